What follows belongs to an exercise in optimizing a design on an open flow for small area, a short achievable clock period and few clock cycles per item; a production flow would make more cautious choices.
RTL that was checked went through simulation tests only; none was proved equivalent to the original.
Order is by start time. A run may have started before the one above it ended, and the first run may already hold edits.
Some runs may be left out. An edit can pass the tests and still lose a function that they never use.
No functional check of the RTL was part of runs 2 and 4.
Power figures rest on the tool's default switching activity, not on a simulated workload.

`flow/config.mk`:
```
export PLATFORM = sky130hd
export DESIGN_NAME = lsu_top
export DESIGN_NICKNAME = lsu_top
export VERILOG_FILES = /design/flow/design.v
export SDC_FILE = /design/flow/constraint.sdc
export NUM_CORES = 4
export LEC_CHECK = 0
export CAP_MARGIN = 20
export CORE_MARGIN = 2
export CORE_UTILIZATION = 40
export SLEW_MARGIN = 20
```
`flow/constraint.sdc`:
```
create_clock -name core_clock -period 8.5 [get_ports {clk}]
set_input_delay 1.7000 -clock core_clock [delete_from_list [all_inputs] [get_ports {clk}]]
set_output_delay 1.7000 -clock core_clock [all_outputs]
set_load 0.01 [all_outputs]
```
`flow/design.v`:
```
package lsu_pkg;
    localparam int ADDR_W   = 32;
    localparam int XLEN     = 32;
    localparam int MEM_W    = 64;
    localparam int STRB_W   = 8;
    localparam int SQ_DEPTH = 4;
    localparam int SQ_PTR_W = 2;
    localparam int TAG_W    = 5;
    typedef enum logic [3:0] {
        LB  = 4'd0,
        LBU = 4'd1,
        LH  = 4'd2,
        LHU = 4'd3,
        LW  = 4'd4,
        SB  = 4'd5,
        SH  = 4'd6,
        SW  = 4'd7
    } lsu_op_e;
    typedef enum logic [1:0] {
        BYTE = 2'd0,
        HALF = 2'd1,
        WORD = 2'd2
    } mem_size_e;
    typedef enum logic [1:0] {
        IDLE = 2'd0,
        REQ  = 2'd1,
        WAIT = 2'd2
    } mem_state_e;
    function automatic logic [XLEN/8-1:0] byte_mask(input mem_size_e size,
                                                    input logic [1:0] lo);
        unique case (size)
            2'd0:    byte_mask = 4'b0001 << lo;
            2'd1:    byte_mask = 4'b0011 << {lo[1], 1'b0};
            default: byte_mask = 4'b1111;
        endcase
    endfunction
endpackage
module lsu_top (
    input  logic                        clk,
    input  logic                        rst_n,
    input  logic                        issue_valid,
    output logic                        issue_ready,
    input  lsu_pkg::lsu_op_e            op,
    input  logic [lsu_pkg::ADDR_W-1:0]  base,
    input  logic [lsu_pkg::ADDR_W-1:0]  offset,
    input  logic [lsu_pkg::XLEN-1:0]    store_data,
    input  logic [lsu_pkg::TAG_W-1:0]   tag,
    input  logic                        commit,
    output logic                        wb_valid,
    input  logic                        wb_ready,
    output logic [lsu_pkg::TAG_W-1:0]   wb_tag,
    output logic [lsu_pkg::XLEN-1:0]    wb_data,
    output logic                        mem_req_valid,
    input  logic                        mem_req_ready,
    output logic                        mem_req_write,
    output logic [lsu_pkg::ADDR_W-1:0]  mem_req_addr,
    output logic [lsu_pkg::MEM_W-1:0]   mem_req_wdata,
    output logic [lsu_pkg::STRB_W-1:0]  mem_req_wstrb,
    input  logic                        mem_resp_valid,
    input  logic [lsu_pkg::MEM_W-1:0]   mem_resp_data
);
    localparam int SQN = 4;    
    localparam int LQN = 4;    
    localparam int RTN = 4;    
    logic        a_v;
    logic [2:0]  a_op;
    logic [31:0] a_base, a_off, a_data;
    logic [4:0]  a_tag;
    logic        b_v, b_st, b_uns;
    logic [1:0]  b_size;
    logic [3:0]  b_mask;
    logic [31:0] b_addr, b_data;
    logic [4:0]  b_tag;
    logic [SQN-1:0] sq_v;
    logic [29:0]    sq_a [SQN];
    logic [31:0]    sq_d [SQN];
    logic [3:0]     sq_m [SQN];
    logic [3:0]     n_unc, n_cmt;
    logic [LQN-1:0] lq_v, lq_rdy;
    logic [4:0]     lq_tag [LQN];
    logic [2:0]     lq_lo  [LQN];
    logic [1:0]     lq_size[LQN];
    logic [LQN-1:0] lq_uns;
    logic [3:0]     lq_hit [LQN];
    logic [31:0]    lq_d   [LQN];
    logic        req_v, req_w, req_a2;
    logic [28:0] req_a;
    logic [31:0] req_d;
    logic [7:0]  req_s;
    logic        raq_v;
    logic [29:0] raq_a;
    logic [RTN-1:0] rt_v, rt_w, rt_a2;
    logic        rsp_v;
    logic [31:0] rsp_d;
    logic b_go, a_go, fire, a_is_st;
    logic b_full_hit, b_ld_mem_go, req_free, wr_load;
    logic [3:0]  b_hit;
    logic [31:0] b_fwd;
    assign b_go        = b_v && (b_st ? !sq_v[SQN-1] : (!lq_v[LQN-1] && !raq_v));
    assign a_go        = a_v && (!b_v || b_go);
    assign issue_ready = !a_v || !b_v || b_go;
    assign fire        = issue_valid && issue_ready;
    assign a_is_st     = op[2] && (op[1] || op[0]);
    always_ff @(posedge clk or negedge rst_n) begin
        if (!rst_n) a_v <= 1'b0;
        else if (fire) a_v <= 1'b1;
        else if (a_go) a_v <= 1'b0;
    end
    always_ff @(posedge clk) begin
        if (fire) begin
            a_op   <= op[2:0];
            a_base <= base;
            a_off  <= offset;
            a_data <= store_data;
            a_tag  <= tag;
        end
    end
    logic [31:0] a_addr;
    logic        a_st, a_uns;
    logic [1:0]  a_size;
    logic [3:0]  a_mask;
    assign a_addr = a_base + a_off;
    assign a_st   = a_op[2] && (a_op[1] || a_op[0]);
    assign a_uns  = !a_op[2] && a_op[0];
    always_comb begin
        unique case (a_op)
            3'd0, 3'd1, 3'd5: a_size = 2'd0;
            3'd2, 3'd3, 3'd6: a_size = 2'd1;
            default:          a_size = 2'd2;
        endcase
        unique case (a_size)
            2'd0:    a_mask = 4'b0001 << a_addr[1:0];
            2'd1:    a_mask = a_addr[1] ? 4'b1100 : 4'b0011;
            default: a_mask = 4'b1111;
        endcase
    end
    always_ff @(posedge clk or negedge rst_n) begin
        if (!rst_n) b_v <= 1'b0;
        else if (a_go) b_v <= 1'b1;
        else if (b_go) b_v <= 1'b0;
    end
    always_ff @(posedge clk) begin
        if (a_go) begin
            b_st   <= a_st;
            b_uns  <= a_uns;
            b_size <= a_size;
            b_mask <= a_mask;
            b_addr <= a_addr;
            b_data <= a_data << {a_addr[1:0], 3'b000};
            b_tag  <= a_tag;
        end
    end
    logic st_acc, cmt_ok;
    assign st_acc = fire && a_is_st;
    assign cmt_ok = commit && (n_unc != 4'd0);
    always_ff @(posedge clk or negedge rst_n) begin
        if (!rst_n) begin
            n_unc <= '0;
            n_cmt <= '0;
        end else begin
            n_unc <= n_unc + {3'b0, st_acc} - {3'b0, cmt_ok};
            n_cmt <= n_cmt + {3'b0, cmt_ok} - {3'b0, wr_load};
        end
    end
    always_comb begin
        b_hit = '0;
        b_fwd = '0;
        for (int i = 0; i < SQN; i++) begin
            if (sq_v[i] && (sq_a[i] == b_addr[31:2])) begin
                for (int k = 0; k < 4; k++) begin
                    if (sq_m[i][k] && b_mask[k]) begin
                        b_hit[k]       = 1'b1;
                        b_fwd[k*8 +: 8] = sq_d[i][k*8 +: 8];
                    end
                end
            end
        end
    end
    assign b_full_hit  = (b_hit == b_mask);
    assign b_ld_mem_go = b_v && !b_st && b_go && !b_full_hit;
    assign req_free = !req_v || mem_req_ready;
    assign wr_load  = req_free && !raq_v && !b_ld_mem_go && sq_v[0] && (n_cmt != 4'd0);
    always_ff @(posedge clk or negedge rst_n) begin
        if (!rst_n) begin
            req_v <= 1'b0;
            raq_v <= 1'b0;
        end else begin
            if (req_free) req_v <= raq_v || b_ld_mem_go || wr_load;
            if (b_ld_mem_go && !req_free) raq_v <= 1'b1;
            else if (req_free) raq_v <= 1'b0;
        end
    end
    always_ff @(posedge clk) begin
        if (req_free) begin
            if (raq_v) begin
                req_w  <= 1'b0;
                req_a  <= raq_a[29:1];
                req_a2 <= raq_a[0];
            end else if (b_ld_mem_go) begin
                req_w  <= 1'b0;
                req_a  <= b_addr[31:3];
                req_a2 <= b_addr[2];
            end else begin
                req_w  <= 1'b1;
                req_a  <= sq_a[0][29:1];
                req_a2 <= sq_a[0][0];
            end
            req_d <= sq_d[0];
            req_s <= sq_a[0][0] ? {sq_m[0], 4'b0000} : {4'b0000, sq_m[0]};
        end
        if (b_ld_mem_go && !req_free) raq_a <= b_addr[31:2];
    end
    assign mem_req_valid = req_v;
    assign mem_req_write = req_w;
    assign mem_req_addr  = {req_a, 3'b000};
    assign mem_req_wdata = {req_d, req_d};
    assign mem_req_wstrb = req_s;
    logic           sq_push;
    logic [SQN-1:0] sq_vn;
    logic [29:0]    sq_an [SQN];
    logic [31:0]    sq_dn [SQN];
    logic [3:0]     sq_mn [SQN];
    assign sq_push = b_v && b_st && b_go;
    always_comb begin
        logic done;
        for (int i = 0; i < SQN; i++) begin
            if (wr_load) begin
                sq_vn[i] = (i < SQN-1) ? sq_v[(i+1)%SQN] : 1'b0;
                sq_an[i] = sq_a[(i+1)%SQN];
                sq_dn[i] = sq_d[(i+1)%SQN];
                sq_mn[i] = sq_m[(i+1)%SQN];
            end else begin
                sq_vn[i] = sq_v[i];
                sq_an[i] = sq_a[i];
                sq_dn[i] = sq_d[i];
                sq_mn[i] = sq_m[i];
            end
        end
        done = 1'b0;
        for (int i = 0; i < SQN; i++) begin
            if (sq_push && !sq_vn[i] && !done) begin
                done     = 1'b1;
                sq_vn[i] = 1'b1;
                sq_an[i] = b_addr[31:2];
                sq_dn[i] = b_data;
                sq_mn[i] = b_mask;
            end
        end
    end
    always_ff @(posedge clk or negedge rst_n) begin
        if (!rst_n) sq_v <= '0;
        else        sq_v <= sq_vn;
    end
    always_ff @(posedge clk) begin
        for (int i = 0; i < SQN; i++) begin
            sq_a[i] <= sq_an[i];
            sq_d[i] <= sq_dn[i];
            sq_m[i] <= sq_mn[i];
        end
    end
    logic           req_acc;
    logic [RTN-1:0] rt_vn, rt_wn, rt_a2n;
    assign req_acc = req_v && mem_req_ready;
    always_comb begin
        logic done;
        for (int i = 0; i < RTN; i++) begin
            if (mem_resp_valid) begin
                rt_vn[i]  = (i < RTN-1) ? rt_v[(i+1)%RTN] : 1'b0;
                rt_wn[i]  = rt_w[(i+1)%RTN];
                rt_a2n[i] = rt_a2[(i+1)%RTN];
            end else begin
                rt_vn[i]  = rt_v[i];
                rt_wn[i]  = rt_w[i];
                rt_a2n[i] = rt_a2[i];
            end
        end
        done = 1'b0;
        for (int i = 0; i < RTN; i++) begin
            if (req_acc && !rt_vn[i] && !done) begin
                done      = 1'b1;
                rt_vn[i]  = 1'b1;
                rt_wn[i]  = req_w;
                rt_a2n[i] = req_a2;
            end
        end
    end
    always_ff @(posedge clk or negedge rst_n) begin
        if (!rst_n) begin
            rt_v  <= '0;
            rsp_v <= 1'b0;
        end else begin
            rt_v  <= rt_vn;
            rsp_v <= mem_resp_valid && rt_v[0] && !rt_w[0];
        end
    end
    always_ff @(posedge clk) begin
        rt_w  <= rt_wn;
        rt_a2 <= rt_a2n;
        rsp_d <= rt_a2[0] ? mem_resp_data[63:32] : mem_resp_data[31:0];
    end
    logic [LQN-1:0] m_rdy;
    logic [31:0]    m_d [LQN];
    logic           lq_pop, lq_push;
    always_comb begin
        logic found;
        found = 1'b0;
        for (int i = 0; i < LQN; i++) begin
            m_rdy[i] = lq_rdy[i];
            m_d[i]   = lq_d[i];
            if (rsp_v && lq_v[i] && !lq_rdy[i] && !found) begin
                found    = 1'b1;
                m_rdy[i] = 1'b1;
                for (int k = 0; k < 4; k++)
                    if (!lq_hit[i][k]) m_d[i][k*8 +: 8] = rsp_d[k*8 +: 8];
            end
        end
    end
    assign lq_pop  = lq_v[0] && m_rdy[0] && (!wb_valid || wb_ready);
    assign lq_push = b_v && !b_st && b_go;
    logic [LQN-1:0] lq_vn, lq_rdyn, lq_unsn;
    logic [4:0]     lq_tagn [LQN];
    logic [2:0]     lq_lon  [LQN];
    logic [1:0]     lq_sizen[LQN];
    logic [3:0]     lq_hitn [LQN];
    logic [31:0]    lq_dn   [LQN];
    always_comb begin
        logic done;
        for (int i = 0; i < LQN; i++) begin
            if (lq_pop) begin
                lq_vn[i]    = (i < LQN-1) ? lq_v[(i+1)%LQN] : 1'b0;
                lq_rdyn[i]  = m_rdy[(i+1)%LQN];
                lq_unsn[i]  = lq_uns[(i+1)%LQN];
                lq_tagn[i]  = lq_tag[(i+1)%LQN];
                lq_lon[i]   = lq_lo[(i+1)%LQN];
                lq_sizen[i] = lq_size[(i+1)%LQN];
                lq_hitn[i]  = lq_hit[(i+1)%LQN];
                lq_dn[i]    = m_d[(i+1)%LQN];
            end else begin
                lq_vn[i]    = lq_v[i];
                lq_rdyn[i]  = m_rdy[i];
                lq_unsn[i]  = lq_uns[i];
                lq_tagn[i]  = lq_tag[i];
                lq_lon[i]   = lq_lo[i];
                lq_sizen[i] = lq_size[i];
                lq_hitn[i]  = lq_hit[i];
                lq_dn[i]    = m_d[i];
            end
        end
        done = 1'b0;
        for (int i = 0; i < LQN; i++) begin
            if (lq_push && !lq_vn[i] && !done) begin
                done        = 1'b1;
                lq_vn[i]    = 1'b1;
                lq_rdyn[i]  = b_full_hit;
                lq_unsn[i]  = b_uns;
                lq_tagn[i]  = b_tag;
                lq_lon[i]   = b_addr[2:0];
                lq_sizen[i] = b_size;
                lq_hitn[i]  = b_hit;
                lq_dn[i]    = b_fwd;
            end
        end
    end
    always_ff @(posedge clk or negedge rst_n) begin
        if (!rst_n) begin
            lq_v   <= '0;
            lq_rdy <= '0;
        end else begin
            lq_v   <= lq_vn;
            lq_rdy <= lq_rdyn;
        end
    end
    always_ff @(posedge clk) begin
        lq_uns <= lq_unsn;
        for (int i = 0; i < LQN; i++) begin
            lq_tag[i]  <= lq_tagn[i];
            lq_lo[i]   <= lq_lon[i];
            lq_size[i] <= lq_sizen[i];
            lq_hit[i]  <= lq_hitn[i];
            lq_d[i]    <= lq_dn[i];
        end
    end
    logic [31:0] ext, sh;
    always_comb begin
        sh = m_d[0] >> {lq_lo[0][1:0], 3'b000};
        unique case (lq_size[0])
            2'd0:    ext = lq_uns[0] ? {24'b0, sh[7:0]}  : {{24{sh[7]}}, sh[7:0]};
            2'd1:    ext = lq_uns[0] ? {16'b0, sh[15:0]} : {{16{sh[15]}}, sh[15:0]};
            default: ext = sh;
        endcase
    end
    always_ff @(posedge clk or negedge rst_n) begin
        if (!rst_n) wb_valid <= 1'b0;
        else if (lq_pop) wb_valid <= 1'b1;
        else if (wb_ready) wb_valid <= 1'b0;
    end
    always_ff @(posedge clk) begin
        if (lq_pop) begin
            wb_tag  <= lq_tag[0];
            wb_data <= ext;
        end
    end
endmodule
```
`flow/run.sh`:
```
#!/bin/bash
# synth_recipe.tcl (not shown) runs the flow's synth.tcl, then flattens the netlist and writes it again
# the make line also repeats each setting of config.mk as NAME=value (left out here)
make -C /OpenROAD-flow-scripts/flow DESIGN_CONFIG=/design/flow/config.mk WORK_HOME=/design/flow/orfs CLKGATE_MAP_FILE= SYNTH_SCRIPT=/design/flow/synth_recipe.tcl finish
```
==> flow_summary.json, run 1 <==
{
  "max_freq_ghz": 0.182,
  "maxSlewHeadroom_pct": 23.7,
  "status": "complete, no violations",
  "syn_to_final_growth_pct": 18.3,
  "worst_pin_slew_ns": 1.14,
  "htreeDepth": 3,
  "cp.required_ns": 8.91,
  "synthDominantCellAreaShare_pct": 49.1,
  "yosys.area.top_type": "edfxtp_1",
  "wl_um": 107000,
  "cts-buffers-inserted": 95,
  "placed_area_um2": 43800,
  "hold_buffers": 0,
  "grtUsageMet3_pct": 3.22,
  "grt_util_met2_pct": 31.7,
  "power_density_nw_per_um2": 428,
  "crit_path_end_kind": "flop",
  "hpwl_um": 73300,
  "io-pin-count": 321,
  "syn-mean-instance-area_um2": 12.9,
  "clk_pin_slew_ns": 0.06,
  "maxCapViolCount": 0,
  "grt_overflow": 0,
  "reg2reg_from": "b_addr[25]",
  "finalMaxSlewViolations": 0,
  "grt_pass1_wl_um": 159000,
  "crit_fanout": 44,
  "finClkSkew_ns": 0.0262,
  "drt_iter0_drc": 2128,
  "cts_resized": 0,
  "cp-startpoint": "b_addr[25]",
  "initial_core_util_pct": 40.3,
  "first_pass_iters": 6,
  "fin_setup_tns_ns": 0,
  "hold_class": "reg -> reg",
  "layout.nets": 3545,
  "worstSkewPairLatency_ns": 0.67,
  "synth_edf_count": 647,
  "setup_viol": 0,
  "gp_congestion": 0.921,
  "ys_ff_latch": 837,
  "wl_per_cell_um": 22.8,
  "cp.arrival_ns": 5.92,
  "fin_crit_sh_pct": 64.8,
  "die_area_um2": 101000,
  "crit_type": "reg -> reg",
  "synthArstFlopShare_pct": 3.58,
  "fp.dieH_um": 319,
  "use_met1_pct": 30.0,
  "path_cells": "xnor2_1, nand4_1, nor4_2, nand4_1, nand4b_1, a41o_2, a211oi_1, o21ai_4, buf_4, buf_4, mux2_2",
  "start_kind": "flop",
  "via_count": 25400,
  "netlist_area_um2": 39600,
  "hold_violations": 0,
  "syn_inst": 3059,
  "viasPerCell": 5.41,
  "track_usage_pct": 20.6,
  "fin_crit_ns": 5.51,
  "grt_max_degree": 81,
  "leakage_nw": 17.3,
  "synth_flop_cell": "edfxtp_1",
  "clock-root-buffer": "clkbuf_16",
  "rsz0062_at_grt": "no",
  "synthTopCellsByArea": "edfxtp_1, mux2_2, dfxtp_1",
  "drc_errors": 0,
  "clk_path_buf_depth": 3,
  "fin_ws_ns": 2.99,
  "die_width_um": 319,
  "ant_nets": 0,
  "postCtsSetupRepairBufs": 0,
  "slowest_stage": "nor4_2",
  "cts_tree": "built",
  "layout-drive-gt1-share_pct": 18.5,
  "core_um2": 98300,
  "antenna_found_initial": 3,
  "cts_sinks": 837,
  "worst_ir_drop_vdd_uv": 272,
  "post-route-cell-area_um2": 46800,
  "place_ws_ns": 3.03,
  "slowest_delay_ns": 0.90,
  "hp-start": "a_tag[3]",
  "grt-busiest-layer": "met2",
  "rows": 115,
  "synth-seq-area-share_pct": 59.1,
  "grt_pass1_vias": 24600,
  "io_buffers": 316,
  "synth_cell_types": 69,
  "ys_warn_count": 18
}
## area by class of cell
type                            instances  area [um2]
Fill cell                            8854       51500
Sequential cell                       837       23400
Multi-Input combinational cell       1959       15000
Timing Repair Buffer                  366        3560
Clock buffer                          119        2550
Tap cell                             1287        1610
Clock inverter                         54         427
Inverter                               66         253
Antenna cell                            2        5.00
## critical path: cells and delay by family (launching register included)
family,cells,cell delay [ns]
buffers and inverters,2,1.04
multiplexers,1,0.41
AND/OR/NAND/NOR,4,1.67
flip-flops,1,0.55
XOR/XNOR,1,0.50
AO/OA/AOI/OAI,3,0.99
## routing by layer
metal	vias up	wire, um
met4	2	2810
li1	11900	-
met1	12500	50500
met5	-	13
met3	166	6190
met2	848	47500
## through the flow
stage	hold slack [ns]	util, %	cells	power, mW
floorplan	0.398	-	3061	13.3
global placement	0.403	44.6	4513	16.0
detailed placement	0.405	44.6	4514	16.1
CTS	0.419	47.6	4687	20.2
global route	0.423	47.6	4688	21.1
finish	0.416	47.6	4690	20.0
## power breakdown
part | switching (mW) | internal (mW) | leakage [nW]
clock network | 1.67 | 2.30 | 1.45
logic | 4.21 | 3.25 | 7.95
registers | 1.42 | 7.20 | 7.89
## synthesized netlist by cell type (29+ instances only)
cell type  number
a211oi_1       29
a21o_1         31
a21oi_1        64
buf_2          45
buf_4          44
clkbuf_1       87
dfrtp_1        30
dfxtp_1       160
edfxtp_1      647
ha_1           41
inv_1          62
mux2_2        384
mux2i_1       258
nand2_1       306
nand3_1        89
nand4_1        64
nor2_1        111
o21ai_0       150
xnor2_1       141
## cells by family (layout without fill, tap and decap cells)
| kind of cell | count (synthesis) | after routing | share of synthesized area [%] |
|---|---|---|---|
| AOI/OAI and AO/OA | 403 | 403 | 6.45 |
| xor gates and xnor gates | 151 | 151 | 3.34 |
| adders and majority gates | 44 | 44 | 1.45 |
| buffers and inverters | 265 | 605 | 3.21 |
| DFF | 837 | 837 | 59.1 |
| muxes | 660 | 660 | 18.1 |
| other | 1 | 5 | 0.00947 |
| and+or+nand+nor | 698 | 698 | 8.34 |
## flip-flops by register name, indices dropped and copies added (netlist names), 16 cells and up
name,cells
wb_data,32
lq_hit,16
sq_d,128
sq_m,16
a_base,32
b_addr,32
req_a,29
lq_tag,20
raq_a,30
a_off,32
b_data,32
a_data,32
lq_d,128
rsp_d,32
sq_a,120
req_d,32
## worst paths after layout
kind,cells after the start,slack [ns],end
max,11,2.99,sq_d[2][10]
min,0,0.42,b_tag[3]
max reg2reg,11,2.99,sq_d[2][10]
min reg2reg,0,0.42,b_tag[3]
max in group asynchronous,1,6.88,raq_v
min in group asynchronous,1,1.09,rt_v[2]
## cells in the final DEF, fill, tap and decap left out, types with 46 or more instances in the layout
cell             count
edfxtp_1           647
dfxtp_1            160
mux2i_1            258
clkdlybuf4s50_1    315
xnor2_1            141
nand4_1             64
mux2_2             384
inv_1               62
nor2_1             110
buf_4               46
nand2_1            300
a21oi_1             64
clkbuf_16           97
o21ai_0            150
nand3_1             87
Testbench counts, summed over its fixed seeds: cycles 6,086, items 4,800.
==> run 2, diff against run 1 <==
==> flow/design.v (replaced) <==
package lsu_pkg;
    localparam int ADDR_W   = 32;
    localparam int XLEN     = 32;
    localparam int MEM_W    = 64;
    localparam int STRB_W   = 8;
    localparam int SQ_DEPTH = 4;
    localparam int SQ_PTR_W = 2;
    localparam int TAG_W    = 5;
    typedef enum logic [3:0] {
        LB  = 4'd0,
        LBU = 4'd1,
        LH  = 4'd2,
        LHU = 4'd3,
        LW  = 4'd4,
        SB  = 4'd5,
        SH  = 4'd6,
        SW  = 4'd7
    } lsu_op_e;
    typedef enum logic [1:0] {
        BYTE = 2'd0,
        HALF = 2'd1,
        WORD = 2'd2
    } mem_size_e;
    typedef enum logic [1:0] {
        IDLE = 2'd0,
        REQ  = 2'd1,
        WAIT = 2'd2
    } mem_state_e;
    function automatic logic [XLEN/8-1:0] byte_mask(input mem_size_e size,
                                                    input logic [1:0] lo);
        unique case (size)
            2'd0:    byte_mask = 4'b0001 << lo;
            2'd1:    byte_mask = 4'b0011 << {lo[1], 1'b0};
            default: byte_mask = 4'b1111;
        endcase
    endfunction
endpackage
module lsu_top (
    input  logic                        clk,
    input  logic                        rst_n,
    input  logic                        issue_valid,
    output logic                        issue_ready,
    input  lsu_pkg::lsu_op_e            op,
    input  logic [lsu_pkg::ADDR_W-1:0]  base,
    input  logic [lsu_pkg::ADDR_W-1:0]  offset,
    input  logic [lsu_pkg::XLEN-1:0]    store_data,
    input  logic [lsu_pkg::TAG_W-1:0]   tag,
    input  logic                        commit,
    output logic                        wb_valid,
    input  logic                        wb_ready,
    output logic [lsu_pkg::TAG_W-1:0]   wb_tag,
    output logic [lsu_pkg::XLEN-1:0]    wb_data,
    output logic                        mem_req_valid,
    input  logic                        mem_req_ready,
    output logic                        mem_req_write,
    output logic [lsu_pkg::ADDR_W-1:0]  mem_req_addr,
    output logic [lsu_pkg::MEM_W-1:0]   mem_req_wdata,
    output logic [lsu_pkg::STRB_W-1:0]  mem_req_wstrb,
    input  logic                        mem_resp_valid,
    input  logic [lsu_pkg::MEM_W-1:0]   mem_resp_data
);
    localparam int SQN = 4;    
    localparam int LQN = 4;    
    localparam int RTN = 4;    
    localparam int SPW = $clog2(SQN);
    localparam int LPW = $clog2(LQN);
    logic        a_v, a_st, a_uns;
    logic [1:0]  a_size;
    logic [3:0]  a_mask;
    logic [31:0] a_addr;
    logic [31:0] a_pay;       
    logic [SQN-1:0] sq_v;
    logic [29:0]    sq_a  [SQN];
    logic [31:0]    sq_d  [SQN];
    logic [3:0]     sq_wm [SQN];
    logic [3:0]     sq_fm [SQN];
    logic [SPW-1:0] sq_hd, sq_tl;
    logic [SPW:0]   sq_cnt;
    logic [2:0]     n_unc, n_cmt;
    logic [LQN-1:0] lq_rdy, lq_uns;
    logic [4:0]     lq_tag [LQN];
    logic [1:0]     lq_lo  [LQN];
    logic [1:0]     lq_size[LQN];
    logic [3:0]     lq_hit [LQN];
    logic [31:0]    lq_d   [LQN];
    logic [LPW-1:0] lq_hd, lq_tl;
    logic [LPW:0]   lq_cnt;
    logic        req_v, req_w, req_a2;
    logic [28:0] req_a;
    logic [31:0] req_d;
    logic [3:0]  req_m;
    logic        raq_v;
    logic [29:0] raq_a;
    logic [RTN-1:0] rt_v, rt_w, rt_a2;
    logic        ir_q;
    logic        fire, in_st, in_uns;
    logic [1:0]  in_size;
    logic [3:0]  in_mask;
    logic [31:0] in_addr, in_pay;
    assign issue_ready = ir_q;
    assign fire    = issue_valid && ir_q;
    assign in_st   = op[2] && (op[1] || op[0]);
    assign in_uns  = !op[2] && op[0];
    assign in_addr = base + offset;
    always_comb begin
        unique case (op[2:0])
            3'd0, 3'd1, 3'd5: in_size = 2'd0;
            3'd2, 3'd3, 3'd6: in_size = 2'd1;
            default:          in_size = 2'd2;
        endcase
        unique case (in_size)
            2'd0:    in_mask = 4'b0001 << in_addr[1:0];
            2'd1:    in_mask = in_addr[1] ? 4'b1100 : 4'b0011;
            default: in_mask = 4'b1111;
        endcase
        in_pay = in_st ? (store_data << {in_addr[1:0], 3'b000}) : {27'b0, tag};
    end
    always_ff @(posedge clk) begin
        if (fire) begin
            a_st   <= in_st;
            a_uns  <= in_uns;
            a_size <= in_size;
            a_mask <= in_mask;
            a_addr <= in_addr;
            a_pay  <= in_pay;
        end
    end
    logic [SQN-1:0] eq;
    logic [3:0]     hit;
    logic [31:0]    fwd;
    logic           full;
    always_comb begin
        hit = '0;
        fwd = '0;
        for (int i = 0; i < SQN; i++) begin
            eq[i] = sq_v[i] && (sq_a[i] == a_addr[31:2]);
            for (int k = 0; k < 4; k++) begin
                if (eq[i] && sq_fm[i][k]) begin
                    hit[k]        = 1'b1;
                    fwd[k*8 +: 8] = fwd[k*8 +: 8] | sq_d[i][k*8 +: 8];
                end
            end
        end
        hit = hit & a_mask;
    end
    assign full = (hit == a_mask);
    logic a_go, sq_push, lq_push, ld_mem, req_free, wr_go, rd_raq, rd_a, raq_load;
    assign a_go    = a_v && (a_st ? (sq_cnt != (SPW+1)'(SQN))
                                  : ((lq_cnt != (LPW+1)'(LQN)) && !raq_v));
    assign sq_push = a_go && a_st;
    assign lq_push = a_go && !a_st;
    assign ld_mem  = lq_push && !full;
    assign req_free = !req_v || mem_req_ready;
    assign rd_raq   = req_free && raq_v;
    assign rd_a     = req_free && !raq_v && ld_mem;
    assign wr_go    = req_free && !raq_v && !ld_mem && (sq_cnt != '0) && (n_cmt != '0);
    assign raq_load = ld_mem && !rd_a;
    logic cmt_ok;
    assign cmt_ok = commit && (n_unc != '0);
    always_ff @(posedge clk or negedge rst_n) begin
        if (!rst_n) begin
            n_unc <= '0;
            n_cmt <= '0;
        end else begin
            n_unc <= n_unc + {2'b0, fire && in_st} - {2'b0, cmt_ok};
            n_cmt <= n_cmt + {2'b0, cmt_ok} - {2'b0, wr_go};
        end
    end
    always_ff @(posedge clk or negedge rst_n) begin
        if (!rst_n) begin
            req_v <= 1'b0;
            raq_v <= 1'b0;
        end else begin
            if (req_free) req_v <= raq_v || wr_go || rd_a;
            if (raq_load)    raq_v <= 1'b1;
            else if (rd_raq) raq_v <= 1'b0;
        end
    end
    always_ff @(posedge clk) begin
        if (rd_raq) begin
            req_w  <= 1'b0;
            req_a  <= raq_a[29:1];
            req_a2 <= raq_a[0];
        end else if (wr_go) begin
            req_w  <= 1'b1;
            req_a  <= sq_a[sq_hd][29:1];
            req_a2 <= sq_a[sq_hd][0];
            req_d  <= sq_d[sq_hd];
            req_m  <= sq_wm[sq_hd];
        end else if (rd_a) begin
            req_w  <= 1'b0;
            req_a  <= a_addr[31:3];
            req_a2 <= a_addr[2];
        end
        if (raq_load) raq_a <= a_addr[31:2];
    end
    assign mem_req_valid = req_v;
    assign mem_req_write = req_w;
    assign mem_req_addr  = {req_a, 3'b000};
    assign mem_req_wdata = {req_d, req_d};
    assign mem_req_wstrb = req_a2 ? {req_m, 4'b0000} : {4'b0000, req_m};
    always_ff @(posedge clk or negedge rst_n) begin
        if (!rst_n) begin
            sq_v   <= '0;
            sq_hd  <= '0;
            sq_tl  <= '0;
            sq_cnt <= '0;
        end else begin
            for (int i = 0; i < SQN; i++) begin
                if (sq_push && sq_tl == SPW'(i)) sq_v[i] <= 1'b1;
            end
            if (sq_push) sq_tl <= (sq_tl == SPW'(SQN-1)) ? '0 : sq_tl + 1'b1;
            if (wr_go)   sq_hd <= (sq_hd == SPW'(SQN-1)) ? '0 : sq_hd + 1'b1;
            sq_cnt <= sq_cnt + {{SPW{1'b0}}, sq_push} - {{SPW{1'b0}}, wr_go};
        end
    end
    always_ff @(posedge clk) begin
        for (int i = 0; i < SQN; i++) begin
            if (sq_push && sq_tl == SPW'(i)) begin
                sq_a[i]  <= a_addr[31:2];
                sq_d[i]  <= a_pay;
                sq_wm[i] <= a_mask;
                sq_fm[i] <= a_mask;
            end else if (sq_push && eq[i]) begin
                sq_fm[i] <= sq_fm[i] & ~a_mask;
            end
        end
    end
    logic           req_acc;
    logic [RTN-1:0] rt_vn, rt_wn, rt_a2n;
    assign req_acc = req_v && mem_req_ready;
    always_comb begin
        logic done;
        for (int i = 0; i < RTN; i++) begin
            if (mem_resp_valid) begin
                rt_vn[i]  = (i < RTN-1) ? rt_v[(i+1)%RTN] : 1'b0;
                rt_wn[i]  = rt_w[(i+1)%RTN];
                rt_a2n[i] = rt_a2[(i+1)%RTN];
            end else begin
                rt_vn[i]  = rt_v[i];
                rt_wn[i]  = rt_w[i];
                rt_a2n[i] = rt_a2[i];
            end
        end
        done = 1'b0;
        for (int i = 0; i < RTN; i++) begin
            if (req_acc && !rt_vn[i] && !done) begin
                done      = 1'b1;
                rt_vn[i]  = 1'b1;
                rt_wn[i]  = req_w;
                rt_a2n[i] = req_a2;
            end
        end
    end
    always_ff @(posedge clk or negedge rst_n) begin
        if (!rst_n) rt_v <= '0;
        else        rt_v <= rt_vn;
    end
    always_ff @(posedge clk) begin
        rt_w  <= rt_wn;
        rt_a2 <= rt_a2n;
    end
    logic [LQN-1:0] fill;
    logic           rsp_rd;
    logic [31:0]    rsp_w;
    always_comb begin
        logic found;
        logic [LPW-1:0] idx;
        fill  = '0;
        found = 1'b0;
        for (int j = 0; j < LQN; j++) begin
            idx = LPW'((j + int'(lq_hd)) % LQN);
            if ((LPW+1)'(j) < lq_cnt && !lq_rdy[idx] && !found) begin
                found     = 1'b1;
                fill[idx] = 1'b1;
            end
        end
    end
    assign rsp_rd = mem_resp_valid && rt_v[0] && !rt_w[0];
    assign rsp_w  = rt_a2[0] ? mem_resp_data[63:32] : mem_resp_data[31:0];
    logic lq_pop;
    assign lq_pop = (lq_cnt != '0) && lq_rdy[lq_hd] && (!wb_valid || wb_ready);
    always_ff @(posedge clk or negedge rst_n) begin
        if (!rst_n) begin
            lq_rdy <= '0;
            lq_hd  <= '0;
            lq_tl  <= '0;
            lq_cnt <= '0;
        end else begin
            for (int i = 0; i < LQN; i++) begin
                if (lq_push && lq_tl == LPW'(i)) lq_rdy[i] <= full;
                else if (rsp_rd && fill[i])      lq_rdy[i] <= 1'b1;
            end
            if (lq_push) lq_tl <= (lq_tl == LPW'(LQN-1)) ? '0 : lq_tl + 1'b1;
            if (lq_pop)  lq_hd <= (lq_hd == LPW'(LQN-1)) ? '0 : lq_hd + 1'b1;
            lq_cnt <= lq_cnt + {{LPW{1'b0}}, lq_push} - {{LPW{1'b0}}, lq_pop};
        end
    end
    always_ff @(posedge clk) begin
        for (int i = 0; i < LQN; i++) begin
            if (lq_push && lq_tl == LPW'(i)) begin
                lq_tag[i]  <= a_pay[4:0];
                lq_lo[i]   <= a_addr[1:0];
                lq_size[i] <= a_size;
                lq_uns[i]  <= a_uns;
                lq_hit[i]  <= hit;
                lq_d[i]    <= fwd;
            end else if (rsp_rd && fill[i]) begin
                for (int k = 0; k < 4; k++)
                    if (!lq_hit[i][k]) lq_d[i][k*8 +: 8] <= rsp_w[k*8 +: 8];
            end
        end
    end
    logic [31:0] ext, sh;
    always_comb begin
        sh = lq_d[lq_hd] >> {lq_lo[lq_hd], 3'b000};
        unique case (lq_size[lq_hd])
            2'd0:    ext = lq_uns[lq_hd] ? {24'b0, sh[7:0]}  : {{24{sh[7]}}, sh[7:0]};
            2'd1:    ext = lq_uns[lq_hd] ? {16'b0, sh[15:0]} : {{16{sh[15]}}, sh[15:0]};
            default: ext = sh;
        endcase
    end
    always_ff @(posedge clk or negedge rst_n) begin
        if (!rst_n) wb_valid <= 1'b0;
        else if (lq_pop) wb_valid <= 1'b1;
        else if (wb_ready) wb_valid <= 1'b0;
    end
    always_ff @(posedge clk) begin
        if (lq_pop) begin
            wb_tag  <= lq_tag[lq_hd];
            wb_data <= ext;
        end
    end
    logic         a_v_n, a_st_n, raq_v_n;
    logic [SPW:0] sq_cnt_n;
    logic [LPW:0] lq_cnt_n;
    assign a_v_n    = fire || (a_v && !a_go);
    assign a_st_n   = fire ? in_st : a_st;
    assign raq_v_n  = raq_load || (raq_v && !rd_raq);
    assign sq_cnt_n = sq_cnt + {{SPW{1'b0}}, sq_push} - {{SPW{1'b0}}, wr_go};
    assign lq_cnt_n = lq_cnt + {{LPW{1'b0}}, lq_push} - {{LPW{1'b0}}, lq_pop};
    always_ff @(posedge clk or negedge rst_n) begin
        if (!rst_n) begin
            a_v  <= 1'b0;
            ir_q <= 1'b1;
        end else begin
            a_v  <= a_v_n;
            ir_q <= !a_v_n || (a_st_n ? (sq_cnt_n != (SPW+1)'(SQN))
                                      : ((lq_cnt_n != (LPW+1)'(LQN)) && !raq_v_n));
        end
    end
endmodule
--- a/flow/config.mk
+++ b/flow/config.mk
@@ -9,3 +9,4 @@
 export CORE_MARGIN = 2
 export CORE_UTILIZATION = 40
+export SETUP_SLACK_MARGIN = 5
 export SLEW_MARGIN = 20
==> run 2 against run 1 <==
  * Still clean on timing, DRC and antenna
  * Combinational power decreased by 21%
  * Maximum frequency rose by 40%
  * Synthesized cell count is 14% lower
  * Final cell count decreased by 13%
  * Sequential power fell by 35%
  * Worst hold slack better by 0.059 ns
  * Via count is 8.7% lower
  * Clock power down 19%
  * Sequential share of layout area up 1.5 points
  * Wire length decreased by 8.9%
  * Critical path type unchanged
  * Critical endpoint is now ir_q
==> flow_summary.json, run 2 <==
{
  "die_area_um2": 85600,
  "synth.most_common_cell": "edfxtp_1",
  "mostFrequentLayoutCells": "edfxtp_1, nor2_1, clkdlybuf4s50_1",
  "worstSkewPairLatency_ns": 0.63,
  "cp.arrival_ns": 4.46,
  "cp_num_cells": 20,
  "layout-drive-gt1-share_pct": 16.1,
  "io_buffers": 316,
  "hpwl_um": 62100,
  "ys_warn_count": 10,
  "wl_per_cell_um": 23.9,
  "synth_flop_cell": "edfxtp_1",
  "cts-buffers-inserted": 74,
  "fin_hold_ws_ns": 0.475,
  "cts_sinks": 715,
  "fp.dieH_um": 293,
  "finClkSkew_ns": 0.0285,
  "grt_overflow": 0,
  "setup_viol": 0,
  "final_common_cell": "edfxtp_1",
  "rsz0062_at_grt": "yes",
  "slowest_delay_ns": 0.47,
  "maxCapViolCount": 0,
  "cp.required_ns": 9.03,
  "yosys.area.top_type": "edfxtp_1",
  "fin_crit_ns": 3.93,
  "grt_pass1_wl_um": 142000,
  "holdPathStages": 0,
  "synth-seq-area-share_pct": 63.9,
  "fin_crit_sh_pct": 46.2,
  "first_pass_iters": 7,
  "synth_edf_count": 676,
  "clock-root-buffer": "clkbuf_16",
  "synth_commonest_cells": "edfxtp_1, nor2_1, a21oi_1, nand2_1, xnor2_1",
  "critical-path-top-delay-family": "simple AND/OR/NAND/NOR gates",
  "ant_nets": 0,
  "viasPerCell": 5.68,
  "synthArstFlopShare_pct": 5.17,
  "clk_path_buf_depth": 3,
  "netlist_area_um2": 33300,
  "via_count": 23200,
  "worst_pin_slew_ns": 1.09,
  "synth_xor_xnor_area_share_pct": 4.13,
  "synth_comb_area_leader": "compound AO/OA/AOI/OAI gates",
  "reg2reg_from": "a_addr[10]",
  "synthMuxAreaShare_pct": 3.28,
  "syn_inst": 2617,
  "drt_iter0_drc": 2914,
  "maxSlewHeadroom_pct": 27.3,
  "power_density_nw_per_um2": 357,
  "worst_ir_drop_vdd_uv": 201,
  "cts_tree": "built",
  "syn-mean-instance-area_um2": 12.7,
  "syn_to_final_growth_pct": 24.0,
  "start_kind": "flop",
  "drc_errors": 0,
  "antenna_found_initial": 3,
  "crit_type": "reg -> reg",
  "synthTopCellsByArea": "edfxtp_1, a21oi_1, xnor2_1",
  "hold_buffers": 0,
  "gp_congestion": 0.855,
  "wl_um": 97600,
  "slowest_stage": "edfxtp_1",
  "status": "complete, no violations",
  "leakage_nw": 14.8,
  "track_usage_pct": 22.0,
  "rows": 105,
  "io-pin-count": 321,
  "clk_pin_slew_ns": 0.06,
  "critPathBufInv": 3,
  "hold_violations": 0,
  "reg2reg_depth": 20,
  "synthAdderAreaFrac_pct": 2.52,
  "synthDominantCellAreaShare_pct": 61.0,
  "core_um2": 82200,
  "synth_compound_area_share_pct": 14.1,
  "synth-simple-area-share_pct": 8.15,
  "crit_path_end_kind": "flop",
  "hold_class": "reg -> reg",
  "initial_core_util_pct": 40.5,
  "crit_fanout": 4,
  "cp-startpoint": "a_addr[10]",
  "synth_cell_types": 72,
  "die_width_um": 293,
  "max_freq_ghz": 0.254,
  "fin_setup_tns_ns": 0,
  "layout.nets": 3189,
  "finalMaxSlewViolations": 0,
  "hp-start": "a_pay[27]",
  "path_cells": "buf_6, xnor2_2, nand4_1, nor4_4, and3_4, a22oi_2, nand4_2, a41oi_4, buf_12, nand2b_4, mux2i_1, ha_2, inv_2, fa_2, xnor2_2, xnor2_1, nand3b_1, nand2_1, nand2_1, a31o_1",
  "grt_pass1_vias": 22500,
  "ys_ff_latch": 715,
  "reg.largest.list": "lq_d x128, sq_d x128, sq_a x120",
  "grt_max_degree": 76,
  "htreeDepth": 3
}
[run 2: final timing paths]
path	end	slack, ns
worst max-delay path	ir_q	4.57
worst min-delay path	sq_d[1][27]	0.48
worst max register to register	ir_q	4.57
worst min register to register	sq_d[1][27]	0.48
max in group asynchronous	lq_hd[1]	6.97
min in group asynchronous	rt_v[3]	1.08
[run 2: kinds of logic after synthesis]
group           Yosys count
compound gates          689
xor+xnor                156
fa+ha+maj                64
buf+inv                 288
flops                   715
mux                     101
other cells               1
simple gates            603
[run 2: metrics by stage]
step | total power, mW | utilization (%) | cell area [um2] | setup WS, ns | instances
floorplan | 9.00 | - | 33400 | 4.42 | 2619
global placement | 11.0 | 45.2 | 37200 | 3.49 | 3826
detailed placement | 11.1 | 45.2 | 37200 | 3.52 | 3826
CTS | 14.7 | 49.7 | 40900 | 4.57 | 4047
global route | 15.5 | 50.2 | 41300 | 4.28 | 4076
finish | 14.7 | 50.2 | 41300 | 4.57 | 4077
[run 2: worst register-to-register path, cell delays in order (launching register included)]
cell,delay [ns]
edfxtp_1,0.47
buf_6,0.18
xnor2_2,0.13
nand4_1,0.17
nor4_4,0.39
and3_4,0.30
a22oi_2,0.11
nand4_2,0.15
a41oi_4,0.15
buf_12,0.15
nand2b_4,0.13
mux2i_1,0.17
ha_2,0.20
inv_2,0.04
fa_2,0.35
xnor2_2,0.15
xnor2_1,0.20
nand3b_1,0.11
nand2_1,0.07
nand2_1,0.05
a31o_1,0.18
[run 2: repair_timing]
item | in CTS | in global routing
gates cloned | 4 | 1
gates resized for setup | 215 | 73
setup endpoints to repair | 342 | 212
pin swaps | 68 | 48
hold endpoints to repair | 0 | 0
setup buffers | 84 | 27
[run 2: report_power, final]
part	switching [mW]	internal (mW)	total (mW)
clock network	1.38	1.81	3.20
logic	3.57	2.35	5.92
registers	0.429	5.19	5.62
total	5.38	9.36	14.7
[run 2: per-layer routing]
metal,track usage (%),part of all wire [%],up-vias,wire [um]
li1,-,-,10500,-
met1,30.3,42,11500,40700
met3,3.26,7.5,114,7310
met4,5.22,1.8,4,1750
met5,0,0.031,-,30
met2,36.7,49,960,47700
[run 2: area by class of cell]
| type | instances | area, um2 |
|---|---|---|
| clock buffer | 92 | 1970 |
| timing repair buffer | 455 | 4260 |
| antenna | 1 | 2.50 |
| inverter | 84 | 328 |
| clock inverter | 41 | 379 |
| timing repair inverter | 2 | 10.0 |
| sequential | 715 | 21300 |
| multi-input combinational | 1617 | 11700 |
| fill | 7078 | 40900 |
| tap | 1070 | 1340 |
==> run 3, diff against run 2 <==
--- a/flow/design.v
+++ b/flow/design.v
@@ -60,9 +60,9 @@
     input  logic [lsu_pkg::MEM_W-1:0]   mem_resp_data
 );
-    localparam int SQN = 4;    
-    localparam int LQN = 4;    
+    localparam int SQN = 3;    
+    localparam int LQN = 3;    
     localparam int RTN = 4;    
-    localparam int SPW = $clog2(SQN);
-    localparam int LPW = $clog2(LQN);
+    localparam int SPW = 2;      
+    localparam int LPW = 2;      
     logic        a_v, a_st, a_uns;
     logic [1:0]  a_size;
@@ -151,9 +151,11 @@
     assign lq_push = a_go && !a_st;
     assign ld_mem  = lq_push && !full;
+    logic wr_ok;
     assign req_free = !req_v || mem_req_ready;
     assign rd_raq   = req_free && raq_v;
-    assign rd_a     = req_free && !raq_v && ld_mem;
-    assign wr_go    = req_free && !raq_v && !ld_mem && (sq_cnt != '0) && (n_cmt != '0);
-    assign raq_load = ld_mem && !rd_a;
+    assign rd_a     = req_free && ld_mem;
+    assign wr_ok    = req_free && !raq_v && (sq_cnt != '0) && (n_cmt != '0);
+    assign wr_go    = wr_ok && !ld_mem;
+    assign raq_load = ld_mem && !req_free;
     logic cmt_ok;
     assign cmt_ok = commit && (n_unc != '0);
@@ -172,5 +174,5 @@
             raq_v <= 1'b0;
         end else begin
-            if (req_free) req_v <= raq_v || wr_go || rd_a;
+            if (req_free) req_v <= raq_v || wr_go || ld_mem;
             if (raq_load)    raq_v <= 1'b1;
             else if (rd_raq) raq_v <= 1'b0;
@@ -178,20 +180,24 @@
     end
     always_ff @(posedge clk) begin
-        if (rd_raq) begin
-            req_w  <= 1'b0;
-            req_a  <= raq_a[29:1];
-            req_a2 <= raq_a[0];
-        end else if (wr_go) begin
-            req_w  <= 1'b1;
-            req_a  <= sq_a[sq_hd][29:1];
-            req_a2 <= sq_a[sq_hd][0];
-            req_d  <= sq_d[sq_hd];
-            req_m  <= sq_wm[sq_hd];
-        end else if (rd_a) begin
-            req_w  <= 1'b0;
-            req_a  <= a_addr[31:3];
-            req_a2 <= a_addr[2];
+        if (req_free) begin
+            if (raq_v) begin
+                req_w  <= 1'b0;
+                req_a  <= raq_a[29:1];
+                req_a2 <= raq_a[0];
+            end else if (wr_go) begin
+                req_w  <= 1'b1;
+                req_a  <= sq_a[sq_hd][29:1];
+                req_a2 <= sq_a[sq_hd][0];
+            end else begin
+                req_w  <= 1'b0;
+                req_a  <= a_addr[31:3];
+                req_a2 <= a_addr[2];
+            end
+        end
+        if (wr_go) begin
+            req_d <= sq_d[sq_hd];
+            req_m <= sq_wm[sq_hd];
         end
-        if (raq_load) raq_a <= a_addr[31:2];
+        if (lq_push && !req_free) raq_a <= a_addr[31:2];
     end
     assign mem_req_valid = req_v;
@@ -280,5 +286,6 @@
     assign rsp_w  = rt_a2[0] ? mem_resp_data[63:32] : mem_resp_data[31:0];
     logic lq_pop;
-    assign lq_pop = (lq_cnt != '0) && lq_rdy[lq_hd] && (!wb_valid || wb_ready);
+    assign lq_pop = (lq_cnt != '0) && (lq_rdy[lq_hd] || (rsp_rd && fill[lq_hd]))
+                    && (!wb_valid || wb_ready);
     always_ff @(posedge clk or negedge rst_n) begin
         if (!rst_n) begin
@@ -314,5 +321,8 @@
     logic [31:0] ext, sh;
     always_comb begin
-        sh = lq_d[lq_hd] >> {lq_lo[lq_hd], 3'b000};
+        logic [31:0] md;
+        for (int k = 0; k < 4; k++)
+            md[k*8 +: 8] = (lq_rdy[lq_hd] || lq_hit[lq_hd][k]) ? lq_d[lq_hd][k*8 +: 8] : rsp_w[k*8 +: 8];
+        sh = md >> {lq_lo[lq_hd], 3'b000};
         unique case (lq_size[lq_hd])
             2'd0:    ext = lq_uns[lq_hd] ? {24'b0, sh[7:0]}  : {{24{sh[7]}}, sh[7:0]};
@@ -332,11 +342,11 @@
         end
     end
-    logic         a_v_n, a_st_n, raq_v_n;
+    logic         a_v_n, a_st_n, raq_v_p;
     logic [SPW:0] sq_cnt_n;
     logic [LPW:0] lq_cnt_n;
     assign a_v_n    = fire || (a_v && !a_go);
     assign a_st_n   = fire ? in_st : a_st;
-    assign raq_v_n  = raq_load || (raq_v && !rd_raq);
-    assign sq_cnt_n = sq_cnt + {{SPW{1'b0}}, sq_push} - {{SPW{1'b0}}, wr_go};
+    assign raq_v_p  = (lq_push && !req_free) || (raq_v && !rd_raq);
+    assign sq_cnt_n = sq_cnt + {{SPW{1'b0}}, sq_push} - {{SPW{1'b0}}, wr_ok && !lq_push};
     assign lq_cnt_n = lq_cnt + {{LPW{1'b0}}, lq_push} - {{LPW{1'b0}}, lq_pop};
     always_ff @(posedge clk or negedge rst_n) begin
@@ -347,5 +357,5 @@
             a_v  <= a_v_n;
             ir_q <= !a_v_n || (a_st_n ? (sq_cnt_n != (SPW+1)'(SQN))
-                                      : ((lq_cnt_n != (LPW+1)'(LQN)) && !raq_v_n));
+                                      : ((lq_cnt_n != (LPW+1)'(LQN)) && !raq_v_p));
         end
     end
==> run 3 against run 2 <==
  * Worst hold slack got worse by 0.0070 ns
  * Clock power fell by about 10%
  * Setup slack better by 0.066 ns
  * Final area is 11% lower
  * Still clean on timing, DRC and antenna
  * Global-route usage fell by 0.22 points
  * Area after synthesis down 15%
  * Via count decreased by 15%
  * Critical path depth decreased by 2
  * Sequential cell count shrank 118
  * Die area is 14% lower
==> flow_summary.json, run 3 <==
{
  "status": "complete, no violations",
  "io-pin-count": 321,
  "die_area_um2": 73300,
  "crit_type": "reg -> reg",
  "syn_inst": 2190,
  "setup_viol": 0,
  "maxCapViolCount": 0,
  "antenna_found_initial": 5,
  "slowest_delay_ns": 0.54,
  "gp_congestion": 0.862,
  "grt_overflow": 0,
  "mostFrequentLayoutCells": "edfxtp_1, clkdlybuf4s50_1, mux2i_1",
  "hold_violations": 0,
  "yosys.area.top_type": "edfxtp_1",
  "start_kind": "flop",
  "cts_sinks": 597,
  "track_usage_pct": 21.8,
  "fin_crit_sh_pct": 45.4,
  "ys_ff_latch": 597,
  "crit_fanout": 6,
  "initial_core_util_pct": 40.5,
  "final_common_cell": "edfxtp_1",
  "post-route-cell-area_um2": 36900,
  "netlist_area_um2": 28500,
  "syn_to_final_growth_pct": 29.7,
  "clk_path_buf_depth": 3,
  "grt_max_degree": 83,
  "wl_met1_um": 35400,
  "wl_um": 82400,
  "via_count": 19800,
  "slowest_stage": "fa_2",
  "cp.required_ns": 9.03,
  "layout.nets": 2832,
  "crit_path_frequent_cell": "ha_4",
  "power_density_nw_per_um2": 390,
  "grt_pass1_wl_um": 121000,
  "fin_crit_ns": 3.86,
  "grt_pass1_vias": 19400,
  "critPathBufInv": 2,
  "fp.dieH_um": 271,
  "clk_pin_slew_ns": 0.06,
  "finalMaxSlewViolations": 0,
  "hpwl_um": 52300,
  "wl_met2_um": 39500,
  "synthDominantCellAreaShare_pct": 59.2,
  "utilization_pct": 52.5,
  "cp.arrival_ns": 4.39,
  "routed-wl-met3_um": 5550,
  "synth_flop_cell": "edfxtp_1",
  "synthArstFlopShare_pct": 5.86,
  "first_pass_iters": 8,
  "hold_buffers": 0,
  "worst_ir_drop_vdd_uv": 247,
  "path_cells": "inv_4, ha_4, mux2i_4, o211a_1, a31oi_1, mux2i_1, mux2_4, nand3_2, o211ai_1, and3_4, ha_4, inv_2, ha_4, fa_2, nand2_1, o22ai_2, mux2i_1, a21o_1",
  "rows": 97,
  "worstSkewPairLatency_ns": 0.65,
  "max_freq_ghz": 0.259,
  "fin_setup_tns_ns": 0,
  "layout-drive-gt1-share_pct": 18.8,
  "cts-buffers-inserted": 60,
  "drt_iter0_drc": 2222,
  "viasPerCell": 5.50,
  "ant_nets": 0,
  "synth-seq-area-share_pct": 62.3,
  "finClkSkew_ns": 0.0468,
  "syn-mean-instance-area_um2": 13.0,
  "synthTopCellsByArea": "edfxtp_1, mux2i_1, xnor2_1",
  "die_width_um": 271,
  "placed_area_um2": 32600,
  "cts_tree": "built",
  "htreeDepth": 2,
  "reg.largest.list": "lq_d x96, sq_d x96, sq_a x90",
  "maxSlewHeadroom_pct": 16.7,
  "leakage_nw": 13.3,
  "synth_edf_count": 561,
  "critical-path-top-delay-family": "adder cells",
  "top_layer_used": "met4",
  "io_buffers": 316,
  "synth.most_common_cell": "edfxtp_1",
  "core_um2": 70300,
  "synth_cell_types": 79,
  "drc_errors": 0,
  "crit_path_end_kind": "flop",
  "synth_commonest_cells": "edfxtp_1, nor2_1, mux2i_1, nand2_1, a21oi_1",
  "wl_per_cell_um": 22.9,
  "worst_pin_slew_ns": 1.25,
  "clock-root-buffer": "clkbuf_16",
  "hold_class": "reg -> reg",
  "rsz0062_at_grt": "yes",
  "ys_warn_count": 10
}
-- run 3: cell types whose count changed after synthesis, sizes merged, moves of 16 or more --
cell / delta
a21oi: -118
edfxtp: -115
nor2: -107
mux2i: +79
a222oi: -71
clkbuf: -39
o221ai: +30
a22oi: +25
buf: -17
o21ai: -17
xor2: -16
-- run 3: power by group --
part | total, mW | internal [mW] | leakage [nW] | switching [mW]
combinational | 6.68 | 2.83 | 6.53 | 3.85
clock | 2.88 | 1.74 | 1.05 | 1.14
sequential | 4.83 | 4.41 | 5.67 | 0.413
total | 14.4 | 8.98 | 13.3 | 5.41
-- run 3: cell families after synthesis --
| group | count (synthesis) | share of synthesized area [%] |
|---|---|---|
| other | 1 | 0.0132 |
| adders and majority gates | 58 | 2.65 |
| AOI/OAI and AO/OA | 531 | 13.3 |
| DFF | 597 | 62.3 |
| muxes | 185 | 6.61 |
| xor gates and xnor gates | 126 | 3.88 |
| buffers and inverters | 226 | 3.72 |
| and+or+nand+nor | 466 | 7.46 |
-- run 3: path summary, 6_finish.rpt --
| check | from | to | slack, ns | cells after the start |
|---|---|---|---|---|
| min in group asynchronous | rst_n | lq_rdy[2] | 1.18 | 1 |
| max reg2reg | lq_hd[1] | ir_q | 4.64 | 18 |
| min | a_pay[19] | sq_d[0][19] | 0.47 | 0 |
| max | lq_hd[1] | ir_q | 4.64 | 18 |
| min reg2reg | a_pay[19] | sq_d[0][19] | 0.47 | 0 |
| max in group asynchronous | rst_n | req_v | 6.69 | 1 |
-- run 3: metrics by stage --
| stage | hold WS [ns] | setup slack (ns) | std cells | total power [mW] |
|---|---|---|---|---|
| 2_1_floorplan | 0.427 | 3.91 | 2192 | 8.43 |
| 3_3_place_gp | 0.445 | 3.26 | 3329 | 10.4 |
| 3_5_place_dp | 0.457 | 3.25 | 3330 | 10.6 |
| 4_1_cts | 0.473 | 4.71 | 3558 | 14.1 |
| 5_1_grt | 0.483 | 4.52 | 3592 | 15.1 |
| 6_report | 0.468 | 4.64 | 3592 | 14.4 |
-- run 3: area by class of cell --
| class | instances | area [um2] |
|---|---|---|
| Fill cell | 5816 | 33400 |
| Sequential cell | 597 | 17700 |
| Multi-Input combinational cell | 1373 | 10800 |
| Timing Repair Buffer | 488 | 4660 |
| Clock buffer | 74 | 1610 |
| Tap cell | 940 | 1180 |
| Clock inverter | 40 | 564 |
| Inverter | 78 | 335 |
| Antenna cell | 2 | 5.00 |
-- run 3: what timing repair did --
action                                  in CTS  in global routing
endpoints found under the setup margin     206                248
cloned                                       8                  2
setup buffers                              106                 27
resized for setup                          190                 75
pin swaps                                   63                 39
-- run 3: routing by layer --
metal,global-route usage [%],vias to the layer above
met5,0,-
met1,30.0,9798
met4,6.56,0
met3,3.60,117
li1,-,9130
met2,35.3,719
Testbench counts for the RTL of run 3, summed over its fixed seeds: cycles 6,188, items 4,800.
==> run 4, diff against run 3 <==
--- a/flow/design.v
+++ b/flow/design.v
@@ -63,6 +63,4 @@
     localparam int LQN = 3;    
     localparam int RTN = 4;    
-    localparam int SPW = 2;      
-    localparam int LPW = 2;      
     logic        a_v, a_st, a_uns;
     logic [1:0]  a_size;
@@ -75,6 +73,6 @@
     logic [3:0]     sq_wm [SQN];
     logic [3:0]     sq_fm [SQN];
-    logic [SPW-1:0] sq_hd, sq_tl;
-    logic [SPW:0]   sq_cnt;
+    logic [SQN-1:0] sq_hd, sq_tl;    
+    logic [SQN-1:0] sq_cnt;    
     logic [2:0]     n_unc, n_cmt;
     logic [LQN-1:0] lq_rdy, lq_uns;
@@ -84,6 +82,6 @@
     logic [3:0]     lq_hit [LQN];
     logic [31:0]    lq_d   [LQN];
-    logic [LPW-1:0] lq_hd, lq_tl;
-    logic [LPW:0]   lq_cnt;
+    logic [LQN-1:0] lq_hd, lq_tl;    
+    logic [LQN-1:0] lq_cnt;    
     logic        req_v, req_w, req_a2;
     logic [28:0] req_a;
@@ -146,6 +144,5 @@
     assign full = (hit == a_mask);
     logic a_go, sq_push, lq_push, ld_mem, req_free, wr_go, rd_raq, rd_a, raq_load;
-    assign a_go    = a_v && (a_st ? (sq_cnt != (SPW+1)'(SQN))
-                                  : ((lq_cnt != (LPW+1)'(LQN)) && !raq_v));
+    assign a_go    = a_v && (a_st ? !sq_cnt[SQN-1] : (!lq_cnt[LQN-1] && !raq_v));
     assign sq_push = a_go && a_st;
     assign lq_push = a_go && !a_st;
@@ -155,8 +152,20 @@
     assign rd_raq   = req_free && raq_v;
     assign rd_a     = req_free && ld_mem;
-    assign wr_ok    = req_free && !raq_v && (sq_cnt != '0) && (n_cmt != '0);
+    assign wr_ok    = req_free && !raq_v && sq_cnt[0] && (n_cmt != '0);
     assign wr_go    = wr_ok && !ld_mem;
     assign raq_load = ld_mem && !req_free;
     logic cmt_ok;
+    function automatic logic [2:0] updn3(input logic [2:0] c, input logic up, input logic dn);
+        logic [2:0] cu, cd;
+        cu = c + 3'd1;
+        cd = c - 3'd1;
+        updn3 = (up && !dn) ? cu : ((dn && !up) ? cd : c);
+    endfunction
+    function automatic logic [SQN-1:0] sq_therm(input logic [SQN-1:0] t, input logic up, input logic dn);
+        sq_therm = (up && !dn) ? {t[SQN-2:0], 1'b1} : ((dn && !up) ? {1'b0, t[SQN-1:1]} : t);
+    endfunction
+    function automatic logic [LQN-1:0] lq_therm(input logic [LQN-1:0] t, input logic up, input logic dn);
+        lq_therm = (up && !dn) ? {t[LQN-2:0], 1'b1} : ((dn && !up) ? {1'b0, t[LQN-1:1]} : t);
+    endfunction
     assign cmt_ok = commit && (n_unc != '0);
     always_ff @(posedge clk or negedge rst_n) begin
@@ -165,6 +174,6 @@
             n_cmt <= '0;
         end else begin
-            n_unc <= n_unc + {2'b0, fire && in_st} - {2'b0, cmt_ok};
-            n_cmt <= n_cmt + {2'b0, cmt_ok} - {2'b0, wr_go};
+            n_unc <= updn3(n_unc, fire && in_st, cmt_ok);
+            n_cmt <= updn3(n_cmt, cmt_ok, wr_go);
         end
     end
@@ -179,4 +188,19 @@
         end
     end
+    logic [29:0] sqh_a;
+    logic [31:0] sqh_d;
+    logic [3:0]  sqh_m;
+    always_comb begin
+        sqh_a = '0;
+        sqh_d = '0;
+        sqh_m = '0;
+        for (int i = 0; i < SQN; i++) begin
+            if (sq_hd[i]) begin
+                sqh_a = sqh_a | sq_a[i];
+                sqh_d = sqh_d | sq_d[i];
+                sqh_m = sqh_m | sq_wm[i];
+            end
+        end
+    end
     always_ff @(posedge clk) begin
         if (req_free) begin
@@ -187,6 +211,6 @@
             end else if (wr_go) begin
                 req_w  <= 1'b1;
-                req_a  <= sq_a[sq_hd][29:1];
-                req_a2 <= sq_a[sq_hd][0];
+                req_a  <= sqh_a[29:1];
+                req_a2 <= sqh_a[0];
             end else begin
                 req_w  <= 1'b0;
@@ -196,6 +220,6 @@
         end
         if (wr_go) begin
-            req_d <= sq_d[sq_hd];
-            req_m <= sq_wm[sq_hd];
+            req_d <= sqh_d;
+            req_m <= sqh_m;
         end
         if (lq_push && !req_free) raq_a <= a_addr[31:2];
@@ -209,19 +233,19 @@
         if (!rst_n) begin
             sq_v   <= '0;
-            sq_hd  <= '0;
-            sq_tl  <= '0;
+            sq_hd  <= SQN'(1);
+            sq_tl  <= SQN'(1);
             sq_cnt <= '0;
         end else begin
             for (int i = 0; i < SQN; i++) begin
-                if (sq_push && sq_tl == SPW'(i)) sq_v[i] <= 1'b1;
+                if (sq_push && sq_tl[i]) sq_v[i] <= 1'b1;
             end
-            if (sq_push) sq_tl <= (sq_tl == SPW'(SQN-1)) ? '0 : sq_tl + 1'b1;
-            if (wr_go)   sq_hd <= (sq_hd == SPW'(SQN-1)) ? '0 : sq_hd + 1'b1;
-            sq_cnt <= sq_cnt + {{SPW{1'b0}}, sq_push} - {{SPW{1'b0}}, wr_go};
+            if (sq_push) sq_tl <= {sq_tl[SQN-2:0], sq_tl[SQN-1]};
+            if (wr_go)   sq_hd <= {sq_hd[SQN-2:0], sq_hd[SQN-1]};
+            sq_cnt <= sq_therm(sq_cnt, sq_push, wr_go);
         end
     end
     always_ff @(posedge clk) begin
         for (int i = 0; i < SQN; i++) begin
-            if (sq_push && sq_tl == SPW'(i)) begin
+            if (sq_push && sq_tl[i]) begin
                 sq_a[i]  <= a_addr[31:2];
                 sq_d[i]  <= a_pay;
@@ -271,13 +295,13 @@
     logic [31:0]    rsp_w;
     always_comb begin
-        logic found;
-        logic [LPW-1:0] idx;
-        fill  = '0;
-        found = 1'b0;
-        for (int j = 0; j < LQN; j++) begin
-            idx = LPW'((j + int'(lq_hd)) % LQN);
-            if ((LPW+1)'(j) < lq_cnt && !lq_rdy[idx] && !found) begin
-                found     = 1'b1;
-                fill[idx] = 1'b1;
+        fill = '0;
+        for (int h = 0; h < LQN; h++) begin
+            logic found;
+            found = 1'b0;
+            for (int j = 0; j < LQN; j++) begin
+                if (lq_hd[h] && lq_cnt[j] && !lq_rdy[(h+j)%LQN] && !found) begin
+                    found             = 1'b1;
+                    fill[(h+j)%LQN]   = 1'b1;
+                end
             end
         end
@@ -286,25 +310,52 @@
     assign rsp_w  = rt_a2[0] ? mem_resp_data[63:32] : mem_resp_data[31:0];
     logic lq_pop;
-    assign lq_pop = (lq_cnt != '0) && (lq_rdy[lq_hd] || (rsp_rd && fill[lq_hd]))
+    logic        lqh_rdy, lqh_fill, lqh_uns;
+    logic [4:0]  lqh_tag;
+    logic [1:0]  lqh_lo, lqh_size;
+    logic [3:0]  lqh_hit;
+    logic [31:0] lqh_d;
+    always_comb begin
+        lqh_rdy  = 1'b0;
+        lqh_fill = 1'b0;
+        lqh_uns  = 1'b0;
+        lqh_tag  = '0;
+        lqh_lo   = '0;
+        lqh_size = '0;
+        lqh_hit  = '0;
+        lqh_d    = '0;
+        for (int i = 0; i < LQN; i++) begin
+            if (lq_hd[i]) begin
+                lqh_rdy  = lqh_rdy  | lq_rdy[i];
+                lqh_fill = lqh_fill | fill[i];
+                lqh_uns  = lqh_uns  | lq_uns[i];
+                lqh_tag  = lqh_tag  | lq_tag[i];
+                lqh_lo   = lqh_lo   | lq_lo[i];
+                lqh_size = lqh_size | lq_size[i];
+                lqh_hit  = lqh_hit  | lq_hit[i];
+                lqh_d    = lqh_d    | lq_d[i];
+            end
+        end
+    end
+    assign lq_pop = lq_cnt[0] && (lqh_rdy || (rsp_rd && lqh_fill))
                     && (!wb_valid || wb_ready);
     always_ff @(posedge clk or negedge rst_n) begin
         if (!rst_n) begin
             lq_rdy <= '0;
-            lq_hd  <= '0;
-            lq_tl  <= '0;
+            lq_hd  <= LQN'(1);
+            lq_tl  <= LQN'(1);
             lq_cnt <= '0;
         end else begin
             for (int i = 0; i < LQN; i++) begin
-                if (lq_push && lq_tl == LPW'(i)) lq_rdy[i] <= full;
+                if (lq_push && lq_tl[i]) lq_rdy[i] <= full;
                 else if (rsp_rd && fill[i])      lq_rdy[i] <= 1'b1;
             end
-            if (lq_push) lq_tl <= (lq_tl == LPW'(LQN-1)) ? '0 : lq_tl + 1'b1;
-            if (lq_pop)  lq_hd <= (lq_hd == LPW'(LQN-1)) ? '0 : lq_hd + 1'b1;
-            lq_cnt <= lq_cnt + {{LPW{1'b0}}, lq_push} - {{LPW{1'b0}}, lq_pop};
+            if (lq_push) lq_tl <= {lq_tl[LQN-2:0], lq_tl[LQN-1]};
+            if (lq_pop)  lq_hd <= {lq_hd[LQN-2:0], lq_hd[LQN-1]};
+            lq_cnt <= lq_therm(lq_cnt, lq_push, lq_pop);
         end
     end
     always_ff @(posedge clk) begin
         for (int i = 0; i < LQN; i++) begin
-            if (lq_push && lq_tl == LPW'(i)) begin
+            if (lq_push && lq_tl[i]) begin
                 lq_tag[i]  <= a_pay[4:0];
                 lq_lo[i]   <= a_addr[1:0];
@@ -323,9 +374,9 @@
         logic [31:0] md;
         for (int k = 0; k < 4; k++)
-            md[k*8 +: 8] = (lq_rdy[lq_hd] || lq_hit[lq_hd][k]) ? lq_d[lq_hd][k*8 +: 8] : rsp_w[k*8 +: 8];
-        sh = md >> {lq_lo[lq_hd], 3'b000};
-        unique case (lq_size[lq_hd])
-            2'd0:    ext = lq_uns[lq_hd] ? {24'b0, sh[7:0]}  : {{24{sh[7]}}, sh[7:0]};
-            2'd1:    ext = lq_uns[lq_hd] ? {16'b0, sh[15:0]} : {{16{sh[15]}}, sh[15:0]};
+            md[k*8 +: 8] = (lqh_rdy || lqh_hit[k]) ? lqh_d[k*8 +: 8] : rsp_w[k*8 +: 8];
+        sh = md >> {lqh_lo, 3'b000};
+        unique case (lqh_size)
+            2'd0:    ext = lqh_uns ? {24'b0, sh[7:0]}  : {{24{sh[7]}}, sh[7:0]};
+            2'd1:    ext = lqh_uns ? {16'b0, sh[15:0]} : {{16{sh[15]}}, sh[15:0]};
             default: ext = sh;
         endcase
@@ -338,16 +389,16 @@
     always_ff @(posedge clk) begin
         if (lq_pop) begin
-            wb_tag  <= lq_tag[lq_hd];
+            wb_tag  <= lqh_tag;
             wb_data <= ext;
         end
     end
     logic         a_v_n, a_st_n, raq_v_p;
-    logic [SPW:0] sq_cnt_n;
-    logic [LPW:0] lq_cnt_n;
+    logic [SQN-1:0] sq_cnt_n;
+    logic [LQN-1:0] lq_cnt_n;
     assign a_v_n    = fire || (a_v && !a_go);
     assign a_st_n   = fire ? in_st : a_st;
     assign raq_v_p  = (lq_push && !req_free) || (raq_v && !rd_raq);
-    assign sq_cnt_n = sq_cnt + {{SPW{1'b0}}, sq_push} - {{SPW{1'b0}}, wr_ok && !lq_push};
-    assign lq_cnt_n = lq_cnt + {{LPW{1'b0}}, lq_push} - {{LPW{1'b0}}, lq_pop};
+    assign sq_cnt_n = sq_therm(sq_cnt, sq_push, wr_ok && !lq_push);
+    assign lq_cnt_n = lq_therm(lq_cnt, lq_push, lq_pop);
     always_ff @(posedge clk or negedge rst_n) begin
         if (!rst_n) begin
@@ -356,6 +407,5 @@
         end else begin
             a_v  <= a_v_n;
-            ir_q <= !a_v_n || (a_st_n ? (sq_cnt_n != (SPW+1)'(SQN))
-                                      : ((lq_cnt_n != (LPW+1)'(LQN)) && !raq_v_p));
+            ir_q <= !a_v_n || (a_st_n ? !sq_cnt_n[SQN-1] : (!lq_cnt_n[LQN-1] && !raq_v_p));
         end
     end
--- a/flow/config.mk
+++ b/flow/config.mk
@@ -8,5 +8,5 @@
 export CAP_MARGIN = 20
 export CORE_MARGIN = 2
-export CORE_UTILIZATION = 40
+export CORE_UTILIZATION = 60
 export SETUP_SLACK_MARGIN = 5
 export SLEW_MARGIN = 20
==> run 4 against run 3 <==
  * Still clean on timing, DRC and antenna
  * Sequential power down 17%
  * Clock skew down 0.017 ns
  * Global-route usage up 9.1 points
  * Wire length down 8.8%
  * Largest cell class unchanged
  * Largest power group is now sequential cells
  * Highest routed layer unchanged
==> flow_summary.json, run 4 <==
{
  "status": "complete, no violations",
  "slowest_stage": "edfxtp_1",
  "cts_sinks": 601,
  "yosys.area.top_type": "edfxtp_1",
  "crit_path_end_kind": "flop",
  "synthArstFlopShare_pct": 6.49,
  "cp.arrival_ns": 4.02,
  "worstSkewPairLatency_ns": 0.64,
  "place_ws_ns": 3.12,
  "cp.required_ns": 9.02,
  "path_cells": "xnor2_2, nand4_1, nor4_4, buf_6, and4_4, nor3_2, and2_4, nor3_4, o21ai_4, buf_12, ha_4, inv_2, fa_2, mux2_2",
  "first_pass_iters": 13,
  "drc_errors": 0,
  "crit_fanout": 8,
  "fin_crit_sh_pct": 41.2,
  "hpwl_um": 47900,
  "ys_ff_latch": 601,
  "clock-root-buffer": "clkbuf_16",
  "cts-buffers-inserted": 60,
  "io-pin-count": 321,
  "leakage_nw": 13.0,
  "max_freq_ghz": 0.285,
  "netlist_area_um2": 27800,
  "syn_inst": 1977,
  "fp.dieH_um": 219,
  "grt_max_degree": 77,
  "synth.most_common_cell": "edfxtp_1",
  "maxCapViolCount": 0,
  "reg.largest.list": "lq_d x96, sq_d x96, sq_a x90",
  "hp-start": "lq_tl[0]",
  "final_common_cell": "edfxtp_1",
  "fin_crit_ns": 3.50,
  "synth_edf_count": 561,
  "syn-mean-instance-area_um2": 14.0,
  "syn_to_final_growth_pct": 25.6,
  "fin_ws_ns": 5.00,
  "die_width_um": 219,
  "cts_tree": "built",
  "holdPathStages": 2,
  "synthTopCellsByArea": "edfxtp_1, mux2i_1, a222oi_1",
  "worst_pin_slew_ns": 1.14,
  "worst_ir_drop_vdd_uv": 320,
  "synth_commonest_cells": "edfxtp_1, mux2i_1, a222oi_1, nand2_1, xnor2_1",
  "power_mw": 9.71,
  "layout-drive-gt1-share_pct": 19.2,
  "cp_num_cells": 14,
  "hold_buffers": 0,
  "critical-path-top-delay-family": "simple AND/OR/NAND/NOR gates",
  "fin_hold_ws_ns": 0.461,
  "io_buffers": 316,
  "hold_class": "reg -> reg",
  "cp-startpoint": "a_addr[16]",
  "via_count": 19200,
  "utilization_pct": 76.7,
  "synth_cell_types": 75,
  "crit_type": "reg -> reg",
  "whs_endpoint": "lq_tl[0]",
  "reg2reg_from": "a_addr[16]",
  "grt_overflow": 0,
  "rsz0062_at_grt": "yes",
  "wl_um": 75100,
  "critPathBufInv": 3,
  "synthDominantCellAreaShare_pct": 60.7,
  "track_usage_pct": 30.9,
  "ant_nets": 0,
  "die_area_um2": 48000,
  "slowest_delay_ns": 0.44,
  "synth_flop_cell": "edfxtp_1",
  "antenna_found_initial": 0,
  "htreeDepth": 2,
  "mostFrequentLayoutCells": "edfxtp_1, clkdlybuf4s50_1, mux2i_1",
  "grt_pass1_vias": 18200,
  "grt_pass1_wl_um": 110000,
  "clk_pin_slew_ns": 0.06,
  "hold_violations": 0,
  "reg2reg_depth": 14,
  "r2r_setup_slack_ns": 5.00,
  "core_um2": 45500,
  "power_density_nw_per_um2": 278,
  "drt_iter0_drc": 3184,
  "fillCellCount": 2855,
  "gp_congestion": 0.875,
  "rows": 78,
  "initial_core_util_pct": 61.0,
  "maxSlewHeadroom_pct": 24.0,
  "wl_per_cell_um": 25.0,
  "clk_path_buf_depth": 3,
  "layout.nets": 2567,
  "viasPerCell": 6.38,
  "ys_warn_count": 10,
  "fin_setup_tns_ns": 0,
  "finClkSkew_ns": 0.0300,
  "setup_viol": 0,
  "synth-seq-area-share_pct": 64.3,
  "start_kind": "flop",
  "finalMaxSlewViolations": 0,
  "reg2reg_to": "n_cmt[1]",
  "n_antenna_cell": 0
}
[run 4: cell count changes after synthesis, sizes merged, moves of 18 or more]
cell	change
a222oi	+108
ha	-18
a22oi	-97
nand2	-32
nor2	-78
a21oi	-77
o221ai	-30
[run 4: how the worst max path moves through the flow]
| stage | slack [ns] | endpoint |
|---|---|---|
| 2_1_floorplan | 4.57 | ir_q |
| 3_3_place_gp | 3.21 | req_d[17] |
| 3_5_place_dp | 3.12 | req_d[16] |
| 4_1_cts | 4.95 | mem_req_valid |
| 5_1_grt | 4.88 | n_cmt[1] |
| 6_report | 5.00 | n_cmt[1] |
[run 4: per-layer routing]
layer / routed length [um] / track usage (%)
met5: 0 / 0
met3: 7990 / 6.11
met4: 1340 / 7.23
met1: 31200 / 46.4
met2: 34600 / 46.8
[run 4: repair_timing]
item                       in CTS  in global routing
resized for setup             129                 82
setup endpoints to repair     169                 86
gates cloned                    4                  1
pin swaps                      44                 49
setup buffers                  60                 36
[run 4: final cells by class]
cell class                 count  area, um2  share of cell area, %
tap                          600        751                   2.15
inverter                      73        282                  0.807
clock inverter                41        465                   1.33
timing repair buffer         448       4150                   11.9
clock buffer                  73       1550                   4.45
timing repair inverter         1       7.51                 0.0215
multi-input combinational   1167       9810                   28.1
sequential                   601      17900                   51.2
[run 4: worst reg2reg max path, cell delays in order, from the launching register on]
cell,delay (ns)
edfxtp_1,0.44
xnor2_2,0.33
nand4_1,0.28
nor4_4,0.35
buf_6,0.18
and4_4,0.23
nor3_2,0.07
and2_4,0.17
nor3_4,0.23
o21ai_4,0.11
buf_12,0.14
ha_4,0.16
inv_2,0.05
fa_2,0.41
mux2_2,0.27
[run 4: cell families after synthesis]
group	Yosys count	synth area share, %
flops	601	64.3
simple gates	362	6.51
xor+xnor	125	3.94
other cells	1	0.0135
fa+ha+maj	39	1.84
buf+inv	212	3.81
compound gates	438	12.2
mux	199	7.36
[run 4: power breakdown]
| group | internal (mW) | total, mW | leakage, nW | switching, mW |
|---|---|---|---|---|
| combinational | 1.28 | 3.01 | 6.42 | 1.73 |
| sequential | 3.77 | 3.99 | 5.64 | 0.223 |
| clock | 1.58 | 2.71 | 0.972 | 1.13 |
| total | 6.63 | 9.71 | 13.0 | 3.08 |
[run 4: stage by stage]
| step | std cells | cell area (um2) |
|---|---|---|
| floorplan | 1979 | 28100 |
| global placement | 2789 | 31500 |
| detailed placement | 2789 | 31500 |
| CTS | 2967 | 34400 |
| global route | 3004 | 34900 |
| finish | 3004 | 34900 |
==> run 5, diff against run 4 <==
--- a/flow/design.v
+++ b/flow/design.v
@@ -60,5 +60,5 @@
     input  logic [lsu_pkg::MEM_W-1:0]   mem_resp_data
 );
-    localparam int SQN = 3;    
+    localparam int SQN = 2;    
     localparam int LQN = 3;    
     localparam int RTN = 4;    
@@ -143,4 +143,5 @@
     end
     assign full = (hit == a_mask);
+    logic cmt_ok;
     logic a_go, sq_push, lq_push, ld_mem, req_free, wr_go, rd_raq, rd_a, raq_load;
     assign a_go    = a_v && (a_st ? !sq_cnt[SQN-1] : (!lq_cnt[LQN-1] && !raq_v));
@@ -152,8 +153,7 @@
     assign rd_raq   = req_free && raq_v;
     assign rd_a     = req_free && ld_mem;
-    assign wr_ok    = req_free && !raq_v && sq_cnt[0] && (n_cmt != '0);
+    assign wr_ok    = req_free && !raq_v && sq_cnt[0] && ((n_cmt != '0) || cmt_ok);
     assign wr_go    = wr_ok && !ld_mem;
     assign raq_load = ld_mem && !req_free;
-    logic cmt_ok;
     function automatic logic [2:0] updn3(input logic [2:0] c, input logic up, input logic dn);
         logic [2:0] cu, cd;
==> run 5 against run 4 <==
  * Largest power group unchanged
  * Sequential power is 9.3% lower
  * Utilization is 0.094 points lower
  * Synthesized cell count is 8.0% lower
  * Via count is 11% lower
  * Critical endpoint is now a_addr[30]
  * Register-to-register slack worse by 0.29 ns
  * Clock skew is 0.013 ns lower
  * Sequential cell count is 74 lower
  * Highest routed layer unchanged
  * Power is 9.5% lower
  * Area after synthesis is 12% lower
  * Setup slack worse by 0.70 ns
==> flow_summary.json, run 5 <==
{
  "antenna_found_initial": 1,
  "cts-buffers-inserted": 51,
  "hold_class": "reg -> reg",
  "fin_crit_sh_pct": 49.5,
  "regArea_um2": 15600,
  "synthDominantCellAreaShare_pct": 60.1,
  "maxSlewHeadroom_pct": 29.0,
  "finClkSkew_ns": 0.0168,
  "layout.nets": 2390,
  "maxCapViolCount": 0,
  "fp.dieH_um": 206,
  "io_buffers": 316,
  "crit_path_end_kind": "flop",
  "cts_tree": "built",
  "fillCellCount": 2505,
  "n_antenna_cell": 0,
  "layout-drive-gt1-share_pct": 16.0,
  "cp.arrival_ns": 4.54,
  "syn_inst": 1818,
  "drc_errors": 0,
  "worst_pin_slew_ns": 1.06,
  "hold_violations": 0,
  "cp.required_ns": 8.84,
  "synthArstFlopShare_pct": 6.64,
  "synth_edf_count": 491,
  "placed_area_um2": 28200,
  "finalMaxSlewViolations": 0,
  "worst_ir_drop_vdd_uv": 166,
  "setup_viol": 0,
  "crit_fanout": 5,
  "io-pin-count": 321,
  "hpwl_um": 40900,
  "clk_pin_slew_ns": 0.06,
  "track_usage_pct": 29.9,
  "wl_per_cell_um": 23.4,
  "synth-seq-area-share_pct": 63.7,
  "multi_input_area_um2": 8750,
  "hold_buffers": 0,
  "synth_cell_types": 65,
  "rsz0062_at_grt": "yes",
  "synthTopCellsByArea": "edfxtp_1, mux2i_1, dfrtp_1",
  "ys_warn_count": 10,
  "status": "complete, no violations",
  "leakage_nw": 11.1,
  "netlist_area_um2": 24500,
  "die_width_um": 206,
  "cts_sinks": 527,
  "crit_type": "in -> reg",
  "reg.largest.list": "lq_d x96, sq_d x64, sq_a x60",
  "final_common_cell": "edfxtp_1",
  "htreeDepth": 2,
  "clk_path_buf_depth": 3,
  "power_density_nw_per_um2": 282,
  "synth_flop_cell": "edfxtp_1",
  "mostFrequentLayoutCells": "edfxtp_1, clkdlybuf4s50_1, mux2i_1",
  "max_freq_ghz": 0.238,
  "die_area_um2": 42500,
  "clock-root-buffer": "clkbuf_16",
  "fin_crit_ns": 4.20,
  "worstSkewPairLatency_ns": 0.60,
  "fin_setup_tns_ns": 0,
  "ant_nets": 0,
  "synth.most_common_cell": "edfxtp_1",
  "largest_reg_flops": 96,
  "gp_congestion": 0.888,
  "syn-mean-instance-area_um2": 13.5,
  "core_um2": 40600,
  "grt_overflow": 0,
  "initial_core_util_pct": 60.4,
  "via_count": 17000,
  "rows": 74,
  "ys_ff_latch": 527,
  "largest-register": "lq_d",
  "grt_pass1_vias": 16000,
  "first_pass_iters": 9,
  "wl_um": 64300,
  "post-route-cell-area_um2": 31100,
  "synth_commonest_cells": "edfxtp_1, mux2i_1, nand2_1, nor2_1, o21ai_0",
  "grt_max_degree": 72,
  "drt_iter0_drc": 2244,
  "yosys.area.top_type": "edfxtp_1",
  "syn_to_final_growth_pct": 26.8,
  "viasPerCell": 6.18,
  "grt_pass1_wl_um": 94700,
  "start_kind": "primary input"
}
## run 5: logic make-up after synthesis
logic type | count (synthesis) | synth area share [%]
XOR/XNOR | 92 | 3.28
buffers and inverters | 196 | 3.58
flip-flops | 527 | 63.7
AO/OA/AOI/OAI | 409 | 12.3
other | 1 | 0.0153
multiplexers | 198 | 8.23
adder cells (fa/ha/maj) | 39 | 2.08
AND/OR/NAND/NOR | 356 | 6.81
## run 5: report_power, final
| group | switching [mW] | internal (mW) |
|---|---|---|
| Combinational | 1.65 | 1.28 |
| Sequential | 0.232 | 3.39 |
| Clock | 0.964 | 1.27 |
## run 5: area by class of cell
type / instances / area share [%]
Timing Repair Buffer: 430 / 13.4
Multi-Input combinational cell: 1099 / 28.1
Sequential cell: 527 / 50.3
Inverter: 66 / 0.848
Clock inverter: 34 / 0.985
Tap cell: 532 / 2.14
Clock buffer: 61 / 4.25
## run 5: repair_timing
| item | 4_1_cts | 5_1_grt |
|---|---|---|
| pin swaps | 40 | 52 |
| setup buffers | 49 | 31 |
| resized for setup | 110 | 90 |
| endpoints found under the setup margin | 188 | 107 |
| cloned | 7 | 0 |
## run 5: layer usage
metal,share of wire [%],global-route usage (%),routed length [um]
met1,42,44.0,27000
met2,46,46.2,29900
met3,9.2,5.74,5920
met4,2.3,7.81,1450
met5,0,0,0
## run 5: final timing paths
kind	end	cells after the start	slack, ns	start
max	a_addr[30]	11	4.30	offset[18]
max reg2reg	n_cmt[1]	17	4.71	a_addr[20]
min in group asynchronous	rt_v[1]	1	1.20	rst_n
min reg2reg	sq_d[0][9]	0	0.44	a_pay[9]
max in group asynchronous	sq_hd[1]	1	6.70	rst_n
min	sq_d[0][9]	0	0.44	a_pay[9]
## run 5: worst max-delay path, stage by stage
cell	delay, ns
clkdlybuf4s50_1	0.51
ha_4	0.23
o21a_1	0.15
nand2_4	0.09
a211o_1	0.14
o211ai_1	0.14
o41a_1	0.43
a41o_1	0.22
o41a_4	0.38
and4_4	0.15
or4_1	0.39
## run 5: per-stage QoR
step                      utilization, %  hold WS [ns]  setup WS [ns]  total power [mW]  cells
after CTS                           75.5         0.446           4.38              8.70   2718
after detailed placement            69.4         0.431           2.60              6.25   2567
after floorplan                        -         0.421           3.97              5.18   1820
final                               76.6         0.445           4.30              8.78   2749
after global routing                76.6         0.447           4.24              9.16   2749
after global placement              69.4         0.426           2.66              6.19   2567
Testbench counts for the RTL of run 5, summed over its fixed seeds: cycles 6,365, items 4,800.
==> run 6, diff against run 5 <==
--- a/flow/config.mk
+++ b/flow/config.mk
@@ -8,5 +8,7 @@
 export CAP_MARGIN = 20
 export CORE_MARGIN = 2
-export CORE_UTILIZATION = 60
+export CORE_UTILIZATION = 70
+export CTS_CLUSTER_DIAMETER = 80
+export CTS_CLUSTER_SIZE = 30
 export SETUP_SLACK_MARGIN = 5
 export SLEW_MARGIN = 20
==> run 6 against run 5 <==
  * Final area shrank 4.0%
  * Via count increased by 4.0%
  * Critical path depth is 1 higher
==> flow_summary.json, run 6 <==
{
  "synthTopCellsByArea": "edfxtp_1, mux2i_1, dfrtp_1",
  "drt_iter0_drc": 2784,
  "synthDominantCellAreaShare_pct": 60.1,
  "clk_path_buf_depth": 3,
  "worstSkewPairLatency_ns": 0.57,
  "ant_nets": 0,
  "post-route-cell-area_um2": 29900,
  "grt_pass1_vias": 16800,
  "reg.largest.list": "lq_d x96, sq_d x64, sq_a x60",
  "first_pass_iters": 9,
  "track_usage_pct": 34.6,
  "mostFrequentLayoutCells": "edfxtp_1, clkdlybuf4s50_1, mux2i_1",
  "fin_cells": 2593,
  "grt_pass1_wl_um": 95300,
  "hold_violations": 0,
  "rows": 68,
  "maxSlewHeadroom_pct": 32.5,
  "largest-register": "lq_d",
  "synth_comb_area_leader": "compound AO/OA/AOI/OAI gates",
  "final_common_cell": "edfxtp_1",
  "htreeDepth": 1,
  "via_count": 17700,
  "clock-root-buffer": "clkbuf_16",
  "syn_inst": 1818,
  "synth_edf_count": 491,
  "power_mw": 7.83,
  "viasPerCell": 6.81,
  "finalMaxSlewViolations": 0,
  "drc_errors": 0,
  "antenna_found_initial": 4,
  "cp.arrival_ns": 4.63,
  "crit_fanout": 3,
  "hold_buffers": 0,
  "placed_area_um2": 28100,
  "power_density_nw_per_um2": 262,
  "fin_crit_sh_pct": 50.9,
  "synthArstFlopShare_pct": 6.64,
  "cts_sinks": 527,
  "synth_cell_types": 65,
  "start_kind": "primary input",
  "leakage_nw": 10.6,
  "reg2reg_to": "n_cmt[1]",
  "syn_to_final_growth_pct": 21.8,
  "dp_cells": 2491,
  "reg2reg_from": "a_addr[24]",
  "wl_um": 66300,
  "setup_viol": 0,
  "finClkSkew_ns": 0.0318,
  "core_um2": 34500,
  "ys_ff_latch": 527,
  "synthMuxAreaShare_pct": 8.23,
  "rsz0062_at_grt": "yes",
  "fillCellCount": 1623,
  "cts-buffers-inserted": 21,
  "hp-start": "a_pay[24]",
  "io_buffers": 316,
  "synth_compound_area_share_pct": 12.3,
  "netlist_area_um2": 24500,
  "grt_overflow": 0,
  "synth.most_common_cell": "edfxtp_1",
  "r2r_setup_slack_ns": 4.70,
  "clk_pin_slew_ns": 0.11,
  "fin_crit_ns": 4.32,
  "fin_ws_ns": 4.18,
  "status": "complete, no violations",
  "layout.nets": 2341,
  "hold_class": "reg -> reg",
  "die_width_um": 191,
  "layout-drive-gt1-share_pct": 12.9,
  "holdPathStages": 0,
  "io-pin-count": 321,
  "reg2reg_depth": 15,
  "crit_path_end_kind": "flop",
  "yosys.area.top_type": "edfxtp_1",
  "crit_type": "in -> reg",
  "whs_endpoint": "sq_d[1][24]",
  "hpwl_um": 42100,
  "synth_commonest_cells": "edfxtp_1, mux2i_1, nand2_1, nor2_1, o21ai_0",
  "die_area_um2": 36600,
  "ys_warn_count": 10,
  "synth-seq-area-share_pct": 63.7,
  "worst_ir_drop_vdd_uv": 284,
  "syn-mean-instance-area_um2": 13.5,
  "initial_core_util_pct": 71.1,
  "gp_congestion": 0.909,
  "fp.dieH_um": 191,
  "maxCapViolCount": 0,
  "largest_reg_flops": 96,
  "grt_max_degree": 72,
  "synthAdderAreaFrac_pct": 2.08,
  "synth_xor_xnor_area_share_pct": 3.28,
  "fin_setup_tns_ns": 0,
  "worst_pin_slew_ns": 1.01,
  "cp.required_ns": 8.81,
  "synth_flop_cell": "edfxtp_1",
  "wl_per_cell_um": 25.6,
  "synth-simple-area-share_pct": 6.81,
  "cts_tree": "built",
  "place_ws_ns": 3.20,
  "max_freq_ghz": 0.231
}
[run 6: cell type report]
type / count / area [um2] / share of cell area (%)
multi-input cells: 1099 / 8740 / 29.2
well taps: 455 / 569 / 1.91
inverters: 66 / 256 / 0.858
clock buffers: 29 / 556 / 1.86
clock inverters: 2 / 25.0 / 0.0837
flip-flops and latches: 527 / 15600 / 52.4
repair buffers: 411 / 4080 / 13.7
diodes: 4 / 10.0 / 0.0335
[run 6: critical path, stage by stage]
cell and delay, ns:
buf_6 0.10, ha_4 0.15, fa_2 0.36, a21oi_2 0.15
nand4b_1 0.21, a211o_1 0.17, o211ai_1 0.15, o41a_1 0.37
a41o_1 0.23, o41a_4 0.37, and4_4 0.15, or4_1 0.52
[run 6: how the worst max path moves through the flow]
stage | from | to | slack (ns) | depth (start not counted)
finish | base[0] | a_addr[30] | 4.18 | 12
global placement | offset[0] | a_addr[30] | 3.24 | 12
detailed placement | base[0] | a_addr[30] | 3.20 | 12
CTS | base[0] | a_addr[30] | 4.29 | 12
floorplan | offset[11] | a_addr[30] | 3.97 | 11
global route | base[0] | a_addr[30] | 4.14 | 12
[run 6: per-stage QoR]
stage / util [%] / hold WS [ns]
finish: 86.5 / 0.458
global route: 86.5 / 0.464
CTS: 85.4 / 0.459
detailed placement: 81.4 / 0.435
global placement: 81.3 / 0.425
floorplan: - / 0.421
[run 6: metal layers]
metal | global-route usage (%) | vias to the layer above | wire length [um]
li1 | - | 7579 | -
met1 | 47.9 | 8528 | 23400
met2 | 56.8 | 1372 | 32400
met3 | 5.95 | 175 | 8390
met4 | 10.8 | 0 | 2130
met5 | 0 | - | 0
[run 6: cells by family (layout without fill, tap and decap cells)]
| family | after synthesis | in the layout |
|---|---|---|
| and+or+nand+nor | 356 | 358 |
| muxes | 198 | 198 |
| buffers and inverters | 196 | 508 |
| other | 1 | 7 |
| AOI/OAI and AO/OA | 409 | 409 |
| DFF | 527 | 527 |
| xor gates and xnor gates | 92 | 92 |
| adders and majority gates | 39 | 39 |
[run 6: timing repair]
action,4_1_cts,5_1_grt
setup endpoints to repair,189,185
gates resized for setup,137,62
setup buffers,38,20
gates cloned,7,2
pin swaps,48,26
endpoints found under the hold margin,0,0
[run 6: power breakdown]
group / internal, mW / total (mW) / switching [mW]
Clock: 0.470 / 1.21 / 0.740
Sequential: 3.38 / 3.62 / 0.241
Combinational: 1.28 / 3.00 / 1.71
Total: 5.14 / 7.83 / 2.69
==> run 7, diff against run 6 <==
==> flow/flow/run.sh (new file) <==
#!/bin/bash
# Standard layout, with the port buffers drawn from the smallest buffer cell
# instead of the delay buffer the resizer picks by default. Every input and
# output port still gets its own buffer.
export BUFFER_PORTS_ARGS="-buffer_cell sky130_fd_sc_hd__buf_1"
bash standard.sh > standard.log 2>&1
==> flow/standard.sh (new file) <==
#!/bin/bash
# synth_recipe.tcl (not shown) runs the flow's synth.tcl, then flattens the netlist and writes it again
# the make line also repeats each setting of config.mk as NAME=value (left out here)
make -C /OpenROAD-flow-scripts/flow DESIGN_CONFIG=/design/flow/config.mk WORK_HOME=/design/flow/orfs CLKGATE_MAP_FILE= SYNTH_SCRIPT=/design/flow/synth_recipe.tcl "${@:-finish}"
--- a/flow/config.mk
+++ b/flow/config.mk
@@ -8,7 +8,5 @@
 export CAP_MARGIN = 20
 export CORE_MARGIN = 2
-export CORE_UTILIZATION = 70
-export CTS_CLUSTER_DIAMETER = 80
-export CTS_CLUSTER_SIZE = 30
+export CORE_UTILIZATION = 60
 export SETUP_SLACK_MARGIN = 5
 export SLEW_MARGIN = 20
removed: flow/run.sh
==> run 7 against run 6 <==
  * Still clean on timing, DRC and antenna
  * Sequential cell count is the same
  * Utilization decreased by 16 points
  * First-iteration DRC count fell by 27%
  * Global-route usage shrank 5.6 points
  * Non-clock buffer count fell by 18
  * Maximum frequency grew 2.0%
  * Via count fell by 5.9%
  * Final cell count increased by 4.6%
  * Critical endpoint unchanged
  * Largest power group unchanged
==> flow_summary.json, run 7 <==
{
  "syn-mean-instance-area_um2": 13.5,
  "fin_cells": 2712,
  "dp_cells": 2569,
  "synth_commonest_cells": "edfxtp_1, mux2i_1, nand2_1, nor2_1, o21ai_0",
  "gp_congestion": 0.834,
  "critPathBufInv": 1,
  "drc_errors": 0,
  "fin_hold_ws_ns": 0.440,
  "crit_type": "in -> reg",
  "grt_pass1_vias": 15400,
  "maxCapViolCount": 0,
  "grt_pass1_wl_um": 91900,
  "grt_max_degree": 72,
  "synthDominantCellAreaShare_pct": 60.1,
  "multi_input_area_um2": 8500,
  "placed_area_um2": 26200,
  "critical-path-top-delay-family": "compound AO/OA/AOI/OAI gates",
  "cts_sinks": 527,
  "io-pin-count": 321,
  "io_buffers": 316,
  "setup_viol": 0,
  "slowest_stage": "o41a_1",
  "clk_pin_slew_ns": 0.06,
  "fin_setup_tns_ns": 0,
  "hold_violations": 0,
  "synth_cell_types": 65,
  "regArea_um2": 15600,
  "fin_crit_ns": 4.24,
  "power_density_nw_per_um2": 294,
  "wl_per_cell_um": 23.0,
  "synthTopCellsByArea": "edfxtp_1, mux2i_1, dfrtp_1",
  "reg.largest.list": "lq_d x96, sq_d x64, sq_a x60",
  "viasPerCell": 6.12,
  "first_pass_iters": 6,
  "finClkSkew_ns": 0.0183,
  "netlist_area_um2": 24500,
  "hpwl_um": 40500,
  "htreeDepth": 2,
  "yosys.area.top_type": "edfxtp_1",
  "n_antenna_cell": 0,
  "fp.dieH_um": 206,
  "worst_ir_drop_vdd_uv": 158,
  "synth_edf_count": 491,
  "clk_path_buf_depth": 3,
  "hold_class": "reg -> reg",
  "synthArstFlopShare_pct": 6.64,
  "die_width_um": 206,
  "largest-register": "lq_d",
  "cts-buffers-inserted": 51,
  "path_cells": "buf_6, ha_4, fa_2, a21oi_2, nand4b_1, a211o_1, o211ai_1, o41a_1, a41o_1, o41a_4, and4_4, or4_4",
  "layout-drive-gt1-share_pct": 12.9,
  "start_kind": "primary input",
  "status": "complete, no violations",
  "syn_to_final_growth_pct": 16.8,
  "rsz0062_at_grt": "yes",
  "drt_iter0_drc": 2046,
  "max_freq_ghz": 0.236,
  "initial_core_util_pct": 60.4,
  "crit_path_end_kind": "flop",
  "largest_reg_flops": 96,
  "die_area_um2": 42500,
  "finalMaxSlewViolations": 0,
  "antenna_found_initial": 0,
  "ant_nets": 0,
  "fin_crit_sh_pct": 49.9,
  "layout.nets": 2353,
  "cp.arrival_ns": 4.57,
  "via_count": 16600,
  "leakage_nw": 9.99,
  "worstSkewPairLatency_ns": 0.60,
  "fillCellCount": 2884,
  "hold_buffers": 0,
  "worst_pin_slew_ns": 1.13,
  "grt_overflow": 0,
  "rows": 74,
  "ys_warn_count": 10,
  "cp.required_ns": 8.83,
  "synth-seq-area-share_pct": 63.7,
  "post-route-cell-area_um2": 28700,
  "final_common_cell": "edfxtp_1",
  "wl_um": 62500,
  "cts_tree": "built",
  "synth.most_common_cell": "edfxtp_1",
  "maxSlewHeadroom_pct": 24.6,
  "synth_flop_cell": "edfxtp_1",
  "crit_fanout": 2,
  "slowest_delay_ns": 0.44,
  "track_usage_pct": 29.0,
  "clock-root-buffer": "clkbuf_16",
  "syn_inst": 1818,
  "mostFrequentLayoutCells": "edfxtp_1, buf_1, mux2i_1",
  "core_um2": 40600,
  "ys_ff_latch": 527
}
## run 7: changes by cell type in the layout (fill, tap and decap cells not counted), moves of 16 or more
cell             previous run  this run
dlygate4sd2_1              27         0
o311ai_1                   17         1
clkdlybuf4s50_1           273         0
o311ai_0                   13        30
clkbuf_16                  23        52
buf_1                       0       309
## run 7: kinds of logic after synthesis
| group | Yosys count | share of synthesized area (%) |
|---|---|---|
| xor+xnor | 92 | 3.28 |
| simple gates | 356 | 6.81 |
| other cells | 1 | 0.0153 |
| fa+ha+maj | 39 | 2.08 |
| compound gates | 409 | 12.3 |
| flops | 527 | 63.7 |
| mux | 198 | 8.23 |
| buf+inv | 196 | 3.58 |
## run 7: what timing repair did
item,CTS,global route
gates cloned,6,1
pin swaps,24,17
endpoints found under the setup margin,108,97
gates resized for setup,44,30
setup buffers,26,15
## run 7: where the power goes
part | internal, mW | switching, mW
registers | 3.39 | 0.248
logic | 0.971 | 1.61
clock network | 1.25 | 0.952
## run 7: worst paths after layout
path,startpoint,end,slack (ns),cells after the start
max,offset[0],a_addr[30],4.26,12
min,a_pay[5],sq_d[0][5],0.44,0
max reg2reg,a_addr[18],n_cmt[1],4.82,14
min reg2reg,a_pay[5],sq_d[0][5],0.44,0
max in group asynchronous,rst_n,sq_hd[1],6.58,1
min in group asynchronous,rst_n,rt_v[1],1.26,1
## run 7: worst reg2reg max path, stage by stage (launching register included)
cell	delay, ns
edfxtp_1	0.49
xor2_1	0.25
nor4_2	0.30
nand4_1	0.29
nor3_4	0.42
a22oi_2	0.13
a22o_1	0.27
o21ai_4	0.20
buf_12	0.13
and2_4	0.16
inv_4	0.04
ha_4	0.15
inv_2	0.05
fa_2	0.41
mux2_2	0.27
## run 7: per-stage QoR
| step | setup WS, ns | utilization, % | total power, mW |
|---|---|---|---|
| floorplan | 3.97 | - | 5.18 |
| global placement | 3.54 | 64.5 | 5.95 |
| detailed placement | 3.48 | 64.5 | 6.00 |
| CTS | 4.39 | 69.8 | 8.37 |
| global route | 4.26 | 70.5 | 8.80 |
| finish | 4.26 | 70.5 | 8.42 |
## run 7: cell type report
cell class | count | share of cell area [%]
multi-input cells | 1099 | 29.7
well taps | 532 | 2.32
repair buffers | 393 | 6.92
flip-flops and latches | 527 | 54.6
clock inverters | 27 | 0.873
clock buffers | 68 | 4.75
inverters | 66 | 0.886
## run 7: layer usage
layer	part of all wire, %	vias to the layer above	wire length [um]	track usage [%]
met5	0	-	0	0
met4	2.0	0	1250	6.94
met3	8.6	82	5360	4.65
met2	46	762	28700	43.9
met1	43	8132	27100	44.3
li1	-	7631	-	-
==> run 8, diff against run 7 <==
--- a/flow/design.v
+++ b/flow/design.v
@@ -66,5 +66,8 @@
     logic [1:0]  a_size;
     logic [3:0]  a_mask;
-    logic [31:0] a_addr;
+    logic [31:0] a_addr;      
+    logic [19:0] a_lo;        
+    logic        a_c20;       
+    logic [11:0] a_p, a_g;    
     logic [31:0] a_pay;       
     logic [SQN-1:0] sq_v;
@@ -75,5 +78,5 @@
     logic [SQN-1:0] sq_hd, sq_tl;    
     logic [SQN-1:0] sq_cnt;    
-    logic [2:0]     n_unc, n_cmt;
+    logic [SQN:0]   n_unc, n_cmt;
     logic [LQN-1:0] lq_rdy, lq_uns;
     logic [4:0]     lq_tag [LQN];
@@ -95,10 +98,11 @@
     logic [1:0]  in_size;
     logic [3:0]  in_mask;
-    logic [31:0] in_addr, in_pay;
+    logic [31:0] in_pay;
+    logic [20:0] in_lo;
     assign issue_ready = ir_q;
     assign fire    = issue_valid && ir_q;
     assign in_st   = op[2] && (op[1] || op[0]);
     assign in_uns  = !op[2] && op[0];
-    assign in_addr = base + offset;
+    assign in_lo   = {1'b0, base[19:0]} + {1'b0, offset[19:0]};
     always_comb begin
         unique case (op[2:0])
@@ -108,9 +112,9 @@
         endcase
         unique case (in_size)
-            2'd0:    in_mask = 4'b0001 << in_addr[1:0];
-            2'd1:    in_mask = in_addr[1] ? 4'b1100 : 4'b0011;
+            2'd0:    in_mask = 4'b0001 << in_lo[1:0];
+            2'd1:    in_mask = in_lo[1] ? 4'b1100 : 4'b0011;
             default: in_mask = 4'b1111;
         endcase
-        in_pay = in_st ? (store_data << {in_addr[1:0], 3'b000}) : {27'b0, tag};
+        in_pay = in_st ? (store_data << {in_lo[1:0], 3'b000}) : {27'b0, tag};
     end
     always_ff @(posedge clk) begin
@@ -120,8 +124,20 @@
             a_size <= in_size;
             a_mask <= in_mask;
-            a_addr <= in_addr;
+            a_lo   <= in_lo[19:0];
+            a_c20  <= in_lo[20];
+            a_p    <= base[31:20] ^ offset[31:20];
+            a_g    <= base[31:20] & offset[31:20];
             a_pay  <= in_pay;
         end
     end
+    assign a_addr = {a_p + {a_g[10:0], 1'b0} + {11'b0, a_c20}, a_lo};
+    function automatic logic hi_eq(input logic [11:0] p, input logic [11:0] g,
+                                   input logic c, input logic [11:0] k);
+        logic [11:0] cin;
+        cin[0] = c;
+        for (int j = 1; j < 12; j++)
+            cin[j] = g[j-1] | (p[j-1] & ~k[j-1]);
+        hi_eq = ((p ^ k) == cin);
+    endfunction
     logic [SQN-1:0] eq;
     logic [3:0]     hit;
@@ -132,5 +148,5 @@
         fwd = '0;
         for (int i = 0; i < SQN; i++) begin
-            eq[i] = sq_v[i] && (sq_a[i] == a_addr[31:2]);
+            eq[i] = sq_v[i] && (sq_a[i][17:0] == a_lo[19:2]) && hi_eq(a_p, a_g, a_c20, sq_a[i][29:18]);
             for (int k = 0; k < 4; k++) begin
                 if (eq[i] && sq_fm[i][k]) begin
@@ -153,12 +169,9 @@
     assign rd_raq   = req_free && raq_v;
     assign rd_a     = req_free && ld_mem;
-    assign wr_ok    = req_free && !raq_v && sq_cnt[0] && ((n_cmt != '0) || cmt_ok);
+    assign wr_ok    = req_free && !raq_v && sq_cnt[0] && (n_cmt[0] || cmt_ok);
     assign wr_go    = wr_ok && !ld_mem;
     assign raq_load = ld_mem && !req_free;
-    function automatic logic [2:0] updn3(input logic [2:0] c, input logic up, input logic dn);
-        logic [2:0] cu, cd;
-        cu = c + 3'd1;
-        cd = c - 3'd1;
-        updn3 = (up && !dn) ? cu : ((dn && !up) ? cd : c);
+    function automatic logic [SQN:0] cnt_therm(input logic [SQN:0] t, input logic up, input logic dn);
+        cnt_therm = (up && !dn) ? {t[SQN-1:0], 1'b1} : ((dn && !up) ? {1'b0, t[SQN:1]} : t);
     endfunction
     function automatic logic [SQN-1:0] sq_therm(input logic [SQN-1:0] t, input logic up, input logic dn);
@@ -168,5 +181,5 @@
         lq_therm = (up && !dn) ? {t[LQN-2:0], 1'b1} : ((dn && !up) ? {1'b0, t[LQN-1:1]} : t);
     endfunction
-    assign cmt_ok = commit && (n_unc != '0);
+    assign cmt_ok = commit && n_unc[0];
     always_ff @(posedge clk or negedge rst_n) begin
         if (!rst_n) begin
@@ -174,6 +187,6 @@
             n_cmt <= '0;
         end else begin
-            n_unc <= updn3(n_unc, fire && in_st, cmt_ok);
-            n_cmt <= updn3(n_cmt, cmt_ok, wr_go);
+            n_unc <= cnt_therm(n_unc, fire && in_st, cmt_ok);
+            n_cmt <= cnt_therm(n_cmt, cmt_ok, wr_go);
         end
     end
@@ -219,5 +232,5 @@
             end
         end
-        if (wr_go) begin
+        if (wr_ok) begin
             req_d <= sqh_d;
             req_m <= sqh_m;
==> run 8 against run 7 <==
  * Clock power about the same
  * Clock skew up 0.0070 ns
  * Sequential power up 1%
  * Register-to-register slack better by 0.14 ns
  * Critical endpoint is now req_a[11]
  * Non-clock buffer count down 5
==> flow_summary.json, run 8 <==
{
  "grt_max_degree": 84,
  "htreeDepth": 2,
  "grt_overflow": 0,
  "synth.most_common_cell": "edfxtp_1",
  "cp.required_ns": 8.84,
  "slowest_delay_ns": 0.57,
  "gp_congestion": 0.874,
  "reg2reg_to": "req_a[11]",
  "path_cells": "ha_4, or3_4, nand4_1, or4_4, and4bb_4, a22oi_2, a22o_1, o21a_4, buf_12, buf_12, o211ai_1, o211ai_4",
  "cp-startpoint": "a_p[6]",
  "critical_path.endpoint": "req_a[11]",
  "largest-register": "lq_d",
  "worst_pin_slew_ns": 1.13,
  "syn_inst": 1851,
  "clock-root-buffer": "clkbuf_16",
  "syn-mean-instance-area_um2": 13.7,
  "ys_ff_latch": 539,
  "setup_viol": 0,
  "reg2reg_depth": 12,
  "cp.arrival_ns": 3.88,
  "drt_iter0_drc": 2197,
  "io_buffers": 316,
  "fin_crit_sh_pct": 41.6,
  "rsz0062_at_grt": "yes",
  "clk_pin_slew_ns": 0.06,
  "synth_edf_count": 503,
  "wl_per_cell_um": 23.2,
  "hold_buffers": 0,
  "layout-drive-gt1-share_pct": 13.5,
  "p_clk_share_pct": 26.7,
  "power_mw": 8.24,
  "drc_errors": 0,
  "regArea_um2": 16000,
  "layout.nets": 2425,
  "ys_warn_count": 10,
  "synth_cell_types": 63,
  "largest_reg_flops": 96,
  "hold_class": "reg -> reg",
  "n_antenna_cell": 0,
  "fin_crit_ns": 3.54,
  "fillCellCount": 2861,
  "hold_violations": 0,
  "viasPerCell": 6.17,
  "finClkSkew_ns": 0.0253,
  "maxSlewHeadroom_pct": 24.8,
  "rows": 75,
  "crit_type": "reg -> reg",
  "utilization_pct": 70.4,
  "mostFrequentLayoutCells": "edfxtp_1, buf_1, mux2i_1",
  "synth_commonest_cells": "edfxtp_1, mux2i_1, nand2_1, o21ai_0, nor2_1",
  "status": "complete, no violations",
  "power_frac_seq_pct": 44.6,
  "grt_pass1_wl_um": 94600,
  "synthTopCellsByArea": "edfxtp_1, mux2i_1, ha_1",
  "slowest_stage": "or4_4",
  "core_um2": 41800,
  "final_common_cell": "edfxtp_1",
  "grt_pass1_vias": 16000,
  "netlist_area_um2": 25300,
  "antenna_found_initial": 1,
  "crit_path_end_kind": "flop",
  "track_usage_pct": 28.7,
  "r2r_setup_slack_ns": 4.96,
  "hpwl_um": 40900,
  "yosys.area.top_type": "edfxtp_1",
  "synth_flop_cell": "edfxtp_1",
  "clk_path_buf_depth": 3,
  "die_area_um2": 43900,
  "synthDominantCellAreaShare_pct": 59.6,
  "die_width_um": 209,
  "cts_tree": "built",
  "synth-seq-area-share_pct": 63.2,
  "ant_nets": 0,
  "cts-buffers-inserted": 54,
  "pwr-share-comb_pct": 28.7,
  "crit_fanout": 9,
  "fp.dieH_um": 209,
  "fin_setup_tns_ns": 0,
  "via_count": 17000,
  "worst_ir_drop_vdd_uv": 183,
  "reg.largest.list": "lq_d x96, sq_d x64, sq_a x60",
  "crit_path_frequent_cell": "buf_12",
  "worstSkewPairLatency_ns": 0.62,
  "swShare_pct": 32.4,
  "initial_core_util_pct": 60.7,
  "first_pass_iters": 9,
  "io-pin-count": 321,
  "multi_input_area_um2": 8920,
  "wl_um": 63900,
  "finalMaxSlewViolations": 0,
  "cellInternalPower_mw": 5.57,
  "syn_to_final_growth_pct": 16.1,
  "power_density_nw_per_um2": 280,
  "reg2reg_from": "a_p[6]",
  "maxCapViolCount": 0,
  "cts_sinks": 539,
  "max_freq_ghz": 0.283,
  "p_sw_mw": 2.67,
  "leakage_nw": 10.4,
  "start_kind": "flop",
  "synthArstFlopShare_pct": 6.49
}
run 8: changes by cell type after synthesis, sizes merged, moves of 11 or more:
cell,delta
a22o,-30
a22oi,+28
edfxtp,+12
ha,+33
nand3,-29
nand4,+11
o211ai,+41
o21ai,+14
o311ai,-30
or3,+19
xnor2,+29
xor2,-51
run 8: repair_timing:
item | in CTS | in global routing
setup buffers | 30 | 12
gates cloned | 6 | 0
pin swaps | 26 | 44
resized for setup | 43 | 52
endpoints found under the setup margin | 194 | 175
run 8: power groups by stage:
stage,Combinational [mW],Sequential [mW],Clock (mW)
CTS,2.26,3.67,2.23
finish,2.37,3.68,2.20
floorplan,1.41,3.71,0
detailed placement,2.10,3.72,0
global route,2.55,3.71,2.32
global placement,2.07,3.71,0
run 8: worst min path at each step:
| stage | from | to | depth (start not counted) |
|---|---|---|---|
| 2_1_floorplan | a_pay[10] | sq_d[0][10] | 0 |
| 3_3_place_gp | a_pay[28] | sq_d[1][28] | 0 |
| 3_5_place_dp | a_pay[5] | sq_d[0][5] | 0 |
| 4_1_cts | a_pay[5] | sq_d[0][5] | 0 |
| 5_1_grt | a_pay[29] | sq_d[1][29] | 0 |
| 6_report | a_pay[5] | sq_d[0][5] | 0 |
run 8: layout make-up:
class / instances / area share (%)
Clock buffer: 73 / 4.91
Clock inverter: 23 / 0.600
Inverter: 68 / 0.949
Multi-Input combinational cell: 1125 / 30.4
Sequential cell: 539 / 54.5
Tap cell: 539 / 2.29
Timing Repair Buffer: 388 / 6.34
Timing Repair inverter: 2 / 0.0936
run 8: per-layer routing:
layer	wire (um)	GRT usage (%)
met5	0	0
met4	1340	8.27
met3	5120	3.52
met2	28600	42.4
met1	28800	45.2
run 8: cell families (layout without fill, tap and decap cells):
group / after synthesis / in the layout / share of synthesized area (%)
other: 1 / 3 / 0.0148
AND/OR/NAND/NOR: 352 / 355 / 6.67
adder cells (fa/ha/maj): 71 / 71 / 3.57
AO/OA/AOI/OAI: 427 / 427 / 12.6
flip-flops: 539 / 539 / 63.2
XOR/XNOR: 70 / 70 / 2.42
buffers and inverters: 192 / 554 / 3.50
multiplexers: 199 / 199 / 8.02
run 8: through the flow:
stage | cell area, um2 | setup slack (ns) | std cells | hold slack [ns]
after floorplan | 25500 | 4.63 | 1853 | 0.421
after detailed placement | 26900 | 3.71 | 2613 | 0.430
final | 29400 | 4.96 | 2757 | 0.440
after global placement | 26900 | 3.76 | 2613 | 0.425
after CTS | 29100 | 4.93 | 2745 | 0.441
after global routing | 29400 | 4.85 | 2757 | 0.447
run 8: critical path: cells and delay by family, from the launching register on:
kind                       cells  cell delay [ns]
buffers and inverters          2             0.28
AOI/OAI and AO/OA              5             0.96
adders and majority gates      1             0.33
and+or+nand+nor                4             1.20
DFF                            1             0.50
Testbench counts for the RTL of run 8, summed over its fixed seeds: cycles 6,365, items 4,800.
==> run 9, diff against run 8 <==
--- a/flow/config.mk
+++ b/flow/config.mk
@@ -8,5 +8,7 @@
 export CAP_MARGIN = 20
 export CORE_MARGIN = 2
-export CORE_UTILIZATION = 60
+export CORE_UTILIZATION = 65
+export CTS_CLUSTER_DIAMETER = 60
+export CTS_CLUSTER_SIZE = 24
 export SETUP_SLACK_MARGIN = 5
 export SLEW_MARGIN = 20
==> run 9 against run 8 <==
  * Still clean on timing, DRC and antenna
  * Sequential cell count unchanged
  * Synthesized cell count unchanged
  * Sequential power about the same
  * Die area fell by 7.5%
  * Non-clock buffer count is 10 higher
  * Highest routed layer unchanged
==> flow_summary.json, run 9 <==
{
  "status": "complete, no violations",
  "netlist_area_um2": 25300,
  "fillCellCount": 2521,
  "cp.arrival_ns": 3.89,
  "reg2reg_depth": 12,
  "hpwl_um": 39600,
  "mostFrequentLayoutCells": "edfxtp_1, buf_1, mux2i_1",
  "clock-root-buffer": "clkbuf_16",
  "initial_core_util_pct": 65.7,
  "first_pass_iters": 7,
  "finalMaxSlewViolations": 0,
  "fin_crit_sh_pct": 42.1,
  "cp.required_ns": 8.81,
  "drt_iter0_drc": 2081,
  "syn_inst": 1851,
  "grt_pass1_wl_um": 91700,
  "htreeDepth": 2,
  "worst_pin_slew_ns": 1.07,
  "largest_reg_flops": 96,
  "synth-seq-area-share_pct": 63.2,
  "ant_nets": 0,
  "utilization_pct": 75.3,
  "hold_violations": 0,
  "drc_errors": 0,
  "cp-startpoint": "a_p[7]",
  "synth_edf_count": 503,
  "final_common_cell": "edfxtp_1",
  "ys_warn_count": 10,
  "fin_setup_tns_ns": 0,
  "reg2reg_to": "req_a[4]",
  "max_freq_ghz": 0.280,
  "leakage_nw": 10.3,
  "reg.largest.list": "lq_d x96, sq_d x64, sq_a x60",
  "synthArstFlopShare_pct": 6.49,
  "core_um2": 38600,
  "ys_ff_latch": 539,
  "synth.most_common_cell": "edfxtp_1",
  "start_kind": "flop",
  "rows": 72,
  "cts-buffers-inserted": 36,
  "clk_path_buf_depth": 3,
  "track_usage_pct": 29.7,
  "syn_to_final_growth_pct": 14.7,
  "wl_um": 61600,
  "synthTopCellsByArea": "edfxtp_1, mux2i_1, ha_1",
  "cts_sinks": 539,
  "crit_fanout": 5,
  "power_density_nw_per_um2": 270,
  "maxCapViolCount": 0,
  "fin_crit_ns": 3.58,
  "via_count": 17000,
  "io_buffers": 316,
  "wl_per_cell_um": 22.7,
  "clk_pin_slew_ns": 0.08,
  "synth_commonest_cells": "edfxtp_1, mux2i_1, nand2_1, o21ai_0, nor2_1",
  "crit_path_end_kind": "flop",
  "critical_path.endpoint": "req_a[4]",
  "grt_overflow": 0,
  "power_mw": 7.83,
  "worst_ir_drop_vdd_uv": 139,
  "fin_hold_ws_ns": 0.451,
  "grt_pass1_vias": 16000,
  "die_area_um2": 40600,
  "yosys.area.top_type": "edfxtp_1",
  "reg2reg_from": "a_p[7]",
  "synth_cell_types": 63,
  "io-pin-count": 321,
  "layout-drive-gt1-share_pct": 13.3,
  "hold_class": "reg -> reg",
  "fp.dieH_um": 201,
  "antenna_found_initial": 0,
  "regArea_um2": 16000,
  "viasPerCell": 6.26,
  "syn-mean-instance-area_um2": 13.7,
  "setup_viol": 0,
  "largest-register": "lq_d",
  "rsz0062_at_grt": "yes",
  "n_antenna_cell": 0,
  "finClkSkew_ns": 0.0227,
  "r2r_setup_slack_ns": 4.92,
  "synth_flop_cell": "edfxtp_1",
  "cts_tree": "built",
  "gp_congestion": 0.851,
  "maxSlewHeadroom_pct": 28.4,
  "synthDominantCellAreaShare_pct": 59.6,
  "multi_input_area_um2": 8950,
  "crit_type": "reg -> reg",
  "die_width_um": 201,
  "worstSkewPairLatency_ns": 0.57,
  "grt_max_degree": 77,
  "layout.nets": 2417
}
[run 9: cell counts after synthesis]
Identical to the previous run, type by type.
[run 9: how the worst min path moves through the flow]
stage	start	to	slack (ns)	depth (start not counted)
after detailed placement	a_pay[24]	sq_d[1][24]	0.43	0
final	a_pay[24]	sq_d[1][24]	0.45	0
after floorplan	a_pay[10]	sq_d[0][10]	0.42	0
after CTS	a_pay[24]	sq_d[1][24]	0.45	0
after global routing	a_pay[11]	sq_d[0][11]	0.47	0
after global placement	a_pay[31]	sq_d[1][31]	0.42	0
[run 9: what timing repair did]
item | CTS | global route
setup buffers | 28 | 22
hold buffers | 0 | 0
setup endpoints to repair | 230 | 122
gates resized for setup | 43 | 53
pin swaps | 26 | 49
gates cloned | 5 | 2
[run 9: per-layer routing]
| layer | wire (um) | part of all wire (%) | global-route usage (%) |
|---|---|---|---|
| met1 | 27100 | 44 | 45.7 |
| met5 | 0 | 0 | 0 |
| met3 | 5190 | 8.4 | 3.64 |
| met2 | 27900 | 45 | 45.1 |
| met4 | 1380 | 2.2 | 8.30 |
[run 9: through the flow]
stage | cells | setup slack (ns) | instance area [um2]
floorplan | 1853 | 4.63 | 25500
global placement | 2593 | 3.84 | 26900
detailed placement | 2593 | 3.83 | 26900
CTS | 2686 | 4.90 | 28600
global route | 2710 | 4.85 | 29000
finish | 2710 | 4.92 | 29000
[run 9: power breakdown]
group,switching [mW],internal [mW]
Clock,0.935,0.870
Sequential,0.221,3.44
Combinational,1.44,0.925
[run 9: area by class of cell]
cell class	count	area share, %
tap	518	2.23
sequential	539	55.1
multi-input combinational	1125	30.8
timing repair inverter	2	0.0948
inverter	68	0.961
clock inverter	21	0.849
clock buffer	39	3.21
timing repair buffer	398	6.75
[run 9: cells by family (layout without fill, tap and decap cells)]
kind of cell,after synthesis,count (layout),synth area share (%)
AO/OA/AOI/OAI,427,427,12.6
XOR/XNOR,70,70,2.42
adder cells (fa/ha/maj),71,71,3.57
buffers and inverters,192,528,3.50
flip-flops,539,539,63.2
multiplexers,199,199,8.02
other,1,3,0.0148
AND/OR/NAND/NOR,352,355,6.67
[run 9: critical path, cell delays in order (launching register included)]
cell,delay [ns]
edfxtp_1,0.47
ha_4,0.32
or3_1,0.13
nand4_1,0.08
or4_4,0.59
and4bb_4,0.43
a22oi_2,0.10
a22o_1,0.23
o21a_2,0.25
buf_4,0.15
clkbuf_16,0.15
o211ai_1,0.28
o211ai_4,0.14
==> run 10, diff against run 9 <==
==> flow/flow/run.sh (replaced) <==
#!/bin/bash
export BUFFER_PORTS_ARGS="-buffer_cell sky130_fd_sc_hd__buf_1"
export SETUP_SLACK_MARGIN=5.6
bash standard.sh > standard.log 2>&1
--- a/flow/config.mk
+++ b/flow/config.mk
@@ -11,4 +11,3 @@
 export CTS_CLUSTER_DIAMETER = 60
 export CTS_CLUSTER_SIZE = 24
-export SETUP_SLACK_MARGIN = 5
 export SLEW_MARGIN = 20
==> run 10 against run 9 <==
  * Maximum frequency decreased by 0.17%
  * Final cell count increased by 0.81%
  * Setup slack got worse by 0.0060 ns
  * Sequential power about the same
  * Global-route usage increased by 1.4 points
  * First-iteration DRC count increased by 8.1%
  * Sequential share of layout area decreased by 1.7 points
  * Non-clock buffer count increased by 19
  * Clock power about the same
  * Count of clock-buffer cells in the layout increased by 1
  * Critical path type is now in -> reg
  * Largest power group unchanged
  * Power increased by 4.2%
  * Combinational power increased by 13%
==> flow_summary.json, run 10 <==
{
  "fin_crit_ns": 3.58,
  "status": "complete, no violations",
  "die_area_um2": 40600,
  "synth_cell_types": 63,
  "maxCapViolCount": 0,
  "synth-seq-area-share_pct": 63.2,
  "grt_overflow": 0,
  "largest-register": "lq_d",
  "initial_core_util_pct": 65.7,
  "layout.nets": 2438,
  "worstSkewPairLatency_ns": 0.57,
  "drt_iter0_drc": 2250,
  "post-route-cell-area_um2": 30000,
  "worst_ir_drop_vdd_uv": 156,
  "rsz0062_at_grt": "yes",
  "cts_sinks": 539,
  "die_width_um": 201,
  "cp.required_ns": 8.82,
  "rows": 72,
  "fin_crit_sh_pct": 42.1,
  "antenna_found_initial": 0,
  "place_ws_ns": 3.77,
  "synthArstFlopShare_pct": 6.49,
  "worst_pin_slew_ns": 1.12,
  "fin_hold_ws_ns": 0.450,
  "gp_congestion": 0.837,
  "clock-root-buffer": "clkbuf_16",
  "io_buffers": 316,
  "fin_setup_tns_ns": 0,
  "reg.largest.list": "lq_d x96, sq_d x64, sq_a x60",
  "cp.arrival_ns": 3.90,
  "fp.dieH_um": 201,
  "placed_area_um2": 27100,
  "regArea_um2": 16000,
  "largest_reg_flops": 96,
  "wl_um": 64800,
  "mostFrequentLayoutCells": "edfxtp_1, buf_1, mux2i_1",
  "clk_pin_slew_ns": 0.08,
  "power_mw": 8.16,
  "crit_fanout": 3,
  "hpwl_um": 40300,
  "grt_pass1_vias": 16400,
  "synth_flop_cell": "edfxtp_1",
  "finClkSkew_ns": 0.0282,
  "first_pass_iters": 6,
  "maxSlewHeadroom_pct": 25.1,
  "synth.most_common_cell": "edfxtp_1",
  "hold_class": "reg -> reg",
  "finalMaxSlewViolations": 0,
  "start_kind": "primary input",
  "max_freq_ghz": 0.279,
  "htreeDepth": 2,
  "synthTopCellsByArea": "edfxtp_1, mux2i_1, ha_1",
  "ant_nets": 0,
  "grt_pass1_wl_um": 96000,
  "ys_warn_count": 10,
  "n_antenna_cell": 0,
  "core_um2": 38600,
  "power_density_nw_per_um2": 272,
  "layout-drive-gt1-share_pct": 19.6,
  "syn_inst": 1851,
  "dp_cells": 2580,
  "netlist_area_um2": 25300,
  "synth_commonest_cells": "edfxtp_1, mux2i_1, nand2_1, o21ai_0, nor2_1",
  "syn_to_final_growth_pct": 18.5,
  "final_common_cell": "edfxtp_1",
  "wl_per_cell_um": 23.7,
  "crit_type": "in -> reg",
  "grt_max_degree": 77,
  "drc_errors": 0,
  "synth_edf_count": 503,
  "fillCellCount": 2397,
  "syn-mean-instance-area_um2": 13.7,
  "cts-buffers-inserted": 36,
  "yosys.area.top_type": "edfxtp_1",
  "cts_tree": "built",
  "hold_violations": 0,
  "fin_ws_ns": 4.92,
  "io-pin-count": 321,
  "via_count": 17400,
  "leakage_nw": 10.6,
  "crit_path_end_kind": "flop",
  "synthDominantCellAreaShare_pct": 59.6,
  "multi_input_area_um2": 9510,
  "viasPerCell": 6.36,
  "track_usage_pct": 31.1,
  "clk_path_buf_depth": 3,
  "hold_buffers": 0,
  "utilization_pct": 77.8,
  "fin_cells": 2732,
  "ys_ff_latch": 539,
  "setup_viol": 0
}
[run 10: path summary, 6_finish.rpt]
| kind | from | to | slack, ns | cells past startpoint |
|---|---|---|---|---|
| worst min register to register | a_pay[26] | sq_d[1][26] | 0.45 | 0 |
| min in group asynchronous | rst_n | sq_tl[1] | 1.28 | 1 |
| worst max register to register | a_p[5] | n_cmt[1] | 4.97 | 14 |
| worst max-delay path | offset[1] | a_lo[19] | 4.92 | 11 |
| worst min-delay path | a_pay[26] | sq_d[1][26] | 0.45 | 0 |
| max in group asynchronous | rst_n | req_v | 6.59 | 1 |
[run 10: logic make-up (layout without fill, tap and decap cells)]
logic type               count (synthesis)  after routing  share of synthesized area [%]
flip-flops                             539            539                           63.2
AO/OA/AOI/OAI                          427            427                           12.6
AND/OR/NAND/NOR                        352            356                           6.67
multiplexers                           199            199                           8.02
buffers and inverters                  192            549                           3.50
adder cells (fa/ha/maj)                 71             71                           3.57
XOR/XNOR                                70             70                           2.42
other                                    1              3                         0.0148
[run 10: final cells by class]
type / instances / area share (%)
flip-flops and latches: 539 / 53.4
clock buffers: 40 / 3.12
repair inverters: 3 / 0.158
multi-input cells: 1126 / 31.7
repair buffers: 417 / 7.78
well taps: 518 / 2.16
clock inverters: 21 / 0.772
inverters: 68 / 0.968
[run 10: report_power, final]
part | total (mW) | switching (mW) | internal, mW
Combinational | 2.68 | 1.59 | 1.09
Sequential | 3.66 | 0.222 | 3.44
Clock | 1.82 | 0.906 | 0.911
Total | 8.16 | 2.72 | 5.44
[run 10: layer usage]
metal  GRT usage (%)  share of wire [%]  vias up
li1                -                  -     7815
met1            47.2                 42     8549
met2            47.4                 46      907
met3            5.13                9.6       97
met4            8.06                2.2        0
met5               0                  0        -
[run 10: timing repair]
action | in CTS | in global routing
gates cloned | 8 | 2
setup endpoints to repair | 536 | 321
pin swaps | 67 | 55
resized for setup | 142 | 87
setup buffers | 54 | 27
[run 10: worst max-delay path, cell delays in order]
cell,delay [ns]
buf_8,0.10
ha_4,0.23
a211oi_2,0.23
nor2_2,0.10
o41ai_4,0.26
o21ai_2,0.11
or4_1,0.42
a31oi_2,0.23
o21a_1,0.24
a31oi_1,0.12
xor2_1,0.15
==> run 11, diff against run 10 <==
==> flow/flow/run.sh (replaced) <==
#!/bin/bash
# Standard layout, with the port buffers drawn from the smallest buffer cell
# instead of the delay buffer the resizer picks by default. Every input and
# output port still gets its own buffer.
export BUFFER_PORTS_ARGS="-buffer_cell sky130_fd_sc_hd__buf_1"
bash standard.sh > standard.log 2>&1
--- a/flow/config.mk
+++ b/flow/config.mk
@@ -8,6 +8,7 @@
 export CAP_MARGIN = 20
 export CORE_MARGIN = 2
-export CORE_UTILIZATION = 65
-export CTS_CLUSTER_DIAMETER = 60
-export CTS_CLUSTER_SIZE = 24
+export CORE_UTILIZATION = 60
+export CTS_CLUSTER_DIAMETER = 50
+export CTS_CLUSTER_SIZE = 20
+export SETUP_SLACK_MARGIN = 5
 export SLEW_MARGIN = 20
==> run 11 against run 10 <==
  * Still clean
  * Sequential cell count is the same
  * Sequential power is essentially flat
  * Critical path depth grew 1
  * Utilization shrank 7.9 points
  * Power shrank 0.57%
  * Die area grew 8.2%
  * Synthesized cell count is the same
  * Largest cell class unchanged
  * Largest power group unchanged
==> flow_summary.json, run 11 <==
{
  "yosys.area.top_type": "edfxtp_1",
  "largest-register": "lq_d",
  "hpwl_um": 40900,
  "cp.required_ns": 8.81,
  "viasPerCell": 6.19,
  "final_common_cell": "edfxtp_1",
  "crit_path_frequent_cell": "buf_12",
  "synth_edf_count": 503,
  "setup_viol": 0,
  "synth_commonest_cells": "edfxtp_1, mux2i_1, nand2_1, o21ai_0, nor2_1",
  "wl_um": 63800,
  "grt_pass1_wl_um": 94100,
  "synth.most_common_cell": "edfxtp_1",
  "largest_reg_flops": 96,
  "clk_pin_slew_ns": 0.08,
  "start_kind": "flop",
  "rows": 75,
  "critical-path-top-delay-family": "simple AND/OR/NAND/NOR gates",
  "grtUsageMet3_pct": 3.20,
  "n_antenna_cell": 0,
  "finClkSkew_ns": 0.0240,
  "worstSkewPairLatency_ns": 0.60,
  "multi_input_area_um2": 8890,
  "fin_crit_sh_pct": 42.1,
  "slowest_delay_ns": 0.57,
  "clock-root-buffer": "clkbuf_16",
  "first_pass_iters": 7,
  "max_freq_ghz": 0.279,
  "fin_crit_ns": 3.58,
  "status": "complete, no violations",
  "grt_pass1_vias": 15900,
  "drc_errors": 0,
  "synth_flop_cell": "edfxtp_1",
  "grt_overflow": 0,
  "syn_to_final_growth_pct": 15.3,
  "fp.dieH_um": 209,
  "drt_iter0_drc": 2090,
  "track_usage_pct": 28.6,
  "fillCellCount": 2898,
  "grt_util_met2_pct": 42.5,
  "maxSlewHeadroom_pct": 26.5,
  "synthArstFlopShare_pct": 6.49,
  "mostFrequentLayoutCells": "edfxtp_1, buf_1, mux2i_1",
  "die_width_um": 209,
  "layout-drive-gt1-share_pct": 13.5,
  "leakage_nw": 10.4,
  "cts-buffers-inserted": 43,
  "path_cells": "ha_1, or3_1, nand4_1, or4_4, and4bb_4, a22oi_2, a22o_1, o21a_4, buf_12, buf_12, o211ai_1, o211ai_4",
  "synthDominantCellAreaShare_pct": 59.6,
  "synth_cell_types": 63,
  "use_met1_pct": 44.5,
  "worst_pin_slew_ns": 1.10,
  "fin_ws_ns": 4.92,
  "regArea_um2": 16000,
  "ys_ff_latch": 539,
  "ant_nets": 0,
  "initial_core_util_pct": 60.7,
  "wl_per_cell_um": 23.3,
  "htreeDepth": 2,
  "power_density_nw_per_um2": 278,
  "crit_fanout": 7,
  "die_area_um2": 43900,
  "grt-busiest-layer": "met1",
  "crit_type": "reg -> reg",
  "io-pin-count": 321,
  "cts_sinks": 539,
  "critPathBufInv": 2,
  "fin_hold_ws_ns": 0.442,
  "hold_buffers": 0,
  "ys_warn_count": 10,
  "syn-mean-instance-area_um2": 13.7,
  "placed_area_um2": 26900,
  "gp_congestion": 0.874,
  "cp.arrival_ns": 3.90,
  "hold_class": "reg -> reg",
  "synthTopCellsByArea": "edfxtp_1, mux2i_1, ha_1",
  "antenna_found_initial": 0,
  "hold_violations": 0,
  "maxCapViolCount": 0,
  "slowest_stage": "or4_4",
  "place_ws_ns": 3.71,
  "rsz0062_at_grt": "yes",
  "via_count": 17000,
  "cts_tree": "built",
  "core_um2": 41800,
  "io_buffers": 316,
  "worst_ir_drop_vdd_uv": 179,
  "grt_max_degree": 84,
  "syn_inst": 1851,
  "fin_setup_tns_ns": 0,
  "netlist_area_um2": 25300,
  "reg.largest.list": "lq_d x96, sq_d x64, sq_a x60",
  "finalMaxSlewViolations": 0,
  "synth-seq-area-share_pct": 63.2,
  "post-route-cell-area_um2": 29200,
  "layout.nets": 2415,
  "clk_path_buf_depth": 3,
  "crit_path_end_kind": "flop"
}
==> run 11: cell counts after synthesis <==
No cell type changed its count.
==> run 11: area by class of cell <==
type                    instances  share of cell area [%]
well taps                     539                    2.31
repair inverters                2                  0.0643
repair buffers                389                    6.52
multi-input cells            1125                    30.4
clock buffers                  48                    3.89
clock inverters                29                   0.981
inverters                      68                   0.955
flip-flops and latches        539                    54.8
==> run 11: stage by stage <==
| step | utilization, % | instances | power (mW) |
|---|---|---|---|
| 5_1_grt | 69.9 | 2739 | 8.45 |
| 4_1_cts | 69.3 | 2726 | 8.03 |
| 3_3_place_gp | 64.5 | 2613 | 5.78 |
| 6_report | 69.9 | 2739 | 8.11 |
| 2_1_floorplan | - | 1853 | 5.12 |
| 3_5_place_dp | 64.5 | 2613 | 5.83 |
==> run 11: path summary, 6_finish.rpt <==
check	slack, ns	start	cells past startpoint	to
max	4.92	a_p[1]	12	req_a[8]
max reg2reg	4.92	a_p[1]	12	req_a[8]
min	0.44	a_pay[29]	0	sq_d[0][29]
min in group asynchronous	1.24	rst_n	1	rt_v[0]
min reg2reg	0.44	a_pay[29]	0	sq_d[0][29]
max in group asynchronous	6.58	rst_n	1	sq_hd[1]
==> run 11: power by group <==
part | switching (mW) | internal [mW] | leakage (nW)
combinational | 1.47 | 0.923 | 4.63
sequential | 0.227 | 3.44 | 5.04
clock | 0.972 | 1.08 | 0.699
==> run 11: worst register-to-register path, cell delays in order (launching register included) <==
cell	delay (ns)
edfxtp_1	0.46
ha_1	0.35
or3_1	0.13
nand4_1	0.08
or4_4	0.57
and4bb_4	0.42
a22oi_2	0.10
a22o_1	0.27
o21a_4	0.25
buf_12	0.15
buf_12	0.14
o211ai_1	0.26
o211ai_4	0.13
==> run 11: cells by family (layout without fill, tap and decap cells) <==
| family | Yosys count | in the layout | share of synthesized area, % |
|---|---|---|---|
| xor gates and xnor gates | 70 | 70 | 2.42 |
| other | 1 | 3 | 0.0148 |
| DFF | 539 | 539 | 63.2 |
| buffers and inverters | 192 | 536 | 3.50 |
| AOI/OAI and AO/OA | 427 | 427 | 12.6 |
| adders and majority gates | 71 | 71 | 3.57 |
| muxes | 199 | 199 | 8.02 |
| and+or+nand+nor | 352 | 355 | 6.67 |
==> run 11: metal layers <==
layer	up-vias	part of all wire (%)
met5	-	0
met4	0	2.7
met3	101	7.9
met2	818	44
met1	8255	45
li1	7780	-
==> run 11: repair_timing <==
action,CTS,global route
setup endpoints to repair,183,155
setup buffers,30,12
pin swaps,28,35
resized for setup,52,34
endpoints found under the hold margin,0,0
cloned,6,1
==> run 12, diff against run 11 <==
--- a/flow/design.v
+++ b/flow/design.v
@@ -170,5 +170,5 @@
     assign rd_a     = req_free && ld_mem;
     assign wr_ok    = req_free && !raq_v && sq_cnt[0] && (n_cmt[0] || cmt_ok);
-    assign wr_go    = wr_ok && !ld_mem;
+    assign wr_go    = wr_ok && !lq_push;
     assign raq_load = ld_mem && !req_free;
     function automatic logic [SQN:0] cnt_therm(input logic [SQN:0] t, input logic up, input logic dn);
--- a/flow/config.mk
+++ b/flow/config.mk
@@ -9,6 +9,4 @@
 export CORE_MARGIN = 2
 export CORE_UTILIZATION = 60
-export CTS_CLUSTER_DIAMETER = 50
-export CTS_CLUSTER_SIZE = 20
 export SETUP_SLACK_MARGIN = 5
 export SLEW_MARGIN = 20
==> run 12 against run 11 <==
  * Die area decreased by 0.70%
  * First-iteration DRC count decreased by 9.3%
  * Final area decreased by 2.2%
  * Setup slack improved by 0.17 ns
  * Wire length decreased by 4.0%
  * Critical path depth decreased by 3
  * Critical path type unchanged
==> flow_summary.json, run 12 <==
{
  "worstSkewPairLatency_ns": 0.60,
  "clock-root-buffer": "clkbuf_16",
  "rsz0062_at_grt": "no",
  "ys_warn_count": 10,
  "finalMaxSlewViolations": 0,
  "status": "complete, no violations",
  "cts_tree": "built",
  "cts-buffers-inserted": 54,
  "reg.largest.list": "lq_d x96, sq_d x64, sq_a x60",
  "hold_class": "reg -> reg",
  "cp.required_ns": 8.96,
  "cellInternalPower_mw": 5.06,
  "synth_commonest_cells": "edfxtp_1, mux2i_1, nand2_1, o21ai_0, nor2_1",
  "hold_violations": 0,
  "layout-drive-gt1-share_pct": 8.55,
  "leakage_nw": 10.3,
  "grt_pass1_wl_um": 92400,
  "via_count": 16700,
  "fin_crit_sh_pct": 40.1,
  "yosys.area.top_type": "edfxtp_1",
  "synthArstFlopShare_pct": 6.49,
  "drt_iter0_drc": 1896,
  "cts_sinks": 539,
  "rows": 75,
  "layout.nets": 2390,
  "worst_ir_drop_vdd_uv": 194,
  "mostFrequentLayoutCells": "edfxtp_1, buf_1, mux2i_1",
  "swShare_pct": 27.6,
  "final_common_cell": "edfxtp_1",
  "synthDominantCellAreaShare_pct": 60.1,
  "core_um2": 41700,
  "viasPerCell": 6.12,
  "max_freq_ghz": 0.293,
  "synth_cell_types": 64,
  "pwr-share-comb_pct": 16.8,
  "cp.arrival_ns": 3.87,
  "p_clk_share_pct": 33.2,
  "start_kind": "flop",
  "syn_inst": 1860,
  "die_width_um": 209,
  "io-pin-count": 321,
  "maxSlewHeadroom_pct": 28.6,
  "first_pass_iters": 9,
  "track_usage_pct": 27.9,
  "htreeDepth": 2,
  "ys_ff_latch": 539,
  "finClkSkew_ns": 0.0153,
  "r2r_setup_slack_ns": 5.09,
  "wl_per_cell_um": 22.5,
  "synth_flop_cell": "edfxtp_1",
  "synth_comb_area_leader": "compound AO/OA/AOI/OAI gates",
  "syn_to_final_growth_pct": 13.6,
  "power_mw": 6.99,
  "setup_viol": 0,
  "maxCapViolCount": 0,
  "fin_ws_ns": 5.09,
  "io_buffers": 316,
  "synth_xor_xnor_area_share_pct": 2.58,
  "wl_um": 61300,
  "multi_input_area_um2": 8460,
  "grt_overflow": 0,
  "worst_pin_slew_ns": 1.07,
  "fp.dieH_um": 209,
  "hold_buffers": 0,
  "synth_edf_count": 503,
  "largest_reg_flops": 96,
  "place_ws_ns": 4.18,
  "fin_hold_ws_ns": 0.440,
  "initial_core_util_pct": 60.4,
  "crit_type": "reg -> reg",
  "grt_pass1_vias": 15900,
  "synth-simple-area-share_pct": 6.87,
  "syn-mean-instance-area_um2": 13.5,
  "drc_errors": 0,
  "grt_max_degree": 69,
  "synthTopCellsByArea": "edfxtp_1, mux2i_1, ha_1",
  "power_frac_seq_pct": 50.0,
  "p_sw_mw": 1.93,
  "fin_crit_ns": 3.41,
  "synth.most_common_cell": "edfxtp_1",
  "fillCellCount": 3008,
  "crit_path_end_kind": "flop",
  "die_area_um2": 43600,
  "antenna_found_initial": 0,
  "synth_compound_area_share_pct": 12.0,
  "hpwl_um": 41900,
  "clk_pin_slew_ns": 0.06,
  "synth-seq-area-share_pct": 63.7,
  "fin_setup_tns_ns": 0,
  "largest-register": "lq_d",
  "n_antenna_cell": 0,
  "ant_nets": 0,
  "clk_path_buf_depth": 3,
  "gp_congestion": 0.842,
  "synthAdderAreaFrac_pct": 3.64,
  "crit_fanout": 7,
  "synthMuxAreaShare_pct": 7.75,
  "power_density_nw_per_um2": 245,
  "regArea_um2": 16000,
  "netlist_area_um2": 25100
}
run 12: cell count changes after synthesis, moves of 6 or more:
cell,previous run,this run
o211ai_1,24,2
a211o_1,0,6
buf_2,2,9
mux2_2,28,21
o221ai_1,1,21
o211ai_2,20,0
a21oi_1,45,60
o21a_1,8,1
nand2_1,123,136
clkbuf_1,69,59
o221ai_2,9,0
xor2_1,14,21
o22a_1,1,9
run 12: layout make-up:
type                            instances  share of cell area (%)
Clock buffer                           61                    4.82
Clock inverter                         39                    1.18
Inverter                               71                   0.973
Multi-Input combinational cell       1130                    29.6
Sequential cell                       539                    56.1
Tap cell                              539                    2.36
Timing Repair Buffer                  346                    4.98
run 12: cell families after synthesis:
family / count (synthesis)
XOR/XNOR: 74
AND/OR/NAND/NOR: 364
other: 1
AO/OA/AOI/OAI: 425
buffers and inverters: 193
adder cells (fa/ha/maj): 72
multiplexers: 192
flip-flops: 539
run 12: worst paths after layout:
path	cells past startpoint	startpoint	endpoint
worst min-delay path	0	a_pay[16]	sq_d[0][16]
min in group asynchronous	1	rst_n	rt_v[3]
worst min register to register	0	a_pay[16]	sq_d[0][16]
max in group asynchronous	1	rst_n	sq_hd[1]
worst max-delay path	9	a_p[5]	req_v
worst max register to register	9	a_p[5]	req_v
run 12: timing repair:
action / 4_1_cts / 5_1_grt
setup endpoints to repair: 117 / 103
pin swaps: 3 / 1
setup buffers: 3 / 0
gates resized for setup: 5 / 14
run 12: metal layers:
| layer | vias up | GRT usage (%) | share of wire (%) |
|---|---|---|---|
| met5 | - | 0 | 0 |
| met4 | 0 | 6.43 | 1.8 |
| met3 | 81 | 5.32 | 8.8 |
| met2 | 770 | 42.5 | 45 |
| met1 | 8089 | 42.2 | 44 |
| li1 | 7728 | - | - |
run 12: critical path, cell delays in order, from the launching register on:
cell and delay [ns]:
edfxtp_1 0.46, ha_1 0.25, o21ai_0 0.46, nand4_1 0.16
nor4_1 0.41, nand3_2 0.37, o32ai_1 0.44, o22ai_1 0.19
a221oi_4 0.38, a31oi_1 0.14
run 12: power groups by stage:
stage	Combinational (mW)	Clock [mW]	Sequential [mW]
2_1_floorplan	0.748	0	3.55
3_3_place_gp	1.13	0	3.54
3_5_place_dp	1.17	0	3.55
4_1_cts	1.18	2.36	3.50
5_1_grt	1.30	2.46	3.52
6_report	1.18	2.32	3.49
run 12: per-stage QoR:
step | area [um2] | cells | utilization, %
5_1_grt | 28600 | 2725 | 68.5
6_report | 28600 | 2725 | 68.5
3_3_place_gp | 26800 | 2622 | 64.2
2_1_floorplan | 25300 | 1862 | -
3_5_place_dp | 26800 | 2622 | 64.2
4_1_cts | 28500 | 2725 | 68.4
Testbench counts for the RTL of run 12, summed over its fixed seeds: cycles 6,462, items 4,800.
==> run 13, diff against run 12 <==
==> flow/flow/run.sh (replaced) <==
#!/bin/bash
export BUFFER_PORTS_ARGS="-buffer_cell sky130_fd_sc_hd__buf_1"
export SETUP_SLACK_MARGIN=5.6
bash standard.sh > standard.log 2>&1
--- a/flow/config.mk
+++ b/flow/config.mk
@@ -9,4 +9,3 @@
 export CORE_MARGIN = 2
 export CORE_UTILIZATION = 60
-export SETUP_SLACK_MARGIN = 5
 export SLEW_MARGIN = 20
==> run 13 against run 12 <==
  * Still clean
  * Clock power decreased by 3%
  * Area after synthesis did not move
  * Sequential cell count unchanged
  * Count of clock-buffer cells in the layout up 6
  * Setup slack improved by 0.20 ns
  * Highest routed layer is now met5
==> flow_summary.json, run 13 <==
{
  "grt_overflow": 0,
  "synth_edf_count": 503,
  "initial_core_util_pct": 60.4,
  "wl_um": 65200,
  "final_common_cell": "edfxtp_1",
  "fin_setup_tns_ns": 0,
  "synthDominantCellAreaShare_pct": 60.1,
  "ys_warn_count": 10,
  "synth_cell_types": 64,
  "cts_sinks": 539,
  "synthTopCellsByArea": "edfxtp_1, mux2i_1, ha_1",
  "hold_violations": 0,
  "htreeDepth": 2,
  "placed_area_um2": 27100,
  "drc_errors": 0,
  "maxSlewHeadroom_pct": 29.0,
  "cts-buffers-inserted": 54,
  "yosys.area.top_type": "edfxtp_1",
  "gp_congestion": 0.878,
  "clk_pin_slew_ns": 0.06,
  "place_ws_ns": 3.86,
  "io_buffers": 316,
  "hold_class": "reg -> reg",
  "fp.dieH_um": 209,
  "hpwl_um": 41800,
  "die_area_um2": 43600,
  "dp_cells": 2615,
  "syn_inst": 1860,
  "crit_type": "in -> reg",
  "crit_path_end_kind": "flop",
  "synth-seq-area-share_pct": 63.7,
  "core_um2": 41700,
  "worstSkewPairLatency_ns": 0.61,
  "crit_fanout": 2,
  "largest-register": "lq_d",
  "antenna_found_initial": 2,
  "status": "complete, no violations",
  "grt_max_degree": 69,
  "synth_commonest_cells": "edfxtp_1, mux2i_1, nand2_1, o21ai_0, nor2_1",
  "layout-drive-gt1-share_pct": 19.4,
  "rows": 75,
  "mostFrequentLayoutCells": "edfxtp_1, buf_1, mux2i_1",
  "leakage_nw": 11.1,
  "wl_per_cell_um": 23.2,
  "fin_ws_ns": 5.29,
  "via_count": 17200,
  "netlist_area_um2": 25100,
  "finClkSkew_ns": 0.0265,
  "n_antenna_cell": 0,
  "layout.nets": 2474,
  "synth.most_common_cell": "edfxtp_1",
  "drt_iter0_drc": 1873,
  "clock-root-buffer": "clkbuf_16",
  "fin_crit_ns": 3.21,
  "cts_tree": "built",
  "synthArstFlopShare_pct": 6.49,
  "viasPerCell": 6.12,
  "fin_crit_sh_pct": 37.8,
  "synth_flop_cell": "edfxtp_1",
  "maxCapViolCount": 0,
  "largest_reg_flops": 96,
  "cp.arrival_ns": 3.56,
  "fillCellCount": 2695,
  "ant_nets": 0,
  "fin_cells": 2806,
  "rsz0062_at_grt": "yes",
  "worst_pin_slew_ns": 1.06,
  "reg.largest.list": "lq_d x96, sq_d x64, sq_a x60",
  "track_usage_pct": 29.3,
  "syn_to_final_growth_pct": 21.3,
  "post-route-cell-area_um2": 30500,
  "first_pass_iters": 7,
  "setup_viol": 0,
  "grt_pass1_wl_um": 97000,
  "power_density_nw_per_um2": 237,
  "finalMaxSlewViolations": 0,
  "die_width_um": 209,
  "ys_ff_latch": 539,
  "max_freq_ghz": 0.312,
  "syn-mean-instance-area_um2": 13.5,
  "grt_pass1_vias": 16600,
  "worst_ir_drop_vdd_uv": 142,
  "start_kind": "primary input",
  "hold_buffers": 0,
  "cp.required_ns": 8.85,
  "io-pin-count": 321,
  "clk_path_buf_depth": 3
}
-- run 13: cell counts after synthesis --
Identical to the previous run, type by type.
-- run 13: path summary, 6_finish.rpt --
check	start	slack, ns	depth (start not counted)	endpoint
max	base[0]	5.29	11	a_lo[18]
min	a_pay[23]	0.44	0	sq_d[0][23]
max reg2reg	a_p[8]	5.31	11	req_v
min reg2reg	a_pay[23]	0.44	0	sq_d[0][23]
max in group asynchronous	rst_n	6.58	1	raq_v
min in group asynchronous	rst_n	1.25	1	rt_v[1]
-- run 13: repair_timing --
| item | 4_1_cts | 5_1_grt |
|---|---|---|
| cloned | 6 | 6 |
| setup buffers | 39 | 42 |
| pin swaps | 49 | 53 |
| gates resized for setup | 124 | 89 |
| endpoints found under the setup margin | 534 | 382 |
-- run 13: where the power goes --
part	switching [mW]	leakage, nW	internal (mW)	total, mW
clock network	0.994	0.826	1.26	2.25
logic	0.868	5.17	0.621	1.49
registers	0.179	5.14	3.32	3.50
-- run 13: per-layer routing --
metal	wire length, um	global-route usage, %	vias to the layer above
met2	30300	45.5	759
li1	-	-	7899
met1	28600	43.5	8416
met3	4990	4.64	98
met5	23	0	-
met4	1330	8.03	4
-- run 13: area by class of cell --
class	count	area, um2	share of cell area, %
flip-flops and latches	539	16000	52.5
clock inverters	30	216	0.709
multi-input cells	1132	9340	30.6
repair buffers	428	2550	8.35
inverters	71	292	0.955
clock buffers	67	1430	4.69
well taps	539	674	2.21
-- run 13: cell families (layout without fill, tap and decap cells) --
kind of cell             after synthesis  count (layout)  synth area share [%]
adder cells (fa/ha/maj)               72              72                  3.64
flip-flops                           539             539                  63.7
AND/OR/NAND/NOR                      364             366                  6.87
multiplexers                         192             192                  7.75
XOR/XNOR                              74              74                  2.58
AO/OA/AOI/OAI                        425             425                  12.0
other                                  1               3                0.0149
buffers and inverters                193             596                  3.46
-- run 13: worst max-delay path: stages --
cell and delay (ns):
buf_6 0.10, ha_4 0.15, fa_2 0.35, a21o_1 0.18, a21oi_2 0.17, o21a_1 0.18, o21ai_2 0.10, a211oi_2 0.25
o21bai_2 0.10, a21boi_2 0.19, xnor2_1 0.09
-- run 13: stage by stage --
stage / util [%] / hold slack, ns / total power, mW
after floorplan: - / 0.421 / 4.35
after CTS: 71.5 / 0.445 / 7.14
after global placement: 65.0 / 0.424 / 4.72
after global routing: 73.2 / 0.455 / 7.52
after detailed placement: 65.0 / 0.431 / 4.77
final: 73.2 / 0.438 / 7.24
==> run 14, diff against run 13 <==
==> flow/flow/run.sh (replaced) <==
#!/bin/bash
export BUFFER_PORTS_ARGS="-buffer_cell sky130_fd_sc_hd__buf_1"
export SETUP_SLACK_MARGIN=5.3
bash standard.sh > standard.log 2>&1
--- a/flow/config.mk
+++ b/flow/config.mk
@@ -8,4 +8,6 @@
 export CAP_MARGIN = 20
 export CORE_MARGIN = 2
-export CORE_UTILIZATION = 60
+export CORE_UTILIZATION = 65
+export CTS_CLUSTER_DIAMETER = 60
+export CTS_CLUSTER_SIZE = 24
 export SLEW_MARGIN = 20
==> run 14 against run 13 <==
  * Largest cell class unchanged
  * Critical path depth did not move
  * Combinational power fell by 17%
  * Count of clock-buffer cells in the layout fell by 27
  * Highest routed layer unchanged
  * Critical endpoint is now a_lo[16]
  * Setup slack got worse by 0.11 ns
==> flow_summary.json, run 14 <==
{
  "status": "complete, no violations",
  "drt_iter0_drc": 1896,
  "cp.required_ns": 8.79,
  "placed_area_um2": 26900,
  "grt_max_degree": 70,
  "final_common_cell": "edfxtp_1",
  "synth_cell_types": 64,
  "worstSkewPairLatency_ns": 0.55,
  "path_cells": "buf_6, ha_4, fa_2, a21o_1, a21oi_2, o21a_1, o21ai_2, a211oi_2, o21bai_2, a21oi_1, xnor2_1",
  "viasPerCell": 6.22,
  "reg2reg_from": "a_p[8]",
  "htreeDepth": 2,
  "clk_path_buf_depth": 3,
  "cts_sinks": 539,
  "slowest_stage": "fa_2",
  "reg2reg_to": "req_v",
  "hold_class": "reg -> reg",
  "cp-startpoint": "base[0]",
  "largest_reg_flops": 96,
  "first_pass_iters": 6,
  "slowest_delay_ns": 0.35,
  "fp.dieH_um": 201,
  "cts_tree": "built",
  "die_width_um": 201,
  "gp_congestion": 0.862,
  "synth_edf_count": 503,
  "power_density_nw_per_um2": 230,
  "reg2reg_depth": 10,
  "leakage_nw": 10.3,
  "hold_violations": 0,
  "io_buffers": 316,
  "critical_path.endpoint": "a_lo[16]",
  "clock-root-buffer": "clkbuf_16",
  "wl_per_cell_um": 22.5,
  "crit_path_end_kind": "flop",
  "fin_crit_sh_pct": 39.1,
  "post-route-cell-area_um2": 28600,
  "die_area_um2": 40300,
  "fin_crit_ns": 3.32,
  "r2r_setup_slack_ns": 5.39,
  "fillCellCount": 2554,
  "ant_nets": 0,
  "layout-drive-gt1-share_pct": 10.8,
  "synthDominantCellAreaShare_pct": 60.1,
  "syn-mean-instance-area_um2": 13.5,
  "initial_core_util_pct": 65.5,
  "cts-buffers-inserted": 37,
  "hpwl_um": 41300,
  "setup_viol": 0,
  "syn_to_final_growth_pct": 13.7,
  "core_um2": 38400,
  "start_kind": "primary input",
  "grt_pass1_vias": 15900,
  "grt_overflow": 0,
  "crit_fanout": 2,
  "max_freq_ghz": 0.301,
  "via_count": 16700,
  "finalMaxSlewViolations": 0,
  "ys_ff_latch": 539,
  "holdPathStages": 0,
  "layout.nets": 2397,
  "synth.most_common_cell": "edfxtp_1",
  "maxCapViolCount": 0,
  "ys_warn_count": 10,
  "wl_um": 60500,
  "yosys.area.top_type": "edfxtp_1",
  "synthArstFlopShare_pct": 6.49,
  "mostFrequentLayoutCells": "edfxtp_1, buf_1, mux2i_1",
  "largest-register": "lq_d",
  "drc_errors": 0,
  "maxSlewHeadroom_pct": 29.9,
  "synth-seq-area-share_pct": 63.7,
  "synth_flop_cell": "edfxtp_1",
  "track_usage_pct": 29.5,
  "reg.largest.list": "lq_d x96, sq_d x64, sq_a x60",
  "synth_commonest_cells": "edfxtp_1, mux2i_1, nand2_1, o21ai_0, nor2_1",
  "finClkSkew_ns": 0.0231,
  "io-pin-count": 321,
  "syn_inst": 1860,
  "crit_type": "in -> reg",
  "rsz0062_at_grt": "yes",
  "synthTopCellsByArea": "edfxtp_1, mux2i_1, ha_1",
  "grt_pass1_wl_um": 91300,
  "fin_setup_tns_ns": 0,
  "cp.arrival_ns": 3.61,
  "antenna_found_initial": 2,
  "worst_ir_drop_vdd_uv": 158,
  "clk_pin_slew_ns": 0.08,
  "worst_pin_slew_ns": 1.05,
  "netlist_area_um2": 25100,
  "rows": 72
}
==> run 14: report_power, final <==
| part | switching [mW] | internal [mW] |
|---|---|---|
| clock | 0.941 | 0.895 |
| combinational | 0.780 | 0.460 |
| sequential | 0.177 | 3.32 |
==> run 14: how the worst min path moves through the flow <==
| stage | startpoint | end | slack (ns) |
|---|---|---|---|
| 2_1_floorplan | a_pay[10] | sq_d[0][10] | 0.42 |
| 3_3_place_gp | a_pay[18] | sq_d[1][18] | 0.42 |
| 3_5_place_dp | a_pay[21] | sq_d[0][21] | 0.43 |
| 4_1_cts | a_pay[21] | sq_d[0][21] | 0.45 |
| 5_1_grt | a_pay[23] | sq_d[0][23] | 0.46 |
| 6_report | a_pay[30] | sq_d[0][30] | 0.45 |
==> run 14: layer usage <==
layer | GRT usage [%] | vias up | part of all wire (%)
li1 | - | 7713 | -
met2 | 45.3 | 753 | 46
met1 | 44.2 | 8201 | 43
met5 | 0 | - | 0.018
met3 | 5.73 | 79 | 8.8
met4 | 7.12 | 2 | 2.0
==> run 14: critical path, delay by kind of cell <==
kind / cells / cell delay [ns]
buf+inv: 1 / 0.10
fa+ha+maj: 2 / 0.50
xor+xnor: 1 / 0.08
compound gates: 7 / 1.24
==> run 14: stage by stage <==
step | worst slack, ns | std cells | hold WS [ns] | power (mW) | util [%]
after floorplan | 4.63 | 1862 | 0.421 | 4.32 | -
after global placement | 4.28 | 2603 | 0.424 | 4.69 | 70.1
after detailed placement | 4.21 | 2603 | 0.431 | 4.74 | 70.1
after CTS | 5.21 | 2684 | 0.450 | 6.59 | 74.1
after global routing | 5.06 | 2693 | 0.459 | 6.83 | 74.5
final | 5.18 | 2693 | 0.448 | 6.57 | 74.5
==> run 14: repair_timing <==
action	in CTS	in global routing
setup buffers	16	8
gates cloned	1	0
gates resized for setup	29	25
hold buffers	0	0
pin swaps	21	17
setup endpoints to repair	249	158
==> run 14: layout make-up <==
type / count / area [um2] / share of cell area [%]
well taps: 518 / 648 / 2.27
diodes: 1 / 2.50 / 0.00875
flip-flops and latches: 539 / 16000 / 56.0
multi-input cells: 1131 / 8740 / 30.5
repair buffers: 369 / 1700 / 5.93
inverters: 71 / 280 / 0.980
clock inverters: 24 / 273 / 0.954
clock buffers: 40 / 957 / 3.35
==> run 14: kinds of logic after synthesis <==
| family | synth area share [%] |
|---|---|
| DFF | 63.7 |
| AOI/OAI and AO/OA | 12.0 |
| and+or+nand+nor | 6.87 |
| buffers and inverters | 3.46 |
| muxes | 7.75 |
| xor gates and xnor gates | 2.58 |
| adders and majority gates | 3.64 |
| other | 0.0149 |
==> run 15, diff against run 14 <==
==> flow/flow/run.sh (replaced) <==
#!/bin/bash
# Standard layout, with the port buffers drawn from the smallest buffer cell
# instead of the delay buffer the resizer picks by default. Every input and
# output port still gets its own buffer.
export BUFFER_PORTS_ARGS="-buffer_cell sky130_fd_sc_hd__buf_1"
bash standard.sh > standard.log 2>&1
--- a/flow/config.mk
+++ b/flow/config.mk
@@ -8,6 +8,7 @@
 export CAP_MARGIN = 20
 export CORE_MARGIN = 2
-export CORE_UTILIZATION = 65
+export CORE_UTILIZATION = 70
 export CTS_CLUSTER_DIAMETER = 60
 export CTS_CLUSTER_SIZE = 24
+export SETUP_SLACK_MARGIN = 5
 export SLEW_MARGIN = 20
==> run 15 against run 14 <==
  * Count of clock-buffer cells in the layout grew 3
  * Wire length rose by 2.2%
  * Register-to-register slack lost 0.30 ns
  * Via count is 2.2% higher
  * Clock skew is 0.0025 ns higher
  * Combinational power about the same
  * Synthesized cell count unchanged
  * Non-clock buffer count down 15
  * Utilization increased by 4.8 points
  * Sequential cell count stayed put
  * Global-route usage grew 2.9 points
  * Critical path type is now reg -> reg
  * Largest cell class unchanged
==> flow_summary.json, run 15 <==
{
  "initial_core_util_pct": 70.9,
  "fin_ws_ns": 5.09,
  "clk_pin_slew_ns": 0.08,
  "power_mw": 6.58,
  "largest-register": "lq_d",
  "n_antenna_cell": 0,
  "power_frac_seq_pct": 53.4,
  "p_clk_share_pct": 28.3,
  "grt_pass1_vias": 16500,
  "synth_edf_count": 503,
  "fin_crit_ns": 3.41,
  "worstSkewPairLatency_ns": 0.56,
  "clk_path_buf_depth": 3,
  "synth-simple-area-share_pct": 6.87,
  "post-route-cell-area_um2": 28200,
  "synth_commonest_cells": "edfxtp_1, mux2i_1, nand2_1, o21ai_0, nor2_1",
  "cts_sinks": 539,
  "grt_pass1_wl_um": 94100,
  "hold_violations": 0,
  "viasPerCell": 6.54,
  "rsz0062_at_grt": "yes",
  "first_pass_iters": 7,
  "synthArstFlopShare_pct": 6.49,
  "swShare_pct": 28.6,
  "crit_fanout": 43,
  "maxCapViolCount": 0,
  "drc_errors": 0,
  "gp_congestion": 0.886,
  "place_ws_ns": 3.93,
  "antenna_found_initial": 2,
  "cts-buffers-inserted": 36,
  "layout-drive-gt1-share_pct": 8.76,
  "die_area_um2": 37500,
  "netlist_area_um2": 25100,
  "leakage_nw": 10.2,
  "core_um2": 35500,
  "status": "complete, no violations",
  "cp.required_ns": 8.86,
  "wl_per_cell_um": 23.6,
  "cp.arrival_ns": 3.77,
  "ys_warn_count": 10,
  "ys_ff_latch": 539,
  "synth_xor_xnor_area_share_pct": 2.58,
  "synth.most_common_cell": "edfxtp_1",
  "power_density_nw_per_um2": 234,
  "pwr-share-comb_pct": 18.3,
  "worst_ir_drop_vdd_uv": 258,
  "syn_inst": 1860,
  "worst_pin_slew_ns": 1.10,
  "synth_comb_area_leader": "compound AO/OA/AOI/OAI gates",
  "setup_viol": 0,
  "synth-seq-area-share_pct": 63.7,
  "rows": 69,
  "synthMuxAreaShare_pct": 7.75,
  "syn_to_final_growth_pct": 12.0,
  "placed_area_um2": 26700,
  "synth_compound_area_share_pct": 12.0,
  "largest_reg_flops": 96,
  "wl_um": 61800,
  "io-pin-count": 321,
  "crit_path_end_kind": "flop",
  "clock-root-buffer": "clkbuf_16",
  "syn-mean-instance-area_um2": 13.5,
  "cellInternalPower_mw": 4.70,
  "mostFrequentLayoutCells": "edfxtp_1, buf_1, mux2i_1",
  "maxSlewHeadroom_pct": 26.2,
  "layout.nets": 2381,
  "track_usage_pct": 32.4,
  "yosys.area.top_type": "edfxtp_1",
  "synth_cell_types": 64,
  "io_buffers": 316,
  "grt_overflow": 0,
  "synthAdderAreaFrac_pct": 3.64,
  "ant_nets": 0,
  "htreeDepth": 2,
  "start_kind": "flop",
  "final_common_cell": "edfxtp_1",
  "via_count": 17100,
  "synth_flop_cell": "edfxtp_1",
  "synthTopCellsByArea": "edfxtp_1, mux2i_1, ha_1",
  "synthDominantCellAreaShare_pct": 60.1,
  "die_width_um": 194,
  "fin_crit_sh_pct": 40.1,
  "hold_class": "reg -> reg",
  "drt_iter0_drc": 2258,
  "hpwl_um": 41900,
  "finClkSkew_ns": 0.0255,
  "finalMaxSlewViolations": 0,
  "p_sw_mw": 1.88,
  "reg.largest.list": "lq_d x96, sq_d x64, sq_a x60",
  "crit_type": "reg -> reg",
  "fin_setup_tns_ns": 0,
  "grt_max_degree": 62,
  "max_freq_ghz": 0.293,
  "fp.dieH_um": 194,
  "cts_tree": "built"
}
-- run 15: path summary, 6_finish.rpt --
check                               start           to  slack [ns]  cells after the start
worst max-delay path             lq_hd[0]  wb_data[16]        5.09                     10
worst min-delay path            a_pay[18]  sq_d[0][18]        0.45                      0
min in group asynchronous           rst_n     n_unc[0]        1.30                      1
max in group asynchronous           rst_n     sq_hd[1]        6.51                      1
worst max register to register   lq_hd[0]  wb_data[16]        5.09                     10
worst min register to register  a_pay[18]  sq_d[0][18]        0.45                      0
-- run 15: per-layer routing --
metal	routed length, um	vias to the layer above	GRT usage, %
met5	25	-	0
li1	-	7672	-
met4	1170	4	7.58
met3	6610	97	6.28
met1	24400	8362	47.0
met2	29600	982	51.7
-- run 15: layout make-up --
| cell class | instances | area (um2) |
|---|---|---|
| tap | 461 | 577 |
| inverter | 71 | 270 |
| fill | 2128 | 7320 |
| multi-input combinational | 1131 | 8530 |
| sequential | 539 | 16000 |
| clock buffer | 43 | 978 |
| timing repair buffer | 354 | 1540 |
| clock inverter | 20 | 260 |
-- run 15: cell families after synthesis --
| group | count (synthesis) |
|---|---|
| other | 1 |
| and+or+nand+nor | 364 |
| buffers and inverters | 193 |
| muxes | 192 |
| adders and majority gates | 72 |
| xor gates and xnor gates | 74 |
| DFF | 539 |
| AOI/OAI and AO/OA | 425 |
-- run 15: through the flow --
| stage | cells | hold slack (ns) | util (%) |
|---|---|---|---|
| 2_1_floorplan | 1862 | 0.421 | - |
| 6_report | 2619 | 0.451 | 79.4 |
| 4_1_cts | 2612 | 0.451 | 78.9 |
| 3_5_place_dp | 2546 | 0.432 | 75.2 |
| 5_1_grt | 2619 | 0.466 | 79.4 |
| 3_3_place_gp | 2546 | 0.423 | 75.2 |
-- run 15: what timing repair did --
item,in CTS,in global routing
hold buffers,0,0
endpoints found under the setup margin,130,153
gates cloned,0,1
hold endpoints to repair,0,0
pin swaps,3,4
resized for setup,14,16
setup buffers,3,6
-- run 15: power by group through the flow --
stage | logic (mW) | clock network [mW] | registers, mW
after global placement | 1.10 | 0 | 3.55
after global routing | 1.32 | 1.96 | 3.54
after floorplan | 0.748 | 0 | 3.55
after CTS | 1.18 | 1.87 | 3.51
after detailed placement | 1.16 | 0 | 3.56
final | 1.21 | 1.86 | 3.51
-- run 15: critical path, cell delays in order, from the launching register on --
cell	delay, ns
dfstp_2	0.63
buf_6	0.37
a222oi_1	0.18
buf_4	0.20
nand2_2	0.26
mux2i_2	0.44
mux2i_1	0.14
mux2i_1	0.27
mux2_2	0.23
nand3_2	0.24
o21ai_0	0.25
==> run 16, diff against run 15 <==
--- a/flow/design.v
+++ b/flow/design.v
@@ -116,5 +116,6 @@
             default: in_mask = 4'b1111;
         endcase
-        in_pay = in_st ? (store_data << {in_lo[1:0], 3'b000}) : {27'b0, tag};
+        in_pay = store_data << {in_lo[1:0], 3'b000};
+        if (!in_st) in_pay[4:0] = tag;
     end
     always_ff @(posedge clk) begin
==> flow/flow/run.sh (replaced) <==
#!/bin/bash
export BUFFER_PORTS_ARGS="-buffer_cell sky130_fd_sc_hd__buf_1"
export SETUP_SLACK_MARGIN=5.6
bash standard.sh > standard.log 2>&1
--- a/flow/config.mk
+++ b/flow/config.mk
@@ -11,4 +11,3 @@
 export CTS_CLUSTER_DIAMETER = 60
 export CTS_CLUSTER_SIZE = 24
-export SETUP_SLACK_MARGIN = 5
 export SLEW_MARGIN = 20
==> run 16 against run 15 <==
  * Sequential power up 3%
  * Still clean on timing, DRC and antenna
  * Setup slack improved by 0.13 ns
  * Worst hold slack lost 0.00074 ns
  * Global-route usage grew 1.1 points
==> flow_summary.json, run 16 <==
{
  "status": "complete, no violations",
  "reg.largest.list": "lq_d x96, sq_d x64, sq_a x60",
  "htreeDepth": 2,
  "ys_ff_latch": 539,
  "gp_congestion": 0.928,
  "grt_overflow": 0,
  "mostFrequentLayoutCells": "edfxtp_1, buf_1, mux2i_1",
  "worst_pin_slew_ns": 1.26,
  "fin_cells": 2680,
  "finClkSkew_ns": 0.0349,
  "grt_pass1_wl_um": 96600,
  "fin_hold_ws_ns": 0.450,
  "p_sw_mw": 2.81,
  "fin_crit_ns": 3.28,
  "track_usage_pct": 33.5,
  "holdPathStages": 0,
  "hp-start": "a_pay[12]",
  "power_frac_seq_pct": 44.1,
  "synth_commonest_cells": "edfxtp_1, mux2i_1, nand2_1, o21ai_0, nor2_1",
  "dp_cells": 2510,
  "fin_ws_ns": 5.22,
  "largest_reg_flops": 96,
  "cp.required_ns": 8.81,
  "reg2reg_from": "a_p[3]",
  "syn_to_final_growth_pct": 21.3,
  "drt_iter0_drc": 2830,
  "syn-mean-instance-area_um2": 13.6,
  "maxSlewHeadroom_pct": 16.0,
  "syn_inst": 1841,
  "p_clk_share_pct": 22.7,
  "synth_flop_cell": "edfxtp_1",
  "path_cells": "buf_6, ha_4, fa_2, a21o_1, a21oi_2, o21a_1, o21ai_2, a211oi_2, o21bai_2, a21boi_2, xnor2_1",
  "worst_ir_drop_vdd_uv": 280,
  "crit_type": "in -> reg",
  "synthDominantCellAreaShare_pct": 60.2,
  "finalMaxSlewViolations": 0,
  "fin_setup_tns_ns": 0,
  "via_count": 18400,
  "antenna_found_initial": 1,
  "grt_max_degree": 62,
  "start_kind": "primary input",
  "synth-seq-area-share_pct": 63.8,
  "clk_path_buf_depth": 3,
  "cp.arrival_ns": 3.59,
  "hpwl_um": 41100,
  "drc_errors": 0,
  "grt_pass1_vias": 16500,
  "reg2reg_depth": 10,
  "io_buffers": 316,
  "die_area_um2": 37400,
  "synth_edf_count": 503,
  "rows": 69,
  "ant_nets": 0,
  "place_ws_ns": 3.98,
  "r2r_setup_slack_ns": 5.39,
  "power_mw": 8.22,
  "whs_endpoint": "sq_d[1][12]",
  "crit_path_end_kind": "flop",
  "hold_violations": 0,
  "cts_tree": "built",
  "largest-register": "lq_d",
  "worstSkewPairLatency_ns": 0.57,
  "die_width_um": 193,
  "synthArstFlopShare_pct": 6.49,
  "maxCapViolCount": 0,
  "swShare_pct": 34.2,
  "layout.nets": 2441,
  "wl_um": 72200,
  "slowest_stage": "fa_2",
  "slowest_delay_ns": 0.33,
  "layout-drive-gt1-share_pct": 18.5,
  "io-pin-count": 321,
  "max_freq_ghz": 0.305,
  "netlist_area_um2": 25100,
  "wl_per_cell_um": 27.0,
  "critPathBufInv": 1,
  "synth_cell_types": 60,
  "crit_fanout": 2,
  "fp.dieH_um": 193,
  "initial_core_util_pct": 70.9,
  "power_density_nw_per_um2": 270,
  "rsz0062_at_grt": "yes",
  "final_common_cell": "edfxtp_1",
  "clk_pin_slew_ns": 0.09,
  "critical-path-top-delay-family": "compound AO/OA/AOI/OAI gates",
  "fin_crit_sh_pct": 38.6,
  "hold_class": "reg -> reg",
  "viasPerCell": 6.86,
  "clock-root-buffer": "clkbuf_16",
  "setup_viol": 0,
  "cts-buffers-inserted": 37,
  "synthTopCellsByArea": "edfxtp_1, mux2i_1, ha_1",
  "reg2reg_to": "lq_rdy[0]",
  "pwr-share-comb_pct": 33.2,
  "ys_warn_count": 10,
  "leakage_nw": 10.6,
  "first_pass_iters": 10,
  "synth.most_common_cell": "edfxtp_1",
  "cts_sinks": 539,
  "core_um2": 35400,
  "cellInternalPower_mw": 5.41,
  "yosys.area.top_type": "edfxtp_1"
}
## run 16: worst max path at each step
stage / from / to / slack, ns / cells after the start
final: base[0] / a_lo[18] / 5.22 / 11
after global routing: base[0] / a_lo[18] / 5.13 / 11
after CTS: base[0] / a_lo[18] / 5.26 / 11
after detailed placement: mem_resp_valid / lq_cnt[1] / 3.98 / 11
after global placement: mem_resp_valid / ir_q / 4.04 / 10
after floorplan: offset[0] / a_lo[18] / 4.82 / 10
## run 16: metal layers
layer | GRT usage [%] | routed length [um] | up-vias
li1 | - | - | 7834
met1 | 48.7 | 27100 | 8963
met2 | 52.5 | 33800 | 1404
met3 | 6.49 | 8650 | 196
met4 | 9.58 | 2640 | 0
met5 | 0 | 0 | -
## run 16: cells by family after synthesis
kind of cell / Yosys count / synth area share, %
compound gates: 414 / 11.9
xor+xnor: 80 / 2.79
fa+ha+maj: 72 / 3.65
buf+inv: 186 / 3.38
flops: 539 / 63.8
mux: 191 / 7.73
other cells: 1 / 0.0149
simple gates: 358 / 6.74
## run 16: timing repair
action | in CTS | in global routing
gates resized for setup | 101 | 149
gates cloned | 7 | 12
setup buffers | 36 | 49
hold buffers | 0 | 0
endpoints found under the hold margin | 0 | 0
setup endpoints to repair | 479 | 278
pin swaps | 26 | 61
## run 16: worst register-to-register path, stage by stage (launching register included)
cell	delay, ns
edfxtp_1	0.44
ha_4	0.31
or3_4	0.13
nand4_1	0.10
or4_4	0.56
nor4_4	0.42
buf_12	0.17
a22oi_2	0.10
a22o_1	0.30
and3b_2	0.36
a2bb2oi_2	0.17
## run 16: stage by stage
| step | instance area, um2 | utilization, % |
|---|---|---|
| 6_report | 30400 | 86.0 |
| 5_1_grt | 30400 | 86.0 |
| 4_1_cts | 28900 | 81.7 |
| 3_5_place_dp | 26800 | 75.8 |
| 3_3_place_gp | 26800 | 75.8 |
| 2_1_floorplan | 25700 | - |
## run 16: area by class of cell
cell class | count | area (um2)
sequential | 539 | 16000
multi-input combinational | 1125 | 9790
fill | 1633 | 4970
timing repair buffer | 431 | 2600
clock buffer | 44 | 983
tap | 461 | 577
inverter | 59 | 241
clock inverter | 20 | 228
antenna | 1 | 2.50
## run 16: power by group through the flow
stage	logic (mW)	registers (mW)	clock network, mW
after floorplan	1.46	3.65	0
after global placement	2.00	3.65	0
after detailed placement	2.06	3.66	0
after CTS	2.30	3.60	1.84
after global routing	2.87	3.65	1.95
final	2.73	3.62	1.86
Testbench counts for the RTL of run 16, summed over its fixed seeds: cycles 6,462, items 4,800.
==> run 17, diff against run 16 <==
==> flow/flow/run.sh (replaced) <==
#!/bin/bash
export BUFFER_PORTS_ARGS="-buffer_cell sky130_fd_sc_hd__buf_1"
export SETUP_SLACK_MARGIN=5.35
bash standard.sh > standard.log 2>&1
==> run 17 against run 16 <==
  * Count of clock-buffer cells in the layout unchanged
  * Non-clock buffer count decreased by 62
  * Clock skew shrank 0.0053 ns
  * Sequential power barely moved
  * Sequential share of layout area is 3.3 points higher
  * Critical path type unchanged
  * Largest power group unchanged
==> flow_summary.json, run 17 <==
{
  "reg2reg_depth": 10,
  "placed_area_um2": 26700,
  "layout.nets": 2377,
  "maxCapViolCount": 0,
  "fin_ws_ns": 5.23,
  "largest_reg_flops": 96,
  "core_um2": 35400,
  "worst_pin_slew_ns": 1.28,
  "crit_path_end_kind": "flop",
  "syn_to_final_growth_pct": 14.1,
  "cts-buffers-inserted": 38,
  "max_freq_ghz": 0.305,
  "power_density_nw_per_um2": 272,
  "cts_sinks": 539,
  "clock-root-buffer": "clkbuf_16",
  "worst_ir_drop_vdd_uv": 327,
  "crit_type": "in -> reg",
  "cp.required_ns": 8.80,
  "syn_inst": 1841,
  "ys_warn_count": 10,
  "start_kind": "primary input",
  "drt_iter0_drc": 2247,
  "clk_pin_slew_ns": 0.08,
  "initial_core_util_pct": 70.9,
  "synth.most_common_cell": "edfxtp_1",
  "synth_flop_cell": "edfxtp_1",
  "first_pass_iters": 12,
  "fin_cells": 2621,
  "utilization_pct": 80.9,
  "hp-start": "a_pay[13]",
  "ant_nets": 0,
  "finClkSkew_ns": 0.0296,
  "die_width_um": 193,
  "wl_um": 64300,
  "status": "complete, no violations",
  "hpwl_um": 40800,
  "viasPerCell": 6.60,
  "power_mw": 7.80,
  "yosys.area.top_type": "edfxtp_1",
  "synth-seq-area-share_pct": 63.8,
  "grtUsageMet3_pct": 5.77,
  "track_usage_pct": 33.1,
  "die_area_um2": 37400,
  "dp_cells": 2518,
  "cp.arrival_ns": 3.57,
  "reg.largest.list": "lq_d x96, sq_d x64, sq_a x60",
  "antenna_found_initial": 2,
  "place_ws_ns": 3.94,
  "reg2reg_to": "req_v",
  "finalMaxSlewViolations": 0,
  "netlist_area_um2": 25100,
  "r2r_setup_slack_ns": 5.37,
  "whs_endpoint": "sq_d[0][13]",
  "syn-mean-instance-area_um2": 13.6,
  "cts_tree": "built",
  "synth_cell_types": 60,
  "maxSlewHeadroom_pct": 14.9,
  "synthTopCellsByArea": "edfxtp_1, mux2i_1, ha_1",
  "fp.dieH_um": 193,
  "setup_viol": 0,
  "wl_per_cell_um": 24.5,
  "fin_crit_ns": 3.27,
  "rsz0062_at_grt": "yes",
  "fin_hold_ws_ns": 0.453,
  "largest-register": "lq_d",
  "grt_util_met2_pct": 52.2,
  "synth_edf_count": 503,
  "hold_class": "reg -> reg",
  "grt_pass1_wl_um": 95400,
  "grt_overflow": 0,
  "grt-busiest-layer": "met2",
  "crit_fanout": 2,
  "mostFrequentLayoutCells": "edfxtp_1, buf_1, mux2i_1",
  "post-route-cell-area_um2": 28600,
  "synthArstFlopShare_pct": 6.49,
  "gp_congestion": 0.881,
  "io-pin-count": 321,
  "leakage_nw": 10.1,
  "hold_violations": 0,
  "worstSkewPairLatency_ns": 0.56,
  "rows": 69,
  "grt_max_degree": 61,
  "via_count": 17300,
  "holdPathStages": 0,
  "reg2reg_from": "a_p[3]",
  "fin_crit_sh_pct": 38.5,
  "use_met1_pct": 48.3,
  "fin_setup_tns_ns": 0,
  "hold_buffers": 0,
  "synthDominantCellAreaShare_pct": 60.2,
  "drc_errors": 0,
  "ys_ff_latch": 539,
  "grt_pass1_vias": 16600,
  "synth_commonest_cells": "edfxtp_1, mux2i_1, nand2_1, o21ai_0, nor2_1",
  "final_common_cell": "edfxtp_1",
  "clk_path_buf_depth": 3,
  "io_buffers": 316,
  "layout-drive-gt1-share_pct": 11.1,
  "htreeDepth": 2
}
run 17: per-layer routing:
metal / vias to the layer above / share of wire, % / wire [um]
li1: 7687 / - / -
met1: 8443 / 40 / 25400
met2: 1067 / 47 / 30300
met3: 113 / 11 / 6790
met4: 0 / 2.7 / 1770
met5: - / 0 / 0
run 17: power by group:
part | leakage [nW] | internal [mW] | switching (mW)
registers | 5.03 | 3.39 | 0.217
clock network | 0.608 | 0.944 | 0.953
logic | 4.44 | 0.855 | 1.43
run 17: how the worst max path moves through the flow:
stage / from / end / slack, ns / cells after the start
after floorplan: offset[0] / a_lo[18] / 4.82 / 10
after global placement: mem_resp_valid / ir_q / 4.06 / 10
after detailed placement: mem_resp_valid / ir_q / 3.94 / 10
after CTS: offset[0] / a_lo[18] / 5.28 / 11
after global routing: offset[0] / a_lo[18] / 5.15 / 11
final: offset[0] / a_lo[18] / 5.23 / 11
run 17: repair_timing:
item	in CTS	in global routing
gates cloned	4	3
endpoints found under the hold margin	0	0
setup buffers	15	10
gates resized for setup	41	36
setup endpoints to repair	273	182
pin swaps	14	10
run 17: kinds of logic after synthesis:
group / count (synthesis) / synth area share [%]
adder cells (fa/ha/maj): 72 / 3.65
AND/OR/NAND/NOR: 358 / 6.74
AO/OA/AOI/OAI: 414 / 11.9
XOR/XNOR: 80 / 2.79
other: 1 / 0.0149
flip-flops: 539 / 63.8
multiplexers: 191 / 7.73
buffers and inverters: 186 / 3.38
run 17: layout make-up:
cell class	instances	area, um2
clock inverters	25	234
clock buffers	44	1040
flip-flops and latches	539	16000
inverters	59	230
diodes	2	5.00
fillers	2020	6760
multi-input cells	1122	8790
repair buffers	369	1760
well taps	461	577
run 17: critical path, stage by stage:
cell      delay [ns]
buf_6           0.10
ha_4            0.15
fa_2            0.34
a21o_1          0.18
a21oi_2         0.19
o21a_1          0.17
o21ai_2         0.08
a211oi_2        0.28
o21bai_2        0.12
a21boi_2        0.20
xnor2_1         0.08
==> run 18, diff against run 17 <==
--- a/flow/design.v
+++ b/flow/design.v
@@ -63,11 +63,12 @@
     localparam int LQN = 3;    
     localparam int RTN = 4;    
+    localparam int SPL = 12;   
     logic        a_v, a_st, a_uns;
     logic [1:0]  a_size;
     logic [3:0]  a_mask;
     logic [31:0] a_addr;      
-    logic [19:0] a_lo;        
-    logic        a_c20;       
-    logic [11:0] a_p, a_g;    
+    logic [SPL-1:0]  a_lo;        
+    logic            a_c;         
+    logic [31-SPL:0] a_p, a_g;    
     logic [31:0] a_pay;       
     logic [SQN-1:0] sq_v;
@@ -99,10 +100,10 @@
     logic [3:0]  in_mask;
     logic [31:0] in_pay;
-    logic [20:0] in_lo;
+    logic [SPL:0] in_lo;
     assign issue_ready = ir_q;
     assign fire    = issue_valid && ir_q;
     assign in_st   = op[2] && (op[1] || op[0]);
     assign in_uns  = !op[2] && op[0];
-    assign in_lo   = {1'b0, base[19:0]} + {1'b0, offset[19:0]};
+    assign in_lo   = {1'b0, base[SPL-1:0]} + {1'b0, offset[SPL-1:0]};
     always_comb begin
         unique case (op[2:0])
@@ -125,17 +126,17 @@
             a_size <= in_size;
             a_mask <= in_mask;
-            a_lo   <= in_lo[19:0];
-            a_c20  <= in_lo[20];
-            a_p    <= base[31:20] ^ offset[31:20];
-            a_g    <= base[31:20] & offset[31:20];
+            a_lo   <= in_lo[SPL-1:0];
+            a_c    <= in_lo[SPL];
+            a_p    <= base[31:SPL] ^ offset[31:SPL];
+            a_g    <= base[31:SPL] & offset[31:SPL];
             a_pay  <= in_pay;
         end
     end
-    assign a_addr = {a_p + {a_g[10:0], 1'b0} + {11'b0, a_c20}, a_lo};
-    function automatic logic hi_eq(input logic [11:0] p, input logic [11:0] g,
-                                   input logic c, input logic [11:0] k);
-        logic [11:0] cin;
+    assign a_addr = {a_p + {a_g[30-SPL:0], 1'b0} + {{(31-SPL){1'b0}}, a_c}, a_lo};
+    function automatic logic hi_eq(input logic [31-SPL:0] p, input logic [31-SPL:0] g,
+                                   input logic c, input logic [31-SPL:0] k);
+        logic [31-SPL:0] cin;
         cin[0] = c;
-        for (int j = 1; j < 12; j++)
+        for (int j = 1; j < 32-SPL; j++)
             cin[j] = g[j-1] | (p[j-1] & ~k[j-1]);
         hi_eq = ((p ^ k) == cin);
@@ -149,5 +150,5 @@
         fwd = '0;
         for (int i = 0; i < SQN; i++) begin
-            eq[i] = sq_v[i] && (sq_a[i][17:0] == a_lo[19:2]) && hi_eq(a_p, a_g, a_c20, sq_a[i][29:18]);
+            eq[i] = sq_v[i] && (sq_a[i][SPL-3:0] == a_lo[SPL-1:2]) && hi_eq(a_p, a_g, a_c, sq_a[i][29:SPL-2]);
             for (int k = 0; k < 4; k++) begin
                 if (eq[i] && sq_fm[i][k]) begin
--- a/flow/config.mk
+++ b/flow/config.mk
@@ -8,5 +8,5 @@
 export CAP_MARGIN = 20
 export CORE_MARGIN = 2
-export CORE_UTILIZATION = 70
+export CORE_UTILIZATION = 65
 export CTS_CLUSTER_DIAMETER = 60
 export CTS_CLUSTER_SIZE = 24
==> run 18 against run 17 <==
  * Still clean
  * Sequential cell count rose by 8
  * Combinational power grew 19%
  * Critical path depth unchanged
  * Largest cell class unchanged
  * Largest power group unchanged
  * Highest routed layer is now met5
==> flow_summary.json, run 18 <==
{
  "finClkSkew_ns": 0.0222,
  "grt_overflow": 0,
  "grt_pass1_vias": 16800,
  "fin_cells": 2764,
  "worstSkewPairLatency_ns": 0.58,
  "synthMuxAreaShare_pct": 7.39,
  "worst_pin_slew_ns": 1.03,
  "fin_hold_ws_ns": 0.456,
  "cts_tree": "built",
  "rsz0062_at_grt": "yes",
  "dp_cells": 2651,
  "synth_commonest_cells": "edfxtp_1, mux2i_1, nand2_1, o21ai_0, ha_1",
  "crit_path_frequent_cell": "o21a_1",
  "core_um2": 38800,
  "rows": 72,
  "hpwl_um": 43900,
  "fp.dieH_um": 203,
  "ys_ff_latch": 547,
  "finalMaxSlewViolations": 0,
  "hold_buffers": 0,
  "reg.largest.list": "lq_d x96, sq_d x64, sq_a x60",
  "cp.required_ns": 8.83,
  "hp-start": "a_pay[12]",
  "path_cells": "buf_8, ha_4, a21o_1, a21oi_2, nor2b_1, o21a_1, o311a_1, o21a_1, o21ai_2, a21oi_1, xor2_1",
  "fin_crit_ns": 3.21,
  "synth_comb_area_leader": "compound AO/OA/AOI/OAI gates",
  "synth-simple-area-share_pct": 7.23,
  "synthAdderAreaFrac_pct": 4.73,
  "via_count": 17600,
  "io-pin-count": 321,
  "fin_ws_ns": 5.29,
  "place_ws_ns": 4.17,
  "slowest_delay_ns": 0.31,
  "largest-register": "lq_d",
  "drc_errors": 0,
  "power_density_nw_per_um2": 280,
  "synth_cell_types": 70,
  "synthTopCellsByArea": "edfxtp_1, mux2i_1, ha_1",
  "worst_ir_drop_vdd_uv": 189,
  "clk_pin_slew_ns": 0.08,
  "syn_inst": 1901,
  "fin_crit_sh_pct": 37.8,
  "max_freq_ghz": 0.312,
  "syn_to_final_growth_pct": 15.4,
  "yosys.area.top_type": "edfxtp_1",
  "track_usage_pct": 31.5,
  "cts-buffers-inserted": 36,
  "maxSlewHeadroom_pct": 31.0,
  "setup_viol": 0,
  "crit_fanout": 2,
  "synth_xor_xnor_area_share_pct": 2.18,
  "viasPerCell": 6.38,
  "synth.most_common_cell": "edfxtp_1",
  "ys_warn_count": 10,
  "gp_congestion": 0.912,
  "synth_flop_cell": "edfxtp_1",
  "cts_sinks": 547,
  "wl_um": 66000,
  "grt_max_degree": 69,
  "leakage_nw": 10.7,
  "io_buffers": 316,
  "start_kind": "primary input",
  "largest_reg_flops": 96,
  "hold_class": "reg -> reg",
  "clk_path_buf_depth": 3,
  "synth_edf_count": 511,
  "maxCapViolCount": 0,
  "ant_nets": 0,
  "layout.nets": 2493,
  "fin_setup_tns_ns": 0,
  "reg2reg_from": "sq_a[1][27]",
  "status": "complete, no violations",
  "htreeDepth": 2,
  "wl_per_cell_um": 23.9,
  "synth_compound_area_share_pct": 11.8,
  "cp.arrival_ns": 3.54,
  "netlist_area_um2": 25700,
  "cp-startpoint": "offset[1]",
  "synth-seq-area-share_pct": 63.1,
  "grt_pass1_wl_um": 97600,
  "slowest_stage": "o311a_1",
  "final_common_cell": "edfxtp_1",
  "drt_iter0_drc": 2292,
  "synthDominantCellAreaShare_pct": 59.6,
  "crit_path_end_kind": "flop",
  "layout-drive-gt1-share_pct": 14.9,
  "synthArstFlopShare_pct": 6.40,
  "antenna_found_initial": 3,
  "first_pass_iters": 8,
  "crit_type": "in -> reg",
  "die_width_um": 203,
  "syn-mean-instance-area_um2": 13.5,
  "initial_core_util_pct": 66.3,
  "hold_violations": 0,
  "die_area_um2": 41200,
  "clock-root-buffer": "clkbuf_16",
  "mostFrequentLayoutCells": "edfxtp_1, buf_1, mux2i_1"
}
## run 18: final cells by class
cell class	count	area [um2]
multi-input combinational	1153	9250
inverter	88	339
fill	2459	9120
clock inverter	22	245
tap	518	648
timing repair inverter	1	5.00
sequential	547	16300
clock buffer	40	937
timing repair buffer	394	2030
antenna	1	2.50
## run 18: layer usage
layer	track usage [%]	share of wire, %	vias to the layer above
met3	5.97	11	101
met5	0	0.020	-
met2	48.1	46	940
li1	-	-	7915
met1	46.8	41	8678
met4	9.23	2.4	2
## run 18: report_power, final
part | internal (mW) | leakage [nW] | switching [mW] | total (mW)
registers | 3.54 | 5.11 | 0.214 | 3.75
clock network | 0.893 | 0.573 | 0.951 | 1.84
logic | 1.02 | 5.04 | 1.70 | 2.72
## run 18: per-stage QoR
step / total power, mW / util, % / area [um2]
after global routing: 8.68 / 76.5 / 29700
final: 8.32 / 76.5 / 29700
after floorplan: 5.48 / - / 26100
after global placement: 6.15 / 70.9 / 27500
after CTS: 8.16 / 75.3 / 29200
after detailed placement: 6.24 / 70.9 / 27500
## run 18: cell families (layout without fill, tap and decap cells)
group                      count (synthesis)  count (layout)
DFF                                      547             547
AOI/OAI and AO/OA                        433             433
and+or+nand+nor                          369             370
buffers and inverters                    204             545
muxes                                    187             187
adders and majority gates                 96              96
xor gates and xnor gates                  64              64
other                                      1               4
## run 18: worst max-delay path, delay by kind of cell
| family | cells | cell delay (ns) |
|---|---|---|
| AOI/OAI and AO/OA | 7 | 1.29 |
| buffers and inverters | 1 | 0.10 |
| xor gates and xnor gates | 1 | 0.16 |
| and+or+nand+nor | 1 | 0.06 |
| adders and majority gates | 1 | 0.22 |
## run 18: path summary, 6_finish.rpt
path	end	slack (ns)	cells after the start
worst max-delay path	a_lo[11]	5.29	11
worst min-delay path	sq_d[1][12]	0.46	0
worst max register to register	lq_d[0][15]	5.31	9
worst min register to register	sq_d[1][12]	0.46	0
max in group asynchronous	raq_v	6.57	1
min in group asynchronous	wb_valid	1.26	1
## run 18: repair_timing
action                     in CTS  in global routing
gates resized for setup        56                 84
setup buffers                  23                 20
setup endpoints to repair     309                274
pin swaps                      40                 31
cloned                          3                  2
Testbench counts for the RTL of run 18, summed over its fixed seeds: cycles 6,462, items 4,800.
==> run 19, diff against run 18 <==
==> flow/flow/run.sh (replaced) <==
#!/bin/bash
export BUFFER_PORTS_ARGS="-buffer_cell sky130_fd_sc_hd__buf_1"
export SETUP_SLACK_MARGIN=5.6
bash standard.sh > standard.log 2>&1
==> run 19 against run 18 <==
  * Setup slack worse by 0.0059 ns
  * Synthesized cell count stayed put
  * Maximum frequency is 0.18% lower
  * First-iteration DRC count is 13% lower
  * Sequential share of layout area is 2.2 points lower
  * Largest power group unchanged
  * Worst hold slack worse by 0.0048 ns
  * Still clean
  * Sequential cell count stayed put
  * Area after synthesis stayed put
  * Register-to-register slack hardly changed
  * Clock power is 3% higher
  * Power is 7.3% higher
  * Critical path depth is 1 higher
==> flow_summary.json, run 19 <==
{
  "mostFrequentLayoutCells": "edfxtp_1, buf_1, mux2i_1",
  "fin_setup_tns_ns": 0,
  "die_width_um": 203,
  "hold_class": "reg -> reg",
  "synth_compound_area_share_pct": 11.8,
  "syn_inst": 1901,
  "cts_tree": "built",
  "synth-simple-area-share_pct": 7.23,
  "synth-seq-area-share_pct": 63.1,
  "fin_hold_ws_ns": 0.451,
  "hp-start": "a_pay[18]",
  "first_pass_iters": 8,
  "reg2reg_depth": 9,
  "cp.arrival_ns": 3.65,
  "worstSkewPairLatency_ns": 0.57,
  "synth_flop_cell": "edfxtp_1",
  "synthAdderAreaFrac_pct": 4.73,
  "finClkSkew_ns": 0.0210,
  "cp_num_cells": 12,
  "grt_max_degree": 69,
  "critical-path-top-delay-family": "compound AO/OA/AOI/OAI gates",
  "io-pin-count": 321,
  "netlist_area_um2": 25700,
  "clock-root-buffer": "clkbuf_16",
  "fillCellCount": 2256,
  "synthTopCellsByArea": "edfxtp_1, mux2i_1, ha_1",
  "cts-buffers-inserted": 37,
  "critPathBufInv": 4,
  "track_usage_pct": 32.1,
  "antenna_found_initial": 0,
  "utilization_pct": 79.8,
  "rsz0062_at_grt": "yes",
  "via_count": 18100,
  "status": "complete, no violations",
  "hold_buffers": 0,
  "ant_nets": 0,
  "holdPathStages": 0,
  "yosys.area.top_type": "edfxtp_1",
  "final_common_cell": "edfxtp_1",
  "cts_sinks": 547,
  "synth_cell_types": 70,
  "die_area_um2": 41200,
  "grt_overflow": 0,
  "largest_reg_flops": 96,
  "path_cells": "buf_8, nand3b_1, buf_6, a211o_4, o22ai_4, o21ai_4, a21oi_4, buf_12, inv_4, ha_4, a21oi_1, o21ai_1",
  "largest-register": "lq_d",
  "start_kind": "primary input",
  "worst_ir_drop_vdd_uv": 181,
  "reg.largest.list": "lq_d x96, sq_d x64, sq_a x60",
  "maxCapViolCount": 0,
  "drc_errors": 0,
  "crit_fanout": 5,
  "synth_edf_count": 511,
  "synthDominantCellAreaShare_pct": 59.6,
  "htreeDepth": 2,
  "syn_to_final_growth_pct": 20.4,
  "synth_commonest_cells": "edfxtp_1, mux2i_1, nand2_1, o21ai_0, ha_1",
  "whs_endpoint": "sq_d[0][18]",
  "n_antenna_cell": 0,
  "synthMuxAreaShare_pct": 7.39,
  "hold_violations": 0,
  "viasPerCell": 6.40,
  "crit_type": "in -> reg",
  "reg2reg_from": "a_p[17]",
  "setup_viol": 0,
  "place_ws_ns": 4.33,
  "reg2reg_to": "lq_d[0][22]",
  "wl_per_cell_um": 24.2,
  "wl_um": 68500,
  "clk_path_buf_depth": 3,
  "ys_warn_count": 10,
  "grt_pass1_vias": 17100,
  "max_freq_ghz": 0.311,
  "synth_comb_area_leader": "compound AO/OA/AOI/OAI gates",
  "fin_ws_ns": 5.28,
  "layout.nets": 2555,
  "r2r_setup_slack_ns": 5.31,
  "leakage_nw": 11.3,
  "cp.required_ns": 8.93,
  "grt_pass1_wl_um": 98800,
  "fp.dieH_um": 203,
  "crit_path_end_kind": "flop",
  "layout-drive-gt1-share_pct": 20.2,
  "rows": 72,
  "synth.most_common_cell": "edfxtp_1",
  "core_um2": 38800,
  "drt_iter0_drc": 1990,
  "clk_pin_slew_ns": 0.09,
  "io_buffers": 316,
  "fin_crit_ns": 3.22,
  "maxSlewHeadroom_pct": 29.4,
  "initial_core_util_pct": 66.3,
  "synthArstFlopShare_pct": 6.40,
  "power_density_nw_per_um2": 288,
  "hpwl_um": 42400,
  "finalMaxSlewViolations": 0,
  "synth_xor_xnor_area_share_pct": 2.18,
  "gp_congestion": 0.927,
  "worst_pin_slew_ns": 1.05,
  "syn-mean-instance-area_um2": 13.5,
  "slowest_stage": "a211o_4",
  "slowest_delay_ns": 0.33,
  "ys_ff_latch": 547,
  "fin_crit_sh_pct": 37.8
}
==> run 19: cell counts after synthesis <==
Identical to the previous run, type by type.
==> run 19: metal layers <==
layer  wire length [um]  vias to the layer above  track usage, %
met2              31700                     1003            49.2
met3               7240                      120            6.24
met1              27700                     8904            47.4
li1                   -                     8059               -
met5                  0                        -               0
met4               1870                        0            9.02
==> run 19: logic make-up after synthesis <==
group	Yosys count
adder cells (fa/ha/maj)	96
buffers and inverters	204
flip-flops	547
AND/OR/NAND/NOR	369
XOR/XNOR	64
other	1
multiplexers	187
AO/OA/AOI/OAI	433
==> run 19: repair_timing <==
item	in CTS	in global routing
pin swaps	47	61
hold endpoints to repair	0	0
gates resized for setup	149	109
setup endpoints to repair	477	278
gates cloned	14	3
setup buffers	52	47
==> run 19: layout make-up <==
| cell class | instances | area [um2] | share of cell area, % |
|---|---|---|---|
| multi-input cells | 1156 | 9690 | 31.3 |
| repair buffers | 451 | 2790 | 9.00 |
| clock buffers | 47 | 1020 | 3.28 |
| flip-flops and latches | 547 | 16300 | 52.5 |
| repair inverters | 2 | 12.5 | 0.0404 |
| inverters | 88 | 353 | 1.14 |
| well taps | 518 | 648 | 2.09 |
| clock inverters | 17 | 213 | 0.687 |
==> run 19: stage by stage <==
stage	cells	total power [mW]	area (um2)
final	2826	8.93	31000
after global routing	2826	9.28	31000
after detailed placement	2645	6.25	27500
after global placement	2644	6.18	27500
after floorplan	1903	5.51	26200
after CTS	2775	8.47	30100
==> run 19: worst max path at each step <==
stage	slack, ns	from	to
floorplan	4.72	mem_resp_valid	ir_q
global placement	4.40	mem_resp_valid	ir_q
CTS	5.25	a_p[9]	lq_d[0][22]
detailed placement	4.33	mem_resp_valid	ir_q
global route	5.23	a_p[17]	lq_d[0][5]
finish	5.28	mem_resp_valid	lq_cnt[1]
==> run 19: report_power, final <==
group	total [mW]	leakage (nW)	switching [mW]	internal (mW)
clock	1.89	0.595	0.928	0.964
combinational	3.28	5.57	1.93	1.35
sequential	3.75	5.11	0.215	3.54
total	8.93	11.3	3.07	5.86
==> run 20, diff against run 19 <==
==> flow/design.v: back to that of run 16 <==
==> flow/flow/run.sh (replaced) <==
#!/bin/bash
export BUFFER_PORTS_ARGS="-buffer_cell sky130_fd_sc_hd__buf_1"
export SETUP_SLACK_MARGIN=5.35
bash standard.sh > standard.log 2>&1
--- a/flow/config.mk
+++ b/flow/config.mk
@@ -9,5 +9,5 @@
 export CORE_MARGIN = 2
 export CORE_UTILIZATION = 65
-export CTS_CLUSTER_DIAMETER = 60
-export CTS_CLUSTER_SIZE = 24
+export CTS_CLUSTER_DIAMETER = 70
+export CTS_CLUSTER_SIZE = 28
 export SLEW_MARGIN = 20
==> run 20 against run 19 <==
  * Count of clock-buffer cells in the layout down 15
  * Combinational power is 31% lower
  * Setup slack improved by 0.030 ns
  * Utilization fell by 4.4 points
  * Worst hold slack improved by 0.0025 ns
  * Critical path depth is 9 lower
  * Non-clock buffer count decreased by 75
  * Clock power shrank 12%
  * Still clean on timing, DRC and antenna
  * Final cell count down 5.8%
  * Largest cell class unchanged
==> flow_summary.json, run 20 <==
{
  "largest_reg_flops": 96,
  "cp.arrival_ns": 1.49,
  "wl_um": 61300,
  "max_freq_ghz": 0.314,
  "finalMaxSlewViolations": 0,
  "power_density_nw_per_um2": 263,
  "die_area_um2": 40200,
  "synth.most_common_cell": "edfxtp_1",
  "synth-seq-area-share_pct": 63.8,
  "ys_warn_count": 10,
  "cts-buffers-inserted": 30,
  "worst_pin_slew_ns": 1.17,
  "reg.largest.list": "lq_d x96, sq_d x64, sq_a x60",
  "initial_core_util_pct": 66.3,
  "final_common_cell": "edfxtp_1",
  "die_width_um": 200,
  "netlist_area_um2": 25100,
  "synthTopCellsByArea": "edfxtp_1, mux2i_1, ha_1",
  "first_pass_iters": 7,
  "layout.nets": 2376,
  "worstSkewPairLatency_ns": 0.62,
  "clk_pin_slew_ns": 0.11,
  "crit_type": "reg -> out",
  "mostFrequentLayoutCells": "edfxtp_1, buf_1, mux2i_1",
  "via_count": 16800,
  "cp.required_ns": 6.80,
  "cts_sinks": 539,
  "clk_path_buf_depth": 3,
  "synth_cell_types": 60,
  "grt_pass1_vias": 15800,
  "critical-path-top-delay-family": "flip-flops",
  "hold_class": "reg -> reg",
  "path_cells": "buf_6, and2_4, buf_6",
  "status": "complete, no violations",
  "synth_edf_count": 503,
  "gp_congestion": 0.865,
  "synthArstFlopShare_pct": 6.49,
  "hold_violations": 0,
  "crit_fanout": 6,
  "setup_viol": 0,
  "largest-register": "lq_d",
  "slowest_delay_ns": 0.45,
  "wl_per_cell_um": 23.0,
  "crit_path_frequent_cell": "buf_6",
  "htreeDepth": 1,
  "fin_ws_ns": 5.31,
  "syn_to_final_growth_pct": 13.7,
  "syn_inst": 1841,
  "io-pin-count": 321,
  "clock-root-buffer": "clkbuf_16",
  "hpwl_um": 40100,
  "viasPerCell": 6.30,
  "fp.dieH_um": 200,
  "fin_crit_ns": 3.19,
  "maxSlewHeadroom_pct": 22.2,
  "synth_flop_cell": "edfxtp_1",
  "slowest_stage": "edfxtp_1",
  "maxCapViolCount": 0,
  "hold_buffers": 0,
  "worst_ir_drop_vdd_uv": 157,
  "synth_commonest_cells": "edfxtp_1, mux2i_1, nand2_1, o21ai_0, nor2_1",
  "rsz0062_at_grt": "yes",
  "ys_ff_latch": 539,
  "place_ws_ns": 3.99,
  "finClkSkew_ns": 0.0220,
  "drc_errors": 0,
  "layout-drive-gt1-share_pct": 11.3,
  "grt_overflow": 0,
  "ant_nets": 0,
  "cts_tree": "built",
  "drt_iter0_drc": 2041,
  "power_mw": 7.50,
  "grt_pass1_wl_um": 91400,
  "syn-mean-instance-area_um2": 13.6,
  "dp_cells": 2567,
  "n_antenna_cell": 0,
  "fin_cells": 2661,
  "fin_crit_sh_pct": 37.5,
  "io_buffers": 316,
  "track_usage_pct": 29.5,
  "rows": 71,
  "crit_path_end_kind": "output port",
  "grt_max_degree": 75,
  "start_kind": "flop",
  "antenna_found_initial": 1,
  "yosys.area.top_type": "edfxtp_1",
  "critPathBufInv": 2,
  "core_um2": 37800,
  "leakage_nw": 10.0,
  "fin_setup_tns_ns": 0,
  "synthDominantCellAreaShare_pct": 60.2
}
==> run 20: area by class of cell <==
cell class / count / area, um2
sequential: 539 / 16000
fill: 2470 / 9320
multi-input combinational: 1122 / 8720
timing repair buffer: 376 / 1870
clock buffer: 32 / 758
tap: 511 / 639
clock inverter: 22 / 295
inverter: 59 / 238
==> run 20: routing by layer <==
layer,vias to the layer above,track usage [%],share of wire (%)
li1,7682,-,-
met1,8181,45.3,43
met2,826,45.9,46
met3,71,3.51,9.1
met4,2,6.69,1.7
met5,-,0,0.011
==> run 20: final timing paths <==
check | depth (start not counted) | slack, ns | to | startpoint
max | 3 | 5.31 | mem_req_wstrb[6] | req_a2
min | 0 | 0.45 | sq_d[1][9] | a_pay[9]
max reg2reg | 9 | 5.47 | req_v | a_p[0]
min reg2reg | 0 | 0.45 | sq_d[1][9] | a_pay[9]
max in group asynchronous | 1 | 6.59 | raq_v | rst_n
min in group asynchronous | 1 | 1.24 | rt_v[0] | rst_n
==> run 20: power by group <==
group / internal, mW / switching (mW)
Sequential: 3.39 / 0.199
Combinational: 0.873 / 1.38
Clock: 0.712 / 0.949
==> run 20: cells by family after synthesis <==
| group | Yosys count | synth area share (%) |
|---|---|---|
| DFF | 539 | 63.8 |
| xor gates and xnor gates | 80 | 2.79 |
| buffers and inverters | 186 | 3.38 |
| adders and majority gates | 72 | 3.65 |
| muxes | 191 | 7.73 |
| AOI/OAI and AO/OA | 414 | 11.9 |
| and+or+nand+nor | 358 | 6.74 |
| other | 1 | 0.0149 |
==> run 20: repair_timing <==
| action | CTS | global route |
|---|---|---|
| setup buffers | 20 | 13 |
| pin swaps | 15 | 10 |
| cloned | 4 | 2 |
| endpoints found under the setup margin | 271 | 245 |
| resized for setup | 33 | 56 |
==> run 20: metrics by stage <==
step	instance area (um2)	hold slack (ns)	util, %
after floorplan	25500	0.421	-
after global placement	26800	0.424	70.7
after detailed placement	26800	0.430	70.7
after CTS	28200	0.455	74.5
after global routing	28500	0.461	75.4
final	28500	0.453	75.4
Testbench counts for the RTL of run 20, summed over its fixed seeds: cycles 6,462, items 4,800.
==> run 21, diff against run 20 <==
==> flow/flow/run.sh (replaced) <==
#!/bin/bash
export BUFFER_PORTS_ARGS="-buffer_cell sky130_fd_sc_hd__buf_1"
export SETUP_SLACK_MARGIN=5.45
bash standard.sh > standard.log 2>&1
--- a/flow/config.mk
+++ b/flow/config.mk
@@ -8,6 +8,6 @@
 export CAP_MARGIN = 20
 export CORE_MARGIN = 2
-export CORE_UTILIZATION = 65
-export CTS_CLUSTER_DIAMETER = 70
-export CTS_CLUSTER_SIZE = 28
+export CORE_UTILIZATION = 68
+export CTS_CLUSTER_DIAMETER = 60
+export CTS_CLUSTER_SIZE = 24
 export SLEW_MARGIN = 20
==> run 21 against run 20 <==
  * Power grew 3.5%
  * Combinational power grew 3%
  * Setup slack lost 0.11 ns
  * Count of clock-buffer cells in the layout grew 7
  * Sequential power is essentially flat
  * Sequential share of layout area shrank 0.65 points
  * Still clean
  * Global-route usage grew 2.7 points
  * Highest routed layer is now met4
  * Via count grew 2.6%
  * Worst hold slack lost 0.0059 ns
  * Maximum frequency shrank 3.3%
==> flow_summary.json, run 21 <==
{
  "r2r_setup_slack_ns": 5.52,
  "yosys.area.top_type": "edfxtp_1",
  "syn-mean-instance-area_um2": 13.6,
  "reg2reg_depth": 9,
  "power_density_nw_per_um2": 269,
  "clk_pin_slew_ns": 0.09,
  "finClkSkew_ns": 0.0180,
  "grt_max_degree": 69,
  "slowest_delay_ns": 0.34,
  "ys_ff_latch": 539,
  "cp.arrival_ns": 3.58,
  "maxSlewHeadroom_pct": 20.5,
  "path_cells": "buf_6, ha_4, fa_2, a21o_1, a21oi_2, o21a_1, o21ai_2, a211oi_2, o21bai_1, a21boi_2, xnor2_1",
  "post-route-cell-area_um2": 28900,
  "fin_setup_tns_ns": 0,
  "synth_comb_area_leader": "compound AO/OA/AOI/OAI gates",
  "synthArstFlopShare_pct": 6.49,
  "synthAdderAreaFrac_pct": 3.65,
  "cts-buffers-inserted": 37,
  "layout.nets": 2386,
  "wl_um": 63400,
  "core_um2": 36400,
  "ys_warn_count": 10,
  "whs_endpoint": "sq_d[0][6]",
  "die_area_um2": 38500,
  "grt_pass1_vias": 16100,
  "initial_core_util_pct": 68.9,
  "fp.dieH_um": 196,
  "antenna_found_initial": 1,
  "setup_viol": 0,
  "synthMuxAreaShare_pct": 7.73,
  "placed_area_um2": 26800,
  "rsz0062_at_grt": "yes",
  "final_common_cell": "edfxtp_1",
  "worst_ir_drop_vdd_uv": 136,
  "finalMaxSlewViolations": 0,
  "clk_path_buf_depth": 3,
  "synth-simple-area-share_pct": 6.74,
  "maxCapViolCount": 0,
  "max_freq_ghz": 0.303,
  "largest-register": "lq_d",
  "fin_crit_sh_pct": 38.8,
  "drt_iter0_drc": 2035,
  "viasPerCell": 6.53,
  "reg.largest.list": "lq_d x96, sq_d x64, sq_a x60",
  "fin_crit_ns": 3.30,
  "htreeDepth": 2,
  "syn_inst": 1841,
  "io_buffers": 316,
  "grt_pass1_wl_um": 93300,
  "hold_violations": 0,
  "synthDominantCellAreaShare_pct": 60.2,
  "netlist_area_um2": 25100,
  "largest_reg_flops": 96,
  "track_usage_pct": 32.2,
  "synth-seq-area-share_pct": 63.8,
  "hold_buffers": 0,
  "synth_xor_xnor_area_share_pct": 2.79,
  "mostFrequentLayoutCells": "edfxtp_1, buf_1, mux2i_1",
  "synth_commonest_cells": "edfxtp_1, mux2i_1, nand2_1, o21ai_0, nor2_1",
  "holdPathStages": 0,
  "io-pin-count": 321,
  "grt_overflow": 0,
  "cp_num_cells": 11,
  "cts_sinks": 539,
  "crit_path_end_kind": "flop",
  "reg2reg_from": "a_p[2]",
  "critical-path-top-delay-family": "compound AO/OA/AOI/OAI gates",
  "gp_congestion": 0.887,
  "via_count": 17200,
  "cp.required_ns": 8.79,
  "slowest_stage": "fa_2",
  "crit_fanout": 2,
  "start_kind": "primary input",
  "synth_edf_count": 503,
  "worst_pin_slew_ns": 1.19,
  "die_width_um": 196,
  "status": "complete, no violations",
  "crit_type": "in -> reg",
  "synth.most_common_cell": "edfxtp_1",
  "reg2reg_to": "lq_d[1][7]",
  "synth_compound_area_share_pct": 11.9,
  "syn_to_final_growth_pct": 15.0,
  "ant_nets": 0,
  "rows": 70,
  "hold_class": "reg -> reg",
  "utilization_pct": 79.2,
  "critPathBufInv": 1,
  "cts_tree": "built",
  "fin_hold_ws_ns": 0.447,
  "first_pass_iters": 7,
  "synthTopCellsByArea": "edfxtp_1, mux2i_1, ha_1",
  "hp-start": "a_pay[6]",
  "hpwl_um": 40700,
  "drc_errors": 0,
  "synth_cell_types": 60,
  "synth_flop_cell": "edfxtp_1",
  "clock-root-buffer": "clkbuf_16",
  "worstSkewPairLatency_ns": 0.55,
  "layout-drive-gt1-share_pct": 12.9,
  "leakage_nw": 10.2,
  "wl_per_cell_um": 24.1
}
## run 21: final cells by class
class | instances | area, um2
Sequential cell | 539 | 16000
Multi-Input combinational cell | 1123 | 8870
Fill cell | 2178 | 7580
Timing Repair Buffer | 378 | 1940
Clock buffer | 39 | 965
Tap cell | 468 | 586
Inverter | 59 | 241
Clock inverter | 24 | 239
Antenna cell | 1 | 2.50
## run 21: per-layer routing
| metal | global-route usage (%) | wire [um] | share of wire [%] | up-vias |
|---|---|---|---|---|
| met2 | 51.1 | 29900 | 47 | 964 |
| met1 | 47.3 | 25900 | 41 | 8439 |
| met5 | 0 | 0 | 0 | - |
| li1 | - | - | - | 7698 |
| met4 | 7.88 | 1360 | 2.1 | 0 |
| met3 | 5.23 | 6270 | 9.9 | 91 |
## run 21: report_power, final
group          switching [mW]  internal, mW  total (mW)
Sequential              0.215          3.39        3.61
Combinational            1.42         0.895        2.32
Clock                   0.929         0.914        1.84
Total                    2.57          5.20        7.77
## run 21: what timing repair did
action	in CTS	in global routing
gates cloned	6	2
setup buffers	24	8
setup endpoints to repair	281	290
gates resized for setup	50	54
pin swaps	20	14
## run 21: worst max-delay path by stage
stage	from	end
2_1_floorplan	offset[0]	a_lo[18]
3_3_place_gp	mem_resp_valid	ir_q
3_5_place_dp	mem_resp_valid	ir_q
4_1_cts	base[0]	a_lo[18]
5_1_grt	base[0]	a_c20
6_report	base[0]	a_lo[18]
## run 21: logic make-up (layout without fill, tap and decap cells)
| family | Yosys count | in the layout |
|---|---|---|
| muxes | 191 | 191 |
| buffers and inverters | 186 | 500 |
| adders and majority gates | 72 | 72 |
| other | 1 | 4 |
| and+or+nand+nor | 358 | 363 |
| DFF | 539 | 539 |
| xor gates and xnor gates | 80 | 80 |
| AOI/OAI and AO/OA | 414 | 414 |
## run 21: stage by stage
| step | cells | power [mW] | setup WS, ns |
|---|---|---|---|
| finish | 2631 | 7.77 | 5.20 |
| global placement | 2525 | 5.65 | 4.00 |
| floorplan | 1843 | 5.09 | 4.82 |
| detailed placement | 2525 | 5.72 | 3.90 |
| CTS | 2618 | 7.64 | 5.23 |
| global route | 2631 | 8.07 | 5.11 |
==> run 22, diff against run 21 <==
--- a/flow/design.v
+++ b/flow/design.v
@@ -65,5 +65,5 @@
     logic        a_v, a_st, a_uns;
     logic [1:0]  a_size;
-    logic [3:0]  a_mask;
+    logic [3:0]  a_mask;      
     logic [31:0] a_addr;      
     logic [19:0] a_lo;        
@@ -90,5 +90,5 @@
     logic [28:0] req_a;
     logic [31:0] req_d;
-    logic [3:0]  req_m;
+    logic [7:0]  req_s;
     logic        raq_v;
     logic [29:0] raq_a;
@@ -97,5 +97,4 @@
     logic        fire, in_st, in_uns;
     logic [1:0]  in_size;
-    logic [3:0]  in_mask;
     logic [31:0] in_pay;
     logic [20:0] in_lo;
@@ -111,9 +110,4 @@
             default:          in_size = 2'd2;
         endcase
-        unique case (in_size)
-            2'd0:    in_mask = 4'b0001 << in_lo[1:0];
-            2'd1:    in_mask = in_lo[1] ? 4'b1100 : 4'b0011;
-            default: in_mask = 4'b1111;
-        endcase
         in_pay = store_data << {in_lo[1:0], 3'b000};
         if (!in_st) in_pay[4:0] = tag;
@@ -124,5 +118,4 @@
             a_uns  <= in_uns;
             a_size <= in_size;
-            a_mask <= in_mask;
             a_lo   <= in_lo[19:0];
             a_c20  <= in_lo[20];
@@ -132,4 +125,11 @@
         end
     end
+    always_comb begin
+        unique case (a_size)
+            2'd0:    a_mask = 4'b0001 << a_lo[1:0];
+            2'd1:    a_mask = a_lo[1] ? 4'b1100 : 4'b0011;
+            default: a_mask = 4'b1111;
+        endcase
+    end
     assign a_addr = {a_p + {a_g[10:0], 1'b0} + {11'b0, a_c20}, a_lo};
     function automatic logic hi_eq(input logic [11:0] p, input logic [11:0] g,
@@ -235,5 +235,5 @@
         if (wr_ok) begin
             req_d <= sqh_d;
-            req_m <= sqh_m;
+            req_s <= sqh_a[0] ? {sqh_m, 4'b0000} : {4'b0000, sqh_m};
         end
         if (lq_push && !req_free) raq_a <= a_addr[31:2];
@@ -243,5 +243,5 @@
     assign mem_req_addr  = {req_a, 3'b000};
     assign mem_req_wdata = {req_d, req_d};
-    assign mem_req_wstrb = req_a2 ? {req_m, 4'b0000} : {4'b0000, req_m};
+    assign mem_req_wstrb = req_s;
     always_ff @(posedge clk or negedge rst_n) begin
         if (!rst_n) begin
==> flow/flow/run.sh (replaced) <==
#!/bin/bash
export BUFFER_PORTS_ARGS="-buffer_cell sky130_fd_sc_hd__buf_1"
export SETUP_SLACK_MARGIN=5.35
bash standard.sh > standard.log 2>&1
--- a/flow/config.mk
+++ b/flow/config.mk
@@ -8,6 +8,6 @@
 export CAP_MARGIN = 20
 export CORE_MARGIN = 2
-export CORE_UTILIZATION = 68
-export CTS_CLUSTER_DIAMETER = 60
-export CTS_CLUSTER_SIZE = 24
+export CORE_UTILIZATION = 65
+export CTS_CLUSTER_DIAMETER = 70
+export CTS_CLUSTER_SIZE = 28
 export SLEW_MARGIN = 20
==> run 22 against run 21 <==
  * Still clean on timing, DRC and antenna
  * Synthesized cell count fell by 0.11%
  * Sequential cell count unchanged
  * Sequential power fell by 2%
  * Clock power is 7% lower
  * Area after synthesis decreased by 0.41%
  * Via count is 2.0% lower
  * Final cell count is 1.7% higher
  * Highest routed layer unchanged
==> flow_summary.json, run 22 <==
{
  "fp.dieH_um": 200,
  "power_density_nw_per_um2": 229,
  "hold_violations": 0,
  "clk_pin_slew_ns": 0.10,
  "viasPerCell": 6.30,
  "critPathBufInv": 1,
  "worst_ir_drop_vdd_uv": 164,
  "io_buffers": 316,
  "synthDominantCellAreaShare_pct": 60.4,
  "synth-seq-area-share_pct": 64.0,
  "synth_cell_types": 68,
  "crit_path_frequent_cell": "a21oi_2",
  "hpwl_um": 41100,
  "finClkSkew_ns": 0.0309,
  "synthArstFlopShare_pct": 6.49,
  "fillCellCount": 2408,
  "htreeDepth": 1,
  "gp_congestion": 0.893,
  "synth.most_common_cell": "edfxtp_1",
  "reg.largest.list": "lq_d x96, sq_d x64, sq_a x60",
  "clock-root-buffer": "clkbuf_16",
  "maxSlewHeadroom_pct": 33.3,
  "ant_nets": 0,
  "fin_setup_tns_ns": 0,
  "multi_input_area_um2": 8660,
  "place_ws_ns": 4.02,
  "ys_warn_count": 10,
  "netlist_area_um2": 25000,
  "reg2reg_from": "a_p[5]",
  "cp.required_ns": 8.88,
  "die_area_um2": 40000,
  "rows": 71,
  "wl_um": 62000,
  "cp.arrival_ns": 3.73,
  "worst_pin_slew_ns": 1.00,
  "cts_tree": "built",
  "fin_crit_sh_pct": 39.4,
  "cts_sinks": 539,
  "maxCapViolCount": 0,
  "final_common_cell": "edfxtp_1",
  "holdPathStages": 0,
  "whs_endpoint": "sq_d[0][8]",
  "grt_max_degree": 70,
  "grt_pass1_vias": 15900,
  "first_pass_iters": 9,
  "syn_inst": 1839,
  "slowest_delay_ns": 0.36,
  "start_kind": "primary input",
  "hp-start": "a_pay[8]",
  "antenna_found_initial": 0,
  "synth_commonest_cells": "edfxtp_1, mux2i_1, nand2_1, o21ai_0, nor2_1",
  "layout-drive-gt1-share_pct": 11.4,
  "mostFrequentLayoutCells": "edfxtp_1, buf_1, mux2i_1",
  "reg2reg_to": "raq_v",
  "hold_buffers": 0,
  "placed_area_um2": 26700,
  "path_cells": "buf_6, ha_4, fa_2, a21oi_2, o21ai_1, a21oi_2, a21oi_2, and3_4, o221a_4, a31o_4, a31o_4",
  "core_um2": 37800,
  "drc_errors": 0,
  "fin_ws_ns": 5.15,
  "grt_overflow": 0,
  "post-route-cell-area_um2": 28600,
  "yosys.area.top_type": "edfxtp_1",
  "synth_flop_cell": "edfxtp_1",
  "ys_ff_latch": 539,
  "power_mw": 6.54,
  "die_width_um": 200,
  "largest_reg_flops": 96,
  "slowest_stage": "fa_2",
  "status": "complete, no violations",
  "rsz0062_at_grt": "yes",
  "setup_viol": 0,
  "r2r_setup_slack_ns": 5.43,
  "synth_edf_count": 503,
  "grt_pass1_wl_um": 90000,
  "reg2reg_depth": 9,
  "crit_path_end_kind": "flop",
  "critical-path-top-delay-family": "compound AO/OA/AOI/OAI gates",
  "track_usage_pct": 30.2,
  "clk_path_buf_depth": 3,
  "syn_to_final_growth_pct": 14.3,
  "synthTopCellsByArea": "edfxtp_1, mux2i_1, ha_1",
  "crit_type": "in -> reg",
  "io-pin-count": 321,
  "finalMaxSlewViolations": 0,
  "fin_crit_ns": 3.35,
  "cts-buffers-inserted": 31,
  "layout.nets": 2389,
  "via_count": 16800,
  "initial_core_util_pct": 66.2,
  "largest-register": "lq_d",
  "crit_fanout": 2,
  "wl_per_cell_um": 23.2,
  "regArea_um2": 16000,
  "drt_iter0_drc": 1996,
  "max_freq_ghz": 0.299,
  "syn-mean-instance-area_um2": 13.6,
  "hold_class": "reg -> reg",
  "worstSkewPairLatency_ns": 0.64,
  "leakage_nw": 10.1
}
==> run 22: timing repair <==
item / CTS / global route
resized for setup: 38 / 52
setup endpoints to repair: 252 / 168
cloned: 1 / 1
setup buffers: 22 / 14
pin swaps: 19 / 13
==> run 22: per-stage QoR <==
step	std cells	utilization, %	hold slack (ns)
floorplan	1841	-	0.421
detailed placement	2579	70.8	0.434
global placement	2579	70.8	0.425
global route	2674	75.7	0.485
CTS	2657	74.7	0.461
finish	2675	75.7	0.454
==> run 22: kinds of logic after synthesis <==
logic type | Yosys count | synth area share (%)
DFF | 539 | 64.0
AOI/OAI and AO/OA | 439 | 12.4
and+or+nand+nor | 334 | 6.21
buffers and inverters | 192 | 3.46
muxes | 191 | 7.75
adders and majority gates | 72 | 3.66
xor gates and xnor gates | 71 | 2.49
other | 1 | 0.0150
==> run 22: how the worst max path moves through the flow <==
stage | start | to | slack [ns] | depth (start not counted)
after floorplan | mem_resp_valid | ir_q | 4.70 | 9
after global placement | mem_req_ready | req_a[27] | 4.12 | 10
after detailed placement | mem_req_ready | req_a[27] | 4.02 | 10
after CTS | base[0] | a_c20 | 5.23 | 11
after global routing | base[0] | a_c20 | 5.11 | 11
final | base[0] | a_c20 | 5.15 | 11
==> run 22: routing by layer <==
layer	vias to the layer above	wire, um	share of wire (%)	track usage [%]
met4	0	1120	1.8	6.91
met3	80	6300	10	5.54
met2	840	28700	46	46.6
met1	8220	25900	42	45.1
li1	7700	-	-	-
met5	-	0	0	0
==> run 22: area by class of cell <==
cell class	count	share of cell area, %
inverters	75	1.04
repair buffers	383	6.49
well taps	511	2.24
clock inverters	20	1.11
flip-flops and latches	539	56.0
clock buffers	35	2.77
diodes	1	0.00876
multi-input cells	1111	30.3
==> run 22: worst register-to-register path: stages, from the launching register on <==
cell and delay (ns):
edfxtp_1 0.49, ha_1 0.26, o21ai_0 0.26, nand4_1 0.15, nor4_2 0.49, and4_4 0.34
a22oi_2 0.10, a22o_1 0.24, a221o_1 0.39, a22o_1 0.26
==> run 22: power breakdown <==
group | total [mW] | switching (mW) | leakage, nW | internal [mW]
sequential | 3.52 | 0.186 | 5.01 | 3.33
combinational | 1.30 | 0.814 | 4.54 | 0.486
clock | 1.72 | 0.975 | 0.531 | 0.745
Testbench counts for the RTL of run 22, summed over its fixed seeds: cycles 6,462, items 4,800.
==> run 23, diff against run 22 <==
==> flow/flow/run.sh (replaced) <==
#!/bin/bash
export BUFFER_PORTS_ARGS="-buffer_cell sky130_fd_sc_hd__buf_1"
export SETUP_SLACK_MARGIN=5.5
bash standard.sh > standard.log 2>&1
==> run 23 against run 22 <==
  * Highest routed layer unchanged
  * Clock skew is 0.0080 ns higher
  * First-iteration DRC count is 8.6% higher
  * Count of clock-buffer cells in the layout is 3 higher
  * Sequential share of layout area is 0.90 points lower
  * Power is 3.5% higher
  * Sequential cell count stayed put
  * Final area is 1.7% higher
  * Worst hold slack better by 0.00095 ns
  * Still clean on timing, DRC and antenna
  * Largest power group unchanged
==> flow_summary.json, run 23 <==
{
  "leakage_nw": 10.2,
  "crit_path_end_kind": "flop",
  "clk_pin_slew_ns": 0.10,
  "setup_viol": 0,
  "yosys.area.top_type": "edfxtp_1",
  "synth_flop_cell": "edfxtp_1",
  "grt_overflow": 0,
  "wl_um": 64000,
  "gp_congestion": 0.849,
  "synth_cell_types": 68,
  "worst_ir_drop_vdd_uv": 147,
  "core_um2": 37800,
  "die_area_um2": 40000,
  "grt_pass1_wl_um": 92900,
  "finalMaxSlewViolations": 0,
  "placed_area_um2": 26700,
  "synthArstFlopShare_pct": 6.49,
  "antenna_found_initial": 3,
  "wl_per_cell_um": 23.8,
  "place_ws_ns": 3.94,
  "cts_sinks": 539,
  "ys_warn_count": 10,
  "clock-root-buffer": "clkbuf_16",
  "synth_edf_count": 503,
  "maxCapViolCount": 0,
  "power_mw": 6.77,
  "via_count": 17100,
  "drt_iter0_drc": 2167,
  "reg.largest.list": "lq_d x96, sq_d x64, sq_a x60",
  "utilization_pct": 76.9,
  "fp.dieH_um": 200,
  "rows": 71,
  "cp.arrival_ns": 3.66,
  "post-route-cell-area_um2": 29000,
  "mostFrequentLayoutCells": "edfxtp_1, buf_1, mux2i_1",
  "fin_crit_ns": 3.33,
  "syn_inst": 1839,
  "largest_reg_flops": 96,
  "synth-seq-area-share_pct": 64.0,
  "maxSlewHeadroom_pct": 23.3,
  "viasPerCell": 6.35,
  "grt_pass1_vias": 16000,
  "netlist_area_um2": 25000,
  "fin_setup_tns_ns": 0,
  "fillCellCount": 2416,
  "htreeDepth": 2,
  "worst_pin_slew_ns": 1.15,
  "finClkSkew_ns": 0.0389,
  "hold_class": "reg -> reg",
  "rsz0062_at_grt": "yes",
  "crit_fanout": 2,
  "syn-mean-instance-area_um2": 13.6,
  "first_pass_iters": 8,
  "synth_commonest_cells": "edfxtp_1, mux2i_1, nand2_1, o21ai_0, nor2_1",
  "max_freq_ghz": 0.300,
  "layout-drive-gt1-share_pct": 13.2,
  "hold_violations": 0,
  "ant_nets": 0,
  "clk_path_buf_depth": 3,
  "io_buffers": 316,
  "crit_type": "in -> reg",
  "largest-register": "lq_d",
  "fin_crit_sh_pct": 39.2,
  "io-pin-count": 321,
  "die_width_um": 200,
  "track_usage_pct": 31.3,
  "layout.nets": 2399,
  "initial_core_util_pct": 66.2,
  "ys_ff_latch": 539,
  "synth.most_common_cell": "edfxtp_1",
  "status": "complete, no violations",
  "cts_tree": "built",
  "hpwl_um": 41800,
  "power_density_nw_per_um2": 233,
  "synthTopCellsByArea": "edfxtp_1, mux2i_1, ha_1",
  "fin_ws_ns": 5.17,
  "cts-buffers-inserted": 35,
  "drc_errors": 0,
  "syn_to_final_growth_pct": 16.2,
  "grt_max_degree": 80,
  "synthDominantCellAreaShare_pct": 60.4,
  "worstSkewPairLatency_ns": 0.57,
  "cp.required_ns": 8.83,
  "final_common_cell": "edfxtp_1",
  "start_kind": "primary input"
}
-- run 23: cell counts after synthesis --
Identical to the previous run, type by type.
-- run 23: repair_timing --
| item | 4_1_cts | 5_1_grt |
|---|---|---|
| hold buffers | 0 | 0 |
| setup buffers | 29 | 16 |
| cloned | 5 | 4 |
| gates resized for setup | 67 | 61 |
| endpoints found under the setup margin | 319 | 247 |
| pin swaps | 28 | 27 |
-- run 23: where the power goes --
group,switching [mW],leakage (nW),internal [mW],total (mW)
clock network,0.976,0.582,0.853,1.83
logic,0.864,4.65,0.556,1.42
registers,0.186,5.01,3.33,3.52
-- run 23: layout make-up --
class | count | area (um2) | area share [%]
Antenna cell | 3 | 7.51 | 0.0258
Clock buffer | 38 | 930 | 3.20
Clock inverter | 25 | 284 | 0.978
Inverter | 75 | 309 | 1.06
Multi-Input combinational cell | 1112 | 8860 | 30.5
Sequential cell | 539 | 16000 | 55.1
Tap cell | 511 | 639 | 2.20
Timing Repair Buffer | 388 | 1990 | 6.86
-- run 23: final timing paths --
| kind | from | end | slack [ns] | depth (start not counted) |
|---|---|---|---|---|
| max in group asynchronous | rst_n | raq_v | 6.52 | 1 |
| min | a_pay[11] | sq_d[0][11] | 0.45 | 0 |
| max | base[0] | a_c20 | 5.17 | 11 |
| min in group asynchronous | rst_n | sq_tl[1] | 1.29 | 1 |
| min reg2reg | a_pay[11] | sq_d[0][11] | 0.45 | 0 |
| max reg2reg | lq_hd[1] | lq_cnt[0] | 5.50 | 14 |
-- run 23: metal layers --
layer | vias to the layer above | global-route usage, % | routed length [um] | share of wire [%]
met5 | - | 0 | 0 | 0
met4 | 0 | 8.18 | 1500 | 2.3
met3 | 101 | 6.97 | 6660 | 10
met2 | 897 | 47.0 | 29300 | 46
met1 | 8342 | 46.8 | 26600 | 41
li1 | 7735 | - | - | -
-- run 23: per-stage QoR --
stage | cells | hold WS (ns)
finish | 2691 | 0.455
global route | 2690 | 0.466
CTS | 2668 | 0.458
detailed placement | 2571 | 0.432
global placement | 2571 | 0.425
floorplan | 1841 | 0.421
-- run 23: critical path, cell delays in order --
cell and delay, ns:
buf_6 0.10, ha_4 0.15, fa_2 0.35, a21oi_2 0.16, o21ai_1 0.10, a21oi_2 0.17
a21oi_2 0.09, and3_4 0.16, o221a_4 0.24, a31o_4 0.23, a31o_4 0.21
-- run 23: kinds of logic after synthesis --
family                     synth area share [%]
AOI/OAI and AO/OA                          12.4
xor gates and xnor gates                   2.49
adders and majority gates                  3.66
buffers and inverters                      3.46
DFF                                        64.0
muxes                                      7.75
other                                    0.0150
and+or+nand+nor                            6.21
==> run 24, diff against run 23 <==
--- a/flow/design.v
+++ b/flow/design.v
@@ -63,11 +63,12 @@
     localparam int LQN = 3;    
     localparam int RTN = 4;    
+    localparam int SPL = 16;   
     logic        a_v, a_st, a_uns;
     logic [1:0]  a_size;
     logic [3:0]  a_mask;      
     logic [31:0] a_addr;      
-    logic [19:0] a_lo;        
-    logic        a_c20;       
-    logic [11:0] a_p, a_g;    
+    logic [SPL-1:0]  a_lo;        
+    logic            a_c;         
+    logic [31-SPL:0] a_p, a_g;    
     logic [31:0] a_pay;       
     logic [SQN-1:0] sq_v;
@@ -98,10 +99,10 @@
     logic [1:0]  in_size;
     logic [31:0] in_pay;
-    logic [20:0] in_lo;
+    logic [SPL:0] in_lo;
     assign issue_ready = ir_q;
     assign fire    = issue_valid && ir_q;
     assign in_st   = op[2] && (op[1] || op[0]);
     assign in_uns  = !op[2] && op[0];
-    assign in_lo   = {1'b0, base[19:0]} + {1'b0, offset[19:0]};
+    assign in_lo   = {1'b0, base[SPL-1:0]} + {1'b0, offset[SPL-1:0]};
     always_comb begin
         unique case (op[2:0])
@@ -118,8 +119,8 @@
             a_uns  <= in_uns;
             a_size <= in_size;
-            a_lo   <= in_lo[19:0];
-            a_c20  <= in_lo[20];
-            a_p    <= base[31:20] ^ offset[31:20];
-            a_g    <= base[31:20] & offset[31:20];
+            a_lo   <= in_lo[SPL-1:0];
+            a_c    <= in_lo[SPL];
+            a_p    <= base[31:SPL] ^ offset[31:SPL];
+            a_g    <= base[31:SPL] & offset[31:SPL];
             a_pay  <= in_pay;
         end
@@ -132,10 +133,10 @@
         endcase
     end
-    assign a_addr = {a_p + {a_g[10:0], 1'b0} + {11'b0, a_c20}, a_lo};
-    function automatic logic hi_eq(input logic [11:0] p, input logic [11:0] g,
-                                   input logic c, input logic [11:0] k);
-        logic [11:0] cin;
+    assign a_addr = {a_p + {a_g[30-SPL:0], 1'b0} + {{(31-SPL){1'b0}}, a_c}, a_lo};
+    function automatic logic hi_eq(input logic [31-SPL:0] p, input logic [31-SPL:0] g,
+                                   input logic c, input logic [31-SPL:0] k);
+        logic [31-SPL:0] cin;
         cin[0] = c;
-        for (int j = 1; j < 12; j++)
+        for (int j = 1; j < 32-SPL; j++)
             cin[j] = g[j-1] | (p[j-1] & ~k[j-1]);
         hi_eq = ((p ^ k) == cin);
@@ -149,5 +150,5 @@
         fwd = '0;
         for (int i = 0; i < SQN; i++) begin
-            eq[i] = sq_v[i] && (sq_a[i][17:0] == a_lo[19:2]) && hi_eq(a_p, a_g, a_c20, sq_a[i][29:18]);
+            eq[i] = sq_v[i] && (sq_a[i][SPL-3:0] == a_lo[SPL-1:2]) && hi_eq(a_p, a_g, a_c, sq_a[i][29:SPL-2]);
             for (int k = 0; k < 4; k++) begin
                 if (eq[i] && sq_fm[i][k]) begin
==> flow/flow/run.sh (replaced) <==
#!/bin/bash
export BUFFER_PORTS_ARGS="-buffer_cell sky130_fd_sc_hd__buf_1"
export SETUP_SLACK_MARGIN=5.35
bash standard.sh > standard.log 2>&1
==> run 24 against run 23 <==
  * Count of clock-buffer cells in the layout rose by 1
  * Final cell count is 6.5% higher
  * Maximum frequency rose by 2.2%
  * Critical path type unchanged
  * Highest routed layer unchanged
==> flow_summary.json, run 24 <==
{
  "syn_inst": 2019,
  "hold_violations": 0,
  "grt_max_degree": 71,
  "slowest_stage": "fa_2",
  "yosys.area.top_type": "edfxtp_1",
  "syn_to_final_growth_pct": 15.3,
  "die_width_um": 203,
  "reg2reg_depth": 10,
  "antenna_found_initial": 1,
  "reg.largest.list": "lq_d x96, sq_d x64, sq_a x60",
  "start_kind": "primary input",
  "cp.required_ns": 8.84,
  "layout.nets": 2583,
  "status": "complete, no violations",
  "netlist_area_um2": 25600,
  "clk_pin_slew_ns": 0.09,
  "fin_crit_ns": 3.26,
  "synth_cell_types": 78,
  "crit_type": "in -> reg",
  "synthTopCellsByArea": "edfxtp_1, ha_1, a21oi_1",
  "worst_ir_drop_vdd_uv": 219,
  "n_antenna_cell": 0,
  "clk_path_buf_depth": 3,
  "maxCapViolCount": 0,
  "grt_overflow": 0,
  "power_density_nw_per_um2": 242,
  "gp_congestion": 0.880,
  "synth.most_common_cell": "edfxtp_1",
  "grt_pass1_vias": 17100,
  "fin_crit_sh_pct": 38.3,
  "path_cells": "buf_6, ha_4, fa_2, a21o_1, a21oi_2, o21bai_1, a31o_2, a221oi_4, nand2b_1, a211oi_2, nor2_1",
  "crit_fanout": 2,
  "drc_errors": 0,
  "utilization_pct": 76.3,
  "fp.dieH_um": 203,
  "cts_tree": "built",
  "largest_reg_flops": 96,
  "crit_path_end_kind": "flop",
  "htreeDepth": 2,
  "finClkSkew_ns": 0.0244,
  "viasPerCell": 6.36,
  "final_common_cell": "edfxtp_1",
  "rows": 72,
  "maxSlewHeadroom_pct": 34.9,
  "first_pass_iters": 8,
  "core_um2": 38700,
  "clock-root-buffer": "clkbuf_16",
  "largest-register": "lq_d",
  "drt_iter0_drc": 2278,
  "max_freq_ghz": 0.307,
  "mostFrequentLayoutCells": "edfxtp_1, buf_1, nor2_1",
  "ant_nets": 0,
  "r2r_setup_slack_ns": 5.36,
  "synthDominantCellAreaShare_pct": 59.4,
  "syn-mean-instance-area_um2": 12.7,
  "setup_viol": 0,
  "io-pin-count": 321,
  "grt_pass1_wl_um": 98300,
  "wl_um": 66500,
  "synthArstFlopShare_pct": 6.45,
  "ys_warn_count": 10,
  "fin_setup_tns_ns": 0,
  "synth_flop_cell": "edfxtp_1",
  "hpwl_um": 44700,
  "worst_pin_slew_ns": 0.976,
  "die_area_um2": 41000,
  "wl_per_cell_um": 23.2,
  "ys_ff_latch": 543,
  "hold_class": "reg -> reg",
  "via_count": 18200,
  "worstSkewPairLatency_ns": 0.58,
  "finalMaxSlewViolations": 0,
  "track_usage_pct": 31.7,
  "cts-buffers-inserted": 34,
  "cp.arrival_ns": 3.60,
  "cts_sinks": 543,
  "slowest_delay_ns": 0.33,
  "io_buffers": 316,
  "layout-drive-gt1-share_pct": 12.3,
  "holdPathStages": 0,
  "hold_buffers": 0,
  "synth_commonest_cells": "edfxtp_1, nor2_1, a21oi_1, nand2_1, o21ai_0",
  "fillCellCount": 2497,
  "rsz0062_at_grt": "yes",
  "initial_core_util_pct": 66.1,
  "synth-seq-area-share_pct": 63.0,
  "leakage_nw": 10.8,
  "synth_edf_count": 507
}
-- run 24: layer usage --
metal | global-route usage (%) | vias up | routed length [um] | part of all wire, %
met5 | 0 | - | 0 | 0
met4 | 8.24 | 0 | 1480 | 2.2
met3 | 5.06 | 102 | 6570 | 9.9
met2 | 49.3 | 1022 | 31100 | 47
met1 | 47.3 | 8830 | 27300 | 41
li1 | - | 8280 | - | -
-- run 24: critical path, delay by kind of cell --
family	cells	cell delay, ns
AOI/OAI and AO/OA	6	1.18
adders and majority gates	2	0.48
buffers and inverters	1	0.10
and+or+nand+nor	2	0.15
-- run 24: area by class of cell --
| cell class | count | area (um2) | area share (%) |
|---|---|---|---|
| clock buffer | 39 | 933 | 3.16 |
| clock inverter | 23 | 309 | 1.05 |
| inverter | 83 | 332 | 1.12 |
| multi-input combinational | 1264 | 9090 | 30.8 |
| sequential | 543 | 16100 | 54.6 |
| tap | 518 | 648 | 2.19 |
| timing repair buffer | 397 | 2100 | 7.10 |
-- run 24: path summary, 6_finish.rpt --
kind | startpoint | to
max | base[0] | a_lo[14]
min | a_pay[22] | sq_d[1][22]
max reg2reg | a_p[4] | req_v
min reg2reg | a_pay[22] | sq_d[1][22]
max in group asynchronous | rst_n | sq_hd[1]
min in group asynchronous | rst_n | sq_v[1]
-- run 24: stage by stage --
step / worst slack [ns] / power (mW) / instance area [um2] / hold WS, ns / std cells
2_1_floorplan: 4.70 / 4.61 / 25900 / 0.421 / 2021
3_3_place_gp: 3.91 / 5.05 / 27300 / 0.426 / 2751
3_5_place_dp: 3.84 / 5.13 / 27300 / 0.430 / 2751
4_1_cts: 5.23 / 7.07 / 29100 / 0.443 / 2848
5_1_grt: 5.16 / 7.43 / 29500 / 0.452 / 2867
6_report: 5.24 / 7.15 / 29500 / 0.444 / 2867
-- run 24: kinds of logic (layout without fill, tap and decap cells) --
logic type	count (synthesis)	after routing	synth area share [%]
compound gates	538	538	14.2
xor+xnor	64	64	2.19
fa+ha+maj	84	84	4.16
buf+inv	215	542	3.70
flops	543	543	63.0
mux	95	95	3.81
other cells	1	3	0.0146
simple gates	479	480	8.94
-- run 24: what timing repair did --
action	in CTS	in global routing
resized for setup	39	62
setup buffers	30	18
endpoints found under the hold margin	0	0
setup endpoints to repair	342	251
gates cloned	5	0
pin swaps	21	37
-- run 24: power breakdown --
part           switching, mW  internal [mW]
logic                   1.01          0.625
registers              0.216           3.41
clock network          0.958          0.932
total                   2.18           4.97
Testbench counts for the RTL of run 24, summed over its fixed seeds: cycles 6,462, items 4,800.
==> run 25, diff against run 24 <==
==> flow/flow/run.sh (replaced) <==
#!/bin/bash
export BUFFER_PORTS_ARGS="-buffer_cell sky130_fd_sc_hd__buf_1"
export SETUP_SLACK_MARGIN=5.5
bash standard.sh > standard.log 2>&1
==> run 25 against run 24 <==
  * Still clean on timing, DRC and antenna
  * Sequential cell count stayed put
  * Count of clock-buffer cells in the layout is 7 lower
  * Wire length rose by 2.2%
  * Utilization grew 1.7 points
  * Maximum frequency grew 1.7%
  * Setup slack better by 0.053 ns
  * Clock skew decreased by 0.0044 ns
  * Via count grew 0.91%
  * Largest cell class unchanged
  * Largest power group unchanged
==> flow_summary.json, run 25 <==
{
  "synth-seq-area-share_pct": 63.0,
  "worstSkewPairLatency_ns": 0.62,
  "leakage_nw": 11.0,
  "mostFrequentLayoutCells": "edfxtp_1, buf_1, nor2_1",
  "layout.nets": 2585,
  "crit_fanout": 2,
  "synth_cell_types": 78,
  "io-pin-count": 321,
  "cts-buffers-inserted": 31,
  "first_pass_iters": 9,
  "clock-root-buffer": "clkbuf_16",
  "max_freq_ghz": 0.312,
  "core_um2": 38700,
  "rsz0062_at_grt": "yes",
  "finalMaxSlewViolations": 0,
  "largest-register": "lq_d",
  "cts_tree": "built",
  "final_common_cell": "edfxtp_1",
  "crit_path_end_kind": "flop",
  "synthDominantCellAreaShare_pct": 59.4,
  "yosys.area.top_type": "edfxtp_1",
  "grt_pass1_wl_um": 98600,
  "htreeDepth": 1,
  "ys_warn_count": 10,
  "synth_compound_area_share_pct": 14.2,
  "initial_core_util_pct": 66.1,
  "viasPerCell": 6.41,
  "track_usage_pct": 31.7,
  "finClkSkew_ns": 0.0200,
  "syn_to_final_growth_pct": 17.9,
  "cp.required_ns": 8.88,
  "via_count": 18400,
  "maxSlewHeadroom_pct": 38.7,
  "grt_max_degree": 71,
  "synth-simple-area-share_pct": 8.94,
  "synth_xor_xnor_area_share_pct": 2.19,
  "fp.dieH_um": 203,
  "netlist_area_um2": 25600,
  "maxCapViolCount": 0,
  "wl_um": 67900,
  "die_width_um": 203,
  "io_buffers": 316,
  "synth_commonest_cells": "edfxtp_1, nor2_1, a21oi_1, nand2_1, o21ai_0",
  "synth_comb_area_leader": "compound AO/OA/AOI/OAI gates",
  "worst_pin_slew_ns": 0.919,
  "antenna_found_initial": 1,
  "drc_errors": 0,
  "path_cells": "buf_6, ha_4, fa_2, a21o_1, a21oi_2, o21bai_1, a31o_2, a221oi_2, nand2b_1, a211oi_2, nor2_1",
  "hold_class": "reg -> reg",
  "fin_crit_ns": 3.20,
  "clk_pin_slew_ns": 0.10,
  "largest_reg_flops": 96,
  "synthTopCellsByArea": "edfxtp_1, ha_1, a21oi_1",
  "setup_viol": 0,
  "critical-path-top-delay-family": "compound AO/OA/AOI/OAI gates",
  "drt_iter0_drc": 2185,
  "worst_ir_drop_vdd_uv": 215,
  "synth.most_common_cell": "edfxtp_1",
  "syn-mean-instance-area_um2": 12.7,
  "gp_congestion": 0.909,
  "fin_crit_sh_pct": 37.7,
  "grt_pass1_vias": 17100,
  "crit_type": "in -> reg",
  "synthArstFlopShare_pct": 6.45,
  "synth_flop_cell": "edfxtp_1",
  "hpwl_um": 44300,
  "ant_nets": 0,
  "slowest_delay_ns": 0.34,
  "slowest_stage": "fa_2",
  "fin_setup_tns_ns": 0,
  "ys_ff_latch": 543,
  "synth_edf_count": 507,
  "synthAdderAreaFrac_pct": 4.16,
  "status": "complete, no violations",
  "power_density_nw_per_um2": 235,
  "synthMuxAreaShare_pct": 3.81,
  "layout-drive-gt1-share_pct": 17.4,
  "die_area_um2": 41000,
  "start_kind": "primary input",
  "hold_violations": 0,
  "rows": 72,
  "grt_overflow": 0,
  "reg.largest.list": "lq_d x96, sq_d x64, sq_a x60",
  "cp.arrival_ns": 3.59,
  "clk_path_buf_depth": 3,
  "critPathBufInv": 1,
  "utilization_pct": 78.0,
  "wl_per_cell_um": 23.7,
  "syn_inst": 2019,
  "cts_sinks": 543
}
## run 25: changes by cell type in the layout (fill, tap and decap cells not counted), sizes merged
cell,before,now
nor2,198,200
nand2,130,131
clkinvlp,5,4
bufinv,3,2
buf,390,392
bufbuf,4,3
clkbuf,42,36
inv,86,91
diode,0,1
## run 25: timing repair
item	in CTS	in global routing
hold buffers	0	0
gates cloned	6	2
setup buffers	28	30
resized for setup	75	192
pin swaps	30	109
endpoints found under the setup margin	464	365
## run 25: path summary, 6_finish.rpt
kind	from	to	slack, ns	cells past startpoint
max in group asynchronous	rst_n	sq_hd[1]	6.67	1
setup / recovery	base[0]	a_lo[14]	5.30	11
hold reg to reg	a_pay[9]	sq_d[1][9]	0.45	0
hold / removal	a_pay[9]	sq_d[1][9]	0.45	0
min in group asynchronous	rst_n	n_unc[2]	1.20	1
setup reg to reg	raq_v	lq_d[2][30]	5.43	6
## run 25: where the power goes
part | total, mW | switching [mW] | internal, mW
Sequential | 3.64 | 0.226 | 3.41
Combinational | 1.69 | 1.04 | 0.646
Clock | 1.77 | 0.973 | 0.796
Total | 7.09 | 2.24 | 4.85
## run 25: layer usage
metal	track usage [%]	vias up	routed length, um
met1	45.7	8996	27800
met4	8.39	0	1650
met2	49.2	994	31800
met3	7.24	113	6690
met5	0	-	0
li1	-	8297	-
## run 25: final cells by class
| class | instances | area, um2 |
|---|---|---|
| Clock buffer | 32 | 779 |
| Multi-Input combinational cell | 1267 | 9770 |
| Sequential cell | 543 | 16100 |
| Tap cell | 518 | 648 |
| Clock inverter | 26 | 359 |
| Timing Repair Buffer | 399 | 2180 |
| Fill cell | 2398 | 8530 |
| Antenna cell | 1 | 2.50 |
| Inverter | 83 | 335 |
## run 25: cells by family (layout without fill, tap and decap cells)
logic type | Yosys count | after routing
flip-flops | 543 | 543
AO/OA/AOI/OAI | 538 | 538
AND/OR/NAND/NOR | 479 | 483
buffers and inverters | 215 | 540
multiplexers | 95 | 95
adder cells (fa/ha/maj) | 84 | 84
XOR/XNOR | 64 | 64
other | 1 | 4
## run 25: stage by stage
step	hold WS [ns]	setup slack (ns)	power [mW]	instance area (um2)	cells
detailed placement	0.430	3.93	5.13	27300	2744
floorplan	0.421	4.70	4.62	26000	2021
global route	0.456	5.20	7.35	30200	2868
finish	0.446	5.30	7.09	30200	2869
global placement	0.426	3.98	5.06	27300	2744
CTS	0.449	5.25	6.96	29100	2836
## run 25: worst register-to-register path, delay by kind of cell (launching register included)
kind / cells / cell delay [ns]
buf+inv: 3 / 1.30
simple gates: 2 / 0.68
compound gates: 1 / 0.39
flops: 1 / 0.36

-- separate check: timing with driven ports --
Ports are ideal in the flow. The routed layouts listed here were re-timed in OpenROAD.
Step 1 sets driving cells, clkbuf_16 on the clock port and buf_2 on the other inputs (assumed; they add their load-dependent delay and slew).
Step 2 moves the port delays by t, midway between the first and last clock arrival at a register: inputs arrive t later, outputs are due t later. That takes back most of the time a late clock gives input paths.
Slacks: no drivers / after step 1 / after step 2; pairs: no drivers / after step 1.
run	t, ns	slack for setup (ns)	worst hold slack (ns)	worst setup path at the end	pins driven straight from the clock port
run 1	0.726	2.991 / 2.991 / 2.991	0.416 / 0.416 / 0.416	register to register	1
run 2	0.677	4.571 / 4.571 / 4.006	0.475 / 0.475 / 0.475	input to register	1
run 3	0.678	4.637 / 4.637 / 4.099	0.468 / 0.468 / 0.468	input to register	1
run 4	0.682	4.996 / 4.996 / 4.352	0.461 / 0.461 / 0.461	input to register	1
run 5	0.644	4.295 / 4.326 / 3.682	0.445 / 0.445 / 0.445	input to register	1
run 6	0.606	4.177 / 4.200 / 3.594	0.458 / 0.458 / 0.458	input to register	1
run 7	0.641	4.260 / 4.280 / 3.639	0.440 / 0.440 / 0.440	input to register	1
run 8	0.666	4.960 / 4.960 / 4.376	0.440 / 0.440 / 0.440	input to register	1
run 9	0.621	4.924 / 4.924 / 4.348	0.451 / 0.451 / 0.451	input to register	1
run 10	0.607	4.918 / 4.933 / 4.325	0.450 / 0.450 / 0.450	input to register	1
run 11	0.644	4.918 / 4.918 / 4.342	0.442 / 0.442 / 0.442	input to register	1
run 12	0.653	5.088 / 5.088 / 4.484	0.440 / 0.440 / 0.440	input to register	1
run 13	0.660	5.291 / 5.307 / 4.647	0.438 / 0.438 / 0.438	input to register	1
run 14	0.593	5.180 / 5.205 / 4.613	0.448 / 0.448 / 0.448	input to register	1
run 15	0.596	5.092 / 5.092 / 4.524	0.451 / 0.451 / 0.451	input to register	1
run 16	0.607	5.222 / 5.250 / 4.643	0.450 / 0.450 / 0.450	input to register	1
run 17	0.597	5.226 / 5.204 / 4.646	0.453 / 0.453 / 0.453	input to register	1
run 18	0.623	5.290 / 5.250 / 4.686	0.456 / 0.456 / 0.456	input to register	1
run 19	0.615	5.284 / 5.292 / 4.678	0.451 / 0.451 / 0.451	input to register	1
run 20	0.672	5.314 / 5.255 / 4.684	0.453 / 0.453 / 0.453	input to register	1
run 21	0.600	5.204 / 5.228 / 4.628	0.447 / 0.447 / 0.447	input to register	1
run 22	0.684	5.154 / 5.178 / 4.494	0.454 / 0.454 / 0.454	input to register	1
run 23	0.607	5.172 / 5.194 / 4.587	0.455 / 0.455 / 0.455	input to register	1
run 24	0.630	5.243 / 5.269 / 4.639	0.444 / 0.444 / 0.444	input to register	1
run 25	0.668	5.296 / 5.320 / 4.652	0.446 / 0.446 / 0.446	input to register	1
After both steps setup and hold are still met in every run listed. The setup slack of run 22, which loses most, moves by +0.024 ns with the drivers and by -0.660 ns with both steps.
